Background: an optimization exercise with open tools, aiming at small area. Do not read the settings as production practice. In this exercise RTL edits were held to simulation tests only and were not proved equivalent to the original. Runs are listed by start time; runs that overlapped did not see each other's results, and the first one shown may already differ from the original design. Some runs may be left out. An edit can pass the tests and still lose a function that they never use. The clock port is modelled as an ideal driver; clocking choices that lean on that would not hold on a real chip. Power and IR drop assume default switching activity.

--- flow/design.v ---
package lc3b_mem_pkg;
  typedef enum logic [1:0] {
    IDLE  = 2'd0,
    READ  = 2'd1,
    WRITE = 2'd2,
    DONE  = 2'd3
  } state_t;
  localparam logic RW_WRITE  = 1'b1;
  localparam logic SIZE_BYTE = 1'b1;
  function automatic logic [15:0] sext_byte(input logic [7:0] b);
    sext_byte = {{8{b[7]}}, b};
  endfunction
endpackage
module lc3b_mem_array #(
  parameter int ROWS = 128,
  parameter int RW   = $clog2(ROWS),
  parameter int NWP  = 12,
  parameter int NRT  = 22
) (
  input  logic          clk,
  input  logic          wcap,
  input  logic [RW-1:0] wrow,
  input  logic [15:0]   wdata,
  input  logic [1:0]    wbe,
  input  logic [RW-1:0] rrow,
  output logic [15:0]   rdata
);
  logic [16*ROWS-1:0] ring;
  logic [RW-1:0] phase;
  logic [RW-1:0] prow;
  logic [15:0]   pdata;
  logic [1:0]    pbe;
  logic [15:0]   rbuf;
  logic [15:0]   rnext;
  logic [RW-1:0] wpos;
  logic [RW-1:0] rpos;
  logic          hit;
  logic [15:0]   tap;
  always_ff @(posedge clk) phase <= phase + RW'(1);
  always_ff @(posedge clk) begin
    if (wcap) begin
      prow  <= wrow;
      pdata <= wdata;
      pbe   <= wbe;
    end
  end
  assign wpos = prow + phase;
  assign rpos = rrow + phase;
  for (genvar i = 0; i < ROWS; i++) begin : g_ring
    localparam int PREV = (i + ROWS - 1) % ROWS;
    localparam int K = (i * NWP + ROWS - 1) / ROWS;
    if (K < NWP && (K * ROWS) / NWP == i) begin : g_wp
      logic sel;
      assign sel = (wpos == RW'(PREV));
      always_ff @(posedge clk) begin
        ring[16*i +: 8]  <= (sel && pbe[0]) ? pdata[7:0]  : ring[16*PREV +: 8];
        ring[16*i+8 +: 8] <= (sel && pbe[1]) ? pdata[15:8] : ring[16*PREV+8 +: 8];
      end
    end else begin : g_sh
      always_ff @(posedge clk) ring[16*i +: 16] <= ring[16*PREV +: 16];
    end
  end
  always_comb begin
    hit = 1'b0;
    tap = '0;
    for (int k = 0; k < NRT; k++) begin
      if (rpos == RW'((k * ROWS) / NRT)) begin
        hit = 1'b1;
        tap = tap | ring[16*((k * ROWS) / NRT) +: 16];
      end
    end
  end
  assign rnext = hit ? tap : rbuf;
  always_ff @(posedge clk) rbuf <= rnext;
  always_comb begin
    rdata = rnext;
    if (prow == rrow) begin
      if (pbe[0]) rdata[7:0]  = pdata[7:0];
      if (pbe[1]) rdata[15:8] = pdata[15:8];
    end
  end
endmodule
module lc3b_mem_unit #(
  parameter int ADDR_W = 16,
  parameter int DATA_W = 16,
  parameter int DEPTH  = 256,
  parameter int RD_LAT = 5,
  parameter int WR_LAT = 10
) (
  input  logic              clk_50,
  input  logic              rst,
  input  logic [DATA_W-1:0] bus,
  input  logic              ld_mar,
  input  logic              ld_mdr,
  input  logic              gate_mdr,
  input  logic              mio_en,
  input  logic              rw,
  input  logic              datasize,
  output logic [DATA_W-1:0] mdr_out,
  output logic              r,
  output logic              addr_err
);
  localparam int AW      = $clog2(DEPTH);
  localparam int MAX_LAT = (RD_LAT > WR_LAT) ? RD_LAT : WR_LAT;
  localparam int CNT_W   = $clog2(MAX_LAT + 1);
  lc3b_mem_pkg::state_t state;
  logic [AW-1:0]     mar;
  logic [AW-1:0]     mar_d;
  logic [DATA_W-1:0] mdr;
  logic [CNT_W-1:0]  cnt;
  logic              size_q;
  logic              err_q;
  logic [15:0]       rdata;
  logic [15:0]       wdata;
  logic [1:0]        wbe;
  logic              unaligned;
  logic              finishing;
  logic              wcap;
  assign mar_d     = ((state == lc3b_mem_pkg::IDLE) && ld_mar) ? bus[AW-1:0] : mar;
  assign unaligned = (size_q != lc3b_mem_pkg::SIZE_BYTE) && mar[0];
  assign finishing = ((state == lc3b_mem_pkg::READ) || (state == lc3b_mem_pkg::WRITE)) && (cnt == '0);
  assign wcap      = finishing && (state == lc3b_mem_pkg::WRITE) && !unaligned;
  assign wdata = {(size_q == lc3b_mem_pkg::SIZE_BYTE) ? mdr[7:0] : mdr[15:8], mdr[7:0]};
  assign wbe   = (size_q == lc3b_mem_pkg::SIZE_BYTE) ? {mar[0], !mar[0]} : 2'b11;
  lc3b_mem_array #(
    .ROWS (DEPTH / 2)
  ) u_array (
    .clk   (clk_50),
    .wcap  (wcap),
    .wrow  (mar[AW-1:1]),
    .wdata (wdata),
    .wbe   (wbe),
    .rrow  (mar_d[AW-1:1]),
    .rdata (rdata)
  );
  always_ff @(posedge clk_50 or posedge rst) begin
    if (rst) begin
      state  <= lc3b_mem_pkg::IDLE;
      mar    <= '0;
      mdr    <= '0;
      cnt    <= '0;
      size_q <= 1'b0;
      err_q  <= 1'b0;
    end else begin
      case (state)
        lc3b_mem_pkg::IDLE: begin
          mar <= mar_d;
          if (ld_mdr) mdr <= bus;
          if (mio_en) begin
            size_q <= datasize;
            if (rw == lc3b_mem_pkg::RW_WRITE) begin
              state <= lc3b_mem_pkg::WRITE;
              cnt   <= CNT_W'(WR_LAT - 1);
            end else begin
              state <= lc3b_mem_pkg::READ;
              cnt   <= CNT_W'(RD_LAT - 1);
            end
          end
        end
        lc3b_mem_pkg::READ, lc3b_mem_pkg::WRITE: begin
          if (cnt == '0) begin
            state <= lc3b_mem_pkg::DONE;
            err_q <= unaligned;
            if ((state == lc3b_mem_pkg::READ) && !unaligned) begin
              if (size_q == lc3b_mem_pkg::SIZE_BYTE)
                mdr <= lc3b_mem_pkg::sext_byte(mar[0] ? rdata[15:8] : rdata[7:0]);
              else
                mdr <= rdata;
            end
          end else begin
            cnt <= cnt - CNT_W'(1);
          end
        end
        lc3b_mem_pkg::DONE: begin
          if (!mio_en) begin
            state <= lc3b_mem_pkg::IDLE;
            err_q <= 1'b0;
          end
        end
        default: state <= lc3b_mem_pkg::IDLE;
      endcase
    end
  end
  assign r        = (state == lc3b_mem_pkg::DONE);
  assign addr_err = err_q;
  assign mdr_out  = gate_mdr ? mdr : '0;
endmodule
--- flow/constraint.sdc ---
create_clock -name core_clock -period 10.0 [get_ports {clk_50}]
set_input_delay 2.0000 -clock core_clock [delete_from_list [all_inputs] [get_ports {clk_50}]]
set_output_delay 2.0000 -clock core_clock [all_outputs]
set_load 0.01 [all_outputs]
--- flow/run.sh ---
#!/bin/bash
# synth_recipe.tcl (not shown) runs the flow's synth.tcl, then flattens the netlist and writes it again
# the make line also repeats each setting of config.mk as NAME=value (left out here)
make -C /OpenROAD-flow-scripts/flow DESIGN_CONFIG=/design/flow/config.mk WORK_HOME=/design/flow/orfs CLKGATE_MAP_FILE= SYNTH_SCRIPT=/design/flow/synth_recipe.tcl finish
--- flow/config.mk ---
export PLATFORM = sky130hd
export DESIGN_NAME = lc3b_mem_unit
export DESIGN_NICKNAME = lc3b_mem_unit
export VERILOG_FILES = /design/flow/design.v
export SDC_FILE = /design/flow/constraint.sdc
export NUM_CORES = 4
export LEC_CHECK = 0
export CAP_MARGIN = 20
export CORE_MARGIN = 2
export CORE_UTILIZATION = 30
export PLACE_DENSITY = 0.45
export SLEW_MARGIN = 20
==> results of run 1 <==
per-stage QoR:
| step | utilization | power (mW) | worst slack [ns] | cell area (um^2) |
|---|---|---|---|---|
| 5_1_grt | 0.3608 | 19.31 | 2.203 | 61830 |
| 6_report | 0.3610 | 18.62 | 2.458 | 61860 |
| 4_1_cts | 0.3608 | 18.77 | 2.453 | 61820 |
| 3_3_place_gp | 0.3216 | 11.23 | 1.625 | 55110 |
| 2_1_floorplan | - | 10.32 | 4.085 | 51650 |
| 3_5_place_dp | 0.3218 | 11.25 | 1.582 | 55140 |
sequential cells by signal, indices dropped and copies added (netlist names):
| name | count |
|---|---|
| cnt | 4 |
| err_q | 1 |
| mar | 8 |
| mdr | 16 |
| size_q | 1 |
| state | 2 |
| u_array.pbe | 2 |
| u_array.pdata | 16 |
| u_array.phase | 7 |
| u_array.prow | 7 |
| u_array.rbuf | 16 |
| u_array.ring | 2048 |
cell families after synthesis:
logic type	count (synthesis)	synth area share
DFF	2128	0.8327
xor gates and xnor gates	25	0.004384
muxes	229	0.04966
buffers and inverters	111	0.009374
AOI/OAI and AO/OA	346	0.05130
adders and majority gates	22	0.005620
and+or+nand+nor	471	0.04699
cell usage in the layout, fill, tap and decap left out, types with 24 or more instances in the layout:
cell                n
clkinv_2           28
and2_1             24
mux2_2            218
dfxtp_1          2071
o21ai_0            55
and3_1             32
clkbuf_8           51
dfrtp_1            32
buf_4              55
nand4_1            26
a22oi_1            39
nor2_1             76
clkdlybuf4s50_1    41
a21oi_1            38
edfxtp_1           25
clkbuf_1           38
nand3_1            74
nand2_1           124
clkbuf_16         193
worst min path at each step:
stage	slack [ns]	startpoint	to	cells after the start
global route	0.28	u_array.ring[1796]	u_array.ring[1812]	0
CTS	0.28	u_array.ring[1796]	u_array.ring[1812]	0
global placement	0.31	u_array.ring[170]	u_array.ring[186]	0
detailed placement	0.31	u_array.ring[495]	u_array.ring[511]	0
finish	0.27	u_array.ring[1796]	u_array.ring[1812]	0
floorplan	0.31	u_array.ring[984]	u_array.ring[1000]	0
final cells by class:
| cell class | instances | area share |
|---|---|---|
| Timing Repair Buffer | 97 | 0.01363 |
| Clock inverter | 71 | 0.01634 |
| Clock buffer | 282 | 0.09173 |
| Antenna cell | 10 | 0.0004046 |
| Inverter | 19 | 0.001153 |
| Sequential cell | 2128 | 0.6954 |
| Multi-Input combinational cell | 1093 | 0.1347 |
| Tap cell | 2310 | 0.04673 |
metal layers:
layer | track usage | vias to the layer above | routed length, um
met4 | 0.06553 | 0 | 5468
met1 | 0.2161 | 12710 | 64440
li1 | - | 11790 | -
met3 | 0.03084 | 268 | 7799
met5 | 0 | - | 0
met2 | 0.2331 | 827 | 58720
power breakdown:
group	internal, mW	leakage (nW)	switching [mW]
logic	0.648	3.43	1.54
registers	8.73	17.3	0.202
clock network	4.34	3.28	3.16
total	13.7	24.0	4.90
==> flow_summary_export.csv, run 1 <==
group,metric,value,unit
logic_synthesis,synth_nets,3378,
logic_synthesis,ys_seq_elements,2128,
floorplan,core_area,171400,um^2
drt,drc,0,
drt,dr.pass1.iters,6,
logic_synthesis,synth_most_common_cell,"dfxtp_1",
job,max-cap-violations,0,
timing,finalHoldViolations,0,
cts,clk_pin_slew_worst_paths,0.07,ns
layout,stdcell_count,6010,
critical_path,worst-setup-path-type,"in -> reg",
layout,area_delta_synth_final,19.75,%
timing,max_freq,0.1326,GHz
timing,finalSetupViolations,0,
timing,period_needed,7.542,ns
drt,ant_nets,0,
critical_path,critPathTopFamily,"compound AO/OA/AOI/OAI gates",
critical_path,path_depth,14,
placed_design,gp_congestion,0.9239,
layout,fin_nets,3575,
logic_synthesis,seq_area_frac_synth,0.8327,
logic_synthesis,ys.flop_type,"dfxtp_1",
cts,clk_latency,0.83,ns
critical_path,cp_num_buf_inv,1,
logic_synthesis,post_synth.cell_area_avg,15.50,um^2
min_path,hold_class,"reg -> reg",
floorplan,start_util,0.3014,
critical_path,cp_slowest_cell,"a2111oi_0",
critical_path,crit_arrival,8.21,ns
layout,multi_input_area,8329,um^2
critical_path,crit_path_start_kind,"input pin",
logic_synthesis,ys_types,91,
timing,maxSlewViolCount,0,
timing,fin_skew,0.07515,ns
critical_path,r2r_end,"mdr[13]",
timing,max_slew_margin,0.1260,
timing,whs,0.2715,ns
grt,gr-total-overflow,0,
cts,postCtsHoldBufs,0,
critical_path,reg2reg_from,"state[0]",
layout,regArea,43010,um^2
drt,drtIter0Drc,2063,
logic_synthesis,synthTopCellsByArea,"dfxtp_1 (80%), mux2_2 (4.8%), dfrtp_1 (1.6%)",
logic_synthesis,synth_edf_count,25,
drt,wire_per_inst,22.70,um
outcome,status,"complete, no violations",
cts,ctsResizeCount,0,
power_and_ir_drop,leakage,24.01,nW
power_and_ir_drop,power_density,301.1,nW/um^2
cts,cts.sinks,2128,
critical_path,required,10.67,ns
layout,drive_gt1_frac,0.1764,
floorplan,rows,152,
logic_synthesis,yosys.area.top_type_share,0.8026,
drt,routed_wl,136.4,mm
cts,h-tree-depth,4,
critical_path,critical_path.cell_chain,"clkdlybuf4s50_1 -> nand2_1 -> mux2_2 -> ha_1 -> nor2_1 -> o21bai_2 -> nand2_1 -> nand3_1 -> nor3_1 -> a2111oi_0 -> o2111a_1 -> nand3_1 -> o221ai_1 -> a221oi_1",
drt,num_vias,25600,
layout,fillers,16310,
timing,fin_crit_sh,0.7542,
critical_path,crit_path_start,"ld_mar",
grt,grt_use_total,0.1550,
floorplan,pin_count,42,
critical_path,r2r_slack,3.26,ns
logic_synthesis,yosysWarnings,2,
critical_path,cpPeakStageDelay,0.81,ns
critical_path,crit_path_end_kind,"register",
critical_path,crit_fanout,18,
cts,postCtsSetupRepairBufs,0,
logic_synthesis,synth.cell_area,51650,um^2
timing,finalSetupTns,0,ns
floorplan,fp.dieH,418.9,um
placed_design,port_buffers,41,
grt,grt_pass1_wl,189.1,mm
critical_path,critPathCapture,"mdr[13]",
timing,tightest_slew,1.301,ns
grt,grt_antenna_before_repair,15,
placed_design,hpwl,96.42,mm
power_and_ir_drop,peakVddDrop,0.0001540,V
logic_synthesis,syn_inst,3332,
drt,routed_via_density,4.260,
cts,cts_root_buf,"clkbuf_16",
logic_synthesis,async_reset_ff_frac,0.01504,
logic_synthesis,yosysTopAreaCell,"dfxtp_1",
grt,grt_pass1_vias,24600,
logic_synthesis,synth.top_cells.by_count,"dfxtp_1 (2,071), mux2_2 (218), nand2_1 (125)",
grt,grt_max_degree,40,
timing,grt_setup_unrepaired,"false",
floorplan,die-area,175500,um^2
critical_path,r2r_cells,15,
placed_design,place_inst,5647,
cts,numCtsBuffers,190,
cts,cts_max_path_buffers,3,
floorplan,die_w,418.9,um
cts,cts_tree,"built",
==> run 2, diff against run 1 <==
--- a/flow/config.mk
+++ b/flow/config.mk
@@ -9,4 +9,7 @@
 export CORE_MARGIN = 2
 export CORE_UTILIZATION = 30
+export CTS_BUF_LIST = sky130_fd_sc_hd__clkbuf_8
+export CTS_CLUSTER_DIAMETER = 50
+export CTS_CLUSTER_SIZE = 20
 export PLACE_DENSITY = 0.45
 export SLEW_MARGIN = 20
==> flow_summary_export.csv, run 2 <==
group,metric,value,unit
layout,mostFrequentLayoutCells,"dfxtp_1 (2,071), mux2_2 (218), clkbuf_8 (158)",
drt,num_vias,25150,
layout,regArea,43010,um^2
cts,cts_max_path_buffers,3,
cts,postCtsHoldBufs,0,
layout,largest_register,"u_array.ring",
timing,fin_crit_sh,0.7462,
logic_synthesis,async_reset_ff_frac,0.01504,
logic_synthesis,synth_most_common_cell,"dfxtp_1",
layout,drive_gt1_frac,0.1592,
job,max-cap-violations,0,
min_path,holdCritStartpoint,"u_array.ring[1935]",
floorplan,die_w,418.9,um
critical_path,crit_fanout,18,
critical_path,required,10.75,ns
outcome,status,"complete, no violations",
drt,drc,0,
logic_synthesis,ys_types,91,
timing,grt_setup_unrepaired,"false",
grt,grt.busiest_layer,"met2",
cts,postCtsSetupRepairBufs,0,
logic_synthesis,syn_inst,3332,
critical_path,r2r_end,"mdr[13]",
timing,max_freq,0.1340,GHz
placed_design,gp_congestion,0.9239,
power_and_ir_drop,peakVddDrop,0.0001330,V
power_and_ir_drop,leakage,22.39,nW
timing,fin_skew,0.04232,ns
logic_synthesis,synth_nets,3378,
grt,gr-total-overflow,0,
timing,period_needed,7.462,ns
critical_path,worst-setup-path-type,"in -> reg",
cts,cts_root_buf,"clkbuf_8",
floorplan,start_util,0.3014,
grt,grt_util_met2,0.2308,
floorplan,die-area,175500,um^2
logic_synthesis,yosysWarnings,2,
logic_synthesis,synth.cell_area,51650,um^2
drt,wire_per_inst,22.88,um
critical_path,crit_path_end_kind,"register",
grt,grt_pass1_wl,186.8,mm
drt,dr.pass1.iters,7,
floorplan,core_area,171400,um^2
critical_path,reg2reg_from,"state[0]",
grt,grt_max_degree,40,
critical_path,r2r_slack,3.23,ns
cts,clk_pin_slew_worst_paths,0.11,ns
grt,use_met3,0.02930,
logic_synthesis,yosys.area.top_type_share,0.8026,
min_path,hold_class,"reg -> reg",
logic_synthesis,ys.flop_type,"dfxtp_1",
cts,ctsResizeCount,0,
timing,tightest_slew,1.213,ns
drt,routed_wl,135.1,mm
floorplan,pin_count,42,
min_path,hold_path_depth,0,
timing,finalHoldViolations,0,
cts,h-tree-depth,4,
logic_synthesis,synth_edf_count,25,
layout,fillers,16620,
timing,max_slew_margin,0.1849,
timing,finalSetupTns,0,ns
critical_path,cpPeakStageDelay,0.84,ns
timing,maxSlewViolCount,0,
critical_path,cp_slowest_cell,"a2111oi_0",
min_path,hold_end,"u_array.ring[1951]",
critical_path,critical_path.cell_chain,"clkdlybuf4s50_1 -> nand2_1 -> mux2_2 -> ha_1 -> nor2_1 -> o21bai_2 -> nand2_1 -> nand3_1 -> nor3_1 -> a2111oi_0 -> o2111a_1 -> nand3_1 -> o221ai_1 -> a221oi_1",
critical_path,r2r_cells,15,
logic_synthesis,ys_seq_elements,2128,
cts,numCtsBuffers,149,
layout,area_delta_synth_final,13.08,%
critical_path,crit_path_start_kind,"input pin",
drt,ant_nets,0,
grt,grt_antenna_before_repair,14,
drt,drtIter0Drc,2084,
power_and_ir_drop,power_density,270.5,nW/um^2
drt,routed_via_density,4.260,
cts,cts.sinks,2128,
floorplan,fp.dieH,418.9,um
critical_path,crit_arrival,8.21,ns
logic_synthesis,seq_area_frac_synth,0.8327,
logic_synthesis,post_synth.cell_area_avg,15.50,um^2
cts,cts_tree,"built",
layout,multi_input_area,8329,um^2
logic_synthesis,synth.top_cells.by_count,"dfxtp_1 (2,071), mux2_2 (218), nand2_1 (125)",
grt,grt_use_total,0.1534,
critical_path,crit_path_start,"ld_mar",
layout,fin_util,0.3409,
floorplan,rows,152,
timing,finalSetupViolations,0,
layout,fin_nets,3534,
placed_design,port_buffers,41,
placed_design,hpwl,96.42,mm
grt,use_met1,0.2157,
logic_synthesis,yosysTopAreaCell,"dfxtp_1",
grt,grt_pass1_vias,23870,
layout,final_common_cell,"dfxtp_1",
logic_synthesis,synthTopCellsByArea,"dfxtp_1 (80%), mux2_2 (4.8%), dfrtp_1 (1.6%)",
cts,clk_latency,0.92,ns
layout,largest_reg_flops,2048,
==> run 2: kinds of logic (layout without fill, tap and decap cells) <==
kind of cell               count (synthesis)  in the layout  share of synthesized area
DFF                                     2128           2128                     0.8327
and+or+nand+nor                          471            471                    0.04699
buffers and inverters                    111            360                   0.009374
other                                      0             14                          0
muxes                                    229            229                    0.04966
AOI/OAI and AO/OA                        346            346                    0.05130
adders and majority gates                 22             22                   0.005620
xor gates and xnor gates                  25             25                   0.004384
==> run 2: how the worst max path moves through the flow <==
stage and endpoint:
4_1_cts mdr[8], 2_1_floorplan mdr[13], 6_report mdr[13], 3_5_place_dp mdr[8]
5_1_grt mdr[5], 3_3_place_gp mdr[2]
==> run 2: critical path: cells and delay by family <==
family | cells | cell delay [ns]
muxes | 1 | 0.43
AOI/OAI and AO/OA | 5 | 2.49
adders and majority gates | 1 | 0.64
buffers and inverters | 1 | 0.47
and+or+nand+nor | 6 | 2.15
==> run 2: final cells by class <==
cell class                 instances  area share
antenna                           14   0.0005998
clock buffer                     158     0.03723
clock inverter                    86     0.01808
inverter                          19    0.001221
multi-input combinational       1093      0.1426
sequential                      2128      0.7364
tap                             2310     0.04948
timing repair buffer              97     0.01444
==> run 2: metrics by stage <==
stage / setup slack (ns) / cells / power (mW) / hold slack, ns / area [um^2]
finish: 2.538 / 5905 / 15.80 / 0.3034 / 58410
global route: 2.325 / 5898 / 16.45 / 0.2819 / 58390
floorplan: 4.085 / 3332 / 10.32 / 0.3096 / 51650
global placement: 1.625 / 5647 / 11.23 / 0.3095 / 55110
CTS: 2.572 / 5891 / 15.93 / 0.2841 / 58370
detailed placement: 1.582 / 5647 / 11.25 / 0.3121 / 55140
==> run 2: report_power, final <==
part,switching (mW),internal (mW)
logic,1.54,0.648
registers,0.203,8.73
clock network,2.81,1.87
==> run 2: per-layer routing <==
metal	up-vias	share of wire
met4	0	0.039
met5	-	0
met3	231	0.051
li1	11630	-
met2	780	0.43
met1	12510	0.48
==> run 3, diff against run 2 <==
--- a/flow/design.v
+++ b/flow/design.v
@@ -61,15 +61,24 @@
     end
   end
+  logic [7:0]  rhi;
+  logic [15:0] rlo;
+  logic [NRT-1:0] rsel;
   always_comb begin
-    hit = 1'b0;
+    rhi = '0;
+    rlo = '0;
+    rhi[rpos[RW-1:4]] = 1'b1;
+    rlo[rpos[3:0]]    = 1'b1;
+  end
+  for (genvar k = 0; k < NRT; k++) begin : g_rsel
+    localparam int P = (k * ROWS) / NRT;
+    assign rsel[k] = rhi[P / 16] & rlo[P % 16];
+  end
+  assign hit = |rsel;
+  always_comb begin
     tap = '0;
-    for (int k = 0; k < NRT; k++) begin
-      if (rpos == RW'((k * ROWS) / NRT)) begin
-        hit = 1'b1;
-        tap = tap | ring[16*((k * ROWS) / NRT) +: 16];
-      end
-    end
+    for (int k = 0; k < NRT; k++)
+      tap = tap | ({16{rsel[k]}} & ring[16*((k * ROWS) / NRT) +: 16]);
   end
-  assign rnext = hit ? tap : rbuf;
+  assign rnext = tap | ({16{!hit}} & rbuf);
   always_ff @(posedge clk) rbuf <= rnext;
   always_comb begin
@@ -110,5 +119,4 @@
   logic [CNT_W-1:0]  cnt;
   logic              size_q;
-  logic              err_q;
   logic [15:0]       rdata;
   logic [15:0]       wdata;
@@ -134,4 +142,12 @@
     .rdata (rdata)
   );
+  always_ff @(posedge clk_50) begin
+    if (state == lc3b_mem_pkg::IDLE) begin
+      size_q <= datasize;
+      cnt    <= (rw == lc3b_mem_pkg::RW_WRITE) ? CNT_W'(WR_LAT - 1) : CNT_W'(RD_LAT - 1);
+    end else if (cnt != '0) begin
+      cnt    <= cnt - CNT_W'(1);
+    end
+  end
   always_ff @(posedge clk_50 or posedge rst) begin
     if (rst) begin
@@ -139,7 +155,4 @@
       mar    <= '0;
       mdr    <= '0;
-      cnt    <= '0;
-      size_q <= 1'b0;
-      err_q  <= 1'b0;
     end else begin
       case (state)
@@ -148,11 +161,8 @@
           if (ld_mdr) mdr <= bus;
           if (mio_en) begin
-            size_q <= datasize;
             if (rw == lc3b_mem_pkg::RW_WRITE) begin
               state <= lc3b_mem_pkg::WRITE;
-              cnt   <= CNT_W'(WR_LAT - 1);
             end else begin
               state <= lc3b_mem_pkg::READ;
-              cnt   <= CNT_W'(RD_LAT - 1);
             end
           end
@@ -161,5 +171,4 @@
           if (cnt == '0) begin
             state <= lc3b_mem_pkg::DONE;
-            err_q <= unaligned;
             if ((state == lc3b_mem_pkg::READ) && !unaligned) begin
               if (size_q == lc3b_mem_pkg::SIZE_BYTE)
@@ -168,6 +177,4 @@
                 mdr <= rdata;
             end
-          end else begin
-            cnt <= cnt - CNT_W'(1);
           end
         end
@@ -175,5 +182,4 @@
           if (!mio_en) begin
             state <= lc3b_mem_pkg::IDLE;
-            err_q <= 1'b0;
           end
         end
@@ -183,5 +189,5 @@
   end
   assign r        = (state == lc3b_mem_pkg::DONE);
-  assign addr_err = err_q;
+  assign addr_err = r && unaligned;
   assign mdr_out  = gate_mdr ? mdr : '0;
 endmodule
==> flow/config.mk (replaced) <==
export PLATFORM = sky130hd
export DESIGN_NAME = lc3b_mem_unit
export DESIGN_NICKNAME = lc3b_mem_unit
export VERILOG_FILES = /design/flow/design.v
export SDC_FILE = /design/flow/constraint.sdc
export NUM_CORES = 4
export LEC_CHECK = 0
export ABC_AREA = 1
export CAP_MARGIN = 20
export CORE_MARGIN = 2
export CORE_UTILIZATION = 55
export CTS_BUF_LIST = sky130_fd_sc_hd__clkbuf_4
export CTS_CLUSTER_DIAMETER = 30
export CTS_CLUSTER_SIZE = 10
export PLACE_DENSITY = 0.65
export SLEW_MARGIN = 20
==> flow_summary_export.csv, run 3 <==
group,metric,value,unit
outcome,status,"complete, no violations",
power_and_ir_drop,leakage,23.70,nW
cts,clk_pin_slew_worst_paths,0.09,ns
layout,largest_register,"u_array.ring",
drt,ant_nets,0,
drt,num_vias,26650,
critical_path,crit_fanout,21,
power_and_ir_drop,seq_power_share,0.573,
job,max-cap-violations,0,
logic_synthesis,seq_area_frac_synth,0.8430,
grt,gr-total-overflow,0,
power_and_ir_drop,p_switching,3.801,mW
grt,grt_max_degree,33,
logic_synthesis,yosys.area.top_type_share,0.8126,
drt,drtIter0Drc,2222,
timing,maxSlewViolCount,0,
floorplan,rows,111,
timing,fin_crit_sh,0.6218,
logic_synthesis,synth_edf_count,30,
cts,h-tree-depth,5,
logic_synthesis,synth_nets,3924,
power_and_ir_drop,p_sw_frac,0.2495,
drt,dr.pass1.iters,5,
floorplan,die_w,308.6,um
drt,wire_per_inst,19.21,um
min_path,hold_end,"u_array.ring[888]",
critical_path,cpPeakStageDelay,0.70,ns
logic_synthesis,synth_most_common_cell,"dfxtp_1",
logic_synthesis,ys_types,46,
min_path,hold_path_depth,0,
placed_design,hpwl,71.60,mm
critical_path,worst-setup-path-type,"in -> reg",
placed_design,place_area,52640,um^2
logic_synthesis,yosysTopAreaCell,"dfxtp_1",
logic_synthesis,ys_seq_elements,2127,
layout,final_cell_area,56780,um^2
layout,fin_util,0.6185,
cts,cts_root_buf,"clkbuf_4",
timing,period_needed,6.218,ns
critical_path,r2r_end,"mdr[14]",
critical_path,r2r_slack,4.15,ns
cts,clk_latency,1.22,ns
critical_path,required,11.08,ns
layout,area_delta_synth_final,11.28,%
critical_path,crit_arrival,7.30,ns
floorplan,fp.dieH,308.6,um
critical_path,r2r_cells,25,
grt,grt_use_total,0.2278,
logic_synthesis,yosysWarnings,2,
logic_synthesis,synthTopCellsByArea,"dfxtp_1 (81%), nand2_1 (5.8%), o21ai_0 (2.3%)",
critical_path,crit_path_start,"ld_mar",
drt,drc,0,
power_and_ir_drop,pwr-share-comb,0.077,
timing,max_freq,0.1608,GHz
placed_design,place_inst,5090,
critical_path,critPathTopFamily,"simple AND/OR/NAND/NOR gates",
critical_path,crit_path_start_kind,"input pin",
critical_path,critical_path.cell_chain,"clkdlybuf4s50_1 -> nand2_2 -> o21ai_0 -> ha_1 -> a21oi_1 -> nand3_1 -> nand2_1 -> nand2_1 -> ha_1 -> nor2_1 -> a21boi_1 -> buf_4 -> nand3_1 -> inv_1 -> nand2_1 -> nand3_1 -> nor2_1 -> nand3_1 -> nand2_1 -> nand2_1 -> nand2_2 -> nand2_4 -> o21ai_1 -> nand2_1",
floorplan,core_area,91800,um^2
drt,routed_wl,107.2,mm
power_and_ir_drop,power_density,268.4,nW/um^2
floorplan,start_util,0.5558,
timing,finalHoldViolations,0,
critical_path,cp_slowest_cell,"inv_1",
logic_synthesis,syn_inst,3873,
min_path,holdCritStartpoint,"u_array.ring[872]",
cts,cts_tree,"built",
placed_design,port_buffers,41,
cts,ctsResizeCount,0,
power_and_ir_drop,power.share.clock,0.350,
placed_design,gp_congestion,0.9099,
timing,finalSetupTns,0,ns
timing,max_slew_margin,0.2910,
layout,final_common_cell,"dfxtp_1",
timing,finalSetupViolations,0,
logic_synthesis,async_reset_ff_frac,0.01222,
layout,drive_gt1_frac,0.1238,
min_path,hold_class,"reg -> reg",
drt,routed_via_density,4.778,
grt,grt_antenna_before_repair,13,
layout,fin_nets,4214,
floorplan,die-area,95220,um^2
layout,mostFrequentLayoutCells,"dfxtp_1 (2,071), nand2_1 (786), clkbuf_4 (347)",
cts,cts_max_path_buffers,4,
logic_synthesis,synth.cell_area,51020,um^2
critical_path,crit_path_end_kind,"register",
critical_path,crit_top_cell,"nand2_1",
layout,stdcell_count,5579,
logic_synthesis,synth.top_cells.by_count,"dfxtp_1 (2,071), nand2_1 (786), o21ai_0 (233)",
logic_synthesis,post_synth.cell_area_avg,13.17,um^2
grt,grt_pass1_wl,156.0,mm
timing,whs,0.2384,ns
logic_synthesis,ys.flop_type,"dfxtp_1",
cts,numCtsBuffers,314,
grt,grt_pass1_vias,25430,
cts,postCtsSetupRepairBufs,0,
critical_path,cp_num_buf_inv,3,
timing,tightest_slew,1.061,ns
layout,largest_reg_flops,2048,
power_and_ir_drop,peakVddDrop,0.0001777,V
timing,grt_setup_unrepaired,"false",
floorplan,pin_count,42,
cts,postCtsHoldBufs,0,
timing,fin_skew,0.1035,ns
critical_path,reg2reg_from,"state[1]",
power_and_ir_drop,p_int,11.44,mW
cts,cts.sinks,2127,
-- run 3: changes by cell type in the layout (fill, tap and decap cells not counted), moves of 33 or more --
| cell | before | now |
|---|---|---|
| clkbuf_4 | 0 | 347 |
| clkbuf_8 | 158 | 0 |
| inv_1 | 29 | 137 |
| o21ai_0 | 55 | 233 |
| nand2_1 | 124 | 786 |
| buf_4 | 55 | 17 |
| nand3_1 | 74 | 148 |
| clkinv_1 | 0 | 33 |
| mux2_2 | 218 | 0 |
| a22oi_1 | 39 | 0 |
| nor2_1 | 76 | 147 |
-- run 3: through the flow --
| step | setup slack (ns) | total power, mW |
|---|---|---|
| floorplan | 4.756 | 9.669 |
| global placement | 2.734 | 10.05 |
| detailed placement | 2.754 | 10.05 |
| CTS | 3.980 | 15.33 |
| global route | 3.372 | 15.84 |
| finish | 3.782 | 15.24 |
-- run 3: worst max-delay path by stage --
| stage | to | slack (ns) | cells past startpoint |
|---|---|---|---|
| after CTS | mdr[14] | 3.98 | 24 |
| after global placement | mdr[1] | 2.73 | 26 |
| after detailed placement | mdr[10] | 2.75 | 24 |
| after global routing | mdr[7] | 3.37 | 23 |
| final | mdr[14] | 3.78 | 24 |
| after floorplan | mdr[6] | 4.76 | 24 |
-- run 3: routing by layer --
layer  part of all wire  up-vias  track usage
li1                   -    12910            -
met1               0.49    12510       0.3458
met2               0.39     1062       0.3021
met3              0.094      172      0.07276
met4              0.024        2      0.08315
met5            0.00015        -            0
-- run 3: layout make-up --
type | count | area, um^2
Clock buffer | 347 | 2605
Fill cell | 7141 | 35020
Inverter | 152 | 570.5
Clock inverter | 136 | 1523
Tap cell | 1243 | 1555
Antenna cell | 6 | 15.01
Multi-Input combinational cell | 1510 | 6962
Sequential cell | 2127 | 43010
Timing Repair Buffer | 58 | 538.0
-- run 3: cells by family after synthesis --
| group | after synthesis | share of synthesized area |
|---|---|---|
| buffers and inverters | 236 | 0.02072 |
| AND/OR/NAND/NOR | 1191 | 0.09868 |
| AO/OA/AOI/OAI | 274 | 0.02761 |
| XOR/XNOR | 18 | 0.003090 |
| flip-flops | 2127 | 0.8430 |
| adder cells (fa/ha/maj) | 27 | 0.006915 |
-- run 3: power groups by stage --
stage               clock network, mW  registers [mW]  logic [mW]
global route                     5.83            8.75        1.26
global placement                    0            8.93        1.12
finish                           5.33            8.74        1.17
CTS                              5.46            8.73        1.14
floorplan                           0            8.87       0.800
detailed placement                  0            8.93        1.13
==> run 4, diff against run 3 <==
==> flow/flow/run.sh (new file) <==
#!/bin/bash
# Standard ORFS layout (standard.sh, standard synthesis unchanged) with
# a leaner clock tree (small clock buffers, no dummy balancing loads) and
# minimum-size port buffers. Every tool's output goes to flow_make.log here,
# and ORFS keeps each step's own log under orfs/logs/.
set -euo pipefail
CTS_BUF=${CTS_BUF:-sky130_fd_sc_hd__clkbuf_4}
bash standard.sh \
  "CTS_ARGS=-sink_clustering_enable -repair_clock_nets -dont_use_dummy_load -buf_list $CTS_BUF -sink_clustering_size 10 -sink_clustering_max_diameter 30" \
  "BUFFER_PORTS_ARGS=-buffer_cell sky130_fd_sc_hd__buf_1" \
  finish > flow_make.log 2>&1
==> flow/standard.sh (new file) <==
#!/bin/bash
# synth_recipe.tcl (not shown) runs the flow's synth.tcl, then flattens the netlist and writes it again
# the make line also repeats each setting of config.mk as NAME=value (left out here)
make -C /OpenROAD-flow-scripts/flow DESIGN_CONFIG=/design/flow/config.mk WORK_HOME=/design/flow/orfs CLKGATE_MAP_FILE= SYNTH_SCRIPT=/design/flow/synth_recipe.tcl "${@:-finish}"
--- a/flow/config.mk
+++ b/flow/config.mk
@@ -10,7 +10,4 @@
 export CORE_MARGIN = 2
 export CORE_UTILIZATION = 55
-export CTS_BUF_LIST = sky130_fd_sc_hd__clkbuf_4
-export CTS_CLUSTER_DIAMETER = 30
-export CTS_CLUSTER_SIZE = 10
 export PLACE_DENSITY = 0.65
 export SLEW_MARGIN = 20
removed: flow/run.sh
==> flow_summary_export.csv, run 4 <==
group,metric,value,unit
outcome,status,"complete, no violations",
min_path,holdCritStartpoint,"u_array.ring[372]",
grt,grt_pass1_wl,154.5,mm
drt,wire_per_inst,19.47,um
drt,ant_nets,0,
placed_design,hpwl,71.41,mm
floorplan,die_w,308.6,um
floorplan,core_area,91800,um^2
critical_path,crit_path_start_kind,"input pin",
timing,fin_skew,0.1143,ns
power_and_ir_drop,p_int,10.31,mW
floorplan,start_util,0.5558,
timing,max_freq,0.1698,GHz
grt,gr-total-overflow,0,
placed_design,port_buffers,41,
critical_path,required,11.05,ns
critical_path,crit_arrival,6.94,ns
logic_synthesis,synth_edf_count,30,
grt,grt_pass1_vias,25000,
grt,grt_antenna_before_repair,12,
power_and_ir_drop,power_density,250.6,nW/um^2
timing,finalHoldViolations,0,
power_and_ir_drop,p_switching,3.385,mW
timing,period_needed,5.888,ns
logic_synthesis,yosysTopAreaCell,"dfxtp_1",
logic_synthesis,yosys.area.top_type_share,0.8126,
layout,mostFrequentLayoutCells,"dfxtp_1 (2,071), nand2_1 (786), clkbuf_4 (303)",
floorplan,pin_count,42,
logic_synthesis,ys_types,46,
cts,postCtsHoldBufs,0,
layout,drive_gt1_frac,0.09279,
layout,area_delta_synth_final,7.129,%
cts,cts_tree,"built",
cts,h-tree-depth,5,
critical_path,worst-setup-path-type,"in -> reg",
power_and_ir_drop,pwr-share-comb,0.082,
layout,final_common_cell,"dfxtp_1",
logic_synthesis,ys_seq_elements,2127,
grt,grt_max_degree,33,
cts,cts.sinks,2127,
cts,clk_pin_slew_worst_paths,0.10,ns
drt,drtIter0Drc,2199,
timing,tightest_slew,1.103,ns
critical_path,crit_fanout,30,
power_and_ir_drop,leakage,22.69,nW
drt,routed_via_density,4.851,
critical_path,crit_path_start,"ld_mar",
timing,maxSlewViolCount,0,
cts,cts_max_path_buffers,4,
floorplan,die-area,95220,um^2
logic_synthesis,yosysWarnings,2,
drt,num_vias,26170,
logic_synthesis,synth.top_cells.by_count,"dfxtp_1 (2,071), nand2_1 (786), o21ai_0 (233)",
logic_synthesis,post_synth.cell_area_avg,13.17,um^2
logic_synthesis,syn_inst,3873,
layout,largest_register,"u_array.ring",
drt,drc,0,
timing,max_slew_margin,0.2623,
logic_synthesis,ys.flop_type,"dfxtp_1",
cts,clk_latency,1.19,ns
drt,dr.pass1.iters,6,
logic_synthesis,synth_nets,3924,
logic_synthesis,async_reset_ff_frac,0.01222,
cts,postCtsSetupRepairBufs,0,
power_and_ir_drop,peakVddDrop,0.0002855,V
logic_synthesis,synth_most_common_cell,"dfxtp_1",
floorplan,rows,111,
critical_path,r2r_cells,27,
cts,numCtsBuffers,303,
min_path,hold_path_depth,0,
power_and_ir_drop,p_sw_frac,0.2471,
placed_design,gp_congestion,0.8870,
timing,grt_setup_unrepaired,"false",
power_and_ir_drop,power.share.clock,0.280,
logic_synthesis,seq_area_frac_synth,0.8430,
power_and_ir_drop,seq_power_share,0.638,
timing,finalSetupTns,0,ns
layout,largest_reg_flops,2048,
timing,fin_crit_sh,0.5888,
cts,ctsResizeCount,0,
critical_path,reg2reg_from,"state[1]",
cts,cts_root_buf,"clkbuf_4",
logic_synthesis,synth.cell_area,51020,um^2
job,max-cap-violations,0,
critical_path,crit_path_end_kind,"register",
timing,finalSetupViolations,0,
grt,grt_use_total,0.2256,
layout,fillers,7329,
logic_synthesis,synthTopCellsByArea,"dfxtp_1 (81%), nand2_1 (5.8%), o21ai_0 (2.3%)",
layout,fin_nets,4202,
drt,routed_wl,105.0,mm
layout,fin_util,0.5954,
min_path,hold_class,"reg -> reg",
floorplan,fp.dieH,308.6,um
==> run 4: cell families after synthesis <==
logic type | Yosys count | share of synthesized area
adders and majority gates | 27 | 0.006915
buffers and inverters | 236 | 0.02072
AOI/OAI and AO/OA | 274 | 0.02761
xor gates and xnor gates | 18 | 0.003090
DFF | 2127 | 0.8430
and+or+nand+nor | 1191 | 0.09868
==> run 4: final timing paths <==
| kind | end | slack (ns) |
|---|---|---|
| worst max-delay path | mdr[3] | 4.11 |
| worst min-delay path | u_array.ring[388] | 0.24 |
| worst max register to register | mdr[3] | 4.15 |
| worst min register to register | u_array.ring[388] | 0.24 |
| max in group asynchronous | mar[0] | 8.61 |
| min in group asynchronous | mdr[6] | 0.88 |
==> run 4: final cells by class <==
cell class / instances / area, um^2 / area share
Multi-Input combinational cell: 1510 / 6967 / 0.1275
Sequential cell: 2127 / 43010 / 0.7869
Timing Repair Buffer: 57 / 274.0 / 0.005013
Clock buffer: 303 / 2275 / 0.04162
Tap cell: 1243 / 1555 / 0.02845
Antenna cell: 3 / 7.507 / 0.0001373
Inverter: 152 / 570.5 / 0.01044
==> run 4: per-layer routing <==
metal | vias to the layer above | track usage | routed length, um
li1 | 12720 | - | -
met1 | 12290 | 0.3504 | 52270
met2 | 1004 | 0.3019 | 41340
met3 | 160 | 0.06372 | 9450
met4 | 0 | 0.07045 | 1988
met5 | - | 0 | 0
==> run 4: worst max-delay path, cell delays in order <==
cell      delay, ns
buf_1          0.14
nand2_2        0.24
o21ai_0        0.53
ha_1           0.36
a21oi_1        0.21
nand3_1        0.10
nand2_1        0.07
nand2_1        0.17
ha_1           0.30
inv_1          0.07
nand3_2        0.11
nand2_4        0.36
nor2_2         0.09
buf_4          0.22
nand2_1        0.13
clkinv_1       0.56
nand2_1        0.21
nand2_1        0.07
nor2_1         0.10
nand4_1        0.12
nor2_1         0.27
nand4_1        0.16
nand2_1        0.11
nand3_1        0.07
nand2_1        0.09
nand2_1        0.06
==> run 4: power by group through the flow <==
stage                     combinational [mW]  clock (mW)  sequential (mW)
after floorplan                        0.800           0             8.87
after global placement                  1.08           0             8.93
after detailed placement                1.09           0             8.93
after CTS                               1.09        3.97             8.73
after global routing                    1.22        4.32             8.75
final                                   1.12        3.84             8.74
==> run 4: stage by stage <==
step / setup slack (ns) / hold slack (ns) / power [mW] / instance area, um^2 / std cells
2_1_floorplan: 4.756 / 0.3096 / 9.669 / 51020 / 3873
3_3_place_gp: 2.946 / 0.3095 / 10.00 / 52370 / 5089
3_5_place_dp: 2.838 / 0.3121 / 10.02 / 52370 / 5089
4_1_cts: 4.069 / 0.2295 / 13.79 / 54650 / 5392
5_1_grt: 3.607 / 0.2521 / 14.29 / 54660 / 5394
6_report: 4.112 / 0.2365 / 13.70 / 54660 / 5395
==> run 5, diff against run 4 <==
--- a/flow/flow/run.sh
+++ b/flow/flow/run.sh
@@ -6,6 +6,8 @@
 set -euo pipefail
 CTS_BUF=${CTS_BUF:-sky130_fd_sc_hd__clkbuf_4}
+export CLK_SLEW_FIX=${CLK_SLEW_FIX:-0.112}
 bash standard.sh \
-  "CTS_ARGS=-sink_clustering_enable -repair_clock_nets -dont_use_dummy_load -buf_list $CTS_BUF -sink_clustering_size 10 -sink_clustering_max_diameter 30" \
+  "POST_CTS_TCL=$PWD/flow/post_cts.tcl" \
+  "CTS_ARGS=-sink_clustering_enable -repair_clock_nets -dont_use_dummy_load -buf_list $CTS_BUF -sink_clustering_size 12 -sink_clustering_max_diameter 35" \
   "BUFFER_PORTS_ARGS=-buffer_cell sky130_fd_sc_hd__buf_1" \
   finish > flow_make.log 2>&1
==> flow/flow/post_cts.tcl (new file) <==
# Upsize the clock buffers whose flip-flop clock pins would see a slow edge
# (placement parasitics; routed slews come out a little higher).
estimate_parasitics -placement
set limit $::env(CLK_SLEW_FIX)
set fixed 0
foreach inst [get_cells *] {
  if {[get_property $inst ref_name] != "sky130_fd_sc_hd__clkbuf_4"} { continue }
  set out [get_pins -of_objects $inst -filter "direction == output"]
  set worst 0
  foreach p [get_pins -of_objects [get_nets -of_objects $out] -filter "direction == input"] {
    set s [get_property $p slew_max]
    if {$s > $worst} { set worst $s }
  }
  if {$worst > $limit} {
    replace_cell $inst sky130_fd_sc_hd__clkbuf_8
    incr fixed
  }
}
puts "post_cts: upsized $fixed clock buffers over $limit ns"
detailed_placement
check_placement
==> flow_summary_export.csv, run 5 <==
group,metric,value,unit
drt,routed_wl,104.7,mm
placed_design,gp_congestion,0.8870,
logic_synthesis,seq_area_frac_synth,0.8430,
timing,tightest_slew,1.018,ns
layout,stdcell_count,5313,
critical_path,reg2reg_from,"state[1]",
floorplan,die_w,308.6,um
logic_synthesis,synth_most_common_cell,"dfxtp_1",
drt,ant_nets,0,
logic_synthesis,ys.flop_type,"dfxtp_1",
cts,cts_tree,"built",
power_and_ir_drop,p_int,10.25,mW
floorplan,core_area,91800,um^2
logic_synthesis,synth-xor-area-share,0.003090,
logic_synthesis,yosysWarnings,2,
drt,routed_via_density,4.845,
power_and_ir_drop,power.share.clock,0.274,
timing,max_freq,0.1636,GHz
floorplan,start_util,0.5558,
cts,cts.sinks,2127,
timing,finalHoldViolations,0,
grt,gr-total-overflow,0,
logic_synthesis,yosys.area_share.simple,0.09868,
grt,grt_pass1_vias,24270,
timing,fin_crit_sh,0.6112,
critical_path,cp_slowest_cell,"clkinv_1",
critical_path,crit_path_start,"ld_mar",
logic_synthesis,yosys.area.top_type_share,0.8126,
layout,largest_reg_flops,2048,
drt,drc,0,
power_and_ir_drop,peakVddDrop,0.0002853,V
logic_synthesis,synthAdderAreaFrac,0.006915,
critical_path,crit_arrival,6.84,ns
floorplan,pin_count,42,
logic_synthesis,post_synth.cell_area_avg,13.17,um^2
floorplan,rows,111,
layout,fillers,7322,
floorplan,fp.dieH,308.6,um
critical_path,cpPeakStageDelay,0.57,ns
critical_path,worst-setup-path-type,"in -> reg",
grt,grt_pass1_wl,152.8,mm
logic_synthesis,synth_compound_area_frac,0.02761,
logic_synthesis,syn_inst,3873,
logic_synthesis,ys_types,46,
grt,grt_antenna_before_repair,13,
timing,maxSlewViolCount,0,
power_and_ir_drop,finalPower,13.58,mW
logic_synthesis,synthTopCellsByArea,"dfxtp_1 (81%), nand2_1 (5.8%), o21ai_0 (2.3%)",
critical_path,required,10.73,ns
drt,dr.pass1.iters,6,
grt,grt_use_total,0.2241,
min_path,hold_class,"reg -> reg",
critical_path,crit_top_cell,"nand2_1",
critical_path,crit_path_end_kind,"register",
logic_synthesis,synth_nets,3924,
job,max-cap-violations,0,
timing,max_slew_margin,0.3197,
timing,finalSetupViolations,0,
layout,largest_register,"u_array.ring",
drt,wire_per_inst,19.71,um
layout,drive_gt1_frac,0.07429,
logic_synthesis,synth.cell_area,51020,um^2
power_and_ir_drop,pwr-share-comb,0.082,
grt,grt_max_degree,33,
logic_synthesis,async_reset_ff_frac,0.01222,
drt,num_vias,25740,
floorplan,die-area,95220,um^2
placed_design,port_buffers,41,
logic_synthesis,muxShareOfSynthArea,0,
layout,fin_nets,4118,
critical_path,r2r_slack,4.14,ns
critical_path,crit_path_start_kind,"input pin",
logic_synthesis,yosysTopAreaCell,"dfxtp_1",
power_and_ir_drop,power_density,249.1,nW/um^2
timing,fin_skew,0.1514,ns
logic_synthesis,synth_edf_count,30,
timing,grt_setup_unrepaired,"false",
outcome,status,"complete, no violations",
cts,clk_latency,0.96,ns
power_and_ir_drop,p_switching,3.333,mW
placed_design,hpwl,71.41,mm
logic_synthesis,synth_comb_area_leader,"simple AND/OR/NAND/NOR gates",
cts,clk_pin_slew_worst_paths,0.11,ns
layout,area_delta_synth_final,6.844,%
critical_path,r2r_cells,29,
logic_synthesis,ys_seq_elements,2127,
logic_synthesis,synth.top_cells.by_count,"dfxtp_1 (2,071), nand2_1 (786), o21ai_0 (233)",
critical_path,crit_fanout,30,
layout,mostFrequentLayoutCells,"dfxtp_1 (2,071), nand2_1 (786), o21ai_0 (233)",
power_and_ir_drop,leakage,22.50,nW
drt,drtIter0Drc,2174,
layout,fin_util,0.5938,
power_and_ir_drop,seq_power_share,0.644,
placed_design,place_inst,5089,
timing,finalSetupTns,0,ns
layout,final_common_cell,"dfxtp_1",
timing,period_needed,6.112,ns
critical_path,critPathCapture,"mdr[10]",
power_and_ir_drop,p_sw_frac,0.2455,
critical_path,r2r_end,"mdr[10]",
==> run 5: cell count changes in the layout (fill, tap and decap cells not counted) <==
cell / delta
nand3_1: -1
diode_2: +2
clkbuf_4: -160
nand3_2: +1
clkbuf_8: +76
==> run 5: cell type report <==
cell class / instances / area [um^2] / share of cell area
sequential: 2127 / 43010 / 0.7890
tap: 1243 / 1555 / 0.02853
multi-input combinational: 1510 / 6972 / 0.1279
antenna: 5 / 12.51 / 0.0002295
clock buffer: 219 / 2120 / 0.03888
timing repair buffer: 57 / 274.0 / 0.005026
inverter: 152 / 570.5 / 0.01047
==> run 5: per-layer routing <==
layer | global-route usage | vias up | wire length (um)
met5 | 0 | - | 45
met4 | 0.07283 | 6 | 2402
met3 | 0.07249 | 175 | 9868
met2 | 0.2985 | 952 | 40660
met1 | 0.3421 | 12120 | 51730
li1 | - | 12490 | -
==> run 5: cells by family after synthesis <==
family | count (synthesis)
AND/OR/NAND/NOR | 1191
buffers and inverters | 236
flip-flops | 2127
AO/OA/AOI/OAI | 274
XOR/XNOR | 18
adder cells (fa/ha/maj) | 27
==> run 5: worst min-delay path by stage <==
stage	start	end	slack, ns	depth (start not counted)
3_3_place_gp	u_array.ring[1128]	u_array.ring[1144]	0.31	0
3_5_place_dp	u_array.ring[1476]	u_array.ring[1492]	0.31	0
5_1_grt	u_array.ring[1442]	u_array.ring[1458]	0.19	0
6_report	u_array.ring[1442]	u_array.ring[1458]	0.21	0
2_1_floorplan	u_array.ring[984]	u_array.ring[1000]	0.31	0
==> run 5: critical path: cells and delay by family <==
kind	cells	cell delay (ns)
AOI/OAI and AO/OA	2	0.29
buffers and inverters	5	1.09
adders and majority gates	3	0.97
and+or+nand+nor	18	2.43
==> run 5: power groups by stage <==
stage               clock [mW]  sequential, mW  combinational, mW
global route              4.17            8.75               1.22
finish                    3.72            8.74               1.12
detailed placement           0            8.93               1.09
global placement             0            8.93               1.08
floorplan                    0            8.87              0.800
==> run 5: stage by stage <==
stage / hold slack, ns / area (um^2) / worst slack, ns
after floorplan: 0.3096 / 51020 / 4.756
after global placement: 0.3095 / 52370 / 2.946
after detailed placement: 0.3121 / 52370 / 2.838
after global routing: 0.1912 / 54500 / 3.507
final: 0.2063 / 54510 / 3.888
==> run 6, diff against run 5 <==
--- a/flow/flow/run.sh
+++ b/flow/flow/run.sh
@@ -9,5 +9,5 @@
 bash standard.sh \
   "POST_CTS_TCL=$PWD/flow/post_cts.tcl" \
-  "CTS_ARGS=-sink_clustering_enable -repair_clock_nets -dont_use_dummy_load -buf_list $CTS_BUF -sink_clustering_size 12 -sink_clustering_max_diameter 35" \
+  "CTS_ARGS=-sink_clustering_enable -repair_clock_nets -dont_use_dummy_load -buf_list $CTS_BUF -sink_clustering_size 14 -sink_clustering_max_diameter 60" \
   "BUFFER_PORTS_ARGS=-buffer_cell sky130_fd_sc_hd__buf_1" \
   finish > flow_make.log 2>&1
==> flow_summary_export.csv, run 6 <==
group,metric,value,unit
power_and_ir_drop,p_switching,3.338,mW
cts,clk_pin_slew_worst_paths,0.09,ns
timing,grt_setup_unrepaired,"false",
logic_synthesis,yosys.area.top_type_share,0.8126,
layout,final_common_cell,"dfxtp_1",
timing,finalHoldViolations,0,
power_and_ir_drop,finalPower,13.76,mW
critical_path,r2r_slack,4.08,ns
logic_synthesis,seq_area_frac_synth,0.8430,
logic_synthesis,ys.flop_type,"dfxtp_1",
cts,clk_latency,0.87,ns
floorplan,die-area,95220,um^2
floorplan,die_w,308.6,um
timing,max_freq,0.1603,GHz
floorplan,fp.dieH,308.6,um
logic_synthesis,synth_most_common_cell,"dfxtp_1",
placed_design,place_inst,5089,
drt,drtIter0Drc,2211,
critical_path,reg2reg_from,"state[0]",
critical_path,worst-setup-path-type,"in -> reg",
logic_synthesis,synth.top_cells.by_count,"dfxtp_1 (2,071), nand2_1 (786), o21ai_0 (233)",
power_and_ir_drop,power_density,251.4,nW/um^2
logic_synthesis,syn_inst,3873,
power_and_ir_drop,pwr-share-comb,0.082,
timing,fin_skew,0.08052,ns
power_and_ir_drop,power.share.clock,0.283,
critical_path,crit_fanout,30,
drt,routed_wl,104.4,mm
timing,max_slew_margin,0.2811,
floorplan,start_util,0.5558,
logic_synthesis,synth_edf_count,30,
logic_synthesis,synthTopCellsByArea,"dfxtp_1 (81%), nand2_1 (5.8%), o21ai_0 (2.3%)",
logic_synthesis,synth.cell_area,51020,um^2
layout,drive_gt1_frac,0.06345,
layout,largest_register,"u_array.ring",
grt,grt_antenna_before_repair,14,
cts,cts_tree,"built",
logic_synthesis,ys_types,46,
critical_path,crit_path_start_kind,"input pin",
power_and_ir_drop,seq_power_share,0.635,
drt,drc,0,
timing,fin_crit_sh,0.6240,
placed_design,hpwl,71.41,mm
min_path,holdCritStartpoint,"u_array.ring[1943]",
outcome,status,"complete, no violations",
drt,num_vias,25610,
timing,tightest_slew,1.075,ns
logic_synthesis,async_reset_ff_frac,0.01222,
grt,grt_pass1_wl,152.5,mm
grt,grt_max_degree,33,
power_and_ir_drop,p_sw_frac,0.2426,
drt,ant_nets,0,
power_and_ir_drop,leakage,22.51,nW
grt,grt_use_total,0.2229,
timing,maxSlewViolCount,0,
logic_synthesis,post_synth.cell_area_avg,13.17,um^2
timing,finalSetupTns,0,ns
critical_path,required,10.72,ns
layout,fin_nets,4072,
min_path,hold_path_depth,0,
logic_synthesis,ys_seq_elements,2127,
layout,area_delta_synth_final,7.244,%
logic_synthesis,yosysTopAreaCell,"dfxtp_1",
floorplan,pin_count,42,
min_path,hold_end,"u_array.ring[1959]",
critical_path,r2r_end,"mdr[3]",
critical_path,crit_path_end_kind,"register",
logic_synthesis,yosysWarnings,2,
power_and_ir_drop,peakVddDrop,0.0002883,V
power_and_ir_drop,p_int,10.42,mW
timing,period_needed,6.240,ns
drt,dr.pass1.iters,6,
grt,gr-total-overflow,0,
layout,stdcell_count,5266,
grt,grt_pass1_vias,23970,
layout,mostFrequentLayoutCells,"dfxtp_1 (2,071), nand2_1 (786), o21ai_0 (233)",
layout,largest_reg_flops,2048,
critical_path,crit_arrival,6.96,ns
placed_design,port_buffers,41,
job,max-cap-violations,0,
cts,cts.sinks,2127,
drt,wire_per_inst,19.83,um
timing,finalSetupViolations,0,
critical_path,r2r_cells,29,
drt,routed_via_density,4.863,
min_path,hold_class,"reg -> reg",
logic_synthesis,synth_nets,3924,
placed_design,gp_congestion,0.8870,
floorplan,core_area,91800,um^2
floorplan,rows,111,
==> run 6: cell counts after synthesis <==
No cell type changed its count.
==> run 6: how the worst max path moves through the flow <==
| stage | cells after the start | startpoint | slack, ns | end |
|---|---|---|---|---|
| 3_5_place_dp | 28 | ld_mar | 2.84 | mdr[3] |
| 3_3_place_gp | 28 | ld_mar | 2.95 | mdr[3] |
| 5_1_grt | 26 | ld_mar | 3.36 | mdr[3] |
| 6_report | 28 | ld_mar | 3.76 | mdr[3] |
| 2_1_floorplan | 24 | ld_mar | 4.76 | mdr[6] |
==> run 6: power by group through the flow <==
stage / clock network [mW] / registers [mW] / logic, mW
floorplan: 0 / 8.87 / 0.800
global placement: 0 / 8.93 / 1.08
detailed placement: 0 / 8.93 / 1.09
global route: 4.32 / 8.75 / 1.22
finish: 3.90 / 8.74 / 1.12
==> run 6: layout make-up <==
cell class	instances	area [um^2]
antenna	4	10.01
clock buffer	173	2331
fill	7240	37080
inverter	152	570.5
multi-input combinational	1510	6967
sequential	2127	43010
tap	1243	1555
timing repair buffer	57	274.0
==> run 6: cell families after synthesis <==
logic type	count (synthesis)	share of synthesized area
flops	2127	0.8430
simple gates	1191	0.09868
compound gates	274	0.02761
buf+inv	236	0.02072
fa+ha+maj	27	0.006915
xor+xnor	18	0.003090
==> run 6: worst max-delay path: stages <==
cell	delay (ns)
buf_1	0.14
nand2_2	0.23
nand2_1	0.15
o21ai_0	0.17
ha_1	0.27
fa_1	0.48
nand3_1	0.12
nand3_1	0.08
nand2_1	0.13
inv_1	0.09
ha_1	0.22
inv_1	0.07
nand3_2	0.11
nand2_4	0.36
nor2_2	0.09
buf_4	0.22
nand2_1	0.13
clkinv_1	0.59
nand2_1	0.21
nand2_1	0.07
nor2_1	0.10
nand4_1	0.13
nor2_1	0.27
nand4_1	0.15
nand2_1	0.11
nand3_1	0.06
nand2_1	0.09
nand2_1	0.05
==> run 6: per-stage QoR <==
step                      utilization  instance area (um^2)  setup slack, ns  hold WS [ns]
after detailed placement       0.5705                 52370            2.838        0.3121
after global routing           0.5960                 54710            3.365        0.2697
final                          0.5961                 54720            3.760        0.2855
after global placement         0.5705                 52370            2.946        0.3095
after floorplan                     -                 51020            4.756        0.3096
==> run 6: routing by layer <==
metal	up-vias	GRT usage	wire, um
li1	12350	-	-
met1	12160	0.3532	52510
met2	934	0.2999	40850
met3	167	0.05275	8798
met4	4	0.06636	2216
met5	-	0	31
==> run 7, diff against run 6 <==
--- a/flow/design.v
+++ b/flow/design.v
@@ -75,10 +75,29 @@
   end
   assign hit = |rsel;
+  localparam int NIN = NRT + 1;
+  localparam int NG  = (NIN + 2) / 3;
+  logic [NIN-1:0]       isel;
+  logic [16*NIN-1:0]    idat;
+  logic [16*NG-1:0]     gterm_n;
+  assign isel = {!hit, rsel};
+  for (genvar k = 0; k < NRT; k++) begin : g_idat
+    assign idat[16*k +: 16] = ring[16*((k * ROWS) / NRT) +: 16];
+  end
+  assign idat[16*NRT +: 16] = rbuf;
+  for (genvar g = 0; g < NG; g++) begin : g_grp
+    always_comb begin
+      logic [15:0] acc;
+      acc = '0;
+      for (int j = 3 * g; j < 3 * g + 3 && j < NIN; j++)
+        acc = acc | ({16{isel[j]}} & idat[16*j +: 16]);
+      gterm_n[16*g +: 16] = ~acc;
+    end
+  end
   always_comb begin
-    tap = '0;
-    for (int k = 0; k < NRT; k++)
-      tap = tap | ({16{rsel[k]}} & ring[16*((k * ROWS) / NRT) +: 16]);
-  end
-  assign rnext = tap | ({16{!hit}} & rbuf);
+    logic [15:0] all1;
+    all1 = '1;
+    for (int g = 0; g < NG; g++) all1 = all1 & gterm_n[16*g +: 16];
+    rnext = ~all1;
+  end
   always_ff @(posedge clk) rbuf <= rnext;
   always_comb begin
==> flow/flow/run.sh (replaced) <==
#!/bin/bash
# The standard ORFS layout (standard.sh) with these changes:
#  - synthesis: synth_recipe.tcl unchanged, but ABC maps for area only
#    (flow/synth.tcl, flow/abc_area.script);
#  - CTS: small clock buffers, no dummy balancing loads, and leaf buffers
#    whose flip-flop clock slew would be high are upsized (flow/post_cts.tcl);
#  - port buffers are minimum size.
# make's output goes to flow_make.log here; ORFS keeps each step's own log
# under orfs/logs/.
set -euo pipefail
export FLOW_WORK=$PWD
export CLK_SLEW_FIX=0.112
bash standard.sh \
  "SYNTH_SCRIPT=$PWD/flow/synth.tcl" \
  "POST_CTS_TCL=$PWD/flow/post_cts.tcl" \
  "CTS_ARGS=-sink_clustering_enable -repair_clock_nets -dont_use_dummy_load -buf_list sky130_fd_sc_hd__clkbuf_4 -sink_clustering_size 12 -sink_clustering_max_diameter 35" \
  "BUFFER_PORTS_ARGS=-buffer_cell sky130_fd_sc_hd__buf_1" \
  finish > flow_make.log 2>&1
==> flow/flow/abc_area.script (new file) <==
strash
dch -f
amap -F 4 -A 16 -C 1000
topo
==> flow/flow/synth.tcl (new file) <==
# The standard synthesis (synth_recipe.tcl, sourced unchanged) with one
# change: ABC maps the logic with an area-only script (flow/abc_area.script)
# instead of ORFS's delay-driven one. Registers are mapped before ABC runs,
# so they come out the same as in the standard synthesis.
proc abc {args} {
  set i [lsearch -exact $args -script]
  if {$i >= 0} { lset args [expr {$i + 1}] $::env(FLOW_WORK)/flow/abc_area.script }
  yosys abc {*}$args
}
source $::env(FLOW_WORK)/synth_recipe.tcl
==> flow_summary_export.csv, run 7 <==
group,metric,value,unit
outcome,status,"complete, no violations",
critical_path,crit_fanout,16,
logic_synthesis,syn_inst,2900,
layout,stdcell_count,4337,
placed_design,gp_congestion,0.9053,
placed_design,port_buffers,41,
timing,finalHoldViolations,0,
timing,max_slew_margin,0.2235,
drt,ant_nets,0,
placed_design,hpwl,60.23,mm
grt,grt_antenna_before_repair,5,
logic_synthesis,yosysTopAreaCell,"dfxtp_1",
drt,dr.pass1.iters,9,
floorplan,fp.dieH,301.1,um
logic_synthesis,seq_area_frac_synth,0.8862,
critical_path,r2r_cells,25,
critical_path,worst-setup-path-type,"in -> reg",
drt,routed_via_density,5.178,
critical_path,reg2reg_from,"state[0]",
layout,largest_reg_flops,2048,
logic_synthesis,synth_most_common_cell,"dfxtp_1",
grt,grt_pass1_vias,22830,
logic_synthesis,ys.flop_type,"dfxtp_1",
drt,drc,0,
power_and_ir_drop,power_density,250.7,nW/um^2
grt,gr-total-overflow,0,
placed_design,place_inst,4119,
critical_path,path_depth,24,
critical_path,critPathCapture,"mdr[12]",
critical_path,critical_path.cell_chain,"buf_1 -> nand2_1 -> clkinv_1 -> a22o_1 -> ha_1 -> fa_1 -> a31oi_1 -> clkinv_1 -> a311oi_1 -> a21oi_1 -> o21ai_0 -> clkinv_1 -> or2_0 -> nor2_1 -> nor4_1 -> nand4_1 -> nor4b_2 -> buf_4 -> a221o_1 -> a22oi_1 -> o22a_1 -> o21ai_0 -> o221ai_1 -> o21ai_0",
timing,period_needed,8.067,ns
layout,largest_register,"u_array.ring",
power_and_ir_drop,peakVddDrop,0.0001428,V
logic_synthesis,synth.cell_area,48530,um^2
placed_design,place_area,50350,um^2
critical_path,crit_path_start_kind,"input pin",
drt,routed_wl,92.23,mm
timing,maxSlewViolCount,0,
floorplan,rows,108,
drt,num_vias,22460,
critical_path,crit_arrival,8.75,ns
cts,cts.sinks,2127,
cts,cts_tree,"built",
layout,fin_util,0.6009,
critical_path,cpPeakStageDelay,0.68,ns
layout,final_common_cell,"dfxtp_1",
timing,finalSetupViolations,0,
layout,area_delta_synth_final,7.912,%
logic_synthesis,ys_seq_elements,2127,
floorplan,die_w,301.1,um
logic_synthesis,post_synth.cell_area_avg,16.74,um^2
critical_path,r2r_end,"mdr[12]",
logic_synthesis,async_reset_ff_frac,0.01222,
critical_path,r2r_slack,2.19,ns
logic_synthesis,yosys.area.top_type_share,0.8542,
timing,whs,0.1950,ns
critical_path,cp_num_buf_inv,5,
power_and_ir_drop,leakage,20.27,nW
layout,fin_nets,3230,
floorplan,start_util,0.5568,
critical_path,crit_path_end_kind,"register",
min_path,hold_class,"reg -> reg",
layout,drive_gt1_frac,0.07838,
placed_design,post-place-ws,1.156,ns
critical_path,crit_path_start,"ld_mar",
logic_synthesis,yosysWarnings,2,
logic_synthesis,synth_nets,2951,
critical_path,critPathTopFamily,"compound AO/OA/AOI/OAI gates",
timing,grt_setup_unrepaired,"false",
timing,layout_setup_ws,1.933,ns
cts,clk_latency,0.94,ns
power_and_ir_drop,finalPower,13.13,mW
timing,max_freq,0.1240,GHz
layout,mostFrequentLayoutCells,"dfxtp_1 (2,071), o22a_1 (193), clkbuf_4 (148)",
job,max-cap-violations,0,
timing,tightest_slew,1.165,ns
logic_synthesis,synth.top_cells.by_count,"dfxtp_1 (2,071), o22a_1 (193), a222oi_1 (109)",
layout,final_cell_area,52370,um^2
floorplan,pin_count,42,
logic_synthesis,synthTopCellsByArea,"dfxtp_1 (85%), o22a_1 (3.5%), a222oi_1 (2.2%)",
floorplan,die-area,90640,um^2
drt,wire_per_inst,21.27,um
cts,clk_pin_slew_worst_paths,0.11,ns
timing,fin_crit_sh,0.8067,
logic_synthesis,ys_types,39,
drt,drtIter0Drc,2084,
timing,finalSetupTns,0,ns
floorplan,core_area,87160,um^2
critical_path,cp_slowest_cell,"nor2_1",
grt,grt_pass1_wl,138.3,mm
grt,grt_use_total,0.2063,
grt,grt_max_degree,33,
logic_synthesis,synth_edf_count,30,
timing,fin_skew,0.1415,ns
critical_path,required,10.68,ns
run 7: power by group:
group	switching, mW	internal [mW]	total (mW)
sequential	0.0871	8.66	8.75
clock	2.36	1.26	3.62
combinational	0.530	0.230	0.760
run 7: worst min-delay path by stage:
stage | to | slack (ns) | cells after the start | from
final | u_array.ring[1487] | 0.19 | 0 | u_array.ring[1471]
after global routing | u_array.ring[1487] | 0.18 | 0 | u_array.ring[1471]
after detailed placement | u_array.ring[1068] | 0.31 | 0 | u_array.ring[1052]
after global placement | u_array.ring[431] | 0.31 | 0 | u_array.ring[415]
after floorplan | u_array.ring[1000] | 0.31 | 0 | u_array.ring[984]
run 7: worst reg2reg max path, stage by stage (launching register included):
cell      delay, ns
dfrtp_1        0.39
clkinv_1       0.15
ha_1           0.34
nand2_1        0.37
clkinv_1       0.30
a22o_1         0.35
ha_1           0.23
fa_1           0.44
a31oi_1        0.28
clkinv_1       0.10
a311oi_1       0.33
a21oi_1        0.18
o21ai_0        0.63
clkinv_1       0.36
or2_0          0.35
nor2_1         0.68
nor4_1         0.11
nand4_1        0.26
nor4b_2        0.08
buf_4          0.24
a221o_1        0.38
a22oi_1        0.26
o22a_1         0.33
o21ai_0        0.13
o221ai_1       0.18
o21ai_0        0.11
run 7: layout make-up:
type | count | area (um^2)
Sequential cell | 2127 | 43010
Fill cell | 6523 | 34780
Multi-Input combinational cell | 685 | 5220
Clock buffer | 213 | 2006
Tap cell | 1155 | 1445
Timing Repair Buffer | 70 | 371.6
Inverter | 82 | 307.8
Antenna cell | 5 | 12.51
run 7: kinds of logic after synthesis:
logic type      after synthesis  share of synthesized area
xor+xnor                      1                  0.0001805
fa+ha+maj                    27                   0.007270
simple gates                207                    0.02132
flops                      2127                     0.8862
compound gates              450                    0.07822
buf+inv                      88                   0.006806
run 7: layer usage:
layer,GRT usage,vias up,wire length [um]
met1,0.2814,10990,41830
met2,0.3252,682,42720
met4,0.07593,0,2631
li1,-,10600,-
met5,0,-,0
met3,0.04582,185,5049
==> run 8, diff against run 7 <==
--- a/flow/flow/run.sh
+++ b/flow/flow/run.sh
@@ -10,5 +10,5 @@
 set -euo pipefail
 export FLOW_WORK=$PWD
-export CLK_SLEW_FIX=0.112
+export CLK_SLEW_FIX=0.118
 bash standard.sh \
   "SYNTH_SCRIPT=$PWD/flow/synth.tcl" \
==> flow_summary_export.csv, run 8 <==
group,metric,value,unit
min_path,hold_class,"reg -> reg",
grt,grt_max_degree,33,
critical_path,crit_path_start,"ld_mar",
logic_synthesis,yosys.area.top_type_share,0.8542,
logic_synthesis,yosysWarnings,2,
timing,grt_setup_unrepaired,"false",
floorplan,start_util,0.5568,
critical_path,r2r_end,"mdr[10]",
layout,fin_util,0.5975,
grt,grt_use_total,0.2061,
drt,ant_nets,0,
placed_design,place_area,50350,um^2
layout,area_delta_synth_final,7.298,%
logic_synthesis,ys.flop_type,"dfxtp_1",
layout,final_common_cell,"dfxtp_1",
timing,whs,0.1833,ns
timing,max_slew_margin,0.2201,
drt,drtIter0Drc,2038,
outcome,status,"complete, no violations",
drt,wire_per_inst,21.24,um
critical_path,r2r_cells,25,
drt,routed_via_density,5.164,
power_and_ir_drop,finalPower,12.91,mW
logic_synthesis,ys_types,39,
floorplan,die-area,90640,um^2
logic_synthesis,synthTopCellsByArea,"dfxtp_1 (85%), o22a_1 (3.5%), a222oi_1 (2.2%)",
grt,grt_pass1_wl,138.2,mm
timing,tightest_slew,1.170,ns
logic_synthesis,synth_edf_count,30,
cts,cts_tree,"built",
placed_design,place_inst,4119,
critical_path,crit_arrival,8.80,ns
logic_synthesis,ys_seq_elements,2127,
critical_path,reg2reg_from,"state[0]",
cts,cts.sinks,2127,
critical_path,crit_path_start_kind,"input pin",
logic_synthesis,syn_inst,2900,
placed_design,gp_congestion,0.9053,
timing,fin_crit_sh,0.8124,
logic_synthesis,post_synth.cell_area_avg,16.74,um^2
drt,routed_wl,92.03,mm
timing,layout_setup_ws,1.876,ns
floorplan,pin_count,42,
grt,grt_pass1_vias,22800,
floorplan,die_w,301.1,um
power_and_ir_drop,power_density,247.9,nW/um^2
layout,stdcell_count,4333,
logic_synthesis,synth_most_common_cell,"dfxtp_1",
logic_synthesis,seq_area_frac_synth,0.8862,
critical_path,r2r_slack,2.24,ns
logic_synthesis,async_reset_ff_frac,0.01222,
power_and_ir_drop,leakage,20.15,nW
drt,drc,0,
placed_design,post-place-ws,1.156,ns
power_and_ir_drop,peakVddDrop,0.0001419,V
layout,regArea,43010,um^2
floorplan,rows,108,
timing,finalHoldViolations,0,
job,max-cap-violations,0,
drt,dr.pass1.iters,8,
critical_path,crit_path_end_kind,"register",
grt,gr-total-overflow,0,
drt,num_vias,22370,
floorplan,core_area,87160,um^2
layout,fin_nets,3230,
layout,mostFrequentLayoutCells,"dfxtp_1 (2,071), clkbuf_4 (194), o22a_1 (193)",
logic_synthesis,synth_nets,2951,
layout,drive_gt1_frac,0.07838,
placed_design,hpwl,60.23,mm
cts,clk_pin_slew_worst_paths,0.11,ns
placed_design,port_buffers,41,
cts,clk_latency,0.92,ns
logic_synthesis,synth.cell_area,48530,um^2
layout,largest_reg_flops,2048,
floorplan,fp.dieH,301.1,um
timing,finalSetupViolations,0,
critical_path,required,10.68,ns
layout,fillers,6581,
critical_path,crit_fanout,16,
layout,multi_input_area,5220,um^2
timing,maxSlewViolCount,0,
layout,largest_register,"u_array.ring",
layout,final_cell_area,52080,um^2
logic_synthesis,yosysTopAreaCell,"dfxtp_1",
critical_path,worst-setup-path-type,"in -> reg",
grt,grt_antenna_before_repair,4,
critical_path,critPathCapture,"mdr[10]",
timing,finalSetupTns,0,ns
timing,period_needed,8.124,ns
logic_synthesis,synth.top_cells.by_count,"dfxtp_1 (2,071), o22a_1 (193), a222oi_1 (109)",
timing,max_freq,0.1231,GHz
timing,fin_skew,0.1728,ns
==> run 8: critical path: stages <==
cell	delay, ns
buf_1	0.09
nand2_1	0.32
clkinv_1	0.29
a22o_1	0.35
ha_1	0.23
fa_1	0.44
a31oi_1	0.27
clkinv_1	0.10
a311oi_1	0.34
a21oi_1	0.18
o21ai_0	0.64
clkinv_1	0.37
or2_0	0.35
nor2_1	0.69
nor4_1	0.11
nand4_1	0.25
nor4b_2	0.07
buf_4	0.25
a221o_1	0.38
a22oi_1	0.27
o22a_1	0.33
o21ai_0	0.13
o221ai_1	0.20
o21ai_0	0.14
==> run 8: metal layers <==
| layer | global-route usage | wire length [um] | part of all wire |
|---|---|---|---|
| met5 | 0 | 0 | 0 |
| met4 | 0.08185 | 2674 | 0.029 |
| met3 | 0.04272 | 5102 | 0.055 |
| met2 | 0.3240 | 42370 | 0.46 |
| met1 | 0.2814 | 41890 | 0.46 |
==> run 8: cell families after synthesis <==
kind of cell / count (synthesis) / synth area share
fa+ha+maj: 27 / 0.007270
buf+inv: 88 / 0.006806
xor+xnor: 1 / 0.0001805
flops: 2127 / 0.8862
compound gates: 450 / 0.07822
simple gates: 207 / 0.02132
==> run 8: area by class of cell <==
class | instances | area share
multi-input cells | 685 | 0.1002
repair buffers | 70 | 0.007136
flip-flops and latches | 2127 | 0.8259
clock buffers | 213 | 0.03299
inverters | 82 | 0.005910
diodes | 1 | 0.00004805
well taps | 1155 | 0.02775
==> run 8: worst min-delay path by stage <==
stage	slack, ns	cells past startpoint	to	startpoint
floorplan	0.31	0	u_array.ring[1000]	u_array.ring[984]
global placement	0.31	0	u_array.ring[431]	u_array.ring[415]
detailed placement	0.31	0	u_array.ring[1068]	u_array.ring[1052]
global route	0.18	0	u_array.ring[745]	u_array.ring[729]
finish	0.18	0	u_array.ring[745]	u_array.ring[729]
==> run 8: report_power, final <==
part	total (mW)	internal, mW	switching (mW)
clock	3.40	1.07	2.33
combinational	0.758	0.230	0.528
sequential	8.75	8.67	0.0873
==> run 9, diff against run 8 <==
--- a/flow/flow/run.sh
+++ b/flow/flow/run.sh
@@ -10,5 +10,5 @@
 set -euo pipefail
 export FLOW_WORK=$PWD
-export CLK_SLEW_FIX=0.118
+export CLK_SLEW_FIX=0.115
 bash standard.sh \
   "SYNTH_SCRIPT=$PWD/flow/synth.tcl" \
--- a/flow/config.mk
+++ b/flow/config.mk
@@ -10,4 +10,5 @@
 export CORE_MARGIN = 2
 export CORE_UTILIZATION = 55
+export GPL_TIMING_DRIVEN = 0
 export PLACE_DENSITY = 0.65
 export SLEW_MARGIN = 20
==> flow_summary_export.csv, run 9 <==
group,metric,value,unit
outcome,status,"complete, no violations",
drt,wire_per_inst,20.74,um
timing,layout_setup_ws,1.820,ns
timing,max_slew_margin,0.2287,
logic_synthesis,synth.cell_area,48530,um^2
floorplan,rows,108,
grt,grt_pass1_wl,136.6,mm
critical_path,required,10.76,ns
floorplan,die_w,301.1,um
drt,drc,0,
logic_synthesis,ys_seq_elements,2127,
placed_design,gp_congestion,0.8433,
logic_synthesis,synth_comb_area_leader,"compound AO/OA/AOI/OAI gates",
grt,grt_max_degree,27,
critical_path,critical_path.cell_chain,"buf_1 -> nand2_1 -> clkinv_1 -> a22o_1 -> ha_1 -> fa_1 -> a31oi_1 -> clkinv_1 -> a311oi_1 -> a21oi_1 -> o21ai_0 -> clkinv_1 -> nand4_1 -> nor2_2 -> a222oi_1 -> nand4_1 -> nand4b_1 -> a221o_1 -> a22oi_1 -> o21ai_0 -> o221ai_1 -> o21ai_0",
min_path,hold_path_depth,0,
timing,tightest_slew,1.157,ns
layout,mostFrequentLayoutCells,"dfxtp_1 (2,071), o22a_1 (193), clkbuf_4 (170)",
layout,fin_nets,3226,
logic_synthesis,async_reset_ff_frac,0.01222,
layout,fin_util,0.6011,
logic_synthesis,synthAdderAreaFrac,0.007270,
floorplan,die-area,90640,um^2
logic_synthesis,synth_compound_area_frac,0.07822,
layout,final_common_cell,"dfxtp_1",
critical_path,cpPeakStageDelay,0.78,ns
floorplan,fp.dieH,301.1,um
layout,multi_input_area,5335,um^2
timing,period_needed,8.180,ns
timing,whs,0.1702,ns
logic_synthesis,synthTopCellsByArea,"dfxtp_1 (85%), o22a_1 (3.5%), a222oi_1 (2.2%)",
layout,drive_gt1_frac,0.08194,
power_and_ir_drop,p_switching,2.984,mW
logic_synthesis,yosys.area_share.simple,0.02132,
placed_design,place_inst,4119,
drt,num_vias,22380,
logic_synthesis,synth-xor-area-share,0.0001805,
grt,grt_use_total,0.2002,
grt,grt_pass1_vias,23370,
placed_design,post-place-ws,1.081,ns
placed_design,hpwl,56.33,mm
logic_synthesis,yosysWarnings,2,
logic_synthesis,post_synth.cell_area_avg,16.74,um^2
critical_path,r2r_cells,23,
power_and_ir_drop,power_density,248.5,nW/um^2
logic_synthesis,yosys.area.top_type_share,0.8542,
layout,fillers,6473,
cts,clk_latency,0.93,ns
power_and_ir_drop,peakVddDrop,0.0001445,V
timing,grt_setup_unrepaired,"false",
drt,routed_wl,89.83,mm
critical_path,worst-setup-path-type,"in -> reg",
floorplan,core_area,87160,um^2
logic_synthesis,synth_most_common_cell,"dfxtp_1",
logic_synthesis,muxShareOfSynthArea,0,
power_and_ir_drop,pwr-share-comb,0.063,
drt,drtIter0Drc,1847,
layout,area_delta_synth_final,7.940,%
cts,cts.sinks,2127,
logic_synthesis,seq_area_frac_synth,0.8862,
logic_synthesis,ys_types,39,
timing,finalHoldViolations,0,
logic_synthesis,synth_edf_count,30,
power_and_ir_drop,p_int,10.03,mW
layout,stdcell_count,4332,
power_and_ir_drop,leakage,20.19,nW
grt,gr-total-overflow,0,
critical_path,crit_path_end_kind,"register",
timing,max_freq,0.1223,GHz
logic_synthesis,ys.flop_type,"dfxtp_1",
power_and_ir_drop,p_sw_frac,0.2292,
grt,grt_antenna_before_repair,3,
critical_path,crit_fanout,10,
drt,ant_nets,0,
critical_path,crit_path_start_kind,"input pin",
layout,largest_register,"u_array.ring",
floorplan,pin_count,42,
logic_synthesis,synth.top_cells.by_count,"dfxtp_1 (2,071), o22a_1 (193), a222oi_1 (109)",
layout,regArea,43010,um^2
drt,dr.pass1.iters,6,
timing,finalSetupViolations,0,
min_path,hold_class,"reg -> reg",
drt,routed_via_density,5.166,
power_and_ir_drop,power.share.clock,0.265,
power_and_ir_drop,seq_power_share,0.672,
logic_synthesis,yosysTopAreaCell,"dfxtp_1",
timing,maxSlewViolCount,0,
timing,fin_crit_sh,0.8180,
timing,fin_skew,0.2046,ns
cts,clk_pin_slew_worst_paths,0.11,ns
logic_synthesis,synth_nets,2951,
logic_synthesis,syn_inst,2900,
floorplan,start_util,0.5568,
critical_path,crit_arrival,8.94,ns
cts,cts_tree,"built",
layout,largest_reg_flops,2048,
job,max-cap-violations,0,
placed_design,port_buffers,41,
critical_path,cp_slowest_cell,"a222oi_1",
-- run 9: changes by cell type in the layout (fill, tap and decap cells not counted), moves of 4 or more --
cell	change
nor2_2	+10
clkbuf_8	+19
buf_4	-20
nor2_1	-22
clkbuf_4	-24
buf_1	+6
buf_16	+4
nor2_4	+12
buf_6	+8
-- run 9: metal layers --
layer	vias to the layer above	track usage	wire length, um
met1	11010	0.2729	40960
met4	0	0.07723	2197
met3	160	0.03609	4414
met5	-	0	0
li1	10600	-	-
met2	614	0.3204	42260
-- run 9: final cells by class --
cell class                      count  area share
Timing Repair Buffer               65    0.008717
Inverter                           82    0.005875
Clock buffer                      208     0.03434
Multi-Input combinational cell    685      0.1018
Antenna cell                        4   0.0001911
Sequential cell                  2127      0.8210
Buffer                              6   0.0004299
Tap cell                         1155     0.02759
-- run 9: cell families after synthesis --
kind of cell / count (synthesis)
AOI/OAI and AO/OA: 450
adders and majority gates: 27
and+or+nand+nor: 207
DFF: 2127
buffers and inverters: 88
xor gates and xnor gates: 1
-- run 9: path summary, 6_finish.rpt --
check,slack [ns],end,start
min in group asynchronous,0.96,state[1],rst
worst max register to register,2.05,mdr[9],state[0]
worst max-delay path,1.82,mdr[9],ld_mar
max in group asynchronous,8.51,mar[2],rst
worst min-delay path,0.17,u_array.ring[1742],u_array.ring[1726]
worst min register to register,0.17,u_array.ring[1742],u_array.ring[1726]
-- run 9: critical path, delay by kind of cell --
| family | cells | cell delay [ns] |
|---|---|---|
| fa+ha+maj | 2 | 0.68 |
| buf+inv | 4 | 0.90 |
| compound gates | 11 | 3.69 |
| simple gates | 5 | 1.66 |
-- run 9: power by group through the flow --
| stage | Combinational (mW) | Sequential (mW) | Clock [mW] |
|---|---|---|---|
| 5_1_grt | 0.886 | 8.77 | 3.89 |
| 3_5_place_dp | 0.790 | 8.94 | 0 |
| 2_1_floorplan | 0.496 | 8.91 | 0 |
| 3_3_place_gp | 0.681 | 8.94 | 0 |
| 6_report | 0.819 | 8.75 | 3.45 |
-- run 9: stage by stage --
stage	instance area [um^2]	setup TNS, ns	power [mW]
6_report	52390	0	13.02
5_1_grt	52390	0	13.55
3_5_place_dp	50550	0	9.735
3_3_place_gp	50130	-34.97	9.619
2_1_floorplan	48530	0	9.403
==> run 10, diff against run 9 <==
--- a/flow/flow/run.sh
+++ b/flow/flow/run.sh
@@ -14,5 +14,5 @@
   "SYNTH_SCRIPT=$PWD/flow/synth.tcl" \
   "POST_CTS_TCL=$PWD/flow/post_cts.tcl" \
-  "CTS_ARGS=-sink_clustering_enable -repair_clock_nets -dont_use_dummy_load -buf_list sky130_fd_sc_hd__clkbuf_4 -sink_clustering_size 12 -sink_clustering_max_diameter 35" \
+  "CTS_ARGS=-sink_clustering_enable -repair_clock_nets -dont_use_dummy_load -buf_list sky130_fd_sc_hd__clkbuf_4 -sink_clustering_size 11 -sink_clustering_max_diameter 35" \
   "BUFFER_PORTS_ARGS=-buffer_cell sky130_fd_sc_hd__buf_1" \
   finish > flow_make.log 2>&1
--- a/flow/config.mk
+++ b/flow/config.mk
@@ -10,5 +10,4 @@
 export CORE_MARGIN = 2
 export CORE_UTILIZATION = 55
-export GPL_TIMING_DRIVEN = 0
 export PLACE_DENSITY = 0.65
 export SLEW_MARGIN = 20
==> flow_summary_export.csv, run 10 <==
group,metric,value,unit
logic_synthesis,yosysTopAreaCell,"dfxtp_1",
power_and_ir_drop,peakVddDrop,0.0001393,V
timing,finalHoldViolations,0,
logic_synthesis,ys_seq_elements,2127,
layout,mostFrequentLayoutCells,"dfxtp_1 (2,071), clkbuf_4 (206), o22a_1 (193)",
min_path,hold_class,"reg -> reg",
placed_design,port_buffers,41,
layout,fillers,6583,
drt,drtIter0Drc,2056,
timing,finalSetupTns,0,ns
floorplan,fp.dieH,301.1,um
timing,maxSlewViolCount,0,
floorplan,pin_count,42,
timing,fin_crit_sh,0.8160,
logic_synthesis,seq_area_frac_synth,0.8862,
logic_synthesis,synth_edf_count,30,
drt,wire_per_inst,21.14,um
logic_synthesis,yosys.area_share.simple,0.02132,
logic_synthesis,synth_comb_area_leader,"compound AO/OA/AOI/OAI gates",
logic_synthesis,ys.flop_type,"dfxtp_1",
critical_path,crit_fanout,16,
logic_synthesis,yosys.area.top_type_share,0.8542,
placed_design,hpwl,60.23,mm
timing,tightest_slew,1.170,ns
grt,gr-total-overflow,0,
logic_synthesis,ys_types,39,
cts,cts_tree,"built",
outcome,status,"complete, no violations",
logic_synthesis,syn_inst,2900,
logic_synthesis,synthAdderAreaFrac,0.007270,
drt,ant_nets,0,
logic_synthesis,async_reset_ff_frac,0.01222,
logic_synthesis,muxShareOfSynthArea,0,
logic_synthesis,synth.cell_area,48530,um^2
cts,clk_latency,0.85,ns
grt,grt_pass1_vias,22900,
layout,drive_gt1_frac,0.08156,
logic_synthesis,post_synth.cell_area_avg,16.74,um^2
critical_path,crit_path_start_kind,"input pin",
layout,final_common_cell,"dfxtp_1",
timing,fin_skew,0.08969,ns
logic_synthesis,synth.top_cells.by_count,"dfxtp_1 (2,071), o22a_1 (193), a222oi_1 (109)",
placed_design,post-place-ws,1.156,ns
layout,largest_register,"u_array.ring",
logic_synthesis,synth-xor-area-share,0.0001805,
layout,fin_util,0.5983,
cts,cts.sinks,2127,
grt,grt_antenna_before_repair,4,
timing,finalSetupViolations,0,
power_and_ir_drop,leakage,20.20,nW
layout,regArea,43010,um^2
drt,drc,0,
critical_path,worst-setup-path-type,"in -> reg",
power_and_ir_drop,power_density,248.2,nW/um^2
grt,grt_pass1_wl,137.8,mm
floorplan,start_util,0.5568,
timing,period_needed,8.160,ns
timing,max_freq,0.1226,GHz
critical_path,crit_arrival,8.84,ns
layout,multi_input_area,5220,um^2
job,max-cap-violations,0,
drt,routed_via_density,5.192,
layout,area_delta_synth_final,7.448,%
drt,num_vias,22560,
drt,dr.pass1.iters,6,
grt,grt_max_degree,33,
drt,routed_wl,91.85,mm
layout,fin_nets,3241,
critical_path,required,10.68,ns
logic_synthesis,yosysWarnings,2,
timing,grt_setup_unrepaired,"false",
floorplan,core_area,87160,um^2
timing,max_slew_margin,0.2202,
logic_synthesis,synthTopCellsByArea,"dfxtp_1 (85%), o22a_1 (3.5%), a222oi_1 (2.2%)",
floorplan,die-area,90640,um^2
layout,largest_reg_flops,2048,
grt,grt_use_total,0.2055,
floorplan,die_w,301.1,um
cts,clk_pin_slew_worst_paths,0.10,ns
logic_synthesis,synth_nets,2951,
power_and_ir_drop,finalPower,12.95,mW
critical_path,crit_path_end_kind,"register",
floorplan,rows,108,
logic_synthesis,synth_most_common_cell,"dfxtp_1",
placed_design,gp_congestion,0.9053,
logic_synthesis,synth_compound_area_frac,0.07822,
timing,layout_setup_ws,1.840,ns
-- run 10: cell counts after synthesis --
No cell type changed its count.
-- run 10: metrics by stage --
stage | std cells | cell area [um^2] | hold WS, ns
6_report | 4345 | 52150 | 0.2336
3_5_place_dp | 4119 | 50350 | 0.3121
5_1_grt | 4344 | 52150 | 0.2262
2_1_floorplan | 2900 | 48530 | 0.3096
3_3_place_gp | 4119 | 50350 | 0.3095
-- run 10: layout make-up --
| cell class | count | area share |
|---|---|---|
| diodes | 2 | 0.00009597 |
| repair buffers | 71 | 0.007270 |
| inverters | 82 | 0.005902 |
| multi-input cells | 685 | 0.1001 |
| clock buffers | 223 | 0.03414 |
| flip-flops and latches | 2127 | 0.8248 |
| well taps | 1155 | 0.02771 |
-- run 10: cells by family after synthesis --
group                    Yosys count
AO/OA/AOI/OAI                    450
XOR/XNOR                           1
adder cells (fa/ha/maj)           27
buffers and inverters             88
flip-flops                      2127
AND/OR/NAND/NOR                  207
-- run 10: path summary, 6_finish.rpt --
kind                                         from                 to  slack [ns]  cells after the start
worst max-delay path                       ld_mar            mdr[11]        1.84                     24
max in group asynchronous                     rst             mdr[6]        8.38                      2
worst min register to register  u_array.ring[251]  u_array.ring[267]        0.23                      0
worst min-delay path            u_array.ring[251]  u_array.ring[267]        0.23                      0
worst max register to register           state[0]            mdr[11]        2.19                     25
min in group asynchronous                     rst             mdr[8]        1.20                      2
-- run 10: power by group --
part	switching (mW)	internal (mW)
registers	0.0875	8.67
logic	0.531	0.231
clock network	2.32	1.11
total	2.94	10.0
-- run 10: layer usage --
metal  global-route usage  vias up  wire, um
met5                    0        -         0
met4              0.08150        0      2700
li1                     -    10630         -
met2               0.3241      731     42360
met1               0.2794    11020     41190
met3              0.04315      175      5600
-- run 10: worst max-delay path, stage by stage --
cell	delay (ns)
buf_1	0.09
nand2_1	0.33
clkinv_1	0.30
a22o_1	0.35
ha_1	0.23
fa_1	0.44
a31oi_1	0.28
clkinv_1	0.10
a311oi_1	0.34
a21oi_1	0.20
o21ai_0	0.64
clkinv_1	0.37
or2_0	0.35
nor2_1	0.70
nor4_1	0.11
nand4_1	0.26
nor4b_2	0.08
buf_4	0.21
a221o_1	0.38
a22oi_1	0.26
o22a_1	0.33
o21ai_0	0.14
o221ai_1	0.18
o21ai_0	0.15
==> run 11, diff against run 10 <==
--- a/flow/flow/run.sh
+++ b/flow/flow/run.sh
@@ -14,5 +14,5 @@
   "SYNTH_SCRIPT=$PWD/flow/synth.tcl" \
   "POST_CTS_TCL=$PWD/flow/post_cts.tcl" \
-  "CTS_ARGS=-sink_clustering_enable -repair_clock_nets -dont_use_dummy_load -buf_list sky130_fd_sc_hd__clkbuf_4 -sink_clustering_size 11 -sink_clustering_max_diameter 35" \
+  "CTS_ARGS=-sink_clustering_enable -repair_clock_nets -dont_use_dummy_load -buf_list sky130_fd_sc_hd__clkbuf_4 -sink_clustering_size 12 -sink_clustering_max_diameter 35" \
   "BUFFER_PORTS_ARGS=-buffer_cell sky130_fd_sc_hd__buf_1" \
   finish > flow_make.log 2>&1
--- a/flow/config.mk
+++ b/flow/config.mk
@@ -9,5 +9,5 @@
 export CAP_MARGIN = 20
 export CORE_MARGIN = 2
-export CORE_UTILIZATION = 55
-export PLACE_DENSITY = 0.65
+export CORE_UTILIZATION = 45
+export PLACE_DENSITY = 0.55
 export SLEW_MARGIN = 20
==> flow_summary_export.csv, run 11 <==
group,metric,value,unit
logic_synthesis,async_reset_ff_frac,0.01222,
timing,grt_setup_unrepaired,"false",
logic_synthesis,seq_area_frac_synth,0.8862,
floorplan,core_area,107100,um^2
logic_synthesis,synth.cell_area,48530,um^2
power_and_ir_drop,p_int,10.10,mW
critical_path,crit_path_end_kind,"register",
drt,drc,0,
floorplan,die_w,332.4,um
grt,grt_pass1_wl,150.1,mm
drt,routed_via_density,4.950,
logic_synthesis,synth_most_common_cell,"dfxtp_1",
logic_synthesis,yosysWarnings,2,
critical_path,r2r_end,"mdr[14]",
logic_synthesis,synth_nets,2951,
drt,routed_wl,101.2,mm
layout,fillers,9022,
layout,area_delta_synth_final,8.634,%
placed_design,port_buffers,41,
cts,clk_pin_slew_worst_paths,0.11,ns
grt,grt_max_degree,33,
layout,fin_nets,3254,
power_and_ir_drop,pwr-share-comb,0.059,
layout,largest_register,"u_array.ring",
layout,final_common_cell,"dfxtp_1",
critical_path,r2r_cells,24,
placed_design,post-place-ws,1.440,ns
outcome,status,"complete, no violations",
critical_path,reg2reg_from,"state[0]",
critical_path,crit_path_start_kind,"input pin",
placed_design,gp_congestion,0.9105,
logic_synthesis,ys.flop_type,"dfxtp_1",
logic_synthesis,yosys.area.top_type_share,0.8542,
critical_path,crit_path_start,"ld_mar",
drt,drtIter0Drc,2100,
critical_path,crit_fanout,16,
floorplan,die-area,110500,um^2
drt,wire_per_inst,21.96,um
power_and_ir_drop,p_switching,3.015,mW
logic_synthesis,ys_types,39,
timing,period_needed,7.761,ns
placed_design,hpwl,69.02,mm
timing,max_slew_margin,0.2325,
floorplan,start_util,0.4534,
layout,regArea,43010,um^2
layout,mostFrequentLayoutCells,"dfxtp_1 (2,071), o22a_1 (193), clkbuf_4 (186)",
layout,largest_reg_flops,2048,
logic_synthesis,yosysTopAreaCell,"dfxtp_1",
critical_path,required,10.82,ns
critical_path,r2r_slack,2.46,ns
power_and_ir_drop,peakVddDrop,0.0001318,V
job,max-cap-violations,0,
drt,num_vias,22820,
critical_path,critPathCapture,"mdr[14]",
timing,finalSetupTns,0,ns
logic_synthesis,syn_inst,2900,
cts,clk_latency,0.96,ns
logic_synthesis,synth.top_cells.by_count,"dfxtp_1 (2,071), o22a_1 (193), a222oi_1 (109)",
timing,finalSetupViolations,0,
timing,layout_setup_ws,2.239,ns
timing,fin_crit_sh,0.7761,
min_path,hold_class,"reg -> reg",
timing,finalHoldViolations,0,
critical_path,worst-setup-path-type,"in -> reg",
layout,multi_input_area,5220,um^2
cts,cts_tree,"built",
timing,maxSlewViolCount,0,
power_and_ir_drop,power.share.clock,0.274,
timing,fin_skew,0.1885,ns
logic_synthesis,ys_seq_elements,2127,
floorplan,fp.dieH,332.4,um
timing,max_freq,0.1289,GHz
logic_synthesis,synth_edf_count,30,
timing,tightest_slew,1.151,ns
layout,drive_gt1_frac,0.08529,
logic_synthesis,post_synth.cell_area_avg,16.74,um^2
power_and_ir_drop,seq_power_share,0.667,
drt,dr.pass1.iters,10,
drt,ant_nets,0,
power_and_ir_drop,power_density,248.7,nW/um^2
critical_path,crit_arrival,8.58,ns
power_and_ir_drop,leakage,20.33,nW
floorplan,pin_count,42,
floorplan,rows,120,
grt,grt_antenna_before_repair,11,
logic_synthesis,synthTopCellsByArea,"dfxtp_1 (85%), o22a_1 (3.5%), a222oi_1 (2.2%)",
grt,grt_pass1_vias,23400,
power_and_ir_drop,p_sw_frac,0.2299,
grt,grt_use_total,0.1844,
grt,gr-total-overflow,0,
cts,cts.sinks,2127,
==> run 11: cell counts after synthesis <==
Identical to the previous run, type by type.
==> run 11: logic make-up after synthesis <==
logic type,count (synthesis),synth area share
XOR/XNOR,1,0.0001805
adder cells (fa/ha/maj),27,0.007270
AO/OA/AOI/OAI,450,0.07822
AND/OR/NAND/NOR,207,0.02132
buffers and inverters,88,0.006806
flip-flops,2127,0.8862
==> run 11: final cells by class <==
type,count,area share
Multi-Input combinational cell,685,0.09901
Sequential cell,2127,0.8158
Tap cell,1403,0.03329
Timing Repair Buffer,82,0.009136
Clock buffer,225,0.03666
Inverter,82,0.005838
Antenna cell,6,0.0002848
==> run 11: metrics by stage <==
step                      hold WS (ns)  total power [mW]  instance area [um^2]  cells    util
after floorplan                 0.3096             9.403                 48530   2900       -
final                           0.1784             13.11                 52720   4610  0.4925
after detailed placement        0.3121             9.697                 50770   4379  0.4743
after global placement          0.3095             9.667                 50740   4377  0.4740
after global routing            0.1540             13.71                 52720   4610  0.4925
==> run 11: how the worst min path moves through the flow <==
stage,start,to,slack (ns),cells after the start
floorplan,u_array.ring[984],u_array.ring[1000],0.31,0
global placement,u_array.ring[1798],u_array.ring[1814],0.31,0
detailed placement,u_array.ring[107],u_array.ring[123],0.31,0
global route,u_array.ring[718],u_array.ring[734],0.15,0
finish,u_array.ring[718],u_array.ring[734],0.18,0
==> run 11: metal layers <==
metal | vias up | routed length [um] | track usage
met5 | - | 0 | 0
met4 | 0 | 3590 | 0.07756
met3 | 244 | 5951 | 0.03976
met2 | 749 | 45040 | 0.2837
met1 | 11170 | 46670 | 0.2528
li1 | 10660 | - | -
==> run 11: power by group through the flow <==
stage	sequential, mW	clock (mW)	combinational (mW)
detailed placement	8.94	0	0.753
floorplan	8.91	0	0.496
global placement	8.94	0	0.726
global route	8.77	4.10	0.839
finish	8.75	3.59	0.773
==> run 11: worst max-delay path: stages <==
cell,delay [ns]
buf_1,0.08
nand2_1,0.30
clkinv_1,0.28
a22o_1,0.34
ha_1,0.23
fa_1,0.44
a31oi_1,0.28
clkinv_1,0.12
a311oi_1,0.38
a21oi_1,0.22
o21ai_0,0.61
clkinv_1,0.36
nor3_2,0.74
nor4_1,0.13
nand4_1,0.22
nor4b_2,0.07
buf_4,0.24
a221o_1,0.40
a22oi_1,0.35
o22a_1,0.35
o21ai_0,0.14
o221ai_1,0.19
o21ai_0,0.11
==> run 12, diff against run 11 <==
--- a/flow/flow/run.sh
+++ b/flow/flow/run.sh
@@ -14,5 +14,5 @@
   "SYNTH_SCRIPT=$PWD/flow/synth.tcl" \
   "POST_CTS_TCL=$PWD/flow/post_cts.tcl" \
-  "CTS_ARGS=-sink_clustering_enable -repair_clock_nets -dont_use_dummy_load -buf_list sky130_fd_sc_hd__clkbuf_4 -sink_clustering_size 12 -sink_clustering_max_diameter 35" \
+  "CTS_ARGS=-sink_clustering_enable -repair_clock_nets -dont_use_dummy_load -buf_list sky130_fd_sc_hd__clkbuf_16 -sink_clustering_size 30 -sink_clustering_max_diameter 60" \
   "BUFFER_PORTS_ARGS=-buffer_cell sky130_fd_sc_hd__buf_1" \
   finish > flow_make.log 2>&1
--- a/flow/flow/post_cts.tcl
+++ b/flow/flow/post_cts.tcl
@@ -4,6 +4,11 @@
 set limit $::env(CLK_SLEW_FIX)
 set fixed 0
+set bigger [dict create \
+  sky130_fd_sc_hd__clkbuf_2 sky130_fd_sc_hd__clkbuf_4 \
+  sky130_fd_sc_hd__clkbuf_4 sky130_fd_sc_hd__clkbuf_8 \
+  sky130_fd_sc_hd__clkbuf_8 sky130_fd_sc_hd__clkbuf_16]
 foreach inst [get_cells *] {
-  if {[get_property $inst ref_name] != "sky130_fd_sc_hd__clkbuf_4"} { continue }
+  set ref [get_property $inst ref_name]
+  if {![dict exists $bigger $ref]} { continue }
   set out [get_pins -of_objects $inst -filter "direction == output"]
   set worst 0
@@ -13,5 +18,5 @@
   }
   if {$worst > $limit} {
-    replace_cell $inst sky130_fd_sc_hd__clkbuf_8
+    replace_cell $inst [dict get $bigger $ref]
     incr fixed
   }
--- a/flow/config.mk
+++ b/flow/config.mk
@@ -9,5 +9,5 @@
 export CAP_MARGIN = 20
 export CORE_MARGIN = 2
-export CORE_UTILIZATION = 45
-export PLACE_DENSITY = 0.55
+export CORE_UTILIZATION = 55
+export PLACE_DENSITY = 0.65
 export SLEW_MARGIN = 20
==> flow_summary_export.csv, run 12 <==
group,metric,value,unit
grt,grt_pass1_vias,21910,
timing,grt_setup_unrepaired,"false",
logic_synthesis,yosysTopAreaCell,"dfxtp_1",
logic_synthesis,synth.cell_area,48530,um^2
logic_synthesis,async_reset_ff_frac,0.01222,
drt,met2_length,42.47,mm
timing,finalSetupViolations,0,
drt,num_vias,21860,
layout,largest_register,"u_array.ring",
cts,clk_pin_slew_worst_paths,0.10,ns
power_and_ir_drop,power_density,257.2,nW/um^2
critical_path,worst-setup-path-type,"in -> reg",
placed_design,port_buffers,41,
outcome,status,"complete, no violations",
drt,routed.top_layer,"met4",
layout,fillers,6437,
cts,cts_tree,"built",
floorplan,start_util,0.5568,
critical_path,cpPeakStageDelay,0.70,ns
timing,fin_skew,0.07069,ns
floorplan,fp.dieH,301.1,um
drt,met1_length,41.60,mm
logic_synthesis,ys.flop_type,"dfxtp_1",
floorplan,die_w,301.1,um
timing,maxSlewViolCount,0,
grt,grt_use_total,0.2007,
critical_path,critical_path.cell_chain,"buf_1 -> nand2_1 -> clkinv_1 -> a22o_1 -> ha_1 -> fa_1 -> a31oi_1 -> clkinv_1 -> a311oi_1 -> a21oi_1 -> o21ai_0 -> clkinv_1 -> or2_0 -> nor2_1 -> nor4_1 -> nand4_1 -> nor4b_2 -> buf_4 -> a221o_1 -> a22oi_1 -> o22a_1 -> o21ai_0 -> o221ai_1 -> o21ai_0",
layout,largest_reg_flops,2048,
logic_synthesis,yosys.area.top_type_share,0.8542,
timing,tightest_slew,1.157,ns
grt,gr-total-overflow,0,
power_and_ir_drop,peakVddDrop,0.0001739,V
drt,routed_wl,91.27,mm
drt,routed_via_density,5.180,
critical_path,path_depth,24,
drt,ant_nets,0,
layout,fin_util,0.6060,
critical_path,crit_fanout,16,
timing,max_freq,0.1194,GHz
cts,cts.sinks,2127,
logic_synthesis,synth_most_common_cell,"dfxtp_1",
critical_path,cp_slowest_cell,"nor2_1",
floorplan,core_area,87160,um^2
layout,area_delta_synth_final,8.827,%
logic_synthesis,syn_inst,2900,
drt,wire_per_inst,21.63,um
logic_synthesis,yosysWarnings,2,
critical_path,crit_path_start_kind,"input pin",
logic_synthesis,synth_nets,2951,
grt,grt_max_degree,33,
layout,mostFrequentLayoutCells,"dfxtp_1 (2,071), o22a_1 (193), a222oi_1 (109)",
drt,drtIter0Drc,2294,
min_path,hold_path_depth,0,
logic_synthesis,ys_types,39,
grt,grt_pass1_wl,135.3,mm
logic_synthesis,synth.top_cells.by_count,"dfxtp_1 (2,071), o22a_1 (193), a222oi_1 (109)",
logic_synthesis,ys_seq_elements,2127,
logic_synthesis,synth_edf_count,30,
job,max-cap-violations,0,
critical_path,r2r_cells,25,
critical_path,critPathTopFamily,"compound AO/OA/AOI/OAI gates",
layout,final_common_cell,"dfxtp_1",
logic_synthesis,post_synth.cell_area_avg,16.74,um^2
logic_synthesis,synthTopCellsByArea,"dfxtp_1 (85%), o22a_1 (3.5%), a222oi_1 (2.2%)",
power_and_ir_drop,leakage,20.34,nW
logic_synthesis,seq_area_frac_synth,0.8862,
cts,clk_latency,0.68,ns
floorplan,die-area,90640,um^2
min_path,hold_class,"reg -> reg",
timing,max_slew_margin,0.2287,
timing,finalSetupTns,0,ns
floorplan,rows,108,
timing,fin_crit_sh,0.8375,
floorplan,pin_count,42,
placed_design,hpwl,60.23,mm
layout,drive_gt1_frac,0.04407,
critical_path,crit_path_end_kind,"register",
placed_design,gp_congestion,0.9053,
timing,period_needed,8.375,ns
drt,route.met3.wl,4.529,mm
critical_path,cp_num_buf_inv,5,
critical_path,required,10.50,ns
layout,fin_nets,3116,
critical_path,crit_arrival,8.87,ns
drt,drc,0,
grt,grt_antenna_before_repair,4,
drt,dr.pass1.iters,7,
timing,finalHoldViolations,0,
[run 12: cell counts after synthesis]
Identical to the previous run, type by type.
[run 12: worst paths after layout]
check,from,endpoint,slack (ns)
max in group asynchronous,rst,mar[5],8.18
hold / removal,u_array.ring[251],u_array.ring[267],0.26
setup / recovery,ld_mar,mdr[14],1.62
hold reg to reg,u_array.ring[251],u_array.ring[267],0.26
setup reg to reg,state[0],mdr[14],2.17
min in group asynchronous,rst,mar[4],1.38
[run 12: logic make-up (layout without fill, tap and decap cells)]
logic type | Yosys count | in the layout | synth area share
AO/OA/AOI/OAI | 450 | 450 | 0.07822
other | 0 | 1 | 0
XOR/XNOR | 1 | 1 | 0.0001805
AND/OR/NAND/NOR | 207 | 207 | 0.02132
buffers and inverters | 88 | 251 | 0.006806
flip-flops | 2127 | 2127 | 0.8862
adder cells (fa/ha/maj) | 27 | 27 | 0.007270
[run 12: cell type report]
cell class,instances,area [um^2],share of cell area
flip-flops and latches,2127,43010,0.8143
multi-input cells,685,5220,0.09883
clock buffers,98,2452,0.04643
well taps,1155,1445,0.02736
repair buffers,71,379.1,0.007178
inverters,82,307.8,0.005827
diodes,1,2.502,0.00004738
[run 12: through the flow]
step | area, um^2 | worst slack, ns | instances | hold WS, ns | power (mW)
final | 52820 | 1.625 | 4219 | 0.2588 | 13.58
after floorplan | 48530 | 2.104 | 2900 | 0.3096 | 9.403
after global placement | 50350 | 1.330 | 4119 | 0.3095 | 9.633
after global routing | 52820 | 1.189 | 4218 | 0.2587 | 14.06
after detailed placement | 50350 | 1.156 | 4119 | 0.3121 | 9.681
[run 12: where the power goes]
part / internal [mW] / switching [mW] / total [mW]
clock: 1.75 / 2.32 / 4.07
sequential: 8.66 / 0.0874 / 8.75
combinational: 0.231 / 0.529 / 0.760
total: 10.6 / 2.94 / 13.6
[run 12: layer usage]
layer  track usage  up-vias
met1        0.2804    10770
met3       0.02874      165
met2        0.3250      604
met4       0.06468        0
met5             0        -
li1              -    10320
==> run 13, diff against run 12 <==
--- a/flow/flow/run.sh
+++ b/flow/flow/run.sh
@@ -14,5 +14,5 @@
   "SYNTH_SCRIPT=$PWD/flow/synth.tcl" \
   "POST_CTS_TCL=$PWD/flow/post_cts.tcl" \
-  "CTS_ARGS=-sink_clustering_enable -repair_clock_nets -dont_use_dummy_load -buf_list sky130_fd_sc_hd__clkbuf_16 -sink_clustering_size 30 -sink_clustering_max_diameter 60" \
+  "CTS_ARGS=-sink_clustering_enable -repair_clock_nets -dont_use_dummy_load -buf_list sky130_fd_sc_hd__clkbuf_8 -sink_clustering_size 18 -sink_clustering_max_diameter 45" \
   "BUFFER_PORTS_ARGS=-buffer_cell sky130_fd_sc_hd__buf_1" \
   finish > flow_make.log 2>&1
==> flow_summary_export.csv, run 13 <==
group,metric,value,unit
timing,max_slew_margin,0.2276,
power_and_ir_drop,p_int,10.36,mW
cts,cts.sinks,2127,
power_and_ir_drop,finalPower,13.32,mW
critical_path,crit_path_end_kind,"register",
drt,ant_nets,0,
timing,finalSetupViolations,0,
min_path,hold_path_depth,0,
placed_design,hpwl,60.23,mm
power_and_ir_drop,power_density,253.3,nW/um^2
logic_synthesis,synth-xor-area-share,0.0001805,
logic_synthesis,yosysWarnings,2,
layout,area_delta_synth_final,8.324,%
timing,fin_skew,0.08247,ns
logic_synthesis,synth.cell_area,48530,um^2
critical_path,crit_arrival,8.81,ns
critical_path,worst-setup-path-type,"in -> reg",
power_and_ir_drop,p_sw_frac,0.2219,
grt,gr-total-overflow,0,
floorplan,die-area,90640,um^2
drt,met1_length,42.04,mm
power_and_ir_drop,power.share.clock,0.286,
power_and_ir_drop,p_switching,2.955,mW
drt,met2_length,42.19,mm
layout,regArea,43010,um^2
timing,layout_setup_ws,1.752,ns
layout,fillers,6470,
power_and_ir_drop,pwr-share-comb,0.057,
drt,routed_via_density,5.184,
cts,clk_pin_slew_worst_paths,0.10,ns
timing,period_needed,8.248,ns
layout,final_cell_area,52570,um^2
outcome,status,"complete, no violations",
timing,tightest_slew,1.159,ns
timing,whs,0.2708,ns
grt,grt_pass1_vias,22320,
timing,fin_crit_sh,0.8248,
drt,routed_wl,91.74,mm
layout,final_common_cell,"dfxtp_1",
critical_path,required,10.56,ns
cts,cts_tree,"built",
grt,grt_pass1_wl,136.8,mm
timing,finalHoldViolations,0,
logic_synthesis,synth_most_common_cell,"dfxtp_1",
cts,clk_latency,0.73,ns
logic_synthesis,synth.top_cells.by_count,"dfxtp_1 (2,071), o22a_1 (193), a222oi_1 (109)",
job,max-cap-violations,0,
logic_synthesis,async_reset_ff_frac,0.01222,
placed_design,place_inst,4119,
layout,multi_input_area,5220,um^2
floorplan,pin_count,42,
layout,drive_gt1_frac,0.05973,
layout,fin_util,0.6032,
power_and_ir_drop,leakage,20.27,nW
grt,grt_use_total,0.2042,
layout,largest_reg_flops,2048,
critical_path,crit_path_start_kind,"input pin",
grt,grt_antenna_before_repair,4,
logic_synthesis,synth_edf_count,30,
drt,wire_per_inst,21.49,um
layout,fin_nets,3167,
logic_synthesis,ys_seq_elements,2127,
drt,routed.top_layer,"met5",
floorplan,start_util,0.5568,
logic_synthesis,synth_nets,2951,
critical_path,r2r_cells,25,
layout,stdcell_count,4270,
logic_synthesis,synthTopCellsByArea,"dfxtp_1 (85%), o22a_1 (3.5%), a222oi_1 (2.2%)",
layout,largest_register,"u_array.ring",
logic_synthesis,yosysTopAreaCell,"dfxtp_1",
min_path,holdCritStartpoint,"u_array.ring[413]",
drt,route.met3.wl,4.760,mm
logic_synthesis,ys.flop_type,"dfxtp_1",
drt,dr.pass1.iters,13,
placed_design,post-place-ws,1.156,ns
drt,num_vias,22140,
timing,maxSlewViolCount,0,
layout,mostFrequentLayoutCells,"dfxtp_1 (2,071), o22a_1 (193), clkbuf_8 (135)",
timing,max_freq,0.1212,GHz
floorplan,fp.dieH,301.1,um
critical_path,crit_fanout,16,
floorplan,core_area,87160,um^2
logic_synthesis,ys_types,39,
logic_synthesis,seq_area_frac_synth,0.8862,
logic_synthesis,syn_inst,2900,
timing,finalSetupTns,0,ns
floorplan,die_w,301.1,um
grt,grt_max_degree,33,
logic_synthesis,post_synth.cell_area_avg,16.74,um^2
min_path,hold_class,"reg -> reg",
timing,grt_setup_unrepaired,"false",
placed_design,port_buffers,41,
logic_synthesis,muxShareOfSynthArea,0,
floorplan,rows,108,
logic_synthesis,yosys.area_share.simple,0.02132,
power_and_ir_drop,peakVddDrop,0.0001701,V
placed_design,place_area,50350,um^2
placed_design,gp_congestion,0.9053,
critical_path,reg2reg_from,"state[0]",
power_and_ir_drop,seq_power_share,0.657,
critical_path,crit_path_start,"ld_mar",
logic_synthesis,yosys.area.top_type_share,0.8542,
logic_synthesis,synth_comb_area_leader,"compound AO/OA/AOI/OAI gates",
logic_synthesis,synthAdderAreaFrac,0.007270,
drt,drc,0,
logic_synthesis,synth_compound_area_frac,0.07822,
drt,drtIter0Drc,2222,
## run 13: cell counts after synthesis
Identical to the previous run, type by type.
## run 13: kinds of logic after synthesis
group | Yosys count
buffers and inverters | 88
AOI/OAI and AO/OA | 450
DFF | 2127
and+or+nand+nor | 207
xor gates and xnor gates | 1
adders and majority gates | 27
## run 13: worst paths after layout
kind	endpoint	slack, ns
max	mdr[14]	1.75
min	u_array.ring[429]	0.27
max reg2reg	mdr[14]	2.20
min in group asynchronous	mar[0]	1.32
max in group asynchronous	mar[5]	8.22
min reg2reg	u_array.ring[429]	0.27
## run 13: power groups by stage
stage          combinational [mW]  clock [mW]  sequential (mW)
6_report                    0.756        3.81             8.75
3_5_place_dp                0.735           0             8.95
2_1_floorplan               0.496           0             8.91
5_1_grt                     0.835        4.22             8.77
3_3_place_gp                0.693           0             8.94
## run 13: cell type report
cell class,instances,area share
clock buffers,149,0.04200
multi-input cells,685,0.09929
inverters,82,0.005854
flip-flops and latches,2127,0.8181
repair buffers,71,0.007211
well taps,1155,0.02749
diodes,1,0.00004760
## run 13: routing by layer
layer / up-vias / track usage
met5: - / 0
met3: 164 / 0.03905
met2: 641 / 0.3226
met1: 10920 / 0.2815
met4: 2 / 0.07676
li1: 10410 / -
## run 13: worst max-delay path: stages
cell and delay, ns:
buf_1 0.09, nand2_1 0.33, clkinv_1 0.30, a22o_1 0.35, ha_1 0.23, fa_1 0.44
a31oi_1 0.28, clkinv_1 0.10, a311oi_1 0.34, a21oi_1 0.18, o21ai_0 0.63, clkinv_1 0.37
or2_0 0.35, nor2_1 0.69, nor4_1 0.11, nand4_1 0.26, nor4b_2 0.08, buf_4 0.21
a221o_1 0.38, a22oi_1 0.27, o22a_1 0.33, o21ai_0 0.14, o221ai_1 0.22, o21ai_0 0.13
==> run 14, diff against run 13 <==
--- a/flow/flow/run.sh
+++ b/flow/flow/run.sh
@@ -14,5 +14,5 @@
   "SYNTH_SCRIPT=$PWD/flow/synth.tcl" \
   "POST_CTS_TCL=$PWD/flow/post_cts.tcl" \
-  "CTS_ARGS=-sink_clustering_enable -repair_clock_nets -dont_use_dummy_load -buf_list sky130_fd_sc_hd__clkbuf_8 -sink_clustering_size 18 -sink_clustering_max_diameter 45" \
+  "CTS_ARGS=-sink_clustering_enable -repair_clock_nets -dont_use_dummy_load -buf_list sky130_fd_sc_hd__clkbuf_4 -sink_clustering_size 11 -sink_clustering_max_diameter 35" \
   "BUFFER_PORTS_ARGS=-buffer_cell sky130_fd_sc_hd__buf_1" \
   finish > flow_make.log 2>&1
==> flow_summary_export.csv, run 14 <==
group,metric,value,unit
critical_path,r2r_end,"mdr[11]",
logic_synthesis,ys_types,39,
outcome,status,"complete, no violations",
timing,finalHoldViolations,0,
drt,ant_nets,0,
floorplan,die-area,90640,um^2
cts,clk_pin_slew_worst_paths,0.10,ns
timing,maxSlewViolCount,0,
layout,largest_register,"u_array.ring",
logic_synthesis,synth_most_common_cell,"dfxtp_1",
grt,grt_max_degree,33,
critical_path,critPathTopFamily,"compound AO/OA/AOI/OAI gates",
logic_synthesis,synth.cell_area,48530,um^2
timing,fin_crit_sh,0.8160,
logic_synthesis,ys.flop_type,"dfxtp_1",
timing,finalSetupTns,0,ns
grt,grt_pass1_vias,22900,
logic_synthesis,ys_seq_elements,2127,
logic_synthesis,yosysTopAreaCell,"dfxtp_1",
timing,fin_skew,0.08969,ns
critical_path,r2r_slack,2.19,ns
min_path,hold_class,"reg -> reg",
critical_path,crit_path_start_kind,"input pin",
floorplan,rows,108,
layout,largest_reg_flops,2048,
placed_design,port_buffers,41,
critical_path,cpPeakStageDelay,0.70,ns
drt,drc,0,
min_path,hold_end,"u_array.ring[267]",
critical_path,cp_slowest_cell,"nor2_1",
critical_path,critical_path.cell_chain,"buf_1 -> nand2_1 -> clkinv_1 -> a22o_1 -> ha_1 -> fa_1 -> a31oi_1 -> clkinv_1 -> a311oi_1 -> a21oi_1 -> o21ai_0 -> clkinv_1 -> or2_0 -> nor2_1 -> nor4_1 -> nand4_1 -> nor4b_2 -> buf_4 -> a221o_1 -> a22oi_1 -> o22a_1 -> o21ai_0 -> o221ai_1 -> o21ai_0",
logic_synthesis,seq_area_frac_synth,0.8862,
layout,final_common_cell,"dfxtp_1",
layout,fin_nets,3241,
critical_path,worst-setup-path-type,"in -> reg",
critical_path,reg2reg_from,"state[0]",
power_and_ir_drop,power.share.clock,0.265,
timing,grt_setup_unrepaired,"false",
layout,mostFrequentLayoutCells,"dfxtp_1 (2,071), clkbuf_4 (206), o22a_1 (193)",
power_and_ir_drop,leakage,20.20,nW
floorplan,pin_count,42,
grt,gr-total-overflow,0,
floorplan,start_util,0.5568,
timing,period_needed,8.160,ns
drt,routed_wl,91.85,mm
critical_path,r2r_cells,25,
logic_synthesis,synth.top_cells.by_count,"dfxtp_1 (2,071), o22a_1 (193), a222oi_1 (109)",
power_and_ir_drop,pwr-share-comb,0.059,
layout,drive_gt1_frac,0.08156,
job,max-cap-violations,0,
critical_path,crit_path_end_kind,"register",
cts,cts_tree,"built",
floorplan,die_w,301.1,um
cts,cts.sinks,2127,
cts,clk_latency,0.85,ns
power_and_ir_drop,p_int,10.00,mW
timing,max_slew_margin,0.2202,
critical_path,path_depth,24,
power_and_ir_drop,seq_power_share,0.676,
layout,area_delta_synth_final,7.448,%
logic_synthesis,synth_edf_count,30,
grt,grt_pass1_wl,137.8,mm
critical_path,cp_num_buf_inv,5,
drt,num_vias,22560,
grt,grt_antenna_before_repair,4,
logic_synthesis,yosys.area.top_type_share,0.8542,
logic_synthesis,syn_inst,2900,
critical_path,crit_arrival,8.84,ns
timing,finalSetupViolations,0,
grt,grt_use_total,0.2055,
timing,max_freq,0.1226,GHz
power_and_ir_drop,peakVddDrop,0.0001393,V
placed_design,gp_congestion,0.9053,
drt,routed_via_density,5.192,
layout,fillers,6583,
logic_synthesis,synth_nets,2951,
logic_synthesis,yosysWarnings,2,
floorplan,core_area,87160,um^2
critical_path,required,10.68,ns
drt,drtIter0Drc,2056,
power_and_ir_drop,p_sw_frac,0.2272,
min_path,hold_path_depth,0,
critical_path,crit_fanout,16,
power_and_ir_drop,p_switching,2.941,mW
logic_synthesis,async_reset_ff_frac,0.01222,
logic_synthesis,synthTopCellsByArea,"dfxtp_1 (85%), o22a_1 (3.5%), a222oi_1 (2.2%)",
placed_design,hpwl,60.23,mm
drt,wire_per_inst,21.14,um
timing,tightest_slew,1.170,ns
logic_synthesis,post_synth.cell_area_avg,16.74,um^2
timing,whs,0.2336,ns
drt,dr.pass1.iters,6,
power_and_ir_drop,power_density,248.2,nW/um^2
min_path,holdCritStartpoint,"u_array.ring[251]",
floorplan,fp.dieH,301.1,um
run 14: cell counts after synthesis:
No cell type changed its count.
run 14: kinds of logic after synthesis:
| kind of cell | after synthesis | share of synthesized area |
|---|---|---|
| AOI/OAI and AO/OA | 450 | 0.07822 |
| xor gates and xnor gates | 1 | 0.0001805 |
| adders and majority gates | 27 | 0.007270 |
| buffers and inverters | 88 | 0.006806 |
| DFF | 2127 | 0.8862 |
| and+or+nand+nor | 207 | 0.02132 |
run 14: worst max-delay path by stage:
stage           start      end  slack, ns
3_3_place_gp   ld_mar  mdr[12]       1.33
6_report       ld_mar  mdr[11]       1.84
5_1_grt        ld_mar  mdr[11]       1.39
2_1_floorplan  ld_mar  mdr[12]       2.10
3_5_place_dp   ld_mar  mdr[14]       1.16
run 14: metal layers:
layer  track usage  vias up  share of wire
met2        0.3241      731           0.46
met5             0        -              0
met3       0.04315      175          0.061
met1        0.2794    11020           0.45
li1              -    10630              -
met4       0.08150        0          0.029
run 14: power groups by stage:
stage	clock (mW)	sequential (mW)	combinational [mW]
after floorplan	0	8.91	0.496
after global placement	0	8.94	0.693
after detailed placement	0	8.95	0.735
after global routing	3.90	8.77	0.835
final	3.43	8.75	0.762
run 14: cell type report:
class / instances / area, um^2 / share of cell area
flip-flops and latches: 2127 / 43010 / 0.8248
multi-input cells: 685 / 5220 / 0.1001
clock buffers: 223 / 1780 / 0.03414
well taps: 1155 / 1445 / 0.02771
repair buffers: 71 / 379.1 / 0.007270
inverters: 82 / 307.8 / 0.005902
diodes: 2 / 5.005 / 0.00009597
run 14: metrics by stage:
step | setup WS (ns) | power [mW] | utilization | area, um^2 | std cells
global placement | 1.330 | 9.633 | 0.5777 | 50350 | 4119
finish | 1.840 | 12.95 | 0.5983 | 52150 | 4345
global route | 1.387 | 13.50 | 0.5983 | 52150 | 4344
detailed placement | 1.156 | 9.681 | 0.5777 | 50350 | 4119
floorplan | 2.104 | 9.403 | - | 48530 | 2900
run 14: worst register-to-register path, cell delays in order (launching register included):
cell	delay (ns)
dfrtp_1	0.39
clkinv_1	0.15
ha_1	0.34
nand2_1	0.37
clkinv_1	0.30
a22o_1	0.35
ha_1	0.23
fa_1	0.44
a31oi_1	0.28
clkinv_1	0.10
a311oi_1	0.34
a21oi_1	0.20
o21ai_0	0.64
clkinv_1	0.37
or2_0	0.35
nor2_1	0.70
nor4_1	0.12
nand4_1	0.26
nor4b_2	0.08
buf_4	0.21
a221o_1	0.38
a22oi_1	0.26
o22a_1	0.33
o21ai_0	0.14
o221ai_1	0.18
o21ai_0	0.15
==> run 15, diff against run 14 <==
--- a/flow/config.mk
+++ b/flow/config.mk
@@ -7,7 +7,7 @@
 export LEC_CHECK = 0
 export ABC_AREA = 1
-export CAP_MARGIN = 20
+export CAP_MARGIN = 0
 export CORE_MARGIN = 2
 export CORE_UTILIZATION = 55
 export PLACE_DENSITY = 0.65
-export SLEW_MARGIN = 20
+export SLEW_MARGIN = 0
==> flow_summary_export.csv, run 15 <==
group,metric,value,unit
outcome,status,"complete, no violations",
job,max-cap-violations,0,
cts,cts_tree,"built",
drt,dr.pass1.iters,9,
logic_synthesis,synth_edf_count,30,
logic_synthesis,yosys.area.top_type_share,0.8542,
timing,finalSetupViolations,0,
logic_synthesis,synth_nets,2951,
logic_synthesis,yosysWarnings,2,
power_and_ir_drop,peakVddDrop,0.0001398,V
critical_path,cp_slowest_cell,"nor2_1",
power_and_ir_drop,power_density,248.3,nW/um^2
layout,fin_util,0.5982,
timing,finalSetupTns,0,ns
layout,final_common_cell,"dfxtp_1",
grt,grt_max_degree,33,
timing,fin_skew,0.09373,ns
logic_synthesis,syn_inst,2900,
layout,regArea,43010,um^2
timing,finalHoldViolations,0,
logic_synthesis,ys.flop_type,"dfxtp_1",
drt,routed_wl,91.77,mm
logic_synthesis,post_synth.cell_area_avg,16.74,um^2
placed_design,post-place-ws,1.156,ns
timing,whs,0.2296,ns
logic_synthesis,ys_seq_elements,2127,
cts,clk_pin_slew_worst_paths,0.11,ns
timing,tightest_slew,1.205,ns
logic_synthesis,synth_most_common_cell,"dfxtp_1",
critical_path,cpPeakStageDelay,0.69,ns
grt,grt_pass1_vias,22900,
placed_design,port_buffers,41,
critical_path,required,10.72,ns
critical_path,crit_path_end_kind,"register",
layout,mostFrequentLayoutCells,"dfxtp_1 (2,071), clkbuf_4 (206), o22a_1 (193)",
floorplan,start_util,0.5568,
layout,fillers,6583,
timing,max_slew_margin,0.1964,
floorplan,rows,108,
drt,drtIter0Drc,2026,
critical_path,crit_path_start_kind,"input pin",
floorplan,pin_count,42,
drt,num_vias,22540,
logic_synthesis,ys_types,39,
critical_path,crit_arrival,8.86,ns
layout,final_cell_area,52140,um^2
floorplan,die_w,301.1,um
cts,cts.sinks,2127,
drt,ant_nets,0,
logic_synthesis,yosysTopAreaCell,"dfxtp_1",
power_and_ir_drop,leakage,20.19,nW
layout,largest_register,"u_array.ring",
grt,grt_use_total,0.2055,
grt,grt_antenna_before_repair,4,
layout,fin_nets,3240,
timing,max_freq,0.1229,GHz
timing,period_needed,8.137,ns
placed_design,gp_congestion,0.9053,
timing,fin_crit_sh,0.8137,
floorplan,die-area,90640,um^2
layout,area_delta_synth_final,7.430,%
drt,wire_per_inst,21.13,um
drt,drc,0,
critical_path,critical_path.cell_chain,"buf_1 -> nand2_1 -> clkinv_1 -> a22o_1 -> ha_1 -> fa_1 -> a31oi_1 -> clkinv_1 -> a311oi_1 -> a21oi_1 -> o21ai_0 -> clkinv_1 -> or2_0 -> nor2_1 -> nor4_1 -> nand4_1 -> nor4b_2 -> buf_4 -> a221o_1 -> a22oi_1 -> o22a_1 -> o21ai_0 -> o221ai_1 -> o21ai_0",
critical_path,crit_fanout,16,
timing,grt_setup_unrepaired,"false",
timing,maxSlewViolCount,0,
layout,largest_reg_flops,2048,
floorplan,core_area,87160,um^2
grt,grt_pass1_wl,137.8,mm
layout,drive_gt1_frac,0.08064,
logic_synthesis,synthTopCellsByArea,"dfxtp_1 (85%), o22a_1 (3.5%), a222oi_1 (2.2%)",
grt,gr-total-overflow,0,
logic_synthesis,synth.cell_area,48530,um^2
placed_design,hpwl,60.23,mm
timing,layout_setup_ws,1.863,ns
min_path,hold_class,"reg -> reg",
drt,routed_via_density,5.189,
critical_path,worst-setup-path-type,"in -> reg",
cts,clk_latency,0.85,ns
logic_synthesis,synth.top_cells.by_count,"dfxtp_1 (2,071), o22a_1 (193), a222oi_1 (109)",
floorplan,fp.dieH,301.1,um
placed_design,place_area,50350,um^2
logic_synthesis,seq_area_frac_synth,0.8862,
layout,multi_input_area,5219,um^2
logic_synthesis,async_reset_ff_frac,0.01222,
## run 15: cell counts after synthesis
No cell type changed its count.
## run 15: path summary, 6_finish.rpt
path | slack (ns) | startpoint | cells past startpoint | end
worst min register to register | 0.23 | u_array.ring[251] | 0 | u_array.ring[267]
min in group asynchronous | 1.24 | rst | 2 | mdr[9]
worst max register to register | 2.21 | state[0] | 25 | mdr[14]
worst min-delay path | 0.23 | u_array.ring[251] | 0 | u_array.ring[267]
max in group asynchronous | 8.28 | rst | 2 | mdr[6]
worst max-delay path | 1.86 | ld_mar | 24 | mdr[14]
## run 15: logic make-up after synthesis
kind of cell    after synthesis  synth area share
xor+xnor                      1         0.0001805
buf+inv                      88          0.006806
flops                      2127            0.8862
simple gates                207           0.02132
compound gates              450           0.07822
fa+ha+maj                    27          0.007270
## run 15: worst max-delay path, delay by kind of cell
family | cells | cell delay, ns
AOI/OAI and AO/OA | 11 | 3.27
and+or+nand+nor | 6 | 1.81
buffers and inverters | 5 | 1.10
adders and majority gates | 2 | 0.67
## run 15: cell type report
cell class,instances,share of cell area
tap,1155,0.02772
timing repair buffer,70,0.007127
multi-input combinational,685,0.1001
antenna,2,0.00009599
clock buffer,223,0.03415
inverter,82,0.005903
sequential,2127,0.8249
## run 15: report_power, final
group          internal [mW]  total (mW)  switching (mW)
registers               8.67        8.75          0.0873
clock network           1.11        3.43            2.32
logic                  0.230       0.761           0.530
## run 15: stage by stage
stage | instances | total power [mW]
after detailed placement | 4119 | 9.681
after global placement | 4119 | 9.633
final | 4344 | 12.95
after floorplan | 2900 | 9.403
after global routing | 4343 | 13.50
## run 15: routing by layer
layer,global-route usage,routed length [um]
met1,0.2794,41520
met2,0.3241,42480
met3,0.04315,5120
met4,0.08150,2645
met5,0,0
==> run 16, diff against run 15 <==
--- a/flow/config.mk
+++ b/flow/config.mk
@@ -7,7 +7,7 @@
 export LEC_CHECK = 0
 export ABC_AREA = 1
-export CAP_MARGIN = 0
+export CAP_MARGIN = 20
 export CORE_MARGIN = 2
-export CORE_UTILIZATION = 55
-export PLACE_DENSITY = 0.65
-export SLEW_MARGIN = 0
+export CORE_UTILIZATION = 65
+export PLACE_DENSITY = 0.75
+export SLEW_MARGIN = 20
==> flow_summary_export.csv, run 16 <==
group,metric,value,unit
outcome,status,"complete, no violations",
layout,area_delta_synth_final,6.930,%
power_and_ir_drop,power_density,248.7,nW/um^2
cts,clk_latency,0.85,ns
logic_synthesis,ys_types,39,
critical_path,crit_arrival,8.57,ns
timing,grt_setup_unrepaired,"false",
floorplan,die-area,76870,um^2
logic_synthesis,yosys.area.top_type_share,0.8542,
logic_synthesis,syn_inst,2900,
min_path,hold_class,"reg -> reg",
layout,final_common_cell,"dfxtp_1",
layout,largest_register,"u_array.ring",
placed_design,gp_congestion,0.9385,
layout,drive_gt1_frac,0.08043,
critical_path,cp_slowest_cell,"o21ai_0",
logic_synthesis,post_synth.cell_area_avg,16.74,um^2
grt,gr-total-overflow,0,
logic_synthesis,synth_edf_count,30,
drt,wire_per_inst,21.91,um
layout,largest_reg_flops,2048,
timing,maxSlewViolCount,0,
critical_path,crit_path_end_kind,"register",
power_and_ir_drop,finalPower,12.91,mW
critical_path,cpPeakStageDelay,0.71,ns
drt,routed_via_density,5.467,
drt,ant_nets,0,
logic_synthesis,synth.top_cells.by_count,"dfxtp_1 (2,071), o22a_1 (193), a222oi_1 (109)",
grt,grt_max_degree,33,
logic_synthesis,seq_area_frac_synth,0.8862,
critical_path,critical_path.cell_chain,"buf_1 -> nand2_1 -> clkinv_1 -> a22o_1 -> ha_1 -> fa_1 -> a31oi_1 -> clkinv_1 -> a311oi_1 -> a21oi_1 -> o21ai_0 -> clkinv_1 -> nand4_1 -> nor2_1 -> buf_4 -> a222oi_1 -> nand4_1 -> nand4b_1 -> a221o_1 -> a22oi_1 -> o22a_1 -> o21ai_0 -> o221ai_1 -> o21ai_0",
logic_synthesis,synth_nets,2951,
drt,drtIter0Drc,2239,
timing,finalHoldViolations,0,
power_and_ir_drop,peakVddDrop,0.0001445,V
timing,layout_setup_ws,2.087,ns
grt,grt_util_met2,0.3765,
drt,drc,0,
grt,grt_antenna_before_repair,1,
cts,cts_tree,"built",
drt,num_vias,22730,
logic_synthesis,synthTopCellsByArea,"dfxtp_1 (85%), o22a_1 (3.5%), a222oi_1 (2.2%)",
logic_synthesis,yosysWarnings,2,
grt,grt_use_total,0.2389,
timing,max_freq,0.1264,GHz
timing,period_needed,7.913,ns
floorplan,rows,100,
logic_synthesis,synth_most_common_cell,"dfxtp_1",
drt,routed_wl,91.07,mm
floorplan,die_w,277.3,um
timing,fin_crit_sh,0.7913,
timing,fin_skew,0.08748,ns
cts,clk_pin_slew_worst_paths,0.11,ns
logic_synthesis,synth.cell_area,48530,um^2
job,max-cap-violations,0,
logic_synthesis,ys.flop_type,"dfxtp_1",
floorplan,start_util,0.6541,
floorplan,core_area,74200,um^2
placed_design,hpwl,60.45,mm
layout,mostFrequentLayoutCells,"dfxtp_1 (2,071), clkbuf_4 (203), o22a_1 (193)",
drt,dr.pass1.iters,7,
grt,grt_pass1_wl,136.7,mm
timing,finalSetupTns,0,ns
logic_synthesis,ys_seq_elements,2127,
layout,fin_nets,3236,
logic_synthesis,async_reset_ff_frac,0.01222,
floorplan,pin_count,42,
placed_design,post-place-ws,1.399,ns
critical_path,crit_fanout,17,
timing,max_slew_margin,0.1964,
grt,grt_pass1_vias,23110,
critical_path,required,10.66,ns
floorplan,fp.dieH,277.3,um
cts,cts.sinks,2127,
grt,use_met1,0.3218,
placed_design,port_buffers,41,
timing,tightest_slew,1.205,ns
timing,finalSetupViolations,0,
critical_path,crit_path_start_kind,"input pin",
grt,use_met3,0.05011,
critical_path,worst-setup-path-type,"in -> reg",
power_and_ir_drop,leakage,20.18,nW
logic_synthesis,yosysTopAreaCell,"dfxtp_1",
grt,grt.busiest_layer,"met2",
run 16: cell counts after synthesis:
No cell type changed its count.
run 16: worst max-delay path, delay by kind of cell:
kind,cells,cell delay [ns]
AOI/OAI and AO/OA,12,3.56
adders and majority gates,2,0.68
buffers and inverters,5,1.11
and+or+nand+nor,5,1.21
run 16: per-layer routing:
layer,wire length (um),vias to the layer above
met1,39740,11050
met4,3282,0
met2,41970,829
met3,6073,219
met5,0,-
li1,-,10630
run 16: path summary, 6_finish.rpt:
path / startpoint / endpoint / slack [ns] / cells past startpoint
min in group asynchronous: rst / mdr[8] / 1.27 / 2
worst max register to register: state[0] / mdr[9] / 2.34 / 25
worst max-delay path: ld_mar / mdr[9] / 2.09 / 24
max in group asynchronous: rst / mar[5] / 8.20 / 2
worst min register to register: u_array.ring[764] / u_array.ring[780] / 0.27 / 0
worst min-delay path: u_array.ring[764] / u_array.ring[780] / 0.27 / 0
run 16: area by class of cell:
class | count | area, um^2
Antenna cell | 5 | 12.51
Sequential cell | 2127 | 43010
Inverter | 82 | 307.8
Tap cell | 969 | 1212
Clock buffer | 220 | 1758
Fill cell | 4737 | 22300
Timing Repair Buffer | 69 | 364.1
Multi-Input combinational cell | 685 | 5231
run 16: power breakdown:
group	total, mW	switching [mW]	internal (mW)	leakage, nW
clock network	3.41	2.31	1.10	1.06
logic	0.744	0.516	0.228	1.80
registers	8.76	0.0907	8.67	17.3
total	12.9	2.92	9.99	20.2
run 16: cell families after synthesis:
family                     Yosys count  share of synthesized area
AOI/OAI and AO/OA                  450                    0.07822
buffers and inverters               88                   0.006806
adders and majority gates           27                   0.007270
xor gates and xnor gates             1                  0.0001805
DFF                               2127                     0.8862
and+or+nand+nor                    207                    0.02132
run 16: metrics by stage:
stage          instance area, um^2  hold slack, ns  std cells    util
2_1_floorplan                48530          0.3096       2900       -
3_3_place_gp                 50110          0.3095       3932  0.6754
3_5_place_dp                 50110          0.3121       3932  0.6754
5_1_grt                      51890          0.2686       4156  0.6994
6_report                     51900          0.2685       4157  0.6995
==> run 17, diff against run 16 <==
--- a/flow/config.mk
+++ b/flow/config.mk
@@ -9,5 +9,5 @@
 export CAP_MARGIN = 20
 export CORE_MARGIN = 2
-export CORE_UTILIZATION = 65
-export PLACE_DENSITY = 0.75
+export CORE_UTILIZATION = 72
+export PLACE_DENSITY = 0.82
 export SLEW_MARGIN = 20
==> flow_summary_export.csv, run 17 <==
group,metric,value,unit
logic_synthesis,async_reset_ff_frac,0.01222,
floorplan,die-area,69500,um^2
logic_synthesis,yosysWarnings,2,
cts,cts.sinks,2127,
logic_synthesis,ys_seq_elements,2127,
critical_path,crit_arrival,8.55,ns
placed_design,hpwl,64.68,mm
timing,tightest_slew,1.201,ns
floorplan,start_util,0.7253,
placed_design,port_buffers,41,
floorplan,pin_count,42,
placed_design,place_inst,3834,
critical_path,critical_path.cell_chain,"buf_1 -> nand2_1 -> clkinv_1 -> a22o_1 -> ha_1 -> fa_1 -> a31oi_1 -> clkinv_1 -> a311oi_1 -> a21oi_1 -> o21ai_0 -> clkinv_1 -> nor3_2 -> nor4_1 -> nand4_1 -> nor4b_2 -> buf_4 -> a221o_1 -> a22oi_1 -> o22a_1 -> o21ai_0 -> o221ai_1 -> o21ai_0",
layout,mostFrequentLayoutCells,"dfxtp_1 (2,071), clkbuf_4 (203), o22a_1 (193)",
critical_path,critPathTopFamily,"compound AO/OA/AOI/OAI gates",
cts,cts_tree,"built",
critical_path,crit_path_end_kind,"register",
power_and_ir_drop,power_density,250.2,nW/um^2
grt,gr-total-overflow,0,
logic_synthesis,synth.top_cells.by_count,"dfxtp_1 (2,071), o22a_1 (193), a222oi_1 (109)",
logic_synthesis,synth_edf_count,30,
timing,finalSetupTns,0,ns
critical_path,crit_path_start_kind,"input pin",
grt,grt_pass1_vias,23530,
critical_path,cp_slowest_cell,"nor3_2",
grt,grt_antenna_before_repair,11,
critical_path,required,10.73,ns
logic_synthesis,synth.cell_area,48530,um^2
timing,finalHoldViolations,0,
layout,largest_register,"u_array.ring",
floorplan,rows,95,
critical_path,cp_num_buf_inv,5,
layout,largest_reg_flops,2048,
timing,fin_skew,0.1300,ns
logic_synthesis,seq_area_frac_synth,0.8862,
placed_design,gp_congestion,1.012,
drt,drtIter0Drc,2582,
layout,final_common_cell,"dfxtp_1",
logic_synthesis,ys_types,39,
outcome,status,"complete, no violations",
timing,finalSetupViolations,0,
timing,max_slew_margin,0.1992,
grt,grt_max_degree,33,
layout,drive_gt1_frac,0.07951,
floorplan,core_area,66920,um^2
drt,routed_via_density,5.737,
cts,clk_pin_slew_worst_paths,0.11,ns
drt,dr.pass1.iters,10,
logic_synthesis,yosys.area.top_type_share,0.8542,
floorplan,fp.dieH,263.6,um
drt,drc,0,
logic_synthesis,synth_nets,2951,
layout,stdcell_count,4060,
drt,num_vias,23290,
critical_path,cpPeakStageDelay,0.76,ns
timing,grt_setup_unrepaired,"false",
job,max-cap-violations,0,
critical_path,worst-setup-path-type,"in -> reg",
drt,wire_per_inst,23.65,um
power_and_ir_drop,leakage,20.18,nW
power_and_ir_drop,peakVddDrop,0.0001331,V
drt,ant_nets,0,
logic_synthesis,synthTopCellsByArea,"dfxtp_1 (85%), o22a_1 (3.5%), a222oi_1 (2.2%)",
logic_synthesis,synth_most_common_cell,"dfxtp_1",
layout,fin_nets,3235,
grt,grt_pass1_wl,142.1,mm
timing,period_needed,7.821,ns
timing,maxSlewViolCount,0,
layout,fillers,3622,
logic_synthesis,post_synth.cell_area_avg,16.74,um^2
layout,area_delta_synth_final,6.680,%
logic_synthesis,ys.flop_type,"dfxtp_1",
drt,routed_wl,96.02,mm
critical_path,crit_fanout,16,
min_path,hold_class,"reg -> reg",
grt,grt_use_total,0.2783,
critical_path,r2r_slack,2.37,ns
cts,clk_latency,0.89,ns
timing,max_freq,0.1279,GHz
timing,fin_crit_sh,0.7821,
floorplan,die_w,263.6,um
logic_synthesis,yosysTopAreaCell,"dfxtp_1",
logic_synthesis,syn_inst,2900,
[run 17: cell counts after synthesis]
No cell type changed its count.
[run 17: power by group]
group,switching (mW),total [mW],leakage [nW],internal [mW]
sequential,0.0993,8.77,17.3,8.67
combinational,0.532,0.762,1.80,0.230
clock,2.33,3.43,1.06,1.09
[run 17: logic make-up after synthesis]
group	share of synthesized area
adders and majority gates	0.007270
and+or+nand+nor	0.02132
xor gates and xnor gates	0.0001805
AOI/OAI and AO/OA	0.07822
DFF	0.8862
buffers and inverters	0.006806
[run 17: metrics by stage]
step	setup slack (ns)	cell area [um^2]	hold slack, ns	utilization	power [mW]
after floorplan	2.104	48530	0.3096	-	9.403
after global placement	1.799	49980	0.3096	0.7468	9.619
after detailed placement	1.550	49980	0.3121	0.7468	9.679
after global routing	1.877	51770	0.2528	0.7736	13.41
final	2.179	51780	0.2553	0.7737	12.95
[run 17: path summary, 6_finish.rpt]
path,from,end,depth (start not counted)
setup / recovery,ld_mar,mdr[13],23
min in group asynchronous,rst,state[1],2
hold / removal,u_array.ring[1389],u_array.ring[1405],0
setup reg to reg,state[0],mdr[13],24
max in group asynchronous,rst,mar[7],3
hold reg to reg,u_array.ring[1389],u_array.ring[1405],0
[run 17: area by class of cell]
cell class	count	area, um^2	area share
flip-flops and latches	2127	43010	0.8307
multi-input cells	685	5220	0.1008
clock buffers	220	1758	0.03395
well taps	873	1092	0.02110
repair buffers	68	374.1	0.007226
inverters	82	307.8	0.005945
diodes	5	12.51	0.0002417
[run 17: metal layers]
metal	GRT usage	vias to the layer above	share of wire
li1	-	10630	-
met1	0.3770	11140	0.42
met2	0.4291	1279	0.45
met3	0.07455	252	0.093
met4	0.1175	0	0.033
met5	0	-	0

## what the ideal ports hide
How much do the figures lean on ideal ports? The routed layouts below were timed once more, with nothing changed but the port constraints. Step 1 (the two cells are an assumption about what drives the block):
set clk [get_ports {clk_50}]
set_driving_cell -lib_cell sky130_fd_sc_hd__clkbuf_16 $clk
set_driving_cell -lib_cell sky130_fd_sc_hd__buf_2 [delete_from_list [all_inputs] $clk]
Step 2, shift: input delay + t, output delay - t, t = (earliest + latest rising clock arrival at the registers) / 2. This alone moves slack from input paths to output paths. Three values: no drivers, after step 1, after step 2; two values: the first two.
run | t (ns) | slack for setup (ns) | hold slack, ns
run 1 | 0.869 | 2.458 / 2.506 / 1.637 | 0.272 / 0.272 / 0.272
run 2 | 0.978 | 2.538 / 2.582 / 1.603 | 0.303 / 0.303 / 0.303
run 3 | 1.226 | 3.782 / 3.818 / 2.592 | 0.238 / 0.238 / 0.238
run 4 | 1.183 | 4.112 / 4.152 / 2.969 | 0.236 / 0.236 / 0.236
run 5 | 0.940 | 3.888 / 3.927 / 2.987 | 0.206 / 0.206 / 0.206
run 6 | 0.893 | 3.760 / 3.800 / 2.907 | 0.285 / 0.285 / 0.285
run 7 | 0.936 | 1.933 / 1.974 / 1.038 | 0.195 / 0.195 / 0.195
run 8 | 0.905 | 1.876 / 1.917 / 1.011 | 0.183 / 0.183 / 0.183
run 9 | 0.885 | 1.820 / 1.851 / 0.965 | 0.170 / 0.170 / 0.170
run 10 | 0.873 | 1.840 / 1.881 / 1.008 | 0.234 / 0.234 / 0.234
run 11 | 0.908 | 2.239 / 2.277 / 1.369 | 0.178 / 0.178 / 0.178
run 12 | 0.714 | 1.625 / 1.666 / 0.952 | 0.259 / 0.259 / 0.259
run 13 | 0.758 | 1.752 / 1.798 / 1.040 | 0.271 / 0.271 / 0.271
run 14 | 0.873 | 1.840 / 1.881 / 1.008 | 0.234 / 0.234 / 0.234
run 15 | 0.872 | 1.863 / 1.903 / 1.031 | 0.230 / 0.230 / 0.230
run 16 | 0.859 | 2.087 / 2.128 / 1.270 | 0.268 / 0.268 / 0.268
run 17 | 0.871 | 2.179 / 2.208 / 1.337 | 0.255 / 0.255 / 0.255
After both steps every run listed still meets setup and hold. For run 3, which loses most, drivers alone change the setup slack by +0.036 ns; drivers and shift together by -1.190 ns.
